This design comes from an exercise in tuning for small area and few clock cycles on the open sky130 flow, not from production work.
Function was checked by simulation only, so behaviour that the tests miss may differ from the original.
Order is by start time. A run may have started before the one above it ended, and the first run may already hold edits.
The series may have gaps, and a smaller design here may also do less where the tests do not look. No driver is modelled on the clock port, so clocking that relies on it looks cheaper here than on a real chip.

==> design/flow/config.mk <==
export PLATFORM = sky130hd
export DESIGN_NAME = wall_run_extractor
export DESIGN_NICKNAME = wall_run_extractor
export VERILOG_FILES = /design/flow/design.v
export SDC_FILE = /design/flow/constraint.sdc
export NUM_CORES = 4
export LEC_CHECK = 0
export CAP_MARGIN = 20
export CORE_MARGIN = 2
export CORE_UTILIZATION = 40
export SLEW_MARGIN = 20
==> design/flow/constraint.sdc <==
create_clock -name core_clock -period 5.5 [get_ports {clk}]
set_input_delay 1.1000 -clock core_clock [delete_from_list [all_inputs] [get_ports {clk}]]
set_output_delay 1.1000 -clock core_clock [all_outputs]
set_load 0.01 [all_outputs]
==> design/flow/design.v <==
package wre_pkg;
  localparam int REG_W = 9;                    
  localparam int MAX_HEIGHT = 256;             
  localparam int H_LIM = (MAX_HEIGHT > 511) ? 511 : MAX_HEIGHT;
  localparam logic [REG_W-1:0] MIN_RUN = 9'd2;
  localparam logic [REG_W-1:0] CNT_MAX = 9'h1FF;
  localparam int FIFO_DEPTH = 8;
  localparam int FIFO_PTR_W = $clog2(FIFO_DEPTH);
  localparam int FIFO_LVL_W = FIFO_PTR_W + 1;
  typedef enum logic [0:0] {
    REG_MAP_WIDTH  = 1'b0,
    REG_MAP_HEIGHT = 1'b1
  } cfg_reg_t;
  typedef struct packed {
    logic             is_vertical;
    logic [REG_W-1:0] rect_x;
    logic [REG_W-1:0] rect_y;
    logic [REG_W-1:0] rect_width;
    logic [REG_W-1:0] rect_height;
    logic             last;
  } rect_t;
  localparam int RECT_W = 2 + 4 * REG_W;       
endpackage
module wre_ram #(
  parameter int WIDTH = 9,
  parameter int DEPTH = 256
) (
  input  logic                     clk,
  input  logic                     we,
  input  logic [$clog2(DEPTH)-1:0] waddr,
  input  logic [WIDTH-1:0]         wdata,
  input  logic [$clog2(DEPTH)-1:0] raddr,
  output logic [WIDTH-1:0]         rdata
);
  logic [WIDTH-1:0] mem [DEPTH];
  always_ff @(posedge clk) begin
    if (we) begin
      mem[waddr] <= wdata;
    end
    rdata <= mem[raddr];
  end
endmodule
import wre_pkg::*;
module wre_out_fifo
(
  input  logic                  clk,
  input  logic                  rst_n,
  input  logic                  push0,
  input  wre_pkg::rect_t                 data0,
  input  logic                  push1,
  input  wre_pkg::rect_t                 data1,
  output logic                  pop_valid,
  output wre_pkg::rect_t                 pop_data,
  input  logic                  pop_ready,
  output logic [FIFO_LVL_W-1:0] level
);
  logic [RECT_W-1:0]      mem_r [FIFO_DEPTH];
  logic [FIFO_PTR_W-1:0]  wr_ptr_r, wr_ptr_nxt;
  logic [FIFO_PTR_W-1:0]  rd_ptr_r, rd_ptr_nxt;
  logic [FIFO_LVL_W-1:0]  level_r, level_nxt;
  logic [FIFO_PTR_W-1:0]  wr_ptr_p1;
  logic [1:0]             push_cnt;
  logic                   pop;
  assign pop       = pop_valid && pop_ready;
  assign push_cnt  = {1'b0, push0} + {1'b0, push1};
  assign wr_ptr_p1 = wr_ptr_r + FIFO_PTR_W'(1);
  always_comb begin
    wr_ptr_nxt = wr_ptr_r + FIFO_PTR_W'(push_cnt);
    rd_ptr_nxt = rd_ptr_r + FIFO_PTR_W'(pop);
    level_nxt  = level_r + FIFO_LVL_W'(push_cnt) - FIFO_LVL_W'(pop);
  end
  always_ff @(posedge clk) begin
    if (!rst_n) begin
      wr_ptr_r <= '0;
      rd_ptr_r <= '0;
      level_r  <= '0;
    end else begin
      wr_ptr_r <= wr_ptr_nxt;
      rd_ptr_r <= rd_ptr_nxt;
      level_r  <= level_nxt;
    end
  end
  always_ff @(posedge clk) begin
    if (push0) begin
      mem_r[wr_ptr_r] <= data0;
    end
    if (push1) begin
      mem_r[wr_ptr_p1] <= data1;
    end
  end
  assign pop_valid = (level_r != '0);
  assign pop_data  = mem_r[rd_ptr_r];
  assign level     = level_r;
endmodule
import wre_pkg::*;
module wall_run_extractor
#(
  parameter int MAX_WIDTH = 256
) (
  input  logic             clk,
  input  logic             rst_n,
  input  logic             in_valid,
  output logic             in_ready,
  input  logic             in_is_wall,
  output logic             out_valid,
  input  logic             out_ready,
  output logic             out_is_vertical,
  output logic [REG_W-1:0] out_rect_x,
  output logic [REG_W-1:0] out_rect_y,
  output logic [REG_W-1:0] out_rect_width,
  output logic [REG_W-1:0] out_rect_height,
  output logic             out_last,
  input  logic             cfg_we,
  input  logic [0:0]       cfg_index,
  input  logic [REG_W-1:0] cfg_wdata
);
  localparam int AW    = $clog2(MAX_WIDTH);
  localparam int W_LIM = (MAX_WIDTH > 511) ? 511 : MAX_WIDTH;
  logic [REG_W-1:0] map_width_r, map_width_nxt;
  logic [REG_W-1:0] map_height_r, map_height_nxt;
  logic             cfg_hit;
  logic [REG_W-1:0] w_eff, h_eff;
  logic             clr_active_r, clr_active_nxt;
  logic [AW-1:0]    clr_addr_r, clr_addr_nxt;
  logic [REG_W-1:0] col_pos_r, col_pos_nxt;
  logic [REG_W-1:0] row_pos_r, row_pos_nxt;
  logic [REG_W-1:0] row_run_r, row_run_nxt;
  logic             accept;
  logic             last_col, last_row;
  logic [REG_W-1:0] rr_inc;
  logic             h_emit;
  logic [REG_W-1:0] h_x, h_len;
  logic             s1_valid_r;
  logic             s1_wall_r;
  logic             s1_last_row_r;
  logic [REG_W-1:0] s1_col_r, s1_row_r;
  logic [AW-1:0]    s1_addr_r;
  logic             s1_h_emit_r;
  logic [REG_W-1:0] s1_h_x_r, s1_h_len_r;
  logic             fwd_hit_r;
  logic [REG_W-1:0] fwd_data_r;
  logic [AW-1:0]    rd_addr;
  logic [REG_W-1:0] ram_rdata;
  logic             ram_we;
  logic [AW-1:0]    ram_waddr;
  logic [REG_W-1:0] ram_wdata;
  logic [REG_W-1:0] v_old, v_inc, v_new, v_len, v_y;
  logic             v_emit;
  wre_pkg::rect_t            h_rect, v_rect, push0_data, push1_data;
  logic             push0, push1;
  logic                  fifo_valid;
  wre_pkg::rect_t                 fifo_data;
  logic [FIFO_LVL_W-1:0] fifo_level;
  always_comb begin
    map_width_nxt  = map_width_r;
    map_height_nxt = map_height_r;
    cfg_hit        = 1'b0;
    if (cfg_we) begin
      unique case (cfg_index)
        REG_MAP_WIDTH: begin
          map_width_nxt = cfg_wdata;
          cfg_hit       = 1'b1;
        end
        REG_MAP_HEIGHT: begin
          map_height_nxt = cfg_wdata;
          cfg_hit        = 1'b1;
        end
        default: ;
      endcase
    end
  end
  always_comb begin
    w_eff = map_width_r;
    if (map_width_r == '0) begin
      w_eff = 9'd1;
    end else if (map_width_r > 9'(W_LIM)) begin
      w_eff = 9'(W_LIM);
    end
    h_eff = map_height_r;
    if (map_height_r == '0) begin
      h_eff = 9'd1;
    end else if (map_height_r > 9'(H_LIM)) begin
      h_eff = 9'(H_LIM);
    end
  end
  always_comb begin
    clr_active_nxt = clr_active_r;
    clr_addr_nxt   = clr_addr_r;
    if (cfg_hit) begin
      clr_active_nxt = 1'b1;
      clr_addr_nxt   = '0;
    end else if (clr_active_r) begin
      clr_addr_nxt = clr_addr_r + AW'(1);
      if (clr_addr_r == AW'(MAX_WIDTH - 1)) begin
        clr_active_nxt = 1'b0;
      end
    end
  end
  assign in_ready = !clr_active_r &&
                    ((FIFO_LVL_W + 1)'(fifo_level) + (FIFO_LVL_W + 1)'({s1_valid_r, 1'b0})
                     <= (FIFO_LVL_W + 1)'(FIFO_DEPTH - 2));
  assign accept   = in_valid && in_ready;
  assign last_col = (col_pos_r + 9'd1) >= w_eff;
  assign last_row = (row_pos_r + 9'd1) >= h_eff;
  assign rr_inc   = (row_run_r == CNT_MAX) ? row_run_r : row_run_r + 9'd1;
  assign rd_addr  = AW'(col_pos_r);
  always_comb begin
    h_emit      = 1'b0;
    h_x         = col_pos_r;
    h_len       = row_run_r;
    row_run_nxt = row_run_r;
    col_pos_nxt = col_pos_r;
    row_pos_nxt = row_pos_r;
    if (cfg_hit) begin
      row_run_nxt = '0;
      col_pos_nxt = '0;
      row_pos_nxt = '0;
    end else if (accept) begin
      if (in_is_wall) begin
        if (last_col) begin
          h_emit      = rr_inc > MIN_RUN;
          h_x         = w_eff;
          h_len       = rr_inc;
          row_run_nxt = '0;
        end else begin
          row_run_nxt = rr_inc;
        end
      end else begin
        h_emit      = row_run_r > MIN_RUN;
        row_run_nxt = '0;
      end
      if (last_col) begin
        col_pos_nxt = '0;
        row_pos_nxt = last_row ? '0 : row_pos_r + 9'd1;
      end else begin
        col_pos_nxt = col_pos_r + 9'd1;
      end
    end
  end
  assign v_old = fwd_hit_r ? fwd_data_r : ram_rdata;
  assign v_inc = (v_old == CNT_MAX) ? v_old : v_old + 9'd1;
  always_comb begin
    v_emit = 1'b0;
    v_len  = v_old;
    v_new  = '0;
    v_y    = s1_row_r;
    if (s1_wall_r) begin
      if (s1_last_row_r) begin
        v_emit = v_inc > MIN_RUN;
        v_len  = v_inc;
        v_y    = h_eff;
      end else begin
        v_new = v_inc;
      end
    end else begin
      v_emit = v_old > MIN_RUN;
    end
  end
  always_comb begin
    ram_we    = clr_active_r || s1_valid_r;
    ram_waddr = clr_active_r ? clr_addr_r : s1_addr_r;
    ram_wdata = clr_active_r ? '0 : v_new;
  end
  wre_ram #(
    .WIDTH (REG_W),
    .DEPTH (MAX_WIDTH)
  ) u_col_ram (
    .clk   (clk),
    .we    (ram_we),
    .waddr (ram_waddr),
    .wdata (ram_wdata),
    .raddr (rd_addr),
    .rdata (ram_rdata)
  );
  always_comb begin
    h_rect = {1'b0, s1_h_x_r, s1_row_r + 9'd1, s1_h_len_r, 9'd1, !v_emit};
    v_rect = {1'b1, s1_col_r + 9'd1, v_y, 9'd1, v_len, 1'b1};
    push0      = s1_valid_r && (s1_h_emit_r || v_emit);
    push1      = s1_valid_r && s1_h_emit_r && v_emit;
    push0_data = s1_h_emit_r ? h_rect : v_rect;
    push1_data = v_rect;
  end
  always_ff @(posedge clk) begin
    if (!rst_n) begin
      map_width_r  <= 9'd32;
      map_height_r <= 9'd32;
      clr_active_r <= 1'b1;
      clr_addr_r   <= '0;
      col_pos_r    <= '0;
      row_pos_r    <= '0;
      row_run_r    <= '0;
      s1_valid_r   <= 1'b0;
      fwd_hit_r    <= 1'b0;
    end else begin
      map_width_r  <= map_width_nxt;
      map_height_r <= map_height_nxt;
      clr_active_r <= clr_active_nxt;
      clr_addr_r   <= clr_addr_nxt;
      col_pos_r    <= col_pos_nxt;
      row_pos_r    <= row_pos_nxt;
      row_run_r    <= row_run_nxt;
      s1_valid_r   <= accept;
      fwd_hit_r    <= accept && s1_valid_r && (s1_addr_r == rd_addr);
    end
  end
  always_ff @(posedge clk) begin
    fwd_data_r <= v_new;
    if (accept) begin
      s1_wall_r     <= in_is_wall;
      s1_last_row_r <= last_row;
      s1_col_r      <= col_pos_r;
      s1_row_r      <= row_pos_r;
      s1_addr_r     <= rd_addr;
      s1_h_emit_r   <= h_emit;
      s1_h_x_r      <= h_x;
      s1_h_len_r    <= h_len;
    end
  end
  wre_out_fifo u_out_fifo (
    .clk       (clk),
    .rst_n     (rst_n),
    .push0     (push0),
    .data0     (push0_data),
    .push1     (push1),
    .data1     (push1_data),
    .pop_valid (fifo_valid),
    .pop_data  (fifo_data),
    .pop_ready (out_ready),
    .level     (fifo_level)
  );
  assign out_valid       = fifo_valid;
  assign out_is_vertical = fifo_data.is_vertical;
  assign out_rect_x      = fifo_data.rect_x;
  assign out_rect_y      = fifo_data.rect_y;
  assign out_rect_width  = fifo_data.rect_width;
  assign out_rect_height = fifo_data.rect_height;
  assign out_last        = fifo_data.last;
endmodule
==> design/flow/run.sh <==
#!/bin/bash
# synth_recipe.tcl (not shown) runs the flow's synth.tcl, then flattens the netlist and writes it again
# the make line also repeats each setting of config.mk as NAME=value (left out here)
make -C /OpenROAD-flow-scripts/flow DESIGN_CONFIG=/design/flow/config.mk WORK_HOME=/design/flow/orfs CLKGATE_MAP_FILE= SYNTH_SCRIPT=/design/flow/synth_recipe.tcl finish
==> metrics.yaml, run 1 <==
setup_path:
  cp_slowest_stage_delay_ns: 0.39
  crit_fanout: 16
  startpoint: "fwd_hit_r"
  start_kind: "flop"
  reg2reg_slack_ns: 0.56
  cp_cell_sequence: "mux2i_1 > inv_1 > ha_1 > nand4b_1 > a22oi_1 > a211oi_2 > a21boi_0 > o221ai_2 > and2_2 > nand2_1 > nor2_1 > ha_1 > inv_1 > ha_1 > inv_1 > ha_1 > a21o_1 > a21oi_1 > xor2_1 > and2_1"
  critPathKind: "reg2reg"
  worstPathArrival_ns: 5.73
  crit_top_cell: "ha_1"
  worstReg2RegStart: "fwd_hit_r"
  critical-path-top-delay-family: "compound AO/OA/AOI/OAI gates"
  cp.required_ns: 6.29
  r2r-end: "u_out_fifo.level_r[3]"
  r2r.worst_path.cells: 20
  cp.depth: 20
  worst_path_max_delay_cell: "dfxtp_1"
  end_kind: "flop"
  endpoint: "u_out_fifo.level_r[3]"
  crit_buf_inv: 3
global_routing:
  grt_overflow_total: 0
  grt_pass1_vias: 55100
  gr-usage-all-layers_pct: 19.3
  antenna_found_initial: 6
  grt_pass1_wl_um: 393000
  grt_max_degree: 257
cells_and_area:
  nets: 5784
  fin_cells: 9512
  drive_above_1_share_pct: 25.2
  nFillCells: 22600
  stdcell_area_sq_mm: 0.124
  area_growth_pct: 14.0
yosys:
  ys_seq_area_share_pct: 73.7
  yosysTopAreaCell: "edfxtp_1"
  synthTopCellsByArea: "edfxtp_1 71%, mux4_2 16%, dfxtp_1 3.2%, nor2_1 1.4%, clkbuf_1 0.83%"
  synth_nets: 5574
  postSynthCellCount: 5515
  synth_ff_type: "edfxtp_1"
  yosys.cell_count.top_type: "edfxtp_1"
  synth-edff-count: 2559
  synth-seq-cells: 2731
  ys_warn_count: 3
  synth.avg_cell_area_sq_um: 19.8
  synthTopCellsByCount: "2559 x edfxtp_1, 778 x mux4_2, 420 x nor2_1"
  syn_area_sq_mm: 0.109
  synthDistinctLibCells: 72
  ys_async_sr_fraction_pct: 0
  synth_top_area_share_pct: 70.5
clock_tree:
  cts_buffers: 300
  h-tree-depth: 5
  cts_tree: "done"
  clock_latency_ns: 0.94
  clkTransAtPathRegs_ns: 0.06
  clk_path_buf_depth: 4
  root_buffer: "clkbuf_16"
  cts_hold_buf: 0
  clkSinkCount: 2731
die:
  floorplan.initialDensity_pct: 40.2
  io-pin-count: 56
  die-area_sq_mm: 0.277
  die_x_um: 526
  core_area_sq_mm: 0.271
  rows: 191
  die_h_um: 526
sta:
  rsz0062_at_grt: "false"
  worst_clock_skew_ns: 0.0564
  slew_violations: 0
  hold_viol: 0
  tightest_slew_ns: 1.19
  setup-violations-final: 0
  fin_crit_ns: 4.94
  timing.final.ws_setup_ns: 0.559
  relSlewSlack_pct: 20.5
  fmax_mhz: 202
  finalCritPeriodShare_pct: 89.8
  holdWs_ns: 0.456
placed_design:
  dp_hpwl_um: 160000
  portBuffers: 55
  place_inst: 8988
  gp_congestion: 0.836
  dp_slack_ns: 0.452
  placed_area_sq_mm: 0.115
min_path:
  hold_path_class: "reg2reg"
route:
  routed_wl_um: 270000
  dr.pass1.iters: 8
  wl_per_cell_um: 28.4
  drt_iter0_markers: 6747
  ant_nets: 0
  drcViolationCount: 0
  routed_via_density: 5.82
  vias: 55400
run:
  maxCapViolCount: 0
outcome:
  status: "no timing/DRC/antenna violations"
-- layer usage --
layer	vias up	share of wire [%]	global-route usage (%)
li1	23200	-	-
met1	29400	42	27.7
met2	2311	47	30.4
met3	477	7.1	3.09
met4	0	3.1	6.00
met5	-	0	0
-- worst min path at each step --
stage                             from  cells after the start  slack, ns                       to
2_1_floorplan             col_pos_r[3]                      0       0.41              s1_col_r[3]
3_3_place_gp    u_out_fifo.mem_r[2][0]                      1       0.44   u_out_fifo.mem_r[2][0]
3_5_place_dp   u_out_fifo.mem_r[7][14]                      1       0.44  u_out_fifo.mem_r[7][14]
4_1_cts        u_out_fifo.mem_r[6][11]                      1       0.46  u_out_fifo.mem_r[6][11]
5_1_grt        u_out_fifo.mem_r[6][14]                      1       0.47  u_out_fifo.mem_r[6][14]
6_report       u_out_fifo.mem_r[7][14]                      1       0.46  u_out_fifo.mem_r[7][14]
-- registers in the layout (all words and copies together), names as in the netlist, 3 cells and up --
name,count
s1_h_len_r,9
row_run_r,9
row_pos_r,9
col_pos_r,9
u_out_fifo.wr_ptr_r,3
u_out_fifo.level_r,4
u_out_fifo.rd_ptr_r,3
s1_col_r,9
s1_row_r,9
s1_h_x_r,9
u_col_ram.rdata,9
map_height_r,9
u_out_fifo.mem_r,304
fwd_data_r,9
map_width_r,9
u_col_ram.mem,2304
clr_addr_r,8
-- area by class of cell --
class / instances / area (sq um) / share of cell area (%)
Timing Repair Buffer: 256 / 2530 / 2.03
Clock inverter: 139 / 1330 / 1.07
Clock buffer: 378 / 8100 / 6.52
Multi-Input combinational cell: 2394 / 27300 / 22.0
Antenna cell: 2 / 5.00 / 0.00403
Tap cell: 3570 / 4470 / 3.60
Inverter: 42 / 158 / 0.127
Sequential cell: 2731 / 80300 / 64.7
-- metrics by stage --
step	util, %	TNS (ns)
after floorplan	-	-676.50
after global placement	42.3	0
after detailed placement	42.3	0
after CTS	45.8	0
after global routing	45.8	0
final	45.8	0
-- cell families (layout without fill, tap and decap cells) --
logic type	after synthesis	after routing	synth area share (%)
buffers and inverters	390	815	1.41
AO/OA/AOI/OAI	532	532	3.37
flip-flops	2731	2731	73.7
other	0	2	0
adder cells (fa/ha/maj)	43	43	0.507
XOR/XNOR	64	64	0.514
AND/OR/NAND/NOR	887	887	3.56
multiplexers	868	868	17.0
-- layout by cell type (no fill, tap or decap), types with 19 or more instances in the layout --
cell type | netlist | layout
clkinv_2 | 0 | 44
bufinv_16 | 0 | 25
nand2_1 | 241 | 225
clkbuf_1 | 242 | 59
nand3_1 | 53 | 53
edfxtp_1 | 2559 | 2559
clkdlybuf4s50_1 | 0 | 55
clkinv_1 | 2 | 51
mux4_2 | 778 | 778
a22oi_1 | 20 | 20
inv_1 | 32 | 31
clkbuf_16 | 0 | 310
nor2_1 | 420 | 409
nor2b_1 | 19 | 19
a21oi_1 | 76 | 76
ha_1 | 41 | 41
buf_12 | 0 | 31
buf_4 | 8 | 166
mux2i_1 | 38 | 38
xor2_1 | 25 | 25
nor3_1 | 22 | 22
o2bb2ai_1 | 64 | 64
dfxtp_1 | 172 | 163
a211oi_1 | 19 | 19
mux2_2 | 42 | 42
and2_1 | 29 | 28
o22ai_1 | 91 | 91
a22o_1 | 20 | 20
xnor2_1 | 39 | 39
o21ai_0 | 107 | 106
-- what timing repair did --
action	in CTS	in global routing
endpoints found under the hold margin	0	0
setup endpoints to repair	0	1
setup buffers	0	0
gates resized for setup	0	1
Testbench counts, summed over its fixed seeds: cycles 306,621.
Power of run 1 is not shown: the default activity estimate is doubtful for this run.
==> inputs of run 2 (changes only) <==
==> design/flow/design.v (replaced) <==
package wre_pkg;
  localparam int REG_W = 9;                    
  localparam int CW    = 8;                    
  localparam int NSEG  = 8;                    
endpackage
module wre_ram #(
  parameter int WIDTH = 8,
  parameter int NSEG  = 8
) (
  input  logic             clk,
  input  logic             shift,
  input  logic [NSEG-1:0]  len_m1,
  input  logic [WIDTH-1:0] wdata,
  output logic [WIDTH-1:0] head
);
  logic [WIDTH-1:0] tap [NSEG+1];
  assign tap[NSEG] = wdata;
  for (genvar k = NSEG - 1; k >= 0; k--) begin : g_seg
    localparam int LEN = 1 << k;
    logic [WIDTH-1:0] st [LEN];
    always_ff @(posedge clk) begin
      if (shift) begin
        st[0] <= tap[k+1];
        for (int i = 1; i < LEN; i++) st[i] <= st[i-1];
      end
    end
    assign tap[k] = len_m1[k] ? st[LEN-1] : tap[k+1];
  end
  always_ff @(posedge clk) begin
    if (shift) head <= tap[0];
  end
endmodule
import wre_pkg::*;
module wre_out_fifo
(
  input  logic             clk,
  input  logic             rst_n,
  input  logic             load,       
  input  logic             h_emit,
  input  logic             v_emit,
  input  logic             floor_t,    
  input  logic [REG_W-1:0] h_x,
  input  logic [REG_W-1:0] h_y,
  input  logic [REG_W-1:0] h_len,
  input  logic [REG_W-1:0] v_x,
  input  logic [REG_W-1:0] v_y,
  input  logic [REG_W-1:0] v_len,
  output logic             room,       
  output logic             out_valid,
  input  logic             out_ready,
  output logic             out_is_vertical,
  output logic [REG_W-1:0] out_rect_x,
  output logic [REG_W-1:0] out_rect_y,
  output logic [REG_W-1:0] out_rect_width,
  output logic [REG_W-1:0] out_rect_height,
  output logic             out_last
);
  logic             ov_r, pv_r;
  logic             o_vert_r, o_last_r;
  logic [REG_W-1:0] o_x_r, o_y_r, o_len_r;
  logic             p_floor_r;
  logic [REG_W-1:0] p_len_r;
  logic             pop;
  assign pop  = ov_r && out_ready;
  assign room = !pv_r && (!ov_r || out_ready);
  always_ff @(posedge clk) begin
    if (!rst_n) begin
      ov_r <= 1'b0;
      pv_r <= 1'b0;
    end else if (load) begin
      ov_r <= h_emit || v_emit;
      pv_r <= h_emit && v_emit;
    end else if (pop) begin
      ov_r <= pv_r;
      pv_r <= 1'b0;
    end
  end
  always_ff @(posedge clk) begin
    if (load) begin
      if (h_emit) begin
        o_vert_r <= 1'b0;
        o_last_r <= !v_emit;
        o_x_r    <= h_x;
        o_y_r    <= h_y;
        o_len_r  <= h_len;
      end else begin
        o_vert_r <= 1'b1;
        o_last_r <= 1'b1;
        o_x_r    <= v_x;
        o_y_r    <= v_y;
        o_len_r  <= v_len;
      end
      p_floor_r <= floor_t;
      p_len_r   <= v_len;
    end else if (pop && pv_r) begin
      o_vert_r <= 1'b1;
      o_last_r <= 1'b1;
      o_x_r    <= o_x_r + REG_W'(p_floor_r);
      o_y_r    <= o_y_r - REG_W'(p_floor_r);
      o_len_r  <= p_len_r;
    end
  end
  assign out_valid       = ov_r;
  assign out_is_vertical = o_vert_r;
  assign out_rect_x      = o_x_r;
  assign out_rect_y      = o_y_r;
  assign out_rect_width  = o_vert_r ? REG_W'(1) : o_len_r;
  assign out_rect_height = o_vert_r ? o_len_r : REG_W'(1);
  assign out_last        = o_last_r;
endmodule
import wre_pkg::*;
module wall_run_extractor
#(
  parameter int MAX_WIDTH = 256
) (
  input  logic             clk,
  input  logic             rst_n,
  input  logic             in_valid,
  output logic             in_ready,
  input  logic             in_is_wall,
  output logic             out_valid,
  input  logic             out_ready,
  output logic             out_is_vertical,
  output logic [REG_W-1:0] out_rect_x,
  output logic [REG_W-1:0] out_rect_y,
  output logic [REG_W-1:0] out_rect_width,
  output logic [REG_W-1:0] out_rect_height,
  output logic             out_last,
  input  logic             cfg_we,
  input  logic [0:0]       cfg_index,
  input  logic [REG_W-1:0] cfg_wdata
);
  logic [CW-1:0]    w_m1_r, h_m1_r;
  logic [CW-1:0]    cfg_m1;
  logic [CW-1:0]    col_r, row_r;
  logic             row0_r;
  logic [CW-1:0]    rrun_r;
  logic             accept, last_col, last_row, wall;
  logic [CW-1:0]    head, v_old, v_new;
  logic [REG_W-1:0] h_len, v_len;
  logic             h_emit, v_emit;
  logic             room;
  assign cfg_m1 = (cfg_wdata == '0) ? '0 :
                  cfg_wdata[REG_W-1] ? {CW{1'b1}} : CW'(cfg_wdata - 9'd1);
  always_ff @(posedge clk) begin
    if (!rst_n) begin
      w_m1_r <= CW'(31);
      h_m1_r <= CW'(31);
    end else if (cfg_we) begin
      if (cfg_index == 1'b0) w_m1_r <= cfg_m1;
      else                   h_m1_r <= cfg_m1;
    end
  end
  assign in_ready = room;
  assign accept   = in_valid && room;
  assign wall     = in_is_wall;
  assign last_col = (col_r == w_m1_r);
  assign last_row = (row_r == h_m1_r);
  assign h_len  = {1'b0, rrun_r} + REG_W'(wall);
  assign h_emit = (!wall || last_col) && (h_len > 9'd2);
  assign v_old  = row0_r ? '0 : head;
  assign v_len  = {1'b0, v_old} + REG_W'(wall);
  assign v_emit = (!wall || last_row) && (v_len > 9'd2);
  assign v_new  = wall ? v_len[CW-1:0] : '0;
  always_ff @(posedge clk) begin
    if (!rst_n) begin
      col_r  <= '0;
      row_r  <= '0;
      row0_r <= 1'b1;
      rrun_r <= '0;
    end else if (cfg_we) begin
      col_r  <= '0;
      row_r  <= '0;
      row0_r <= 1'b1;
      rrun_r <= '0;
    end else if (accept) begin
      rrun_r <= (wall && !last_col) ? h_len[CW-1:0] : '0;
      if (last_col) begin
        col_r  <= '0;
        row_r  <= last_row ? '0 : row_r + CW'(1);
        row0_r <= last_row;
      end else begin
        col_r  <= col_r + CW'(1);
      end
    end
  end
  wre_ram #(
    .WIDTH (CW),
    .NSEG  (NSEG)
  ) u_col_line (
    .clk    (clk),
    .shift  (accept),
    .len_m1 (w_m1_r),
    .wdata  (v_new),
    .head   (head)
  );
  wre_out_fifo u_out (
    .clk             (clk),
    .rst_n           (rst_n),
    .load            (accept),
    .h_emit          (h_emit),
    .v_emit          (v_emit),
    .floor_t         (!wall),
    .h_x             ({1'b0, col_r} + REG_W'(wall)),
    .h_y             ({1'b0, row_r} + 9'd1),
    .h_len           (h_len),
    .v_x             ({1'b0, col_r} + 9'd1),
    .v_y             ({1'b0, row_r} + REG_W'(wall)),
    .v_len           (v_len),
    .room            (room),
    .out_valid       (out_valid),
    .out_ready       (out_ready),
    .out_is_vertical (out_is_vertical),
    .out_rect_x      (out_rect_x),
    .out_rect_y      (out_rect_y),
    .out_rect_width  (out_rect_width),
    .out_rect_height (out_rect_height),
    .out_last        (out_last)
  );
endmodule
==> metrics.yaml, run 2 <==
outcome:
  status: "no timing/DRC/antenna violations"
yosys:
  synthDistinctLibCells: 84  # +17%
  synth_mux_area_share_pct: 0.308  # -17 points
  synth-seq-cells: 2130  # -22%
  synth-simple-area-share_pct: 2.37  # -1.2 points
  ys_seq_area_share_pct: 93.8  # +20 points
  ys_async_sr_fraction_pct: 0  # unchanged
  synth.avg_cell_area_sq_um: 24.1  # +22%
  yosysTopAreaCell: "edfxtp_1"
  postSynthCellCount: 2808  # -49%
  synth_top_area_share_pct: 92.5  # +22 points
  synth-adder-area-share_pct: 0.332  # -0.17 points
  yosys.cell_count.top_type: "edfxtp_1"
  synth_comb_area_leader: "simple AND/OR/NAND/NOR gates"
  yosys.area_share.xor_xnor_pct: 0.888  # +0.37 points
  synth_ff_type: "edfxtp_1"
  synth_nets: 2842  # -49%
  syn_area_sq_mm: 0.0677  # -38%
  synthTopCellsByArea: "edfxtp_1 93%, dfxtp_1 1.3%, nand2_1 0.58%, nor2_1 0.45%, xor2_1 0.43%"
  synth-compound-area-share_pct: 1.84  # -1.5 points
  ys_warn_count: 12  # +9
  synthTopCellsByCount: "2087 x edfxtp_1, 104 x nand2_1, 81 x nor2_1"
  synth-edff-count: 2087  # -18%
sta:
  relSlewSlack_pct: 32.9  # +12 points
  fin_setup_tns_ns: 0  # unchanged
  setup-violations-final: 0  # unchanged
  slew_violations: 0  # unchanged
  fin_crit_ns: 3.70  # -1.24 ns
  tightest_slew_ns: 1.00  # -0.183 ns
  hold_viol: 0  # unchanged
  holdWs_ns: 0.406  # -0.0490 ns
  rsz0062_at_grt: "false"
  fmax_mhz: 270  # +33%
  worst_clock_skew_ns: 0.0168  # -0.0396 ns
  finalCritPeriodShare_pct: 67.3  # -23 points
cells_and_area:
  area_growth_pct: 14.4
  regMostFlops: "u_col_line.g_seg.st"
  final_common_cell: "edfxtp_1"
  drive_above_1_share_pct: 11.2  # -14 points
  largest_reg_flops: 2040  # -11%
  nets: 3096  # -46%
  most-common-layout-cells: "2087 x edfxtp_1, 192 x clkbuf_16, 104 x nand2_1"
die:
  core_area_sq_mm: 0.169  # -38%
  io-pin-count: 56  # unchanged
  die-area_sq_mm: 0.173  # -38%
  die_h_um: 416  # -21%
  rows: 151  # -21%
  die_x_um: 416  # -21%
  floorplan.initialDensity_pct: 40.2  # -0.062 points
global_routing:
  gr-usage-all-layers_pct: 10.5  # -8.8 points
  use_met1_pct: 17.1  # -11 points
  grt_overflow_total: 0  # unchanged
  met2_usage_pct: 13.3  # -17 points
  grt_pass1_vias: 24100  # -56%
  grt_busiest_layer: "met1"
  grt_pass1_wl_um: 143000  # -64%
  antenna_found_initial: 5  # -1
  grt_max_degree: 131  # -49%
  use_met3_pct: 2.71  # -0.38 points
min_path:
  holdPathStages: 0  # -1
  hold_path_class: "reg2reg"
setup_path:
  worstPathArrival_ns: 4.20  # -1.53 ns
  r2r.worst_path.cells: 12  # -40%
  start_kind: "input pin"
  critical-path-top-delay-family: "simple AND/OR/NAND/NOR gates"
  cp.required_ns: 6.00  # -0.29 ns
  cp.depth: 14  # -30%
  r2r-end: "u_out.o_x_r[6]"
  worstReg2RegStart: "rrun_r[0]"
  crit_top_cell: "ha_1"
  reg2reg_slack_ns: 2.44  # +1.88 ns
  startpoint: "in_is_wall"
  crit_buf_inv: 2  # -1
  cp_cell_sequence: "clkdlybuf4s50_1 > buf_4 > ha_1 > and4_1 > nand4_4 > mux2i_4 > nand3_2 > nand2_1 > ha_1 > ha_1 > nand3_1 > nor2_1 > xnor2_1 > o21ai_0"
  cp_slowest_stage_delay_ns: 0.46  # +0.07 ns
  crit_fanout: 11  # -5
  endpoint: "u_out.o_x_r[6]"
  worst_path_max_delay_cell: "clkdlybuf4s50_1"
  critPathKind: "in2reg"
  end_kind: "flop"
clock_tree:
  clkTransAtPathRegs_ns: 0.06  # about the same
  post_cts_buffers: 0  # unchanged
  h-tree-depth: 4  # -1
  cts_buffers: 187  # -38%
  root_buffer: "clkbuf_16"
  clock_latency_ns: 0.78  # -0.16 ns
  clk_path_buf_depth: 3  # -1
  cts_hold_buf: 0  # unchanged
  cts_resized: 0  # unchanged
  clkSinkCount: 2130  # -22%
  cts_tree: "done"
run:
  maxCapViolCount: 0  # unchanged
route:
  drcViolationCount: 0  # unchanged
  routed_wl_um: 93400  # -65%
  wl_per_cell_um: 17.2  # -40%
  drt_iter0_markers: 2331  # -65%
  routed_via_density: 4.68  # -20%
  ant_nets: 0  # unchanged
  dr.pass1.iters: 5  # -3
  vias: 25500  # -54%
placed_design:
  dp_hpwl_um: 48000  # -70%
  gp_congestion: 0.789  # -5.6%
  portBuffers: 55  # unchanged
run 2: stage by stage:
step                util (%)  cells  setup WS [ns]  area [sq um]
detailed placement      42.5   5091           1.00         71600
global placement        42.5   5091           1.11         71600
CTS                     45.9   5434           1.78         77500
finish                  45.9   5435           1.80         77500
floorplan                  -   2808          -1.45         67800
global route            45.9   5434           1.63         77500
run 2: area by class of cell:
| cell class | count | area, sq um |
|---|---|---|
| Fill cell | 13700 | 91200 |
| Sequential cell | 2130 | 63500 |
| Clock buffer | 231 | 4950 |
| Multi-Input combinational cell | 604 | 3910 |
| Tap cell | 2218 | 2780 |
| Timing Repair Buffer | 112 | 1280 |
| Clock inverter | 112 | 923 |
| Inverter | 27 | 130 |
| Antenna cell | 1 | 2.50 |
run 2: how the worst min path moves through the flow:
stage / from / end / slack, ns
6_report: u_col_line.g_seg[1].st[0][7] / u_col_line.g_seg[1].st[1][7] / 0.41
4_1_cts: u_col_line.g_seg[7].st[29][6] / u_col_line.g_seg[7].st[30][6] / 0.41
3_3_place_gp: u_col_line.g_seg[3].st[6][5] / u_col_line.g_seg[3].st[7][5] / 0.40
2_1_floorplan: u_col_line.g_seg[1].st[0][0] / u_col_line.g_seg[1].st[1][0] / 0.40
5_1_grt: u_col_line.g_seg[6].st[30][6] / u_col_line.g_seg[6].st[31][6] / 0.41
3_5_place_dp: u_col_line.g_seg[3].st[2][3] / u_col_line.g_seg[3].st[3][3] / 0.40
run 2: cell families after synthesis:
kind of cell               Yosys count
AOI/OAI and AO/OA                  178
xor gates and xnor gates            67
adders and majority gates           18
buffers and inverters               74
DFF                               2130
muxes                               16
and+or+nand+nor                    325
run 2: layer usage:
metal  up-vias  wire length (um)
met3       161              4950
li1      11600                 -
met1     13100             48700
met2       500             37400
met4         6              2260
met5         -                41
Testbench counts for the RTL of run 2, summed over its fixed seeds: cycles 299,914.
Power of run 2 is not shown: the default activity estimate is doubtful for this run.
==> inputs of run 3 (changes only) <==
--- a/design/flow/design.v
+++ b/design/flow/design.v
@@ -2,31 +2,53 @@
   localparam int REG_W = 9;                    
   localparam int CW    = 8;                    
-  localparam int NSEG  = 8;                    
+  localparam int TAP_W = 4;                    
 endpackage
 module wre_ram #(
-  parameter int WIDTH = 8,
-  parameter int NSEG  = 8
+  parameter int WIDTH = 8
 ) (
   input  logic             clk,
-  input  logic             shift,
-  input  logic [NSEG-1:0]  len_m1,
+  input  logic [7:0]       len_m1,
+  input  logic             we,
+  input  logic [3:0]       wtap,
   input  logic [WIDTH-1:0] wdata,
-  output logic [WIDTH-1:0] head
+  input  logic [3:0]       rtap,
+  output logic [WIDTH-1:0] rdata
 );
-  logic [WIDTH-1:0] tap [NSEG+1];
-  assign tap[NSEG] = wdata;
-  for (genvar k = NSEG - 1; k >= 0; k--) begin : g_seg
+  localparam int NB = 15;
+  localparam int BL = 16;
+  logic [3:0]       nblk, nfine;
+  logic [WIDTH-1:0] head_r;
+  logic [WIDTH-1:0] fine_in;
+  logic [WIDTH-1:0] ftap [5];
+  logic [WIDTH-1:0] blk_r [NB][BL];
+  assign nblk  = len_m1[7:4];
+  assign nfine = len_m1[3:0];
+  assign fine_in = (we && wtap == 4'd0) ? wdata : head_r;
+  assign ftap[4] = fine_in;
+  for (genvar k = 3; k >= 0; k--) begin : g_fine
     localparam int LEN = 1 << k;
-    logic [WIDTH-1:0] st [LEN];
+    logic [WIDTH-1:0] st_r [LEN];
     always_ff @(posedge clk) begin
-      if (shift) begin
-        st[0] <= tap[k+1];
-        for (int i = 1; i < LEN; i++) st[i] <= st[i-1];
-      end
-    end
-    assign tap[k] = len_m1[k] ? st[LEN-1] : tap[k+1];
-  end
-  always_ff @(posedge clk) begin
-    if (shift) head <= tap[0];
+      st_r[0] <= ftap[k+1];
+      for (int i = 1; i < LEN; i++) st_r[i] <= st_r[i-1];
+    end
+    assign ftap[k] = nfine[k] ? st_r[LEN-1] : ftap[k+1];
+  end
+  for (genvar i = 0; i < NB; i++) begin : g_blk
+    always_ff @(posedge clk) begin
+      if (i == NB - 1 || nblk == 4'(i + 1)) blk_r[i][0] <= ftap[0];
+      else                                  blk_r[i][0] <= blk_r[(i + 1) % NB][BL-1];
+      blk_r[i][1] <= (we && wtap == 4'(i + 1)) ? wdata : blk_r[i][0];
+      for (int k = 2; k < BL; k++) blk_r[i][k] <= blk_r[i][k-1];
+    end
+  end
+  always_ff @(posedge clk) begin
+    head_r <= (nblk == 4'd0) ? ftap[0] : blk_r[0][BL-1];
+  end
+  always_comb begin
+    rdata = head_r;
+    for (int i = 0; i < NB; i++) begin
+      if (rtap == 4'(i + 1)) rdata = blk_r[i][0];
+    end
   end
 endmodule
@@ -62,5 +84,7 @@
   logic [REG_W-1:0] p_len_r;
   logic             pop;
+  logic             push;
   assign pop  = ov_r && out_ready;
+  assign push = load && (h_emit || v_emit);
   assign room = !pv_r && (!ov_r || out_ready);
   always_ff @(posedge clk) begin
@@ -68,5 +92,5 @@
       ov_r <= 1'b0;
       pv_r <= 1'b0;
-    end else if (load) begin
+    end else if (push) begin
       ov_r <= h_emit || v_emit;
       pv_r <= h_emit && v_emit;
@@ -77,5 +101,5 @@
   end
   always_ff @(posedge clk) begin
-    if (load) begin
+    if (push) begin
       if (h_emit) begin
         o_vert_r <= 1'b0;
@@ -137,5 +161,13 @@
   logic [CW-1:0]    rrun_r;
   logic             accept, last_col, last_row, wall;
-  logic [CW-1:0]    head, v_old, v_new;
+  logic [CW-1:0]    dp_r, dw_r;
+  logic             hv_r, wbv_r;
+  logic [CW-1:0]    hold_r, wb_r;
+  logic             at_p, at_w, have_old;
+  logic             ring_we;
+  logic [TAP_W-1:0] ring_wtap;
+  logic [CW-1:0]    ring_wdata, ring_rdata;
+  logic [CW-1:0]    dp_dec, dw_dec;
+  logic [CW-1:0]    v_old, v_new;
   logic [REG_W-1:0] h_len, v_len;
   logic             h_emit, v_emit;
@@ -152,6 +184,25 @@
     end
   end
-  assign in_ready = room;
-  assign accept   = in_valid && room;
+  assign at_p     = (dp_r[3:0] == 4'd0);
+  assign at_w     = (dw_r[3:0] == 4'd0);
+  assign dp_dec   = (dp_r == '0) ? w_m1_r : dp_r - CW'(1);
+  assign dw_dec   = (dw_r == '0) ? w_m1_r : dw_r - CW'(1);
+  assign have_old = row0_r || hv_r || at_p;
+  assign ring_we    = (wbv_r && at_w) || (accept && at_p);
+  assign ring_wtap  = wbv_r ? dw_r[7:4] : dp_r[7:4];
+  assign ring_wdata = wbv_r ? wb_r : v_new;
+  wre_ram #(
+    .WIDTH (CW)
+  ) u_col_ring (
+    .clk    (clk),
+    .len_m1 (w_m1_r),
+    .we     (ring_we),
+    .wtap   (ring_wtap),
+    .wdata  (ring_wdata),
+    .rtap   (dp_r[7:4]),
+    .rdata  (ring_rdata)
+  );
+  assign in_ready = !wbv_r && have_old && (room || !(h_emit || v_emit));
+  assign accept   = in_valid && in_ready;
   assign wall     = in_is_wall;
   assign last_col = (col_r == w_m1_r);
@@ -159,5 +210,5 @@
   assign h_len  = {1'b0, rrun_r} + REG_W'(wall);
   assign h_emit = (!wall || last_col) && (h_len > 9'd2);
-  assign v_old  = row0_r ? '0 : head;
+  assign v_old  = row0_r ? '0 : hv_r ? hold_r : ring_rdata;
   assign v_len  = {1'b0, v_old} + REG_W'(wall);
   assign v_emit = (!wall || last_row) && (v_len > 9'd2);
@@ -169,4 +220,7 @@
       row0_r <= 1'b1;
       rrun_r <= '0;
+      dp_r   <= '0;
+      hv_r   <= 1'b0;
+      wbv_r  <= 1'b0;
     end else if (cfg_we) begin
       col_r  <= '0;
@@ -174,25 +228,38 @@
       row0_r <= 1'b1;
       rrun_r <= '0;
-    end else if (accept) begin
-      rrun_r <= (wall && !last_col) ? h_len[CW-1:0] : '0;
-      if (last_col) begin
-        col_r  <= '0;
-        row_r  <= last_row ? '0 : row_r + CW'(1);
-        row0_r <= last_row;
+      dp_r   <= '0;
+      hv_r   <= 1'b0;
+      wbv_r  <= 1'b0;
+    end else begin
+      if (accept) begin
+        rrun_r <= (wall && !last_col) ? h_len[CW-1:0] : '0;
+        if (last_col) begin
+          col_r  <= '0;
+          row_r  <= last_row ? '0 : row_r + CW'(1);
+          row0_r <= last_row;
+        end else begin
+          col_r  <= col_r + CW'(1);
+        end
+        hv_r <= 1'b0;
       end else begin
-        col_r  <= col_r + CW'(1);
+        dp_r <= dp_dec;
+        if (!hv_r && !row0_r && at_p) hv_r <= 1'b1;
       end
-    end
-  end
-  wre_ram #(
-    .WIDTH (CW),
-    .NSEG  (NSEG)
-  ) u_col_line (
-    .clk    (clk),
-    .shift  (accept),
-    .len_m1 (w_m1_r),
-    .wdata  (v_new),
-    .head   (head)
-  );
+      if (accept && !at_p) begin
+        wbv_r <= 1'b1;
+      end else if (wbv_r && at_w) begin
+        wbv_r <= 1'b0;
+      end
+    end
+  end
+  always_ff @(posedge clk) begin
+    if (!hv_r && at_p) hold_r <= ring_rdata;
+    if (accept && !at_p) begin
+      wb_r <= v_new;
+      dw_r <= dp_dec;
+    end else begin
+      dw_r <= dw_dec;
+    end
+  end
   wre_out_fifo u_out (
     .clk             (clk),
==> metrics.yaml, run 3 <==
outcome:
  status: "finished with violations"
  failed_checks: "setup timing"
yosys:
  synth_nets: 3730  # +31%
  ys_warn_count: 9  # -3
  ys_seq_area_share_pct: 82.1  # -12 points
  synth_ff_type: "dfxtp_1"
  yosys.cell_count.top_type: "dfxtp_1"
  yosysTopAreaCell: "dfxtp_1"
  synth-edff-count: 55  # -97%
  synth.avg_cell_area_sq_um: 14.5  # -40%
  synth-seq-cells: 2164  # +1.6%
  synthTopCellsByCount: "2109 x dfxtp_1, 234 x nor2_1, 130 x mux2_2, 130 x nand2_1, 129 x a31oi_1"
  synth_top_area_share_pct: 79.0  # -13 points
  synthTopCellsByArea: "dfxtp_1 79%, edfxtp_1 3.1%, mux2_2 2.7%, nor2_1 1.6%, a31oi_1 1.5%"
  ys_async_sr_fraction_pct: 0  # unchanged
  postSynthCellCount: 3696  # +32%
  syn_area_sq_mm: 0.0534  # -21%
  synthDistinctLibCells: 84  # unchanged
placed_design:
  gp_congestion: 0.950  # +20%
  portBuffers: 55  # unchanged
  dp_slack_ns: -0.332  # -1.33 ns
  dp_hpwl_um: 74000  # +54%
  placed_area_sq_mm: 0.0572  # -20%
setup_path:
  cp_slowest_stage_delay_ns: 0.37  # -0.09 ns
  start_kind: "flop"
  worst_path_max_delay_cell: "dfxtp_4"
  startpoint: "dp_r[4]"
  reg2reg_slack_ns: 0.29  # -2.15 ns
  worstPathArrival_ns: 4.63  # +0.43 ns
  cp.required_ns: 4.40  # -1.60 ns
  crit_fanout: 5  # -6
  r2r.worst_path.cells: 24  # +12
  cp_cell_sequence: "bufbuf_16 > buf_4 > nand2b_1 > o32ai_2 > buf_4 > o32ai_2 > a211oi_4 > o41ai_4 > ha_4 > and3b_2 > a31oi_4 > a211oi_2 > buf_4 > a221oi_2 > nand4_1 > a211o_1 > o21ai_2 > and2_4 > buf_6"
  crit_top_cell: "buf_4"
  r2r-end: "u_col_ring.blk_r[33][6]"
  critical-path-top-delay-family: "compound AO/OA/AOI/OAI gates"
  crit_buf_inv: 5  # +3
  critPathKind: "reg2out"
  end_kind: "output pin"
  worstReg2RegStart: "dp_r[5]"
clock_tree:
  clkTransAtPathRegs_ns: 0.06  # about the same
  cts_tree: "done"
  clk_path_buf_depth: 3  # unchanged
  cts_hold_buf: 0  # unchanged
  root_buffer: "clkbuf_16"
  clock_latency_ns: 0.82  # +0.04 ns
  clkSinkCount: 2164  # +1.6%
  h-tree-depth: 4  # unchanged
  cts_buffers: 193  # +3.2%
cells_and_area:
  fin_util_pct: 48.6  # +2.7 points
  drive_above_1_share_pct: 17.7  # +6.5 points
  largest_reg_flops: 1920  # -5.9%
  most-common-layout-cells: "2105 x dfxtp_1, 229 x nor2_1, 197 x clkbuf_16"
  reg_top3: "u_col_ring.blk_r (1920), u_col_ring.g_fine.st_r (120)"
  regMostFlops: "u_col_ring.blk_r"
  final_common_cell: "dfxtp_1"
  area_growth_pct: 21.0
  nets: 4058  # +31%
  stdcell_area_sq_mm: 0.0647  # -17%
global_routing:
  grt_pass1_vias: 25900  # +7.7%
  gr-usage-all-layers_pct: 16.3  # +5.8 points
  grt_overflow_total: 0  # unchanged
  antenna_found_initial: 5  # unchanged
  grt_pass1_wl_um: 164000  # +15%
  grt_max_degree: 35  # -73%
sta:
  hold_viol: 0  # unchanged
  fin_crit_ns: 5.73  # +2.03 ns
  relSlewSlack_pct: 26.4  # -6.5 points
  rsz0062_at_grt: "true"
  finalCritPeriodShare_pct: 104  # +37 points
  worst_clock_skew_ns: 0.0526  # +0.0358 ns
  tightest_slew_ns: 1.10  # +0.0943 ns
  slew_violations: 0  # unchanged
  holdWs_ns: 0.284  # -0.123 ns
  setup-violations-final: 1  # +1
  timing.final.ws_setup_ns: -0.229  # -2.03 ns
  fmax_mhz: 175  # -35%
route:
  wl_per_cell_um: 18.7  # +8.7%
  drt_iter0_markers: 2072  # -11%
  drcViolationCount: 0  # unchanged
  vias: 27100  # +6.3%
  dr.pass1.iters: 5  # unchanged
  routed_wl_um: 111000  # +19%
  routed_via_density: 4.54  # -3.1%
  ant_nets: 0  # unchanged
die:
  die-area_sq_mm: 0.137  # -21%
  rows: 134  # -11%
  core_area_sq_mm: 0.133  # -21%
  io-pin-count: 56  # unchanged
  die_h_um: 369  # -11%
  floorplan.initialDensity_pct: 40.2  # about the same
  die_x_um: 369  # -11%
min_path:
  hold_path_class: "reg2reg"
  holdPathStages: 0  # unchanged
  min_from: "u_col_ring.blk_r[50][7]"
  hold_end: "u_col_ring.blk_r[51][7]"
run:
  maxCapViolCount: 0  # unchanged
## run 3: worst reg2reg max path: stages (launching register included)
cell and delay (ns):
dfxtp_4 0.37, buf_8 0.15, buf_12 0.14, nand3b_1 0.10, nor3_1 0.08, o311ai_4 0.31, o311a_4 0.27, nand2b_1 0.06
a21o_1 0.17, inv_2 0.07, ha_4 0.14, ha_4 0.14, and3b_2 0.23, o2111ai_2 0.13, a211oi_2 0.32, o2111ai_2 0.15
xor2_1 0.18, a2111o_1 0.33, buf_4 0.14, buf_4 0.12, o21a_1 0.27, o31a_4 0.37, nor4_4 0.28, buf_4 0.21
mux2_2 0.36
## run 3: kinds of logic after synthesis
logic type               after synthesis  synth area share, %
AO/OA/AOI/OAI                        479                 5.77
buffers and inverters                180                 1.47
adder cells (fa/ha/maj)               18                0.422
AND/OR/NAND/NOR                      616                 5.55
flip-flops                          2164                 82.1
XOR/XNOR                              76                 1.25
multiplexers                         163                 3.43
## run 3: repair_timing
item | in CTS | in global routing
pin swaps | 20 | 6
resized for setup | 66 | 6
cloned | 1 | 0
setup buffers | 19 | 0
endpoints found under the setup margin | 33 | 66
## run 3: worst max path at each step
stage,end,cells past startpoint
finish,in_ready,19
global route,in_ready,17
CTS,in_ready,18
detailed placement,in_ready,19
global placement,in_ready,22
floorplan,in_ready,23
## run 3: metrics by stage
step | TNS [ns] | instances
after global routing | -0.426 | 5955
after detailed placement | -0.767 | 5578
after global placement | -0.856 | 5578
after floorplan | 0 | 3696
after CTS | -0.286 | 5954
final | -0.229 | 5960
## run 3: layer usage
metal / share of wire (%) / vias up / GRT usage [%]
met4: 2.5 / 2 / 5.52
met2: 44 / 616 / 24.4
li1: - / 13100 / -
met3: 5.2 / 168 / 3.85
met5: 0.012 / - / 0
met1: 49 / 13200 / 23.0
## run 3: area by class of cell
cell class / instances / area [sq um]
fill: 11400 / 68300
inverter: 49 / 188
antenna: 5 / 12.5
clock buffer: 278 / 5690
tap: 1768 / 2210
multi-input combinational: 1352 / 9080
timing repair buffer: 264 / 2370
clock inverter: 80 / 1210
sequential: 2164 / 43900
Testbench counts for the RTL of run 3, summed over its fixed seeds: cycles 300,970.
Power of run 3 is not shown: the default activity estimate is doubtful for this run.
==> inputs of run 4 (changes only) <==
--- a/design/flow/config.mk
+++ b/design/flow/config.mk
@@ -8,4 +8,6 @@
 export CAP_MARGIN = 20
 export CORE_MARGIN = 2
-export CORE_UTILIZATION = 40
+export CORE_UTILIZATION = 55
+export CTS_BUF_LIST = sky130_fd_sc_hd__clkbuf_8 sky130_fd_sc_hd__clkbuf_4
+export CTS_CLUSTER_SIZE = 30
 export SLEW_MARGIN = 20
==> metrics.yaml, run 4 <==
global_routing:
  use_met1_pct: 32.4  # +9.4 points
  grt_overflow_total: 0  # unchanged
  met2_usage_pct: 38.0  # +14 points
  antenna_found_initial: 3  # -2
  grt_busiest_layer: "met2"
  grt_max_degree: 29  # -17%
  use_met3_pct: 5.46  # +1.6 points
  grt_pass1_wl_um: 176000  # +7.2%
  gr-usage-all-layers_pct: 24.0  # +7.8 points
  grt_pass1_vias: 29000  # +12%
placed_design:
  gp_congestion: 0.928  # -2.3%
  place_inst: 5086  # -8.8%
  portBuffers: 55  # unchanged
  dp_hpwl_um: 79000  # +6.8%
die:
  die-area_sq_mm: 0.0996  # -27%
  core_area_sq_mm: 0.0964  # -27%
  die_h_um: 316  # -15%
  floorplan.initialDensity_pct: 55.4  # +15 points
  io-pin-count: 56  # unchanged
  rows: 114  # -15%
  die_x_um: 316  # -15%
yosys:
  synth.avg_cell_area_sq_um: 14.5  # unchanged
  syn_area_sq_mm: 0.0534  # unchanged
  synth-seq-cells: 2164  # unchanged
  synth_top_area_share_pct: 79.0  # unchanged
  ys_seq_area_share_pct: 82.1  # unchanged
  synth-edff-count: 55  # unchanged
  synth-compound-area-share_pct: 5.77  # unchanged
  synth_mux_area_share_pct: 3.43  # unchanged
  yosysTopAreaCell: "dfxtp_1"
  yosys.area_share.xor_xnor_pct: 1.25  # unchanged
  synth_ff_type: "dfxtp_1"
  synthTopCellsByArea: "dfxtp_1 79%, edfxtp_1 3.1%, mux2_2 2.7%, nor2_1 1.6%, a31oi_1 1.5%"
  synth_nets: 3730  # unchanged
  synthDistinctLibCells: 84  # unchanged
  yosys.cell_count.top_type: "dfxtp_1"
  ys_async_sr_fraction_pct: 0  # unchanged
  synth-simple-area-share_pct: 5.55  # unchanged
  ys_warn_count: 9  # unchanged
  postSynthCellCount: 3696  # unchanged
  synth_comb_area_leader: "compound AO/OA/AOI/OAI gates"
  synthTopCellsByCount: "2109 x dfxtp_1, 234 x nor2_1, 130 x mux2_2, 130 x nand2_1, 129 x a31oi_1"
  synth-adder-area-share_pct: 0.422  # unchanged
cells_and_area:
  most-common-layout-cells: "2105 x dfxtp_1, 397 x clkbuf_8, 230 x nor2_1"
  fin_util_pct: 65.9  # +17 points
  reg_top3: "u_col_ring.blk_r (1920), u_col_ring.g_fine.st_r (120)"
  largest_reg_flops: 1920  # unchanged
  nets: 4171  # +2.8%
  drive_above_1_share_pct: 21.4  # +3.7 points
  fin_cells: 5637  # -5.4%
  area_growth_pct: 18.9
  final_common_cell: "dfxtp_1"
  regMostFlops: "u_col_ring.blk_r"
route:
  routed_wl_um: 119000  # +6.5%
  drcViolationCount: 0  # unchanged
  dr.pass1.iters: 6  # +1
  vias: 27900  # +3.1%
  routed_via_density: 4.95  # +9.0%
  ant_nets: 0  # unchanged
  drt_iter0_markers: 1892  # -8.7%
  wl_per_cell_um: 21.0  # +13%
setup_path:
  crit_fanout: 18  # +13
  start_kind: "flop"
  cp.required_ns: 4.40  # about the same
  cp_cell_sequence: "buf_8 > buf_8 > nor2b_2 > a22o_1 > a221o_1 > a211oi_2 > buf_4 > o41ai_4 > ha_4 > and3b_2 > a31oi_4 > a211oi_2 > buf_4 > a221oi_2 > nand4_1 > a211o_1 > o21ai_2 > and2_4 > buf_6"
  critical-path-top-delay-family: "compound AO/OA/AOI/OAI gates"
  worst_path_max_delay_cell: "dfxtp_4"
  crit_buf_inv: 5  # unchanged
  end_kind: "output pin"
  critPathKind: "reg2out"
  cp_slowest_stage_delay_ns: 0.36  # about the same
  worstPathArrival_ns: 4.81  # +0.18 ns
clock_tree:
  cts_tree: "done"
  clkSinkCount: 2164  # unchanged
  root_buffer: "clkbuf_8"
  cts_buffers: 320  # +66%
  clk_path_buf_depth: 4  # +1
  clock_latency_ns: 0.97  # +0.15 ns
  h-tree-depth: 5  # +1
  clkTransAtPathRegs_ns: 0.06  # about the same
run:
  maxCapViolCount: 0  # unchanged
sta:
  relSlewSlack_pct: 30.2  # +3.8 points
  worst_clock_skew_ns: 0.0800  # +0.0275 ns
  tightest_slew_ns: 1.04  # -0.0556 ns
  rsz0062_at_grt: "true"
  fin_setup_tns_ns: -0.410  # -0.181 ns
  timing.final.ws_setup_ns: -0.410  # -0.181 ns
  finalCritPeriodShare_pct: 107  # +3.3 points
  slew_violations: 0  # unchanged
  fmax_mhz: 169  # -3.1%
  hold_viol: 0  # unchanged
  setup-violations-final: 1  # unchanged
  fin_crit_ns: 5.91  # +0.181 ns
outcome:
  status: "finished with violations"
  failed_checks: "setup timing"
min_path:
  hold_path_class: "reg2reg"
run 4: layer usage:
layer / part of all wire (%) / vias up
met4: 2.7 / 0
li1: - / 13400
met3: 5.0 / 180
met5: 0 / -
met2: 46 / 780
met1: 46 / 13600
run 4: final timing paths:
path                                 start                       end  slack (ns)  cells after the start
setup / recovery                   dp_r[4]                  in_ready       -0.41                     19
hold / removal    u_col_ring.blk_r[162][0]  u_col_ring.blk_r[163][0]        0.29                      0
setup reg to reg                   dp_r[4]                   dp_r[6]        0.29                     24
hold reg to reg   u_col_ring.blk_r[162][0]  u_col_ring.blk_r[163][0]        0.29                      0
run 4: kinds of logic after synthesis:
logic type,count (synthesis)
xor+xnor,76
simple gates,616
fa+ha+maj,18
mux,163
compound gates,479
flops,2164
buf+inv,180
run 4: final cells by class:
cell class                      instances  area, sq um
Timing Repair Buffer                  250         2240
Inverter                               49          184
Clock buffer                          494         6190
Multi-Input combinational cell       1352         8980
Sequential cell                      2164        43900
Tap cell                             1276         1600
Clock inverter                         49          459
Antenna cell                            3         7.51
Fill cell                            6765        32900
run 4: through the flow:
stage | hold slack, ns | setup WS [ns] | cell area, sq um
4_1_cts | 0.259 | -0.536 | 63500
3_5_place_dp | 0.312 | -0.405 | 56600
2_1_floorplan | 0.310 | 0.0189 | 53400
6_report | 0.287 | -0.410 | 63500
5_1_grt | 0.280 | -0.624 | 63500
3_3_place_gp | 0.310 | -0.419 | 56600
run 4: repair_timing:
item                                    CTS  global route
hold buffers                              0             0
gates resized for setup                  45            12
pin swaps                                15             7
endpoints found under the setup margin   10            48
setup buffers                             4             1
run 4: worst reg2reg max path: stages, from the launching register on:
cell and delay [ns]:
dfxtp_4 0.36, buf_8 0.15, buf_8 0.17, nor2b_1 0.15, a221o_1 0.31, o22ai_2 0.18
a211oi_2 0.09, buf_4 0.16, o41ai_4 0.33, ha_4 0.20, and3b_2 0.22, o2111ai_2 0.13
buf_4 0.21, buf_4 0.12, nand2_1 0.06, xnor2_1 0.13, a2bb2oi_1 0.24, a211o_1 0.18
buf_4 0.12, o21a_1 0.28, buf_4 0.31, nor2_1 0.13, buf_12 0.22, or4_1 0.51
a21oi_1 0.17
Power of run 4 is not shown: the default activity estimate is doubtful for this run.
==> inputs of run 5 (changes only) <==
--- a/design/flow/design.v
+++ b/design/flow/design.v
@@ -2,5 +2,5 @@
   localparam int REG_W = 9;                    
   localparam int CW    = 8;                    
-  localparam int TAP_W = 4;                    
+  localparam int TAP_W = 3;                    
 endpackage
 module wre_ram #(
@@ -10,21 +10,22 @@
   input  logic [7:0]       len_m1,
   input  logic             we,
-  input  logic [3:0]       wtap,
+  input  logic [2:0]       wtap,
   input  logic [WIDTH-1:0] wdata,
-  input  logic [3:0]       rtap,
+  input  logic [2:0]       rtap,
   output logic [WIDTH-1:0] rdata
 );
-  localparam int NB = 15;
-  localparam int BL = 16;
-  logic [3:0]       nblk, nfine;
+  localparam int NB = 7;
+  localparam int BL = 32;
+  logic [2:0]       nblk;
+  logic [4:0]       nfine;
   logic [WIDTH-1:0] head_r;
   logic [WIDTH-1:0] fine_in;
-  logic [WIDTH-1:0] ftap [5];
+  logic [WIDTH-1:0] ftap [6];
   logic [WIDTH-1:0] blk_r [NB][BL];
-  assign nblk  = len_m1[7:4];
-  assign nfine = len_m1[3:0];
-  assign fine_in = (we && wtap == 4'd0) ? wdata : head_r;
-  assign ftap[4] = fine_in;
-  for (genvar k = 3; k >= 0; k--) begin : g_fine
+  assign nblk  = len_m1[7:5];
+  assign nfine = len_m1[4:0];
+  assign fine_in = (we && wtap == 3'd0) ? wdata : head_r;
+  assign ftap[5] = fine_in;
+  for (genvar k = 4; k >= 0; k--) begin : g_fine
     localparam int LEN = 1 << k;
     logic [WIDTH-1:0] st_r [LEN];
@@ -37,17 +38,17 @@
   for (genvar i = 0; i < NB; i++) begin : g_blk
     always_ff @(posedge clk) begin
-      if (i == NB - 1 || nblk == 4'(i + 1)) blk_r[i][0] <= ftap[0];
+      if (i == NB - 1 || nblk == 3'(i + 1)) blk_r[i][0] <= ftap[0];
       else                                  blk_r[i][0] <= blk_r[(i + 1) % NB][BL-1];
-      blk_r[i][1] <= (we && wtap == 4'(i + 1)) ? wdata : blk_r[i][0];
+      blk_r[i][1] <= (we && wtap == 3'(i + 1)) ? wdata : blk_r[i][0];
       for (int k = 2; k < BL; k++) blk_r[i][k] <= blk_r[i][k-1];
     end
   end
   always_ff @(posedge clk) begin
-    head_r <= (nblk == 4'd0) ? ftap[0] : blk_r[0][BL-1];
+    head_r <= (nblk == 3'd0) ? ftap[0] : blk_r[0][BL-1];
   end
   always_comb begin
     rdata = head_r;
     for (int i = 0; i < NB; i++) begin
-      if (rtap == 4'(i + 1)) rdata = blk_r[i][0];
+      if (rtap == 3'(i + 1)) rdata = blk_r[i][0];
     end
   end
@@ -61,10 +62,8 @@
   input  logic             h_emit,
   input  logic             v_emit,
-  input  logic             floor_t,    
-  input  logic [REG_W-1:0] h_x,
-  input  logic [REG_W-1:0] h_y,
+  input  logic             wall,
+  input  logic [CW-1:0]    col,
+  input  logic [CW-1:0]    row,
   input  logic [REG_W-1:0] h_len,
-  input  logic [REG_W-1:0] v_x,
-  input  logic [REG_W-1:0] v_y,
   input  logic [REG_W-1:0] v_len,
   output logic             room,       
@@ -80,9 +79,10 @@
   logic             ov_r, pv_r;
   logic             o_vert_r, o_last_r;
-  logic [REG_W-1:0] o_x_r, o_y_r, o_len_r;
-  logic             p_floor_r;
+  logic [CW-1:0]    o_col_r, o_row_r;
+  logic             o_xi_r, o_yi_r;
+  logic [REG_W-1:0] o_len_r;
+  logic             p_wall_r;
   logic [REG_W-1:0] p_len_r;
-  logic             pop;
-  logic             push;
+  logic             pop, push;
   assign pop  = ov_r && out_ready;
   assign push = load && (h_emit || v_emit);
@@ -93,5 +93,5 @@
       pv_r <= 1'b0;
     end else if (push) begin
-      ov_r <= h_emit || v_emit;
+      ov_r <= 1'b1;
       pv_r <= h_emit && v_emit;
     end else if (pop) begin
@@ -102,24 +102,18 @@
   always_ff @(posedge clk) begin
     if (push) begin
-      if (h_emit) begin
-        o_vert_r <= 1'b0;
-        o_last_r <= !v_emit;
-        o_x_r    <= h_x;
-        o_y_r    <= h_y;
-        o_len_r  <= h_len;
-      end else begin
-        o_vert_r <= 1'b1;
-        o_last_r <= 1'b1;
-        o_x_r    <= v_x;
-        o_y_r    <= v_y;
-        o_len_r  <= v_len;
-      end
-      p_floor_r <= floor_t;
-      p_len_r   <= v_len;
+      o_vert_r <= !h_emit;
+      o_last_r <= !(h_emit && v_emit);
+      o_col_r  <= col;
+      o_row_r  <= row;
+      o_xi_r   <= !h_emit || wall;
+      o_yi_r   <= h_emit || wall;
+      o_len_r  <= h_emit ? h_len : v_len;
+      p_wall_r <= wall;
+      p_len_r  <= v_len;
     end else if (pop && pv_r) begin
       o_vert_r <= 1'b1;
       o_last_r <= 1'b1;
-      o_x_r    <= o_x_r + REG_W'(p_floor_r);
-      o_y_r    <= o_y_r - REG_W'(p_floor_r);
+      o_xi_r   <= 1'b1;
+      o_yi_r   <= p_wall_r;
       o_len_r  <= p_len_r;
     end
@@ -127,6 +121,6 @@
   assign out_valid       = ov_r;
   assign out_is_vertical = o_vert_r;
-  assign out_rect_x      = o_x_r;
-  assign out_rect_y      = o_y_r;
+  assign out_rect_x      = {1'b0, o_col_r} + REG_W'(o_xi_r);
+  assign out_rect_y      = {1'b0, o_row_r} + REG_W'(o_yi_r);
   assign out_rect_width  = o_vert_r ? REG_W'(1) : o_len_r;
   assign out_rect_height = o_vert_r ? o_len_r : REG_W'(1);
@@ -161,5 +155,5 @@
   logic [CW-1:0]    rrun_r;
   logic             accept, last_col, last_row, wall;
-  logic [CW-1:0]    dp_r, dw_r;
+  logic [CW-1:0]    dp_r;
   logic             hv_r, wbv_r;
   logic [CW-1:0]    hold_r, wb_r;
@@ -168,5 +162,5 @@
   logic [TAP_W-1:0] ring_wtap;
   logic [CW-1:0]    ring_wdata, ring_rdata;
-  logic [CW-1:0]    dp_dec, dw_dec;
+  logic [CW-1:0]    dp_dec;
   logic [CW-1:0]    v_old, v_new;
   logic [REG_W-1:0] h_len, v_len;
@@ -184,12 +178,11 @@
     end
   end
-  assign at_p     = (dp_r[3:0] == 4'd0);
-  assign at_w     = (dw_r[3:0] == 4'd0);
+  assign at_p     = (dp_r[4:0] == 5'd0);
   assign dp_dec   = (dp_r == '0) ? w_m1_r : dp_r - CW'(1);
-  assign dw_dec   = (dw_r == '0) ? w_m1_r : dw_r - CW'(1);
+  assign at_w     = (dp_dec[4:0] == 5'd0);
   assign have_old = row0_r || hv_r || at_p;
-  assign ring_we    = (wbv_r && at_w) || (accept && at_p);
-  assign ring_wtap  = wbv_r ? dw_r[7:4] : dp_r[7:4];
-  assign ring_wdata = wbv_r ? wb_r : v_new;
+  assign ring_we    = wbv_r ? at_w : at_p;
+  assign ring_wtap  = wbv_r ? dp_dec[7:5] : dp_r[7:5];
+  assign ring_wdata = wbv_r ? wb_r : accept ? v_new : ring_rdata;
   wre_ram #(
     .WIDTH (CW)
@@ -200,5 +193,5 @@
     .wtap   (ring_wtap),
     .wdata  (ring_wdata),
-    .rtap   (dp_r[7:4]),
+    .rtap   (dp_r[7:5]),
     .rdata  (ring_rdata)
   );
@@ -209,8 +202,10 @@
   assign last_row = (row_r == h_m1_r);
   assign h_len  = {1'b0, rrun_r} + REG_W'(wall);
-  assign h_emit = (!wall || last_col) && (h_len > 9'd2);
+  assign h_emit = wall ? (last_col && (rrun_r[CW-1:1] != '0)) :
+                         ((rrun_r[CW-1:2] != '0) || (rrun_r[1:0] == 2'd3));
   assign v_old  = row0_r ? '0 : hv_r ? hold_r : ring_rdata;
   assign v_len  = {1'b0, v_old} + REG_W'(wall);
-  assign v_emit = (!wall || last_row) && (v_len > 9'd2);
+  assign v_emit = wall ? (last_row && (v_old[CW-1:1] != '0)) :
+                         ((v_old[CW-1:2] != '0) || (v_old[1:0] == 2'd3));
   assign v_new  = wall ? v_len[CW-1:0] : '0;
   always_ff @(posedge clk) begin
@@ -255,10 +250,5 @@
   always_ff @(posedge clk) begin
     if (!hv_r && at_p) hold_r <= ring_rdata;
-    if (accept && !at_p) begin
-      wb_r <= v_new;
-      dw_r <= dp_dec;
-    end else begin
-      dw_r <= dw_dec;
-    end
+    if (accept && !at_p) wb_r <= v_new;
   end
   wre_out_fifo u_out (
@@ -268,10 +258,8 @@
     .h_emit          (h_emit),
     .v_emit          (v_emit),
-    .floor_t         (!wall),
-    .h_x             ({1'b0, col_r} + REG_W'(wall)),
-    .h_y             ({1'b0, row_r} + 9'd1),
+    .wall            (wall),
+    .col             (col_r),
+    .row             (row_r),
     .h_len           (h_len),
-    .v_x             ({1'b0, col_r} + 9'd1),
-    .v_y             ({1'b0, row_r} + REG_W'(wall)),
     .v_len           (v_len),
     .room            (room),
--- a/design/flow/config.mk
+++ b/design/flow/config.mk
@@ -8,6 +8,4 @@
 export CAP_MARGIN = 20
 export CORE_MARGIN = 2
-export CORE_UTILIZATION = 55
-export CTS_BUF_LIST = sky130_fd_sc_hd__clkbuf_8 sky130_fd_sc_hd__clkbuf_4
-export CTS_CLUSTER_SIZE = 30
+export CORE_UTILIZATION = 40
 export SLEW_MARGIN = 20
==> metrics.yaml, run 5 <==
outcome:
  status: "no timing/DRC/antenna violations"
yosys:
  yosysTopAreaCell: "dfxtp_1"
  synthTopCellsByArea: "dfxtp_1 84%, edfxtp_1 3.3%, mux2_2 1.8%, nand2_1 1.1%, xor2_1 0.70%"
  synth-adder-area-share_pct: 0.325  # -0.096 points
  ys_async_sr_fraction_pct: 0  # unchanged
  synthDistinctLibCells: 84  # unchanged
  synth-seq-cells: 2156  # -0.37%
  postSynthCellCount: 3109  # -16%
  syn_area_sq_mm: 0.0500  # -6.4%
  synth_mux_area_share_pct: 2.57  # -0.86 points
  yosys.area_share.xor_xnor_pct: 0.998  # -0.25 points
  synth.avg_cell_area_sq_um: 16.1  # +11%
  synth_ff_type: "dfxtp_1"
  synth-simple-area-share_pct: 3.91  # -1.6 points
  synthTopCellsByCount: "2101 x dfxtp_1, 140 x nand2_1, 91 x nor2_1"
  synth-edff-count: 55  # unchanged
  synth_comb_area_leader: "compound AO/OA/AOI/OAI gates"
  ys_seq_area_share_pct: 87.4  # +5.3 points
  synth_top_area_share_pct: 84.1  # +5.1 points
  synth_nets: 3138  # -16%
  synth-compound-area-share_pct: 3.97  # -1.8 points
  ys_warn_count: 10  # +1
  yosys.cell_count.top_type: "dfxtp_1"
setup_path:
  critPathKind: "reg2out"
  cp_cell_sequence: "buf_4 > nand2b_1 > o31a_1 > a31o_1 > a2111o_1 > a221oi_4 > a21oi_1 > or2_1 > a221oi_2 > dlymetal6s2s_1"
  worstPathArrival_ns: 3.91  # -0.90 ns
  start_kind: "flop"
  end_kind: "output pin"
  worst_path_max_delay_cell: "a2111o_1"
  worstReg2RegStart: "dp_r[0]"
  crit_fanout: 22  # +4
  r2r-end: "u_col_ring.blk_r[64][4]"
  cp_slowest_stage_delay_ns: 0.48  # +0.12 ns
  cp.required_ns: 4.40  # about the same
  r2r.worst_path.cells: 13  # -46%
  reg2reg_slack_ns: 0.90  # +0.61 ns
cells_and_area:
  regMostFlops: "u_col_ring.blk_r"
  most-common-layout-cells: "2098 x dfxtp_1, 194 x clkbuf_16, 140 x nand2_1"
  multi_input_area_sq_mm: 0.00592  # -34%
  nets: 3377  # -19%
  area_growth_pct: 19.0  # about the same
  final_common_cell: "dfxtp_1"
  reg_top3: "u_col_ring.blk_r (1792), u_col_ring.g_fine.st_r (248)"
  drive_above_1_share_pct: 14.1  # -7.3 points
  largest_reg_flops: 1792  # -6.7%
  nFillCells: 10500  # +55%
  regArea_sq_mm: 0.0437  # -0.37%
die:
  io-pin-count: 56  # unchanged
  die-area_sq_mm: 0.128  # +28%
  die_x_um: 358  # +13%
  die_h_um: 358  # +13%
  core_area_sq_mm: 0.124  # +29%
  rows: 129  # +13%
  floorplan.initialDensity_pct: 40.3  # -15 points
sta:
  setup-violations-final: 0  # -1
  rsz0062_at_grt: "false"
  slew_violations: 0  # unchanged
  fin_crit_ns: 5.01  # -0.901 ns
  finalCritPeriodShare_pct: 91.1  # -16 points
  relSlewSlack_pct: 28.2  # -2.0 points
  fmax_mhz: 200  # +18%
  fin_setup_tns_ns: 0  # +0.410 ns
  tightest_slew_ns: 1.08  # +0.0338 ns
  hold_viol: 0  # unchanged
  worst_clock_skew_ns: 0.0337  # -0.0464 ns
placed_design:
  gp_congestion: 0.853  # -8.1%
  dp_hpwl_um: 48800  # -38%
  portBuffers: 55  # unchanged
min_path:
  min_from: "u_col_ring.blk_r[37][7]"
  hold_path_class: "reg2reg"
  hold_end: "u_col_ring.blk_r[38][7]"
  holdPathStages: 0  # unchanged
global_routing:
  grt_busiest_layer: "met2"
  grt_pass1_wl_um: 118000  # -33%
  grt_overflow_total: 0  # unchanged
  met2_usage_pct: 18.3  # -20 points
  use_met3_pct: 3.21  # -2.3 points
  grt_max_degree: 26  # -10%
  gr-usage-all-layers_pct: 12.1  # -12 points
  grt_pass1_vias: 21000  # -28%
  antenna_found_initial: 3  # unchanged
  use_met1_pct: 16.4  # -16 points
clock_tree:
  cts_buffers: 189  # -41%
  clkTransAtPathRegs_ns: 0.06  # about the same
  clock_latency_ns: 0.79  # -0.18 ns
  clk_path_buf_depth: 3  # -1
  cts_tree: "done"
  cts_hold_buf: 0  # unchanged
  h-tree-depth: 4  # -1
  root_buffer: "clkbuf_16"
  clkSinkCount: 2156  # -0.37%
route:
  dr.pass1.iters: 5  # -1
  drcViolationCount: 0  # unchanged
  routed_via_density: 4.17  # -16%
  routed_wl_um: 76700  # -35%
  ant_nets: 0  # unchanged
  vias: 21500  # -23%
  drt_iter0_markers: 1191  # -37%
  wl_per_cell_um: 14.9  # -29%
run:
  maxCapViolCount: 0  # unchanged
## run 5: stage by stage
| stage | hold slack, ns | area (sq um) | utilization (%) | worst slack [ns] | instances |
|---|---|---|---|---|---|
| 6_report | 0.296 | 59500 | 48.0 | 0.490 | 5147 |
| 3_3_place_gp | 0.309 | 52700 | 42.6 | 0.296 | 4793 |
| 3_5_place_dp | 0.312 | 52700 | 42.6 | 0.259 | 4793 |
| 2_1_floorplan | 0.310 | 50000 | - | 1.74 | 3109 |
| 5_1_grt | 0.306 | 59500 | 48.0 | 0.327 | 5140 |
| 4_1_cts | 0.294 | 59500 | 48.0 | 0.0139 | 5139 |
## run 5: cell type report
cell class | count | share of cell area [%]
flip-flops and latches | 2156 | 73.5
inverters | 39 | 0.246
repair buffers | 106 | 1.57
diodes | 7 | 0.0294
multi-input cells | 856 | 9.95
well taps | 1637 | 3.44
clock buffers | 269 | 9.41
clock inverters | 77 | 1.86
## run 5: kinds of logic (layout without fill, tap and decap cells)
group / count (synthesis) / after routing
compound gates: 272 / 272
xor+xnor: 57 / 57
fa+ha+maj: 13 / 13
buf+inv: 97 / 491
flops: 2156 / 2156
mux: 112 / 112
other cells: 0 / 7
simple gates: 402 / 402
## run 5: critical path, delay by kind of cell (launching register included)
kind                   cells  cell delay, ns
AO/OA/AOI/OAI              6            1.84
AND/OR/NAND/NOR            2            0.44
flip-flops                 1            0.44
buffers and inverters      2            0.41
## run 5: worst max path at each step
stage               slack (ns)        to    start
CTS                       0.01  in_ready  dp_r[6]
floorplan                 1.74  in_ready  dp_r[5]
global route              0.33  in_ready  dp_r[6]
global placement          0.30  in_ready  dp_r[6]
finish                    0.49  in_ready  dp_r[6]
detailed placement        0.26  in_ready  dp_r[6]
## run 5: what timing repair did
action / in CTS / in global routing
gates cloned: 0 / 0
setup buffers: 0 / 1
pin swaps: 1 / 1
endpoints found under the setup margin: 1 / 1
resized for setup: 5 / 2
## run 5: routing by layer
metal | part of all wire [%] | wire [um]
met1 | 49 | 37700
met2 | 43 | 32900
met3 | 4.9 | 3770
met4 | 3.0 | 2260
met5 | 0 | 0
Testbench counts for the RTL of run 5, summed over its fixed seeds: cycles 303,477.
Power of run 5 is not shown: the default activity estimate is doubtful for this run.
==> inputs of run 6 (changes only) <==
--- a/design/flow/config.mk
+++ b/design/flow/config.mk
@@ -9,3 +9,6 @@
 export CORE_MARGIN = 2
 export CORE_UTILIZATION = 40
+export CTS_BUF_LIST = sky130_fd_sc_hd__clkbuf_16
+export CTS_CLUSTER_DIAMETER = 80
+export CTS_CLUSTER_SIZE = 30
 export SLEW_MARGIN = 20
==> metrics.yaml, run 6 <==
route:
  drt_iter0_markers: 1241  # +4.2%
  dr.pass1.iters: 5  # unchanged
  routed_via_density: 4.20  # +0.70%
  ant_nets: 0  # unchanged
  drcViolationCount: 0  # unchanged
  routed_wl_um: 73500  # -4.1%
  vias: 20600  # -4.0%
  wl_per_cell_um: 15.0  # +0.66%
cells_and_area:
  stdcell_area_sq_mm: 0.0551  # -7.3%
  nets: 3272  # -3.1%
  area_growth_pct: 10.3
  drive_above_1_share_pct: 8.52  # -5.6 points
  final_common_cell: "dfxtp_1"
  largest_reg_flops: 1792  # unchanged
  most-common-layout-cells: "2098 x dfxtp_1, 140 x nand2_1, 91 x nor2_1"
  regMostFlops: "u_col_ring.blk_r"
  reg_top3: "u_col_ring.blk_r (1792), u_col_ring.g_fine.st_r (248)"
setup_path:
  worstPathArrival_ns: 4.23  # +0.32 ns
  cp.required_ns: 4.40  # about the same
  crit_fanout: 22  # unchanged
  end_kind: "output pin"
  critPathKind: "reg2out"
  start_kind: "flop"
yosys:
  ys_async_sr_fraction_pct: 0  # unchanged
  ys_seq_area_share_pct: 87.4  # unchanged
  synth-compound-area-share_pct: 3.97  # unchanged
  synth_nets: 3138  # unchanged
  synth-simple-area-share_pct: 3.91  # unchanged
  synth.avg_cell_area_sq_um: 16.1  # unchanged
  yosys.area_share.xor_xnor_pct: 0.998  # unchanged
  synth_ff_type: "dfxtp_1"
  yosysTopAreaCell: "dfxtp_1"
  synthDistinctLibCells: 84  # unchanged
  synthTopCellsByArea: "dfxtp_1 84%, edfxtp_1 3.3%, mux2_2 1.8%, nand2_1 1.1%, xor2_1 0.70%"
  synth-adder-area-share_pct: 0.325  # unchanged
  synth_comb_area_leader: "compound AO/OA/AOI/OAI gates"
  synth-edff-count: 55  # unchanged
  yosys.cell_count.top_type: "dfxtp_1"
  synth-seq-cells: 2156  # unchanged
  ys_warn_count: 10  # unchanged
  postSynthCellCount: 3109  # unchanged
  syn_area_sq_mm: 0.0500  # unchanged
  synth_mux_area_share_pct: 2.57  # unchanged
  synthTopCellsByCount: "2101 x dfxtp_1, 140 x nand2_1, 91 x nor2_1"
  synth_top_area_share_pct: 84.1  # unchanged
die:
  floorplan.initialDensity_pct: 40.3  # unchanged
  die_x_um: 358  # unchanged
  core_area_sq_mm: 0.124  # unchanged
  die-area_sq_mm: 0.128  # unchanged
  io-pin-count: 56  # unchanged
  rows: 129  # unchanged
  die_h_um: 358  # unchanged
clock_tree:
  cts_buffers: 85  # -55%
  clk_path_buf_depth: 3  # unchanged
  clock_latency_ns: 0.69  # -0.10 ns
  clkSinkCount: 2156  # unchanged
  cts_tree: "done"
  cts_hold_buf: 0  # unchanged
  clkTransAtPathRegs_ns: 0.10  # +0.04 ns
  h-tree-depth: 3  # -1
  root_buffer: "clkbuf_16"
global_routing:
  grt_max_degree: 32  # +23%
  grt_overflow_total: 0  # unchanged
  grt_pass1_vias: 19500  # -7.0%
  grt_pass1_wl_um: 112000  # -4.9%
  antenna_found_initial: 4  # +1
  gr-usage-all-layers_pct: 11.5  # -0.63 points
sta:
  worst_clock_skew_ns: 0.0343  # +0.000651 ns
  fmax_mhz: 187  # -6.1%
  rsz0062_at_grt: "false"
  finalCritPeriodShare_pct: 97.0  # +5.9 points
  hold_viol: 0  # unchanged
  fin_crit_ns: 5.33  # +0.324 ns
  setup-violations-final: 0  # unchanged
  fin_setup_tns_ns: 0  # unchanged
  slew_violations: 0  # unchanged
  tightest_slew_ns: 1.10  # +0.0256 ns
  relSlewSlack_pct: 26.5  # -1.7 points
min_path:
  hold_path_class: "reg2reg"
placed_design:
  placed_area_sq_mm: 0.0527  # unchanged
  dp_hpwl_um: 48800  # unchanged
  portBuffers: 55  # unchanged
  gp_congestion: 0.853  # unchanged
outcome:
  status: "no timing/DRC/antenna violations"
run:
  maxCapViolCount: 0  # unchanged
## run 6: cell counts after synthesis
No cell type changed its count.
## run 6: path summary, 6_finish.rpt
check,slack [ns],startpoint,cells past startpoint,endpoint
hold reg to reg,0.31,u_col_ring.blk_r[125][3],0,u_col_ring.blk_r[126][3]
setup / recovery,0.17,dp_r[6],10,in_ready
hold / removal,0.31,u_col_ring.blk_r[125][3],0,u_col_ring.blk_r[126][3]
setup reg to reg,0.92,dp_r[0],13,u_col_ring.head_r[5]
## run 6: per-stage QoR
step	util (%)	cells	hold slack [ns]	setup WS (ns)
CTS	44.5	4899	0.312	0.0870
global placement	42.6	4793	0.309	0.296
finish	44.5	4905	0.311	0.167
detailed placement	42.6	4793	0.312	0.259
global route	44.5	4899	0.321	0.0176
floorplan	-	3109	0.310	1.74
## run 6: cell type report
| class | count | area, sq um |
|---|---|---|
| clock inverters | 20 | 216 |
| clock buffers | 86 | 2150 |
| multi-input cells | 856 | 5920 |
| flip-flops and latches | 2156 | 43700 |
| repair buffers | 105 | 926 |
| diodes | 6 | 15.0 |
| well taps | 1637 | 2050 |
| fillers | 10900 | 68800 |
| inverters | 39 | 146 |
## run 6: per-layer routing
metal | track usage [%] | up-vias | share of wire, %
li1 | - | 10400 | -
met1 | 16.3 | 9806 | 51
met2 | 17.5 | 290 | 42
met3 | 2.19 | 129 | 4.0
met4 | 4.25 | 0 | 2.9
met5 | 0 | - | 0
## run 6: kinds of logic (layout without fill, tap and decap cells)
kind of cell / after synthesis / after routing
compound gates: 272 / 272
xor+xnor: 57 / 57
fa+ha+maj: 13 / 13
buf+inv: 97 / 250
flops: 2156 / 2156
mux: 112 / 112
other cells: 0 / 6
simple gates: 402 / 402
## run 6: worst max-delay path, stage by stage, from the launching register on
cell and delay, ns:
dfxtp_4 0.45, buf_4 0.20, nand2b_1 0.19, o31a_1 0.29, a31o_1 0.23, a2111o_1 0.48, a221oi_4 0.41, a21oi_1 0.10
or2_1 0.26, a221oi_2 0.34, clkdlybuf4s50_1 0.60
## run 6: what timing repair did
item | CTS | global route
pin swaps | 0 | 1
gates resized for setup | 5 | 1
setup buffers | 0 | 0
endpoints found under the setup margin | 1 | 1
Power of run 6 is not shown: the default activity estimate is doubtful for this run.
==> inputs of run 7 (changes only) <==
--- a/design/flow/design.v
+++ b/design/flow/design.v
@@ -2,5 +2,5 @@
   localparam int REG_W = 9;                    
   localparam int CW    = 8;                    
-  localparam int TAP_W = 3;                    
+  localparam int TAP_W = 1;                    
 endpackage
 module wre_ram #(
@@ -10,22 +10,21 @@
   input  logic [7:0]       len_m1,
   input  logic             we,
-  input  logic [2:0]       wtap,
+  input  logic             wtap,
   input  logic [WIDTH-1:0] wdata,
-  input  logic [2:0]       rtap,
+  input  logic             rtap,
   output logic [WIDTH-1:0] rdata
 );
-  localparam int NB = 7;
-  localparam int BL = 32;
-  logic [2:0]       nblk;
-  logic [4:0]       nfine;
+  localparam int BL = 128;
+  logic             nblk;
+  logic [6:0]       nfine;
   logic [WIDTH-1:0] head_r;
   logic [WIDTH-1:0] fine_in;
-  logic [WIDTH-1:0] ftap [6];
-  logic [WIDTH-1:0] blk_r [NB][BL];
-  assign nblk  = len_m1[7:5];
-  assign nfine = len_m1[4:0];
-  assign fine_in = (we && wtap == 3'd0) ? wdata : head_r;
-  assign ftap[5] = fine_in;
-  for (genvar k = 4; k >= 0; k--) begin : g_fine
+  logic [WIDTH-1:0] ftap [8];
+  logic [WIDTH-1:0] blk_r [BL];
+  assign nblk  = len_m1[7];
+  assign nfine = len_m1[6:0];
+  assign fine_in = (we && !wtap) ? wdata : head_r;
+  assign ftap[7] = fine_in;
+  for (genvar k = 6; k >= 0; k--) begin : g_fine
     localparam int LEN = 1 << k;
     logic [WIDTH-1:0] st_r [LEN];
@@ -36,21 +35,13 @@
     assign ftap[k] = nfine[k] ? st_r[LEN-1] : ftap[k+1];
   end
-  for (genvar i = 0; i < NB; i++) begin : g_blk
-    always_ff @(posedge clk) begin
-      if (i == NB - 1 || nblk == 3'(i + 1)) blk_r[i][0] <= ftap[0];
-      else                                  blk_r[i][0] <= blk_r[(i + 1) % NB][BL-1];
-      blk_r[i][1] <= (we && wtap == 3'(i + 1)) ? wdata : blk_r[i][0];
-      for (int k = 2; k < BL; k++) blk_r[i][k] <= blk_r[i][k-1];
-    end
-  end
-  always_ff @(posedge clk) begin
-    head_r <= (nblk == 3'd0) ? ftap[0] : blk_r[0][BL-1];
-  end
-  always_comb begin
-    rdata = head_r;
-    for (int i = 0; i < NB; i++) begin
-      if (rtap == 3'(i + 1)) rdata = blk_r[i][0];
-    end
-  end
+  always_ff @(posedge clk) begin
+    blk_r[0] <= ftap[0];
+    blk_r[1] <= (we && wtap) ? wdata : blk_r[0];
+    for (int k = 2; k < BL; k++) blk_r[k] <= blk_r[k-1];
+  end
+  always_ff @(posedge clk) begin
+    head_r <= nblk ? blk_r[BL-1] : ftap[0];
+  end
+  assign rdata = rtap ? blk_r[0] : head_r;
 endmodule
 import wre_pkg::*;
@@ -77,53 +68,44 @@
   output logic             out_last
 );
-  logic             ov_r, pv_r;
-  logic             o_vert_r, o_last_r;
-  logic [CW-1:0]    o_col_r, o_row_r;
-  logic             o_xi_r, o_yi_r;
-  logic [REG_W-1:0] o_len_r;
-  logic             p_wall_r;
-  logic [REG_W-1:0] p_len_r;
-  logic             pop, push;
-  assign pop  = ov_r && out_ready;
-  assign push = load && (h_emit || v_emit);
-  assign room = !pv_r && (!ov_r || out_ready);
+  localparam int EW = 4 + 2 * CW + REG_W;
+  logic          v0_r, v1_r;
+  logic [EW-1:0] e0_r, e1_r;
+  logic [EW-1:0] first, second;
+  logic          pop, two;
+  logic          put0, put1;
+  assign pop = v0_r && out_ready;
+  assign two = h_emit && v_emit;
+  always_comb begin
+    if (!v0_r || (!v1_r && pop)) room = 1'b1;
+    else if (!v1_r || pop)       room = !two;
+    else                         room = !(h_emit || v_emit);
+  end
+  assign first  = {!h_emit, !two, !h_emit || wall, h_emit || wall, col, row,
+                   h_emit ? h_len : v_len};
+  assign second = {1'b1, 1'b1, 1'b1, wall, col, row, v_len};
+  assign put0 = load && (h_emit || v_emit) && (!v0_r || (pop && !v1_r));
+  assign put1 = load && (h_emit || v_emit) && !put0;
   always_ff @(posedge clk) begin
     if (!rst_n) begin
-      ov_r <= 1'b0;
-      pv_r <= 1'b0;
-    end else if (push) begin
-      ov_r <= 1'b1;
-      pv_r <= h_emit && v_emit;
-    end else if (pop) begin
-      ov_r <= pv_r;
-      pv_r <= 1'b0;
-    end
-  end
-  always_ff @(posedge clk) begin
-    if (push) begin
-      o_vert_r <= !h_emit;
-      o_last_r <= !(h_emit && v_emit);
-      o_col_r  <= col;
-      o_row_r  <= row;
-      o_xi_r   <= !h_emit || wall;
-      o_yi_r   <= h_emit || wall;
-      o_len_r  <= h_emit ? h_len : v_len;
-      p_wall_r <= wall;
-      p_len_r  <= v_len;
-    end else if (pop && pv_r) begin
-      o_vert_r <= 1'b1;
-      o_last_r <= 1'b1;
-      o_xi_r   <= 1'b1;
-      o_yi_r   <= p_wall_r;
-      o_len_r  <= p_len_r;
-    end
-  end
-  assign out_valid       = ov_r;
-  assign out_is_vertical = o_vert_r;
-  assign out_rect_x      = {1'b0, o_col_r} + REG_W'(o_xi_r);
-  assign out_rect_y      = {1'b0, o_row_r} + REG_W'(o_yi_r);
-  assign out_rect_width  = o_vert_r ? REG_W'(1) : o_len_r;
-  assign out_rect_height = o_vert_r ? o_len_r : REG_W'(1);
-  assign out_last        = o_last_r;
+      v0_r <= 1'b0;
+      v1_r <= 1'b0;
+    end else begin
+      v0_r <= put0 || (v0_r && !pop) || v1_r;
+      v1_r <= (put0 && two) || put1 || (v1_r && !pop);
+    end
+  end
+  always_ff @(posedge clk) begin
+    if (put0)             e0_r <= first;
+    else if (pop && v1_r) e0_r <= e1_r;
+    if (put0)             e1_r <= second;
+    else if (put1)        e1_r <= first;
+  end
+  assign out_valid       = v0_r;
+  assign out_is_vertical = e0_r[EW-1];
+  assign out_last        = e0_r[EW-2];
+  assign out_rect_x      = {1'b0, e0_r[REG_W+2*CW-1:REG_W+CW]} + REG_W'(e0_r[EW-3]);
+  assign out_rect_y      = {1'b0, e0_r[REG_W+CW-1:REG_W]} + REG_W'(e0_r[EW-4]);
+  assign out_rect_width  = e0_r[EW-1] ? REG_W'(1) : e0_r[REG_W-1:0];
+  assign out_rect_height = e0_r[EW-1] ? e0_r[REG_W-1:0] : REG_W'(1);
 endmodule
 import wre_pkg::*;
@@ -178,10 +160,10 @@
     end
   end
-  assign at_p     = (dp_r[4:0] == 5'd0);
+  assign at_p     = (dp_r[6:0] == 7'd0);
   assign dp_dec   = (dp_r == '0) ? w_m1_r : dp_r - CW'(1);
-  assign at_w     = (dp_dec[4:0] == 5'd0);
+  assign at_w     = (dp_dec[6:0] == 7'd0);
   assign have_old = row0_r || hv_r || at_p;
   assign ring_we    = wbv_r ? at_w : at_p;
-  assign ring_wtap  = wbv_r ? dp_dec[7:5] : dp_r[7:5];
+  assign ring_wtap  = wbv_r ? dp_dec[7] : dp_r[7];
   assign ring_wdata = wbv_r ? wb_r : accept ? v_new : ring_rdata;
   wre_ram #(
@@ -193,8 +175,8 @@
     .wtap   (ring_wtap),
     .wdata  (ring_wdata),
-    .rtap   (dp_r[7:5]),
+    .rtap   (dp_r[7]),
     .rdata  (ring_rdata)
   );
-  assign in_ready = !wbv_r && have_old && (room || !(h_emit || v_emit));
+  assign in_ready = !wbv_r && have_old && room;
   assign accept   = in_valid && in_ready;
   assign wall     = in_is_wall;
==> metrics.yaml, run 7 <==
die:
  core_area_sq_mm: 0.123  # -0.52%
  die-area_sq_mm: 0.127  # -0.88%
  die_h_um: 356  # -0.44%
  rows: 129  # unchanged
  floorplan.initialDensity_pct: 40.2  # -0.15 points
  die_x_um: 356  # -0.44%
  io-pin-count: 56  # unchanged
cells_and_area:
  area_growth_pct: 9.67
  final_common_cell: "dfxtp_1"
  reg_top3: "u_col_ring.blk_r (1024), u_col_ring.g_fine.st_r (1016)"
  fin_cells: 4834  # -1.4%
  drive_above_1_share_pct: 5.54  # -3.0 points
  largest_reg_flops: 1024  # -43%
  nets: 3212  # -1.8%
  most-common-layout-cells: "2102 x dfxtp_1, 164 x nand2_1, 118 x nor2_1"
  regMostFlops: "u_col_ring.blk_r"
yosys:
  synth_ff_type: "dfxtp_1"
  syn_area_sq_mm: 0.0496  # -0.89%
  ys_async_sr_fraction_pct: 0  # unchanged
  synth_nets: 3112  # -0.83%
  ys_warn_count: 12  # +2
  synthTopCellsByCount: "2104 x dfxtp_1, 164 x nand2_1, 119 x nor2_1"
  synthDistinctLibCells: 79  # -6.0%
  synth-edff-count: 71  # +29%
  yosysTopAreaCell: "dfxtp_1"
  synth_top_area_share_pct: 85.0  # +0.87 points
  ys_seq_area_share_pct: 89.3  # +1.9 points
  postSynthCellCount: 3083  # -0.84%
  synth-seq-cells: 2175  # +0.88%
  synth.avg_cell_area_sq_um: 16.1  # about the same
  synthTopCellsByArea: "dfxtp_1 85%, edfxtp_1 4.3%, nand2_1 1.2%, nor2_1 0.90%, xnor2_1 0.67%"
  yosys.cell_count.top_type: "dfxtp_1"
route:
  routed_wl_um: 64600  # -12%
  vias: 19800  # -3.9%
  drt_iter0_markers: 1248  # +0.56%
  wl_per_cell_um: 13.4  # -11%
  ant_nets: 0  # unchanged
  drcViolationCount: 0  # unchanged
  routed_via_density: 4.09  # -2.5%
  dr.pass1.iters: 5  # unchanged
setup_path:
  worst_path_max_delay_cell: "dfxtp_2"
  crit_buf_inv: 3  # +1
  reg2reg_slack_ns: 1.47  # +0.55 ns
  worstPathArrival_ns: 4.17  # -0.06 ns
  crit_fanout: 17  # -23%
  cp_slowest_stage_delay_ns: 0.61  # about the same
  cp_cell_sequence: "mux2i_2 > inv_1 > o211ai_2 > nand4b_1 > o32ai_4 > maj3_1 > o21ai_0 > a221oi_2 > buf_4 > clkdlybuf4s50_1"
  critPathKind: "reg2out"
  critical-path-top-delay-family: "compound AO/OA/AOI/OAI gates"
  cp.required_ns: 4.40  # about the same
  start_kind: "flop"
  end_kind: "output pin"
sta:
  fin_crit_ns: 5.27  # -0.0635 ns
  rsz0062_at_grt: "false"
  hold_viol: 0  # unchanged
  worst_clock_skew_ns: 0.0338  # -0.000549 ns
  timing.final.ws_setup_ns: 0.230  # +0.0635 ns
  fin_setup_tns_ns: 0  # unchanged
  tightest_slew_ns: 0.972  # -0.130 ns
  relSlewSlack_pct: 34.9  # +8.4 points
  fmax_mhz: 190  # +1.2%
  finalCritPeriodShare_pct: 95.8  # -1.2 points
  setup-violations-final: 0  # unchanged
  slew_violations: 0  # unchanged
clock_tree:
  root_buffer: "clkbuf_16"
  clock_latency_ns: 0.68  # about the same
  clkSinkCount: 2175  # +0.88%
  cts_tree: "done"
  clk_path_buf_depth: 3  # unchanged
  cts_buffers: 83  # -2.4%
  h-tree-depth: 3  # unchanged
  cts_hold_buf: 0  # unchanged
  clkTransAtPathRegs_ns: 0.11  # about the same
placed_design:
  portBuffers: 55  # unchanged
  dp_hpwl_um: 38800  # -20%
  dp_slack_ns: 0.198  # -0.0616 ns
  place_inst: 4735  # -1.2%
  gp_congestion: 0.857  # +0.46%
min_path:
  hold_path_class: "reg2reg"
global_routing:
  grt_pass1_wl_um: 104000  # -7.5%
  antenna_found_initial: 1  # -3
  grt_overflow_total: 0  # unchanged
  grt_pass1_vias: 18900  # -2.8%
  grt_max_degree: 38  # +19%
  gr-usage-all-layers_pct: 10.2  # -1.3 points
run:
  maxCapViolCount: 0  # unchanged
outcome:
  status: "no timing/DRC/antenna violations"
-- run 7: cell types whose count changed in the layout (fill, tap and decap cells not counted), sizes merged, moves of 8 or more --
| cell | delta |
|---|---|
| a21o | -8 |
| o31ai | +8 |
| buf | -26 |
| a211oi | -12 |
| xnor2 | +21 |
| a21oi | +18 |
| mux2 | -55 |
| nor2b | +13 |
| edfxtp | +16 |
| nor2 | +30 |
| nand2 | +25 |
| xor2 | -17 |
| o21ai | -23 |
-- run 7: what timing repair did --
item | CTS | global route
setup buffers | 0 | 0
setup endpoints to repair | 1 | 1
gates resized for setup | 1 | 1
-- run 7: cells by family (layout without fill, tap and decap cells) --
group,Yosys count,in the layout,synth area share [%]
AOI/OAI and AO/OA,229,229,3.06
xor gates and xnor gates,61,61,1.08
adders and majority gates,15,15,0.371
buffers and inverters,106,219,0.891
DFF,2175,2175,89.3
muxes,47,47,1.03
other,0,1,0
and+or+nand+nor,450,450,4.30
-- run 7: final timing paths --
path                                   startpoint                              end  depth (start not counted)
hold reg to reg   u_col_ring.g_fine[2].st_r[2][1]  u_col_ring.g_fine[2].st_r[3][1]                          0
setup reg to reg                          dp_r[0]           u_col_ring.blk_r[0][5]                         13
setup / recovery                          dp_r[7]                         in_ready                         10
hold / removal    u_col_ring.g_fine[2].st_r[2][1]  u_col_ring.g_fine[2].st_r[3][1]                          0
-- run 7: through the flow --
stage | area, sq um | hold WS (ns) | utilization [%]
5_1_grt | 54400 | 0.316 | 44.1
2_1_floorplan | 49600 | 0.310 | -
3_5_place_dp | 52100 | 0.312 | 42.2
4_1_cts | 54400 | 0.309 | 44.1
3_3_place_gp | 52100 | 0.310 | 42.2
6_report | 54400 | 0.315 | 44.1
-- run 7: layer usage --
layer / routed length (um) / GRT usage (%) / part of all wire [%] / up-vias
met3: 2230 / 1.85 / 3.5 / 108
met5: 0 / 0 / 0 / -
met4: 1700 / 3.43 / 2.6 / 0
met1: 35500 / 16.0 / 55 / 9371
li1: - / - / - / 10000
met2: 25100 / 14.1 / 39 / 272
-- run 7: layout make-up --
class / instances / area (sq um)
Sequential cell: 2175 / 44300
Fill cell: 11000 / 68900
Clock inverter: 15 / 209
Clock buffer: 83 / 2080
Multi-Input combinational cell: 802 / 4880
Timing Repair Buffer: 79 / 731
Tap cell: 1637 / 2050
Antenna cell: 1 / 2.50
Inverter: 42 / 158
Testbench counts for the RTL of run 7, summed over its fixed seeds: cycles 298,801.
Power of run 7 is not shown: the default activity estimate is doubtful for this run.
==> inputs of run 8 (changes only) <==
--- a/design/flow/config.mk
+++ b/design/flow/config.mk
@@ -8,5 +8,5 @@
 export CAP_MARGIN = 20
 export CORE_MARGIN = 2
-export CORE_UTILIZATION = 40
+export CORE_UTILIZATION = 65
 export CTS_BUF_LIST = sky130_fd_sc_hd__clkbuf_16
 export CTS_CLUSTER_DIAMETER = 80
==> metrics.yaml, run 8 <==
setup_path:
  worstPathArrival_ns: 4.11  # -0.06 ns
  crit_fanout: 17  # unchanged
  r2r.worst_path.cells: 13  # unchanged
  worstReg2RegStart: "dp_r[0]"
  start_kind: "flop"
  cp.required_ns: 4.40  # about the same
  critPathKind: "reg2out"
  r2r-end: "col_r[1]"
  end_kind: "output pin"
  reg2reg_slack_ns: 1.34  # -0.13 ns
global_routing:
  antenna_found_initial: 5  # +4
  grt_pass1_vias: 21400  # +13%
  grt_overflow_total: 0  # unchanged
  grt_max_degree: 38  # unchanged
  gr-usage-all-layers_pct: 20.8  # +11 points
  grt_pass1_wl_um: 125000  # +20%
route:
  routed_via_density: 4.85  # +18%
  vias: 20200  # +2.2%
  dr_wl_met2_um: 37900  # +51%
  routed_wl_um: 80000  # +24%
  drcViolationCount: 0  # unchanged
  dr.pass1.iters: 5  # unchanged
  ant_nets: 0  # unchanged
  drt_iter0_markers: 1192  # -4.5%
  highest_layer: "met4"
  wl_met1_um: 37300  # +5.1%
  wl_per_cell_um: 19.2  # +43%
  route.met3.wl_um: 2330  # +4.3%
cells_and_area:
  reg_top3: "u_col_ring.blk_r (1024), u_col_ring.g_fine.st_r (1016)"
  nets: 3209  # -0.093%
  final_common_cell: "dfxtp_1"
  largest_reg_flops: 1024  # unchanged
  most-common-layout-cells: "2103 x dfxtp_1, 164 x nand2_1, 118 x nor2_1"
  stdcell_area_sq_mm: 0.0536  # -1.5%
  drive_above_1_share_pct: 5.42  # -0.12 points
  area_growth_pct: 8.08
  multi_input_area_sq_mm: 0.00488  # -0.13%
  regArea_sq_mm: 0.0443  # about the same
  regMostFlops: "u_col_ring.blk_r"
  nFillCells: 4488  # -59%
sta:
  relSlewSlack_pct: 34.8  # -0.13 points
  worst_clock_skew_ns: 0.0455  # +0.0117 ns
  fin_setup_tns_ns: 0  # unchanged
  hold_viol: 0  # unchanged
  setup-violations-final: 0  # unchanged
  fmax_mhz: 192  # +1.1%
  finalCritPeriodShare_pct: 94.8  # -1.0 points
  fin_crit_ns: 5.21  # -0.0553 ns
  slew_violations: 0  # unchanged
  tightest_slew_ns: 0.974  # +0.00195 ns
  rsz0062_at_grt: "false"
yosys:
  synth-seq-cells: 2175  # unchanged
  synth_ff_type: "dfxtp_1"
  ys_async_sr_fraction_pct: 0  # unchanged
  synth-edff-count: 71  # unchanged
  synthDistinctLibCells: 79  # unchanged
  synthTopCellsByCount: "2104 x dfxtp_1, 164 x nand2_1, 119 x nor2_1"
  ys_seq_area_share_pct: 89.3  # unchanged
  synth_nets: 3112  # unchanged
  yosysTopAreaCell: "dfxtp_1"
  synthTopCellsByArea: "dfxtp_1 85%, edfxtp_1 4.3%, nand2_1 1.2%, nor2_1 0.90%, xnor2_1 0.67%"
  syn_area_sq_mm: 0.0496  # unchanged
  synth.avg_cell_area_sq_um: 16.1  # unchanged
  ys_warn_count: 12  # unchanged
  postSynthCellCount: 3083  # unchanged
  synth_top_area_share_pct: 85.0  # unchanged
  yosys.cell_count.top_type: "dfxtp_1"
die:
  die-area_sq_mm: 0.0785  # -38%
  floorplan.initialDensity_pct: 65.5  # +25 points
  die_h_um: 280  # -21%
  io-pin-count: 56  # unchanged
  core_area_sq_mm: 0.0757  # -39%
  die_x_um: 280  # -21%
  rows: 101  # -22%
clock_tree:
  post_cts_buffers: 0  # unchanged
  h-tree-depth: 3  # unchanged
  cts_tree: "done"
  cts_resized: 1  # unchanged
  clkSinkCount: 2175  # unchanged
  cts_hold_buf: 0  # unchanged
  cts_buffers: 84  # +1.2%
  root_buffer: "clkbuf_16"
  clk_path_buf_depth: 3  # unchanged
  clkTransAtPathRegs_ns: 0.10  # about the same
  clock_latency_ns: 0.69  # about the same
placed_design:
  gp_congestion: 0.864  # +0.79%
  dp_hpwl_um: 42800  # +10%
  portBuffers: 55  # unchanged
  placed_area_sq_mm: 0.0512  # -1.6%
min_path:
  hold_path_class: "reg2reg"
  holdPathStages: 0  # unchanged
  hold_end: "u_col_ring.g_fine[5].st_r[5][2]"
  min_from: "u_col_ring.g_fine[5].st_r[4][2]"
run:
  maxCapViolCount: 0  # unchanged
outcome:
  status: "no timing/DRC/antenna violations"
-- run 8: cell counts after synthesis --
No cell type changed its count.
-- run 8: how the worst max path moves through the flow --
stage,startpoint,to,cells after the start
after floorplan,in_is_wall,u_out.e0_r[0],9
after CTS,dp_r[7],in_ready,10
after detailed placement,in_is_wall,in_ready,9
after global routing,dp_r[7],in_ready,11
after global placement,in_is_wall,in_ready,9
final,dp_r[7],in_ready,10
-- run 8: final cells by class --
cell class | instances | area share (%)
diodes | 1 | 0.00467
clock buffers | 84 | 3.92
clock inverters | 16 | 0.476
inverters | 42 | 0.294
multi-input cells | 802 | 9.11
flip-flops and latches | 2175 | 82.6
well taps | 978 | 2.28
repair buffers | 75 | 1.31
-- run 8: cells by family after synthesis --
family / Yosys count / synth area share, %
flops: 2175 / 89.3
simple gates: 450 / 4.30
compound gates: 229 / 3.06
buf+inv: 106 / 0.891
xor+xnor: 61 / 1.08
mux: 47 / 1.03
fa+ha+maj: 15 / 0.371
-- run 8: per-stage QoR --
step / util, % / worst slack (ns) / std cells / hold WS (ns)
6_report: 70.8 / 0.285 / 4173 / 0.316
5_1_grt: 70.8 / 0.0522 / 4172 / 0.321
4_1_cts: 70.8 / 0.266 / 4172 / 0.318
3_5_place_dp: 67.7 / 0.621 / 4072 / 0.312
3_3_place_gp: 67.7 / 0.562 / 4072 / 0.310
2_1_floorplan: - / 0.374 / 3083 / 0.310
-- run 8: worst max-delay path, cell delays in order, from the launching register on --
cell and delay [ns]:
dfxtp_2 0.62, mux2i_2 0.32, inv_1 0.11, o211ai_2 0.29
nand4b_1 0.20, o32ai_4 0.43, maj3_1 0.23, o21ai_0 0.11
a221oi_1 0.43, buf_4 0.19, clkdlybuf4s50_1 0.53
-- run 8: per-layer routing --
metal | vias to the layer above | track usage, %
li1 | 10000 | -
met1 | 9773 | 28.6
met2 | 296 | 34.3
met3 | 141 | 2.81
met4 | 0 | 6.94
met5 | - | 0
Power of run 8 is not shown: the default activity estimate is doubtful for this run.
==> inputs of run 9 (changes only) <==
==> design/flow/flow/run.sh (new file) <==
#!/bin/bash
# The standard layout (standard.sh), with two changes: the clock tree is
# built from clkbuf_16 leaf buffers of up to 30 flip-flops without dummy
# loads, and the port buffers are buf_1 cells.
set -euo pipefail
export CTS_ARGS="-sink_clustering_enable -repair_clock_nets -dont_use_dummy_load -buf_list sky130_fd_sc_hd__clkbuf_16 -sink_clustering_size 30 -sink_clustering_max_diameter 80"
export BUFFER_PORTS_ARGS="-buffer_cell sky130_fd_sc_hd__buf_1"
bash standard.sh > standard.log 2>&1
==> design/flow/standard.sh (new file) <==
#!/bin/bash
# synth_recipe.tcl (not shown) runs the flow's synth.tcl, then flattens the netlist and writes it again
# the make line also repeats each setting of config.mk as NAME=value (left out here)
make -C /OpenROAD-flow-scripts/flow DESIGN_CONFIG=/design/flow/config.mk WORK_HOME=/design/flow/orfs CLKGATE_MAP_FILE= SYNTH_SCRIPT=/design/flow/synth_recipe.tcl "${@:-finish}"
--- a/design/flow/config.mk
+++ b/design/flow/config.mk
@@ -8,5 +8,5 @@
 export CAP_MARGIN = 20
 export CORE_MARGIN = 2
-export CORE_UTILIZATION = 65
+export CORE_UTILIZATION = 40
 export CTS_BUF_LIST = sky130_fd_sc_hd__clkbuf_16
 export CTS_CLUSTER_DIAMETER = 80
removed: design/flow/run.sh
==> metrics.yaml, run 9 <==
cells_and_area:
  regArea_sq_mm: 0.0443  # about the same
  drive_above_1_share_pct: 5.10  # -0.32 points
  reg_top3: "u_col_ring.blk_r (1024), u_col_ring.g_fine.st_r (1016)"
  nets: 3210  # +0.031%
  final_common_cell: "dfxtp_1"
  largest_reg_flops: 1024  # unchanged
  nFillCells: 11000  # +150%
  multi_input_area_sq_mm: 0.00488  # about the same
  antenna_cells: 0  # -1
  most-common-layout-cells: "2104 x dfxtp_1, 164 x nand2_1, 118 x nor2_1"
  regMostFlops: "u_col_ring.blk_r"
  area_growth_pct: 8.57
route:
  vias: 19800  # -1.9%
  dr.pass1.iters: 5  # unchanged
  routed_wl_um: 65600  # -18%
  wl_per_cell_um: 13.6  # -29%
  drcViolationCount: 0  # unchanged
  routed_via_density: 4.12  # -15%
  ant_nets: 0  # unchanged
  drt_iter0_markers: 1239  # +3.9%
yosys:
  synth_nets: 3112  # unchanged
  synthDistinctLibCells: 79  # unchanged
  synth_mux_area_share_pct: 1.03  # unchanged
  ys_warn_count: 12  # unchanged
  synth-simple-area-share_pct: 4.30  # unchanged
  synth_comb_area_leader: "simple AND/OR/NAND/NOR gates"
  synth_top_area_share_pct: 85.0  # unchanged
  ys_async_sr_fraction_pct: 0  # unchanged
  syn_area_sq_mm: 0.0496  # unchanged
  synth.avg_cell_area_sq_um: 16.1  # unchanged
  synth-adder-area-share_pct: 0.371  # unchanged
  yosys.area_share.xor_xnor_pct: 1.08  # unchanged
  synthTopCellsByArea: "dfxtp_1 85%, edfxtp_1 4.3%, nand2_1 1.2%, nor2_1 0.90%, xnor2_1 0.67%"
  yosys.cell_count.top_type: "dfxtp_1"
  ys_seq_area_share_pct: 89.3  # unchanged
  synthTopCellsByCount: "2104 x dfxtp_1, 164 x nand2_1, 119 x nor2_1"
  synth-seq-cells: 2175  # unchanged
  synth-compound-area-share_pct: 3.06  # unchanged
  yosysTopAreaCell: "dfxtp_1"
  synth_ff_type: "dfxtp_1"
  postSynthCellCount: 3083  # unchanged
  synth-edff-count: 71  # unchanged
outcome:
  status: "no timing/DRC/antenna violations"
die:
  io-pin-count: 56  # unchanged
  die_h_um: 356  # +27%
  die-area_sq_mm: 0.127  # +62%
  die_x_um: 356  # +27%
  core_area_sq_mm: 0.123  # +63%
  floorplan.initialDensity_pct: 40.2  # -25 points
  rows: 129  # +28%
clock_tree:
  clkSinkCount: 2175  # unchanged
  clock_latency_ns: 0.64  # -0.05 ns
  cts_tree: "done"
  clk_path_buf_depth: 3  # unchanged
  cts_buffers: 84  # unchanged
  h-tree-depth: 3  # unchanged
  cts_hold_buf: 0  # unchanged
  cts_resized: 0  # -1
  clkTransAtPathRegs_ns: 0.11  # about the same
  root_buffer: "clkbuf_16"
  post_cts_buffers: 0  # unchanged
global_routing:
  grt_pass1_wl_um: 104000  # -17%
  antenna_found_initial: 2  # -3
  gr-usage-all-layers_pct: 10.3  # -10 points
  grt_pass1_vias: 18900  # -12%
  grt_max_degree: 38  # unchanged
  grt_overflow_total: 0  # unchanged
setup_path:
  end_kind: "output pin"
  r2r-end: "u_out.e0_r[4]"
  worstReg2RegStart: "dp_r[7]"
  crit_buf_inv: 3  # unchanged
  cp_cell_sequence: "mux2i_2 > inv_1 > o211ai_2 > nand4b_1 > o32ai_4 > maj3_1 > o21ai_0 > a221oi_1 > buf_4 > buf_1"
  reg2reg_slack_ns: 1.04  # -0.30 ns
  endpoint: "in_ready"
  start_kind: "flop"
  critical-path-top-delay-family: "compound AO/OA/AOI/OAI gates"
  worstPathArrival_ns: 4.13  # +0.02 ns
  crit_fanout: 17  # unchanged
  cp.required_ns: 4.40  # about the same
  cp_slowest_stage_delay_ns: 0.85  # +0.23 ns
  startpoint: "dp_r[7]"
  critPathKind: "reg2out"
  r2r.worst_path.cells: 12  # -1
  cp.depth: 10  # unchanged
  worst_path_max_delay_cell: "dfxtp_1"
placed_design:
  gp_congestion: 0.860  # -0.45%
  dp_hpwl_um: 39600  # -7.5%
  portBuffers: 55  # unchanged
sta:
  fin_setup_tns_ns: 0  # unchanged
  setup-violations-final: 0  # unchanged
  relSlewSlack_pct: 36.8  # +2.0 points
  finalCritPeriodShare_pct: 95.1  # +0.32 points
  fmax_mhz: 191  # -0.34%
  hold_viol: 0  # unchanged
  fin_crit_ns: 5.23  # +0.0176 ns
  rsz0062_at_grt: "false"
  worst_clock_skew_ns: 0.0855  # +0.0401 ns
  tightest_slew_ns: 0.944  # -0.0300 ns
  slew_violations: 0  # unchanged
run:
  maxCapViolCount: 0  # unchanged
min_path:
  hold_path_class: "reg2reg"
  min_from: "u_col_ring.g_fine[6].st_r[27][6]"
run 9: changes by cell type in the layout (fill, tap and decap cells not counted), sizes merged:
cell	change
clkdlybuf4s50	-55
buf	+56
clkinv	-7
diode	-1
inv	-9
run 9: logic make-up (layout without fill, tap and decap cells):
group	Yosys count	after routing
flip-flops	2175	2175
AND/OR/NAND/NOR	450	450
AO/OA/AOI/OAI	229	229
buffers and inverters	106	202
XOR/XNOR	61	61
multiplexers	47	47
adder cells (fa/ha/maj)	15	15
run 9: area by class of cell:
cell class,instances,area share (%)
clock buffers,84,3.91
well taps,1637,3.81
repair buffers,76,0.700
flip-flops and latches,2175,82.2
inverters,42,0.293
multi-input cells,802,9.07
run 9: metrics by stage:
stage          setup WS (ns)  utilization (%)  instance area, sq um  hold slack, ns  instances
2_1_floorplan          0.374                -                 49600           0.310       3083
3_3_place_gp            1.03             41.9                 51700           0.310       4732
3_5_place_dp           0.972             41.9                 51700           0.312       4732
4_1_cts                0.263             43.6                 53800           0.240       4816
5_1_grt               0.0609             43.6                 53800           0.238       4816
6_report               0.268             43.6                 53800           0.243       4816
run 9: worst min path at each step:
| stage | end | slack (ns) | cells past startpoint |
|---|---|---|---|
| after detailed placement | u_col_ring.blk_r[25][5] | 0.31 | 0 |
| after global routing | u_col_ring.g_fine[6].st_r[28][6] | 0.24 | 0 |
| final | u_col_ring.g_fine[6].st_r[28][6] | 0.24 | 0 |
| after CTS | u_col_ring.g_fine[6].st_r[28][6] | 0.24 | 0 |
| after global placement | u_col_ring.g_fine[6].st_r[63][7] | 0.31 | 0 |
| after floorplan | u_col_ring.blk_r[100][0] | 0.31 | 0 |
run 9: metal layers:
layer	vias up	track usage, %	routed length (um)
li1	10000	-	-
met1	9422	15.9	35500
met2	288	14.4	25800
met3	104	1.91	2630
met4	0	3.41	1690
met5	-	0	0
Power of run 9 is not shown: the default activity estimate is doubtful for this run.
==> inputs of run 10 (changes only) <==
==> design/flow/flow/run.sh (replaced) <==
#!/bin/bash
# The standard layout (standard.sh), with two changes: the clock tree is
# built from clkbuf_16 leaf buffers of up to 30 flip-flops without dummy
# loads, and the port buffers are buf_1 cells.
set -euo pipefail
export CTS_ARGS="-sink_clustering_enable -repair_clock_nets -dont_use_dummy_load -buf_list sky130_fd_sc_hd__clkbuf_8 -root_buf sky130_fd_sc_hd__clkbuf_16 -sink_clustering_size 20 -sink_clustering_max_diameter 60"
export BUFFER_PORTS_ARGS="-buffer_cell sky130_fd_sc_hd__buf_1"
bash standard.sh > standard.log 2>&1
==> metrics.yaml, run 10 <==
outcome:
  status: "no timing/DRC/antenna violations"
global_routing:
  grt_overflow_total: 0  # unchanged
  grt_pass1_wl_um: 105000  # +0.70%
  grt_max_degree: 38  # unchanged
  gr-usage-all-layers_pct: 10.4  # +0.068 points
  antenna_found_initial: 1  # -1
  grt_pass1_vias: 19200  # +1.4%
setup_path:
  r2r-end: "u_out.e0_r[5]"
  worstPathArrival_ns: 4.15  # +0.02 ns
  critPathKind: "reg2out"
  cp.required_ns: 4.40  # about the same
  r2r.worst_path.cells: 12  # unchanged
  end_kind: "output pin"
  crit_fanout: 17  # unchanged
  reg2reg_slack_ns: 1.04  # about the same
  start_kind: "flop"
  worstReg2RegStart: "dp_r[7]"
clock_tree:
  h-tree-depth: 3  # unchanged
  post_cts_buffers: 0  # unchanged
  clk_path_buf_depth: 3  # unchanged
  clkSinkCount: 2175  # unchanged
  clkTransAtPathRegs_ns: 0.11  # about the same
  cts_buffers: 121  # +44%
  root_buffer: "clkbuf_16"
  cts_hold_buf: 0  # unchanged
  cts_tree: "done"
  clock_latency_ns: 0.66  # +0.02 ns
  cts_resized: 0  # unchanged
route:
  drcViolationCount: 0  # unchanged
  route.met3.wl_um: 2820  # +7.1%
  vias: 20000  # +0.75%
  dr.pass1.iters: 5  # unchanged
  wl_per_cell_um: 13.5  # -0.67%
  ant_nets: 0  # unchanged
  routed_wl_um: 65700  # +0.11%
  routed_via_density: 4.12  # about the same
  dr_wl_met2_um: 25800  # +0.18%
  highest_layer: "met4"
  wl_met1_um: 35100  # -1.2%
  drt_iter0_markers: 1252  # +1.0%
sta:
  fin_setup_tns_ns: 0  # unchanged
  setup-violations-final: 0  # unchanged
  slew_violations: 0  # unchanged
  fin_crit_ns: 5.25  # +0.0143 ns
  hold_viol: 0  # unchanged
  finalCritPeriodShare_pct: 95.4  # +0.26 points
  relSlewSlack_pct: 36.4  # -0.41 points
  tightest_slew_ns: 0.950  # +0.00618 ns
  rsz0062_at_grt: "false"
  worst_clock_skew_ns: 0.0547  # -0.0309 ns
  fmax_mhz: 191  # -0.27%
min_path:
  hold_path_class: "reg2reg"
  hold_end: "u_col_ring.g_fine[2].st_r[1][5]"
  min_from: "u_col_ring.g_fine[2].st_r[0][5]"
  holdPathStages: 0  # unchanged
cells_and_area:
  multi_input_area_sq_mm: 0.00488  # unchanged
  drive_above_1_share_pct: 6.19  # +1.1 points
  final_common_cell: "dfxtp_1"
  nets: 3247  # +1.2%
  largest_reg_flops: 1024  # unchanged
  stdcell_area_sq_mm: 0.0535  # -0.62%
  nFillCells: 11000  # +0.055%
  regArea_sq_mm: 0.0443  # unchanged
  regMostFlops: "u_col_ring.blk_r"
  area_growth_pct: 7.90
  most-common-layout-cells: "2104 x dfxtp_1, 164 x nand2_1, 118 x nor2_1"
  reg_top3: "u_col_ring.blk_r (1024), u_col_ring.g_fine.st_r (1016)"
yosys:
  syn_area_sq_mm: 0.0496  # unchanged
  synthTopCellsByCount: "2104 x dfxtp_1, 164 x nand2_1, 119 x nor2_1"
  synth_mux_area_share_pct: 1.03  # unchanged
  synth-simple-area-share_pct: 4.30  # unchanged
  synth-adder-area-share_pct: 0.371  # unchanged
  synth-compound-area-share_pct: 3.06  # unchanged
  ys_warn_count: 12  # unchanged
  yosys.cell_count.top_type: "dfxtp_1"
  ys_seq_area_share_pct: 89.3  # unchanged
  synth.avg_cell_area_sq_um: 16.1  # unchanged
  yosysTopAreaCell: "dfxtp_1"
  ys_async_sr_fraction_pct: 0  # unchanged
  synth_nets: 3112  # unchanged
  synth_top_area_share_pct: 85.0  # unchanged
  postSynthCellCount: 3083  # unchanged
  synthTopCellsByArea: "dfxtp_1 85%, edfxtp_1 4.3%, nand2_1 1.2%, nor2_1 0.90%, xnor2_1 0.67%"
  synth_ff_type: "dfxtp_1"
  synthDistinctLibCells: 79  # unchanged
  synth_comb_area_leader: "simple AND/OR/NAND/NOR gates"
  synth-seq-cells: 2175  # unchanged
  yosys.area_share.xor_xnor_pct: 1.08  # unchanged
  synth-edff-count: 71  # unchanged
placed_design:
  dp_hpwl_um: 39600  # unchanged
  gp_congestion: 0.860  # unchanged
  placed_area_sq_mm: 0.0517  # unchanged
  portBuffers: 55  # unchanged
die:
  rows: 129  # unchanged
  io-pin-count: 56  # unchanged
  die-area_sq_mm: 0.127  # unchanged
  die_x_um: 356  # unchanged
  die_h_um: 356  # unchanged
  floorplan.initialDensity_pct: 40.2  # unchanged
  core_area_sq_mm: 0.123  # unchanged
run:
  maxCapViolCount: 0  # unchanged
## run 10: cell counts after synthesis
Identical to the previous run, type by type.
## run 10: critical path: stages, from the launching register on
cell,delay (ns)
dfxtp_1,0.85
mux2i_2,0.35
inv_1,0.10
o211ai_2,0.30
nand4b_1,0.22
o32ai_4,0.43
maj3_1,0.24
o21ai_0,0.09
a221oi_1,0.52
buf_4,0.25
buf_1,0.16
## run 10: layout make-up
| class | instances | area share, % |
|---|---|---|
| multi-input cells | 802 | 9.13 |
| repair buffers | 76 | 0.704 |
| flip-flops and latches | 2175 | 82.7 |
| clock buffers | 121 | 3.30 |
| diodes | 1 | 0.00468 |
| inverters | 42 | 0.295 |
| well taps | 1637 | 3.83 |
## run 10: logic make-up (layout without fill, tap and decap cells)
| logic type | count (synthesis) | count (layout) |
|---|---|---|
| simple gates | 450 | 450 |
| fa+ha+maj | 15 | 15 |
| flops | 2175 | 2175 |
| mux | 47 | 47 |
| buf+inv | 106 | 239 |
| other cells | 0 | 1 |
| compound gates | 229 | 229 |
| xor+xnor | 61 | 61 |
## run 10: metal layers
metal / up-vias / GRT usage [%]
li1: 10100 / -
met1: 9463 / 15.9
met2: 311 / 14.4
met3: 140 / 2.07
met4: 0 / 3.72
met5: - / 0
## run 10: worst max-delay path by stage
stage	startpoint	end	slack [ns]	cells past startpoint
floorplan	in_is_wall	u_out.e0_r[0]	0.37	9
global placement	in_is_wall	in_ready	1.03	11
detailed placement	dp_r[7]	in_ready	0.97	10
CTS	dp_r[7]	in_ready	0.26	10
global route	dp_r[7]	in_ready	0.06	10
finish	dp_r[7]	in_ready	0.25	10
## run 10: stage by stage
stage          instances  util, %  hold slack (ns)  setup slack (ns)
2_1_floorplan       3083        -            0.310             0.374
3_3_place_gp        4732     41.9            0.310              1.03
3_5_place_dp        4732     41.9            0.312             0.972
4_1_cts             4853     43.4            0.300             0.260
5_1_grt             4853     43.4            0.303            0.0550
6_report            4854     43.4            0.296             0.253
Power of run 10 is not shown: the default activity estimate is doubtful for this run.
==> inputs of run 11 (changes only) <==
--- a/design/flow/design.v
+++ b/design/flow/design.v
@@ -68,5 +68,5 @@
   output logic             out_last
 );
-  localparam int EW = 4 + 2 * CW + REG_W;
+  localparam int EW = 3 + 2 * CW + REG_W;
   logic          v0_r, v1_r;
   logic [EW-1:0] e0_r, e1_r;
@@ -81,7 +81,6 @@
     else                         room = !(h_emit || v_emit);
   end
-  assign first  = {!h_emit, !two, !h_emit || wall, h_emit || wall, col, row,
-                   h_emit ? h_len : v_len};
-  assign second = {1'b1, 1'b1, 1'b1, wall, col, row, v_len};
+  assign first  = {!h_emit, !two, wall, col, row, h_emit ? h_len : v_len};
+  assign second = {1'b1, 1'b1, wall, col, row, v_len};
   assign put0 = load && (h_emit || v_emit) && (!v0_r || (pop && !v1_r));
   assign put1 = load && (h_emit || v_emit) && !put0;
@@ -104,6 +103,8 @@
   assign out_is_vertical = e0_r[EW-1];
   assign out_last        = e0_r[EW-2];
-  assign out_rect_x      = {1'b0, e0_r[REG_W+2*CW-1:REG_W+CW]} + REG_W'(e0_r[EW-3]);
-  assign out_rect_y      = {1'b0, e0_r[REG_W+CW-1:REG_W]} + REG_W'(e0_r[EW-4]);
+  assign out_rect_x      = {1'b0, e0_r[REG_W+2*CW-1:REG_W+CW]}
+                           + REG_W'(e0_r[EW-1] || e0_r[EW-3]);
+  assign out_rect_y      = {1'b0, e0_r[REG_W+CW-1:REG_W]}
+                           + REG_W'(!e0_r[EW-1] || e0_r[EW-3]);
   assign out_rect_width  = e0_r[EW-1] ? REG_W'(1) : e0_r[REG_W-1:0];
   assign out_rect_height = e0_r[EW-1] ? e0_r[REG_W-1:0] : REG_W'(1);
@@ -134,5 +135,5 @@
   logic [CW-1:0]    cfg_m1;
   logic [CW-1:0]    col_r, row_r;
-  logic             row0_r;
+  logic             row0;
   logic [CW-1:0]    rrun_r;
   logic             accept, last_col, last_row, wall;
@@ -163,5 +164,5 @@
   assign dp_dec   = (dp_r == '0) ? w_m1_r : dp_r - CW'(1);
   assign at_w     = (dp_dec[6:0] == 7'd0);
-  assign have_old = row0_r || hv_r || at_p;
+  assign have_old = row0 || hv_r || at_p;
   assign ring_we    = wbv_r ? at_w : at_p;
   assign ring_wtap  = wbv_r ? dp_dec[7] : dp_r[7];
@@ -183,8 +184,9 @@
   assign last_col = (col_r == w_m1_r);
   assign last_row = (row_r == h_m1_r);
+  assign row0     = (row_r == '0);
   assign h_len  = {1'b0, rrun_r} + REG_W'(wall);
   assign h_emit = wall ? (last_col && (rrun_r[CW-1:1] != '0)) :
                          ((rrun_r[CW-1:2] != '0) || (rrun_r[1:0] == 2'd3));
-  assign v_old  = row0_r ? '0 : hv_r ? hold_r : ring_rdata;
+  assign v_old  = row0 ? '0 : hv_r ? hold_r : ring_rdata;
   assign v_len  = {1'b0, v_old} + REG_W'(wall);
   assign v_emit = wall ? (last_row && (v_old[CW-1:1] != '0)) :
@@ -195,5 +197,4 @@
       col_r  <= '0;
       row_r  <= '0;
-      row0_r <= 1'b1;
       rrun_r <= '0;
       dp_r   <= '0;
@@ -203,5 +204,4 @@
       col_r  <= '0;
       row_r  <= '0;
-      row0_r <= 1'b1;
       rrun_r <= '0;
       dp_r   <= '0;
@@ -214,5 +214,4 @@
           col_r  <= '0;
           row_r  <= last_row ? '0 : row_r + CW'(1);
-          row0_r <= last_row;
         end else begin
           col_r  <= col_r + CW'(1);
@@ -221,5 +220,5 @@
       end else begin
         dp_r <= dp_dec;
-        if (!hv_r && !row0_r && at_p) hv_r <= 1'b1;
+        if (!hv_r && !row0 && at_p) hv_r <= 1'b1;
       end
       if (accept && !at_p) begin
==> metrics.yaml, run 11 <==
cells_and_area:
  fin_cells: 4777  # -1.6%
  nets: 3183  # -2.0%
  final_common_cell: "dfxtp_1"
  area_growth_pct: 7.98  # about the same
  fin_util_pct: 43.6  # +0.26 points
  nFillCells: 10800  # -2.2%
  most-common-layout-cells: "2102 x dfxtp_1, 141 x nand2_1, 130 x clkbuf_8"
  largest_reg_flops: 1024  # unchanged
  reg_top3: "u_col_ring.blk_r (1024), u_col_ring.g_fine.st_r (1016)"
  regMostFlops: "u_col_ring.blk_r"
  drive_above_1_share_pct: 7.20  # +1.0 points
yosys:
  postSynthCellCount: 3007  # -2.5%
  syn_area_sq_mm: 0.0494  # -0.38%
  synth-edff-count: 70  # -1.4%
  ys_warn_count: 12  # unchanged
  synth-seq-cells: 2172  # -0.14%
  ys_async_sr_fraction_pct: 0  # unchanged
  synth_top_area_share_pct: 85.2  # +0.24 points
  synth_nets: 3037  # -2.4%
  synth_ff_type: "dfxtp_1"
  ys_seq_area_share_pct: 89.5  # +0.20 points
  synthTopCellsByArea: "dfxtp_1 85%, edfxtp_1 4.3%, nand2_1 1.1%, mux2_2 0.98%, nor2_1 0.72%"
  yosys.cell_count.top_type: "dfxtp_1"
  synth.avg_cell_area_sq_um: 16.4  # +2.1%
  synthDistinctLibCells: 80  # +1.3%
  synthTopCellsByCount: "2102 x dfxtp_1, 141 x nand2_1, 95 x nor2_1"
  yosysTopAreaCell: "dfxtp_1"
route:
  vias: 19500  # -2.4%
  routed_wl_um: 60600  # -7.8%
  ant_nets: 0  # unchanged
  wl_per_cell_um: 12.7  # -6.3%
  drt_iter0_markers: 1011  # -19%
  dr.pass1.iters: 4  # -1
  drcViolationCount: 0  # unchanged
  routed_via_density: 4.08  # -0.83%
die:
  die_x_um: 355  # -0.19%
  core_area_sq_mm: 0.122  # -0.91%
  floorplan.initialDensity_pct: 40.4  # +0.21 points
  die-area_sq_mm: 0.126  # -0.38%
  io-pin-count: 56  # unchanged
  die_h_um: 355  # -0.19%
  rows: 128  # -0.78%
sta:
  fin_crit_ns: 4.45  # -0.797 ns
  setup-violations-final: 0  # unchanged
  finalCritPeriodShare_pct: 80.9  # -14 points
  slew_violations: 0  # unchanged
  tightest_slew_ns: 0.880  # -0.0699 ns
  worst_clock_skew_ns: 0.0901  # +0.0354 ns
  fin_setup_tns_ns: 0  # unchanged
  fmax_mhz: 225  # +18%
  relSlewSlack_pct: 41.1  # +4.7 points
  rsz0062_at_grt: "false"
  hold_viol: 0  # unchanged
clock_tree:
  root_buffer: "clkbuf_16"
  cts_buffers: 131  # +8.3%
  post_cts_buffers: 0  # unchanged
  clkSinkCount: 2172  # -0.14%
  clk_path_buf_depth: 3  # unchanged
  cts_hold_buf: 0  # unchanged
  cts_tree: "done"
  cts_resized: 0  # unchanged
  clock_latency_ns: 0.69  # +0.03 ns
  h-tree-depth: 4  # +1
  clkTransAtPathRegs_ns: 0.10  # about the same
run:
  maxCapViolCount: 0  # unchanged
min_path:
  holdPathStages: 0  # unchanged
  hold_path_class: "reg2reg"
  min_from: "u_col_ring.blk_r[67][5]"
setup_path:
  cp_slowest_stage_delay_ns: 0.84  # about the same
  crit_buf_inv: 1  # -2
  startpoint: "dp_r[7]"
  cp.depth: 7  # -3
  critical-path-top-delay-family: "flip-flops"
  start_kind: "flop"
  worst_path_max_delay_cell: "dfxtp_1"
  r2r.worst_path.cells: 12  # unchanged
  cp.required_ns: 4.40  # about the same
  worstReg2RegStart: "row_r[0]"
  crit_top_cell: "o21a_1"
  worstPathArrival_ns: 3.35  # -0.80 ns
  end_kind: "output pin"
  critPathKind: "reg2out"
  cp_cell_sequence: "mux2_2 > mux2i_1 > and4_1 > a221o_2 > o21a_1 > o21a_1 > buf_1"
  crit_fanout: 17  # unchanged
global_routing:
  antenna_found_initial: 1  # unchanged
  gr-usage-all-layers_pct: 9.68  # -0.68 points
  grt_max_degree: 35  # -7.9%
  grt_pass1_wl_um: 98500  # -6.0%
  grt_overflow_total: 0  # unchanged
  grt_pass1_vias: 18500  # -3.6%
placed_design:
  portBuffers: 55  # unchanged
  place_inst: 4645  # -1.8%
  gp_congestion: 0.803  # -6.6%
  dp_hpwl_um: 34600  # -13%
outcome:
  status: "no timing/DRC/antenna violations"
run 11: cell types whose count changed after synthesis, moves of 8 or more:
cell / before / now
nand2_1: 164 / 141
xor2_1: 23 / 33
nor2b_1: 29 / 16
nor3_1: 12 / 20
nor2_1: 119 / 95
o31ai_1: 25 / 7
xnor2_1: 38 / 24
o21ai_1: 19 / 3
inv_1: 41 / 24
mux2_2: 26 / 43
run 11: metal layers:
| layer | track usage [%] | vias to the layer above | wire [um] |
|---|---|---|---|
| met5 | 0 | - | 0 |
| met4 | 4.14 | 0 | 1870 |
| met3 | 2.42 | 142 | 2650 |
| met2 | 12.9 | 326 | 23100 |
| met1 | 14.7 | 9147 | 32900 |
| li1 | - | 9892 | - |
run 11: final timing paths:
path                        endpoint  slack (ns)
min          u_col_ring.blk_r[68][5]        0.27
max reg2reg            u_out.e0_r[9]        1.40
max                         in_ready        1.05
min reg2reg  u_col_ring.blk_r[68][5]        0.27
run 11: stage by stage:
step	cell area [sq um]	hold slack, ns	setup WS [ns]
3_5_place_dp	51500	0.312	1.38
3_3_place_gp	51500	0.310	1.44
2_1_floorplan	49400	0.310	0.508
6_report	53300	0.273	1.05
5_1_grt	53300	0.267	0.896
4_1_cts	53300	0.267	1.04
run 11: cells by family after synthesis:
family	after synthesis	share of synthesized area, %
AOI/OAI and AO/OA	219	3.01
xor gates and xnor gates	57	1.01
adders and majority gates	14	0.355
buffers and inverters	86	0.745
DFF	2172	89.5
muxes	73	1.66
and+or+nand+nor	386	3.74
run 11: area by class of cell:
type / instances / area (sq um) / area share, %
inverter: 29 / 109 / 0.204
timing repair buffer: 70 / 319 / 0.598
tap: 1625 / 2030 / 3.81
clock buffer: 131 / 1810 / 3.40
antenna: 1 / 2.50 / 0.00469
multi-input combinational: 749 / 4860 / 9.11
sequential: 2172 / 44200 / 82.9
Testbench counts for the RTL of run 11, summed over its fixed seeds: cycles 298,801.
Power of run 11 is not shown: the default activity estimate is doubtful for this run.
==> inputs of run 12 (changes only) <==
--- a/design/flow/design.v
+++ b/design/flow/design.v
@@ -140,5 +140,5 @@
   logic [CW-1:0]    dp_r;
   logic             hv_r, wbv_r;
-  logic [CW-1:0]    hold_r, wb_r;
+  logic [CW-1:0]    hold_r;
   logic             at_p, at_w, have_old;
   logic             ring_we;
@@ -165,7 +165,7 @@
   assign at_w     = (dp_dec[6:0] == 7'd0);
   assign have_old = row0 || hv_r || at_p;
-  assign ring_we    = wbv_r ? at_w : at_p;
+  assign ring_we    = wbv_r ? at_w : (at_p && accept);
   assign ring_wtap  = wbv_r ? dp_dec[7] : dp_r[7];
-  assign ring_wdata = wbv_r ? wb_r : accept ? v_new : ring_rdata;
+  assign ring_wdata = wbv_r ? hold_r : v_new;
   wre_ram #(
     .WIDTH (CW)
@@ -230,6 +230,6 @@
   end
   always_ff @(posedge clk) begin
-    if (!hv_r && at_p) hold_r <= ring_rdata;
-    if (accept && !at_p) wb_r <= v_new;
+    if (accept && !at_p)    hold_r <= v_new;
+    else if (!hv_r && at_p) hold_r <= ring_rdata;
   end
   wre_out_fifo u_out (
==> design/flow/flow/run.sh (replaced) <==
#!/bin/bash
# The standard layout (standard.sh) with two changes: the clock tree is built
# from clkbuf_8 buffers (clkbuf_16 at the root) driving clusters of up to 20
# flip-flops, without dummy loads; and the port buffers are buf_1 cells.
# standard.sh's output goes to standard.log, each ORFS step's to orfs/logs/.
set -euo pipefail
export CTS_ARGS="-sink_clustering_enable -repair_clock_nets -dont_use_dummy_load -buf_list sky130_fd_sc_hd__clkbuf_8 -root_buf sky130_fd_sc_hd__clkbuf_16 -sink_clustering_size 20 -sink_clustering_max_diameter 60"
export BUFFER_PORTS_ARGS="-buffer_cell sky130_fd_sc_hd__buf_1"
bash standard.sh > standard.log 2>&1
--- a/design/flow/config.mk
+++ b/design/flow/config.mk
@@ -9,6 +9,3 @@
 export CORE_MARGIN = 2
 export CORE_UTILIZATION = 40
-export CTS_BUF_LIST = sky130_fd_sc_hd__clkbuf_16
-export CTS_CLUSTER_DIAMETER = 80
-export CTS_CLUSTER_SIZE = 30
 export SLEW_MARGIN = 20
==> metrics.yaml, run 12 <==
sta:
  fin_crit_ns: 4.91  # +0.457 ns
  rsz0062_at_grt: "false"
  tightest_slew_ns: 1.01  # +0.129 ns
  slew_violations: 0  # unchanged
  hold_viol: 0  # unchanged
  setup-violations-final: 0  # unchanged
  relSlewSlack_pct: 32.2  # -8.9 points
  finalCritPeriodShare_pct: 89.2  # +8.3 points
  fin_setup_tns_ns: 0  # unchanged
  worst_clock_skew_ns: 0.0998  # +0.00978 ns
  fmax_mhz: 204  # -9.3%
clock_tree:
  post_cts_buffers: 0  # unchanged
  root_buffer: "clkbuf_16"
  clkSinkCount: 2164  # -0.37%
  clk_path_buf_depth: 3  # unchanged
  h-tree-depth: 4  # unchanged
  clkTransAtPathRegs_ns: 0.11  # about the same
  cts_hold_buf: 0  # unchanged
  clock_latency_ns: 0.71  # +0.02 ns
  cts_resized: 0  # unchanged
  cts_tree: "done"
  cts_buffers: 132  # +0.76%
setup_path:
  r2r-end: "u_out.e1_r[16]"
  critPathKind: "reg2out"
  reg2reg_slack_ns: 1.28  # -0.12 ns
  crit_fanout: 16  # -1
  cp_slowest_stage_delay_ns: 0.78  # -0.06 ns
  startpoint: "dp_r[7]"
  crit_buf_inv: 1  # unchanged
  start_kind: "flop"
  cp.required_ns: 4.40  # about the same
  cp_cell_sequence: "mux2_2 > mux2i_1 > and4_1 > a221o_1 > a21boi_0 > o21a_1 > nor3_1 > buf_1"
  end_kind: "output pin"
  critical-path-top-delay-family: "multiplexers"
  worstPathArrival_ns: 3.81  # +0.46 ns
  worstReg2RegStart: "dp_r[7]"
  worst_path_max_delay_cell: "dfxtp_1"
  r2r.worst_path.cells: 8  # -4
route:
  routed_wl_um: 59800  # -1.3%
  vias: 19100  # -2.1%
  wl_per_cell_um: 12.6  # -0.94%
  drcViolationCount: 0  # unchanged
  routed_via_density: 4.02  # -1.7%
  drt_iter0_markers: 950  # -6.0%
  dr.pass1.iters: 4  # unchanged
  ant_nets: 0  # unchanged
yosys:
  synth.avg_cell_area_sq_um: 16.4  # about the same
  synthTopCellsByArea: "dfxtp_1 86%, edfxtp_1 3.8%, mux2_2 1.1%, nand2_1 0.96%, xor2_1 0.66%"
  ys_async_sr_fraction_pct: 0  # unchanged
  synthTopCellsByCount: "2102 x dfxtp_1, 126 x nand2_1, 79 x nor2_1"
  ys_warn_count: 12  # unchanged
  synthDistinctLibCells: 74  # -7.5%
  synth_nets: 3015  # -0.72%
  synth-seq-cells: 2164  # -0.37%
  postSynthCellCount: 2985  # -0.73%
  ys_seq_area_share_pct: 89.6  # +0.17 points
  yosysTopAreaCell: "dfxtp_1"
  syn_area_sq_mm: 0.0490  # -0.73%
  synth_ff_type: "dfxtp_1"
  yosys.cell_count.top_type: "dfxtp_1"
  synth_top_area_share_pct: 85.8  # +0.63 points
  synth-edff-count: 62  # -11%
global_routing:
  grt_overflow_total: 0  # unchanged
  grt_pass1_vias: 18800  # +1.9%
  gr-usage-all-layers_pct: 9.64  # -0.045 points
  grt_max_degree: 44  # +26%
  grt_pass1_wl_um: 97800  # -0.74%
  antenna_found_initial: 2  # +1
cells_and_area:
  area_growth_pct: 8.09
  drive_above_1_share_pct: 7.73  # +0.53 points
  nets: 3161  # -0.69%
  final_common_cell: "dfxtp_1"
  reg_top3: "u_col_ring.blk_r (1024), u_col_ring.g_fine.st_r (1016)"
  regMostFlops: "u_col_ring.blk_r"
  most-common-layout-cells: "2102 x dfxtp_1, 131 x clkbuf_8, 126 x nand2_1"
  largest_reg_flops: 1024  # unchanged
die:
  die_h_um: 354  # -0.36%
  die_x_um: 354  # -0.36%
  core_area_sq_mm: 0.122  # -0.39%
  rows: 128  # unchanged
  floorplan.initialDensity_pct: 40.3  # -0.14 points
  io-pin-count: 56  # unchanged
  die-area_sq_mm: 0.125  # -0.73%
min_path:
  min_from: "u_col_ring.g_fine[6].st_r[11][6]"
  hold_path_class: "reg2reg"
  holdPathStages: 0  # unchanged
  hold_end: "u_col_ring.g_fine[6].st_r[12][6]"
placed_design:
  dp_hpwl_um: 34300  # -0.86%
  portBuffers: 55  # unchanged
  gp_congestion: 0.801  # -0.30%
outcome:
  status: "no timing/DRC/antenna violations"
run:
  maxCapViolCount: 0  # unchanged
-- run 12: cell types whose count changed after synthesis, moves of 8 or more --
cell / before / now
a21oi_1: 65 / 47
a31oi_1: 17 / 2
edfxtp_1: 70 / 62
inv_1: 24 / 40
nand2_1: 141 / 126
nor2_1: 95 / 79
nor3_1: 20 / 30
o21ai_0: 34 / 46
o21ai_1: 3 / 14
or2_2: 5 / 14
-- run 12: layer usage --
metal	track usage (%)	share of wire, %
met1	14.4	55
met2	13.1	38
met3	2.64	4.5
met4	3.68	2.6
met5	0	0
-- run 12: cells by family (layout without fill, tap and decap cells) --
| kind of cell | Yosys count | after routing | share of synthesized area, % |
|---|---|---|---|
| buf+inv | 99 | 243 | 0.794 |
| fa+ha+maj | 14 | 14 | 0.357 |
| mux | 70 | 70 | 1.56 |
| flops | 2164 | 2164 | 89.6 |
| compound gates | 213 | 213 | 3.01 |
| xor+xnor | 57 | 57 | 1.02 |
| other cells | 0 | 4 | 0 |
| simple gates | 368 | 368 | 3.61 |
-- run 12: metrics by stage --
stage | cells | setup WS [ns] | util, % | instance area, sq um | hold slack (ns)
3_3_place_gp | 4622 | 1.00 | 42.0 | 51100 | 0.310
5_1_grt | 4755 | 0.383 | 43.5 | 53000 | 0.252
3_5_place_dp | 4622 | 0.948 | 42.0 | 51100 | 0.312
6_report | 4758 | 0.593 | 43.5 | 53000 | 0.254
4_1_cts | 4754 | 0.568 | 43.5 | 53000 | 0.248
2_1_floorplan | 2985 | 1.25 | - | 49000 | 0.310
-- run 12: worst max-delay path by stage --
stage	endpoint	depth (start not counted)	slack, ns
after global routing	in_ready	8	0.38
after floorplan	u_out.e0_r[0]	10	1.25
after global placement	hold_r[1]	9	1.00
after detailed placement	hold_r[1]	9	0.95
final	in_ready	8	0.59
after CTS	in_ready	8	0.57
-- run 12: final cells by class --
type	count	area [sq um]
Fill cell	10800	68700
Sequential cell	2164	43900
Multi-Input combinational cell	722	4700
Tap cell	1625	2030
Clock buffer	132	1830
Timing Repair Buffer	71	327
Inverter	40	150
Antenna cell	4	10.0
Testbench counts for the RTL of run 12, summed over its fixed seeds: cycles 298,801.
Power of run 12 is not shown: the default activity estimate is doubtful for this run.
==> inputs of run 13 (changes only) <==
--- a/design/flow/config.mk
+++ b/design/flow/config.mk
@@ -8,4 +8,4 @@
 export CAP_MARGIN = 20
 export CORE_MARGIN = 2
-export CORE_UTILIZATION = 40
+export CORE_UTILIZATION = 60
 export SLEW_MARGIN = 20
==> metrics.yaml, run 13 <==
setup_path:
  r2r-end: "u_col_ring.head_r[6]"
  worstReg2RegStart: "row_r[0]"
  r2r.worst_path.cells: 16  # +8
  cp.required_ns: 4.40  # about the same
  crit_fanout: 16  # unchanged
  reg2reg_slack_ns: 1.16  # -0.12 ns
  start_kind: "flop"
  end_kind: "output pin"
  worstPathArrival_ns: 3.91  # +0.10 ns
  critPathKind: "reg2out"
yosys:
  synth_ff_type: "dfxtp_1"
  ys_async_sr_fraction_pct: 0  # unchanged
  synth_top_area_share_pct: 85.8  # unchanged
  synth-seq-cells: 2164  # unchanged
  synthTopCellsByCount: "2102 x dfxtp_1, 126 x nand2_1, 79 x nor2_1"
  synth.avg_cell_area_sq_um: 16.4  # unchanged
  synth_nets: 3015  # unchanged
  ys_seq_area_share_pct: 89.6  # unchanged
  syn_area_sq_mm: 0.0490  # unchanged
  yosys.cell_count.top_type: "dfxtp_1"
  yosysTopAreaCell: "dfxtp_1"
  synthTopCellsByArea: "dfxtp_1 86%, edfxtp_1 3.8%, mux2_2 1.1%, nand2_1 0.96%, xor2_1 0.66%"
  synthDistinctLibCells: 74  # unchanged
  postSynthCellCount: 2985  # unchanged
  ys_warn_count: 12  # unchanged
  synth-edff-count: 62  # unchanged
route:
  routed_via_density: 4.63  # +15%
  drt_iter0_markers: 870  # -8.4%
  routed_wl_um: 64000  # +7.1%
  dr.pass1.iters: 5  # +1
  vias: 19400  # +1.4%
  ant_nets: 0  # unchanged
  wl_per_cell_um: 15.3  # +22%
  drcViolationCount: 0  # unchanged
placed_design:
  gp_congestion: 0.825  # +3.1%
  placed_area_sq_mm: 0.0504  # -1.4%
  portBuffers: 55  # unchanged
  dp_slack_ns: 0.821  # -0.127 ns
  dp_hpwl_um: 38500  # +12%
die:
  die_x_um: 290  # -18%
  floorplan.initialDensity_pct: 60.8  # +20 points
  die-area_sq_mm: 0.0840  # -33%
  io-pin-count: 56  # unchanged
  core_area_sq_mm: 0.0807  # -34%
  rows: 104  # -19%
  die_h_um: 290  # -18%
cells_and_area:
  reg_top3: "u_col_ring.blk_r (1024), u_col_ring.g_fine.st_r (1016)"
  fin_util_pct: 64.8  # +21 points
  stdcell_area_sq_mm: 0.0522  # -1.4%
  drive_above_1_share_pct: 7.65  # -0.089 points
  nFillCells: 5747  # -47%
  antenna_cells: 0  # -4
  multi_input_area_sq_mm: 0.00470  # unchanged
  final_common_cell: "dfxtp_1"
  nets: 3158  # -0.095%
  regArea_sq_mm: 0.0439  # unchanged
  most-common-layout-cells: "2102 x dfxtp_1, 130 x clkbuf_8, 126 x nand2_1"
  largest_reg_flops: 1024  # unchanged
  area_growth_pct: 6.57
  regMostFlops: "u_col_ring.blk_r"
sta:
  finalCritPeriodShare_pct: 91.2  # +1.9 points
  fin_crit_ns: 5.01  # +0.106 ns
  worst_clock_skew_ns: 0.108  # +0.00794 ns
  timing.final.ws_setup_ns: 0.487  # -0.106 ns
  rsz0062_at_grt: "false"
  relSlewSlack_pct: 23.0  # -9.2 points
  setup-violations-final: 0  # unchanged
  tightest_slew_ns: 1.14  # +0.135 ns
  slew_violations: 0  # unchanged
  fmax_mhz: 199  # -2.1%
  hold_viol: 0  # unchanged
  fin_setup_tns_ns: 0  # unchanged
run:
  maxCapViolCount: 0  # unchanged
clock_tree:
  cts_tree: "done"
  clkSinkCount: 2164  # unchanged
  post_cts_buffers: 0  # unchanged
  cts_hold_buf: 0  # unchanged
  clock_latency_ns: 0.66  # -0.05 ns
  clkTransAtPathRegs_ns: 0.11  # about the same
  root_buffer: "clkbuf_16"
  cts_resized: 0  # unchanged
  cts_buffers: 131  # -0.76%
  h-tree-depth: 4  # unchanged
  clk_path_buf_depth: 3  # unchanged
global_routing:
  grt_overflow_total: 0  # unchanged
  grt_pass1_wl_um: 105000  # +7.0%
  antenna_found_initial: 1  # -1
  gr-usage-all-layers_pct: 15.6  # +6.0 points
  grt_pass1_vias: 19800  # +5.2%
  grt_max_degree: 44  # unchanged
min_path:
  min_from: "u_col_ring.g_fine[5].st_r[0][3]"
  hold_path_class: "reg2reg"
  holdPathStages: 0  # unchanged
  hold_end: "u_col_ring.g_fine[5].st_r[1][3]"
outcome:
  status: "no timing/DRC/antenna violations"
==> run 13: cell count changes in the layout (fill, tap and decap cells not counted) <==
cell	previous run	this run
buf_4	16	14
clkbuf_8	131	130
diode_2	4	0
nor3_1	29	30
nor3_2	1	0
o31ai_1	7	6
o31ai_2	6	7
==> run 13: worst max-delay path by stage <==
stage                           from       endpoint  cells past startpoint
final                        dp_r[7]       in_ready                      8
after global routing         dp_r[7]       in_ready                      8
after CTS                    dp_r[7]       in_ready                      8
after detailed placement  in_is_wall      hold_r[6]                      9
after global placement    in_is_wall      hold_r[6]                      8
after floorplan             row_r[0]  u_out.e0_r[0]                     10
==> run 13: layout make-up <==
type	count	share of cell area, %
Clock buffer	131	3.47
Timing Repair Buffer	69	0.596
Multi-Input combinational cell	722	8.99
Inverter	40	0.287
Tap cell	1060	2.54
Sequential cell	2164	84.1
==> run 13: logic make-up after synthesis <==
logic type | after synthesis | synth area share [%]
buffers and inverters | 99 | 0.794
flip-flops | 2164 | 89.6
adder cells (fa/ha/maj) | 14 | 0.357
AND/OR/NAND/NOR | 368 | 3.61
multiplexers | 70 | 1.56
XOR/XNOR | 57 | 1.02
AO/OA/AOI/OAI | 213 | 3.01
==> run 13: stage by stage <==
step | cells | hold slack (ns)
global route | 4186 | 0.248
detailed placement | 4055 | 0.312
CTS | 4186 | 0.254
global placement | 4054 | 0.310
floorplan | 2985 | 0.310
finish | 4186 | 0.260
==> run 13: layer usage <==
| metal | share of wire [%] | up-vias | GRT usage (%) | wire [um] |
|---|---|---|---|---|
| met5 | 0 | - | 0 | 0 |
| met4 | 3.0 | 0 | 6.03 | 1910 |
| met3 | 3.6 | 138 | 3.33 | 2280 |
| met2 | 43 | 299 | 23.7 | 27500 |
| met1 | 51 | 9160 | 22.2 | 32300 |
| li1 | - | 9784 | - | - |
==> run 13: critical path, cell delays in order, from the launching register on <==
cell and delay (ns):
dfxtp_1 0.83, mux2_2 0.42, mux2i_1 0.42, and4_1 0.31, a221o_1 0.41, a21boi_0 0.16, o21a_1 0.22, nor3_1 0.31
buf_1 0.21
Power of run 13 is not shown: the default activity estimate is doubtful for this run.
==> inputs of run 14 (changes only) <==
--- a/design/flow/config.mk
+++ b/design/flow/config.mk
@@ -8,4 +8,4 @@
 export CAP_MARGIN = 20
 export CORE_MARGIN = 2
-export CORE_UTILIZATION = 60
+export CORE_UTILIZATION = 70
 export SLEW_MARGIN = 20
==> metrics.yaml, run 14 <==
outcome:
  status: "no timing/DRC/antenna violations"
route:
  dr.pass1.iters: 5  # unchanged
  routed_via_density: 4.89  # +5.6%
  drt_iter0_markers: 1119  # +29%
  drcViolationCount: 0  # unchanged
  vias: 19900  # +2.6%
  ant_nets: 0  # unchanged
  routed_wl_um: 76000  # +19%
  wl_per_cell_um: 18.7  # +22%
die:
  rows: 97  # -6.7%
  die_x_um: 269  # -7.3%
  die-area_sq_mm: 0.0722  # -14%
  floorplan.initialDensity_pct: 70.4  # +9.6 points
  io-pin-count: 56  # unchanged
  die_h_um: 269  # -7.3%
  core_area_sq_mm: 0.0697  # -14%
cells_and_area:
  area_growth_pct: 6.29
  nFillCells: 3709  # -35%
  largest_reg_flops: 1024  # unchanged
  multi_input_area_sq_mm: 0.00470  # unchanged
  regMostFlops: "u_col_ring.blk_r"
  reg_top3: "u_col_ring.blk_r (1024), u_col_ring.g_fine.st_r (1016)"
  drive_above_1_share_pct: 7.62  # -0.030 points
  regArea_sq_mm: 0.0439  # unchanged
  most-common-layout-cells: "2102 x dfxtp_1, 129 x clkbuf_8, 126 x nand2_1"
  nets: 3157  # -0.032%
  final_common_cell: "dfxtp_1"
setup_path:
  startpoint: "dp_r[7]"
  reg2reg_slack_ns: 1.17  # about the same
  crit_fanout: 16  # unchanged
  critical-path-top-delay-family: "multiplexers"
  crit_buf_inv: 1  # unchanged
  start_kind: "flop"
  worstReg2RegStart: "w_m1_r[2]"
  worst_path_max_delay_cell: "dfxtp_1"
  end_kind: "output pin"
  cp_cell_sequence: "mux2_2 > mux2i_1 > and4_1 > a221o_1 > a21boi_0 > o21a_1 > nor3_1 > buf_1"
  cp_slowest_stage_delay_ns: 0.74  # -0.09 ns
  cp.required_ns: 4.40  # about the same
  critPathKind: "reg2out"
  worstPathArrival_ns: 3.69  # -0.22 ns
clock_tree:
  cts_hold_buf: 0  # unchanged
  post_cts_buffers: 0  # unchanged
  clkSinkCount: 2164  # unchanged
  h-tree-depth: 4  # unchanged
  root_buffer: "clkbuf_16"
  cts_buffers: 130  # -0.76%
  clk_path_buf_depth: 3  # unchanged
  cts_resized: 0  # unchanged
  cts_tree: "done"
  clkTransAtPathRegs_ns: 0.11  # about the same
  clock_latency_ns: 0.68  # +0.02 ns
global_routing:
  grt_overflow_total: 0  # unchanged
  grt_max_degree: 44  # unchanged
  grt_pass1_wl_um: 118000  # +13%
  antenna_found_initial: 7  # +6
  grt_pass1_vias: 20900  # +5.6%
  gr-usage-all-layers_pct: 21.7  # +6.1 points
yosys:
  syn_area_sq_mm: 0.0490  # unchanged
  synth_ff_type: "dfxtp_1"
  synthDistinctLibCells: 74  # unchanged
  ys_warn_count: 12  # unchanged
  synth_top_area_share_pct: 85.8  # unchanged
  synth.avg_cell_area_sq_um: 16.4  # unchanged
  synthTopCellsByCount: "2102 x dfxtp_1, 126 x nand2_1, 79 x nor2_1"
  ys_async_sr_fraction_pct: 0  # unchanged
  postSynthCellCount: 2985  # unchanged
  synthTopCellsByArea: "dfxtp_1 86%, edfxtp_1 3.8%, mux2_2 1.1%, nand2_1 0.96%, xor2_1 0.66%"
  synth-edff-count: 62  # unchanged
  synth_nets: 3015  # unchanged
  yosysTopAreaCell: "dfxtp_1"
  yosys.cell_count.top_type: "dfxtp_1"
  synth-seq-cells: 2164  # unchanged
  ys_seq_area_share_pct: 89.6  # unchanged
placed_design:
  gp_congestion: 0.812  # -1.6%
  dp_hpwl_um: 42800  # +11%
  portBuffers: 55  # unchanged
sta:
  hold_viol: 0  # unchanged
  relSlewSlack_pct: 30.3  # +7.3 points
  rsz0062_at_grt: "false"
  setup-violations-final: 0  # unchanged
  finalCritPeriodShare_pct: 87.1  # -4.0 points
  tightest_slew_ns: 1.04  # -0.106 ns
  fmax_mhz: 209  # +4.6%
  worst_clock_skew_ns: 0.107  # -0.000615 ns
  slew_violations: 0  # unchanged
  fin_setup_tns_ns: 0  # unchanged
  fin_crit_ns: 4.79  # -0.222 ns
min_path:
  min_from: "u_col_ring.blk_r[65][2]"
  hold_path_class: "reg2reg"
run:
  maxCapViolCount: 0  # unchanged
-- run 14: cell counts after synthesis --
No cell type changed its count.
-- run 14: per-layer routing --
| metal | share of wire [%] | global-route usage [%] | wire length [um] |
|---|---|---|---|
| met5 | 0.036 | 0 | 27 |
| met4 | 2.7 | 7.87 | 2060 |
| met3 | 3.7 | 4.20 | 2800 |
| met2 | 48 | 35.8 | 36800 |
| met1 | 45 | 29.0 | 34300 |
-- run 14: path summary, 6_finish.rpt --
| kind | end | depth (start not counted) |
|---|---|---|
| hold reg to reg | u_col_ring.blk_r[66][2] | 0 |
| hold / removal | u_col_ring.blk_r[66][2] | 0 |
| setup / recovery | in_ready | 8 |
| setup reg to reg | hold_r[1] | 9 |
-- run 14: cell families (layout without fill, tap and decap cells) --
family / after synthesis / in the layout / synth area share, %
xor+xnor: 57 / 57 / 1.02
buf+inv: 99 / 239 / 0.794
mux: 70 / 70 / 1.56
compound gates: 213 / 213 / 3.01
other cells: 0 / 2 / 0
simple gates: 368 / 368 / 3.61
flops: 2164 / 2164 / 89.6
fa+ha+maj: 14 / 14 / 0.357
-- run 14: layout make-up --
| class | count | area share, % |
|---|---|---|
| Antenna cell | 2 | 0.00961 |
| Inverter | 40 | 0.288 |
| Multi-Input combinational cell | 722 | 9.01 |
| Clock buffer | 130 | 3.46 |
| Tap cell | 940 | 2.26 |
| Timing Repair Buffer | 69 | 0.636 |
| Sequential cell | 2164 | 84.3 |
-- run 14: through the flow --
| stage | cells | setup slack [ns] | utilization [%] | cell area [sq um] | hold WS [ns] |
|---|---|---|---|---|---|
| 2_1_floorplan | 2985 | 1.25 | - | 49000 | 0.310 |
| 3_3_place_gp | 3934 | 1.29 | 72.2 | 50300 | 0.310 |
| 3_5_place_dp | 3934 | 1.19 | 72.2 | 50300 | 0.312 |
| 4_1_cts | 4064 | 0.612 | 74.7 | 52100 | 0.270 |
| 5_1_grt | 4067 | 0.361 | 74.8 | 52100 | 0.265 |
| 6_report | 4067 | 0.709 | 74.8 | 52100 | 0.273 |
Power of run 14 is not shown: the default activity estimate is doubtful for this run.
==> inputs of run 15 (changes only) <==
--- a/design/flow/flow/run.sh
+++ b/design/flow/flow/run.sh
@@ -3,5 +3,6 @@
 # from clkbuf_8 buffers (clkbuf_16 at the root) driving clusters of up to 20
 # flip-flops, without dummy loads; and the port buffers are buf_1 cells.
-# standard.sh's output goes to standard.log, each ORFS step's to orfs/logs/.
+# CORE_UTILIZATION comes from config.mk. standard.sh's output goes to
+# standard.log, each ORFS step's to orfs/logs/
 set -euo pipefail
 export CTS_ARGS="-sink_clustering_enable -repair_clock_nets -dont_use_dummy_load -buf_list sky130_fd_sc_hd__clkbuf_8 -root_buf sky130_fd_sc_hd__clkbuf_16 -sink_clustering_size 20 -sink_clustering_max_diameter 60"
--- a/design/flow/config.mk
+++ b/design/flow/config.mk
@@ -8,4 +8,4 @@
 export CAP_MARGIN = 20
 export CORE_MARGIN = 2
-export CORE_UTILIZATION = 70
+export CORE_UTILIZATION = 60
 export SLEW_MARGIN = 20
==> metrics.yaml, run 15 <==
yosys:
  synth_ff_type: "dfxtp_1"
  synth-adder-area-share_pct: 0.357  # unchanged
  synth_top_area_share_pct: 85.8  # unchanged
  synthTopCellsByArea: "dfxtp_1 86%, edfxtp_1 3.8%, mux2_2 1.1%, nand2_1 0.96%, xor2_1 0.66%"
  synth_comb_area_leader: "simple AND/OR/NAND/NOR gates"
  yosys.cell_count.top_type: "dfxtp_1"
  yosys.area_share.xor_xnor_pct: 1.02  # unchanged
  synth-simple-area-share_pct: 3.61  # unchanged
  ys_warn_count: 12  # unchanged
  synth_mux_area_share_pct: 1.56  # unchanged
  synth.avg_cell_area_sq_um: 16.4  # unchanged
  syn_area_sq_mm: 0.0490  # unchanged
  synth-edff-count: 62  # unchanged
  synth-compound-area-share_pct: 3.01  # unchanged
  ys_async_sr_fraction_pct: 0  # unchanged
  ys_seq_area_share_pct: 89.6  # unchanged
  synth_nets: 3015  # unchanged
  postSynthCellCount: 2985  # unchanged
  synthDistinctLibCells: 74  # unchanged
  yosysTopAreaCell: "dfxtp_1"
  synthTopCellsByCount: "2102 x dfxtp_1, 126 x nand2_1, 79 x nor2_1"
  synth-seq-cells: 2164  # unchanged
die:
  io-pin-count: 56  # unchanged
  die_h_um: 290  # +7.9%
  rows: 104  # +7.2%
  floorplan.initialDensity_pct: 60.8  # -9.6 points
  die_x_um: 290  # +7.9%
  die-area_sq_mm: 0.0840  # +16%
  core_area_sq_mm: 0.0807  # +16%
global_routing:
  grt_pass1_vias: 19800  # -5.3%
  gr-usage-all-layers_pct: 15.6  # -6.1 points
  grt_overflow_total: 0  # unchanged
  grt_pass1_wl_um: 105000  # -12%
  antenna_found_initial: 1  # -6
  grt_max_degree: 44  # unchanged
clock_tree:
  cts_resized: 0  # unchanged
  cts_hold_buf: 0  # unchanged
  cts_buffers: 131  # +0.77%
  clock_latency_ns: 0.66  # -0.02 ns
  clkTransAtPathRegs_ns: 0.11  # about the same
  post_cts_buffers: 0  # unchanged
  cts_tree: "done"
  h-tree-depth: 4  # unchanged
  clkSinkCount: 2164  # unchanged
  root_buffer: "clkbuf_16"
  clk_path_buf_depth: 3  # unchanged
sta:
  hold_viol: 0  # unchanged
  worst_clock_skew_ns: 0.108  # +0.000615 ns
  finalCritPeriodShare_pct: 91.2  # +4.0 points
  fin_setup_tns_ns: 0  # unchanged
  rsz0062_at_grt: "false"
  relSlewSlack_pct: 23.0  # -7.3 points
  fin_crit_ns: 5.01  # +0.222 ns
  setup-violations-final: 0  # unchanged
  tightest_slew_ns: 1.14  # +0.106 ns
  fmax_mhz: 199  # -4.4%
  slew_violations: 0  # unchanged
setup_path:
  reg2reg_slack_ns: 1.16  # about the same
  cp_cell_sequence: "mux2_2 > mux2i_1 > and4_1 > a221o_1 > a21boi_0 > o21a_1 > nor3_1 > buf_1"
  critical-path-top-delay-family: "multiplexers"
  worstReg2RegStart: "row_r[0]"
  crit_fanout: 16  # unchanged
  critPathKind: "reg2out"
  crit_buf_inv: 1  # unchanged
  cp.required_ns: 4.40  # about the same
  worstPathArrival_ns: 3.91  # +0.22 ns
  end_kind: "output pin"
  start_kind: "flop"
  cp.depth: 8  # unchanged
  worst_path_max_delay_cell: "dfxtp_1"
  r2r.worst_path.cells: 16  # +7
  cp_slowest_stage_delay_ns: 0.83  # +0.09 ns
  r2r-end: "u_col_ring.head_r[6]"
outcome:
  status: "no timing/DRC/antenna violations"
min_path:
  min_from: "u_col_ring.g_fine[5].st_r[0][3]"
  hold_path_class: "reg2reg"
  hold_end: "u_col_ring.g_fine[5].st_r[1][3]"
  holdPathStages: 0  # unchanged
cells_and_area:
  drive_above_1_share_pct: 7.65  # +0.030 points
  reg_top3: "u_col_ring.blk_r (1024), u_col_ring.g_fine.st_r (1016)"
  nets: 3158  # +0.032%
  final_common_cell: "dfxtp_1"
  area_growth_pct: 6.57
  regMostFlops: "u_col_ring.blk_r"
  antenna_cells: 0  # -2
  largest_reg_flops: 1024  # unchanged
  most-common-layout-cells: "2102 x dfxtp_1, 130 x clkbuf_8, 126 x nand2_1"
placed_design:
  gp_congestion: 0.825  # +1.7%
  portBuffers: 55  # unchanged
  dp_hpwl_um: 38500  # -10%
route:
  vias: 19400  # -2.5%
  routed_via_density: 4.63  # -5.3%
  drcViolationCount: 0  # unchanged
  dr.pass1.iters: 5  # unchanged
  ant_nets: 0  # unchanged
  drt_iter0_markers: 870  # -22%
  routed_wl_um: 64000  # -16%
  wl_per_cell_um: 15.3  # -18%
run:
  maxCapViolCount: 0  # unchanged
-- run 15: cell families after synthesis --
logic type                 Yosys count
AOI/OAI and AO/OA                  213
xor gates and xnor gates            57
adders and majority gates           14
buffers and inverters               99
DFF                               2164
muxes                               70
and+or+nand+nor                    368
-- run 15: area by class of cell --
class | count | area [sq um]
multi-input combinational | 722 | 4700
clock buffer | 131 | 1810
inverter | 40 | 150
fill | 5747 | 28400
tap | 1060 | 1330
timing repair buffer | 69 | 312
sequential | 2164 | 43900
-- run 15: worst max-delay path by stage --
stage          startpoint  slack [ns]            end
5_1_grt           dp_r[7]        0.18       in_ready
4_1_cts           dp_r[7]        0.39       in_ready
3_5_place_dp   in_is_wall        0.82      hold_r[6]
2_1_floorplan    row_r[0]        1.25  u_out.e0_r[0]
6_report          dp_r[7]        0.49       in_ready
3_3_place_gp   in_is_wall        0.70      hold_r[6]
-- run 15: worst register-to-register path, cell delays in order, from the launching register on --
cell and delay (ns):
dfxtp_1 0.39, inv_1 0.11, ha_1 0.14, or4b_1 0.45, or4_1 0.65, o211ai_1 0.22, inv_1 0.07, ha_1 0.20
ha_1 0.21, o211ai_1 0.18, nor4_1 0.10, xnor2_1 0.52, a31o_2 0.31, a21oi_2 0.05, o31ai_1 0.32, mux2i_1 0.17
o221ai_1 0.16
-- run 15: layer usage --
metal	share of wire [%]	global-route usage, %
met2	43	23.7
met5	0	0
met3	3.6	3.33
met4	3.0	6.03
met1	51	22.2
-- run 15: stage by stage --
step                hold WS [ns]  setup slack [ns]  util (%)  instances  instance area (sq um)
finish                     0.260             0.487      64.8       4186                  52200
global route               0.248             0.183      64.8       4186                  52200
CTS                        0.254             0.391      64.8       4186                  52200
detailed placement         0.312             0.821      62.5       4055                  50400
global placement           0.310             0.701      62.5       4054                  50400
floorplan                  0.310              1.25         -       2985                  49000
Power of run 15 is not shown: the default activity estimate is doubtful for this run.
==> inputs of run 16 (changes only) <==
--- a/design/flow/config.mk
+++ b/design/flow/config.mk
@@ -6,4 +6,5 @@
 export NUM_CORES = 4
 export LEC_CHECK = 0
+export ABC_AREA = 1
 export CAP_MARGIN = 20
 export CORE_MARGIN = 2
==> metrics.yaml, run 16 <==
yosys:
  synth-seq-cells: 2164  # unchanged
  yosys.area_share.xor_xnor_pct: 0.573  # -0.45 points
  synth_top_area_share_pct: 86.0  # +0.13 points
  synth_ff_type: "dfxtp_1"
  yosys.cell_count.top_type: "dfxtp_1"
  ys_warn_count: 12  # unchanged
  synth_mux_area_share_pct: 0.0409  # -1.5 points
  synthTopCellsByCount: "2102 x dfxtp_1, 272 x nand2_1, 108 x inv_1"
  synth.avg_cell_area_sq_um: 15.7  # -4.5%
  synth-adder-area-share_pct: 0.358  # +0.00055 points
  postSynthCellCount: 3122  # +4.6%
  synth-compound-area-share_pct: 1.80  # -1.2 points
  synth-simple-area-share_pct: 6.12  # +2.5 points
  synth_nets: 3152  # +4.5%
  synthTopCellsByArea: "dfxtp_1 86%, edfxtp_1 3.8%, nand2_1 2.1%, nand3_1 0.86%, inv_1 0.83%"
  ys_async_sr_fraction_pct: 0  # unchanged
  yosysTopAreaCell: "dfxtp_1"
  synthDistinctLibCells: 49  # -34%
  ys_seq_area_share_pct: 89.8  # +0.14 points
  synth_comb_area_leader: "simple AND/OR/NAND/NOR gates"
  synth-edff-count: 62  # unchanged
  syn_area_sq_mm: 0.0489  # -0.15%
die:
  die_h_um: 290  # about the same
  die-area_sq_mm: 0.0839  # -0.15%
  io-pin-count: 56  # unchanged
  core_area_sq_mm: 0.0807  # unchanged
  floorplan.initialDensity_pct: 60.7  # -0.093 points
  die_x_um: 290  # about the same
  rows: 104  # unchanged
clock_tree:
  cts_buffers: 131  # unchanged
  clkSinkCount: 2164  # unchanged
  clkTransAtPathRegs_ns: 0.11  # about the same
  clk_path_buf_depth: 3  # unchanged
  root_buffer: "clkbuf_16"
  h-tree-depth: 4  # unchanged
  post_cts_buffers: 0  # unchanged
  clock_latency_ns: 0.69  # +0.03 ns
  cts_hold_buf: 0  # unchanged
  cts_tree: "done"
  cts_resized: 0  # unchanged
cells_and_area:
  final_common_cell: "dfxtp_1"
  largest_reg_flops: 1024  # unchanged
  nets: 3317  # +5.0%
  drive_above_1_share_pct: 8.65  # +1.0 points
  fin_cells: 4346  # +3.8%
  area_growth_pct: 6.63  # about the same
  regMostFlops: "u_col_ring.blk_r"
  fin_util_pct: 64.7  # -0.065 points
  most-common-layout-cells: "2102 x dfxtp_1, 272 x nand2_1, 130 x clkbuf_8"
  reg_top3: "u_col_ring.blk_r (1024), u_col_ring.g_fine.st_r (1016)"
setup_path:
  crit_fanout: 18  # +2
  start_kind: "flop"
  cp.required_ns: 4.40  # about the same
  worstPathArrival_ns: 2.98  # -0.93 ns
  critPathKind: "reg2out"
  end_kind: "output pin"
route:
  vias: 19600  # +0.91%
  ant_nets: 0  # unchanged
  routed_via_density: 4.50  # -2.8%
  drt_iter0_markers: 889  # +2.2%
  drcViolationCount: 0  # unchanged
  wl_per_cell_um: 14.5  # -5.0%
  dr.pass1.iters: 7  # +2
  routed_wl_um: 63100  # -1.4%
outcome:
  status: "no timing/DRC/antenna violations"
sta:
  rsz0062_at_grt: "false"
  worst_clock_skew_ns: 0.108  # +0.000253 ns
  fin_setup_tns_ns: 0  # unchanged
  finalCritPeriodShare_pct: 74.1  # -17 points
  relSlewSlack_pct: 46.2  # +23 points
  tightest_slew_ns: 0.806  # -0.337 ns
  setup-violations-final: 0  # unchanged
  slew_violations: 0  # unchanged
  fin_crit_ns: 4.08  # -0.937 ns
  hold_viol: 0  # unchanged
  fmax_mhz: 245  # +23%
placed_design:
  gp_congestion: 0.814  # -1.3%
  portBuffers: 55  # unchanged
  place_inst: 4214  # +3.9%
  dp_hpwl_um: 38200  # -0.97%
global_routing:
  grt_max_degree: 57  # +30%
  gr-usage-all-layers_pct: 15.5  # -0.11 points
  grt_overflow_total: 0  # unchanged
  grt_pass1_wl_um: 103000  # -1.8%
  grt_pass1_vias: 19700  # -0.45%
  antenna_found_initial: 0  # -1
min_path:
  hold_path_class: "reg2reg"
run:
  maxCapViolCount: 0  # unchanged
==> run 16: through the flow <==
| stage | hold slack, ns | instance area, sq um | setup slack (ns) |
|---|---|---|---|
| 2_1_floorplan | 0.310 | 48900 | 1.38 |
| 3_3_place_gp | 0.310 | 50400 | 1.05 |
| 3_5_place_dp | 0.312 | 50400 | 1.20 |
| 4_1_cts | 0.246 | 52200 | 1.34 |
| 5_1_grt | 0.247 | 52200 | 1.12 |
| 6_report | 0.248 | 52200 | 1.42 |
==> run 16: path summary, 6_finish.rpt <==
| path | cells past startpoint | from | slack, ns | endpoint |
|---|---|---|---|---|
| worst max-delay path | 11 | w_m1_r[6] | 1.42 | in_ready |
| worst min register to register | 0 | u_col_ring.blk_r[114][5] | 0.25 | u_col_ring.blk_r[115][5] |
| worst max register to register | 18 | w_m1_r[6] | 1.50 | u_out.e0_r[0] |
| worst min-delay path | 0 | u_col_ring.blk_r[114][5] | 0.25 | u_col_ring.blk_r[115][5] |
==> run 16: logic make-up (layout without fill, tap and decap cells) <==
logic type,Yosys count,after routing
multiplexers,2,2
other,0,1
adder cells (fa/ha/maj),14,14
flip-flops,2164,2164
XOR/XNOR,32,32
AND/OR/NAND/NOR,592,592
buffers and inverters,158,321
AO/OA/AOI/OAI,160,160
==> run 16: cell type report <==
cell class	instances	area, sq um
multi-input cells	800	4350
repair buffers	63	270
well taps	1060	1330
clock buffers	131	1810
fillers	5839	28500
flip-flops and latches	2164	43900
diodes	1	2.50
inverters	127	479
==> run 16: routing by layer <==
metal	global-route usage, %	wire length [um]	vias up
li1	-	-	10000
met1	22.7	32500	9159
met2	22.8	26600	244
met3	3.26	2330	116
met4	6.00	1650	0
met5	0	0	-
==> run 16: worst max-delay path, stage by stage, from the launching register on <==
cell and delay [ns]:
dfxtp_1 0.35, inv_1 0.60, nand2_1 0.12, nand4_1 0.14, nor2_1 0.06, nand2_2 0.17
a21oi_4 0.13, inv_2 0.22, nand2_2 0.11, nand3_2 0.10, o21a_4 0.15, buf_1 0.21
Power of run 16 is not shown: the default activity estimate is doubtful for this run.

## port drivers added, routing unchanged
How much do the figures lean on ideal ports? The routed layouts below were timed once more, with nothing changed but the port constraints.
Step 1 assumes that a clkbuf_16 drives the clock port and a buf_2 every other input.
Step 2 also shifts input and output timing later by t, the mid clock arrival at the registers, as if the neighbouring blocks saw the same clock.
Three values: ideal ports, drivers, drivers and shift; two values: the first two.
run | shift t [ns] | setup WS [ns] | worst register clock-pin slew, ns | worst data-port slew with drivers (ns)
run 1 | 1.010 | 0.559 / 0.559 / 0.559 | 0.07 / 0.07 | 0.16
run 2 | 0.835 | 1.798 / 1.784 / 0.949 | 0.07 / 0.07 | 0.08
run 3 | 0.867 | -0.229 / -0.304 / 0.204 | 0.07 / 0.07 | 0.06
run 4 | 0.988 | -0.410 / -0.474 / 0.014 | 0.07 / 0.07 | 0.05
run 5 | 0.829 | 0.490 / 0.423 / 0.793 | 0.07 / 0.07 | 0.06
run 6 | 0.740 | 0.167 / 0.099 / 0.638 | 0.11 / 0.11 | 0.05
run 7 | 0.728 | 0.230 / 0.162 / 0.344 | 0.11 / 0.11 | 0.06
run 8 | 0.732 | 0.285 / 0.216 / 0.573 | 0.12 / 0.12 | 0.10
run 9 | 0.691 | 0.268 / 0.200 / 0.891 | 0.11 / 0.11 | 0.09
run 10 | 0.694 | 0.253 / 0.185 / 0.878 | 0.12 / 0.12 | 0.08
run 11 | 0.716 | 1.050 / 0.981 / 1.385 | 0.12 / 0.12 | 0.09
run 12 | 0.713 | 0.593 / 0.535 / 0.767 | 0.12 / 0.12 | 0.08
run 13 | 0.693 | 0.487 / 0.424 / 0.752 | 0.11 / 0.11 | 0.07
run 14 | 0.704 | 0.709 / 0.642 / 0.974 | 0.12 / 0.12 | 0.06
run 15 | 0.693 | 0.487 / 0.424 / 0.752 | 0.11 / 0.11 | 0.07
run 16 | 0.684 | 1.424 / 1.361 / 1.250 | 0.11 / 0.11 | 0.03
For run 2, which loses most, drivers alone change the setup slack by -0.014 ns; drivers and shift together by -0.849 ns.
